Context: an optimization exercise on an open-source flow, tuned for small area, a short achievable clock period and few clock cycles. The choices shown serve that exercise and are no tape-out recipe. At most, simulation tests tie the RTL to the original design; equivalence was not proved. The runs stand in the order in which they began. Some may have run side by side, so a run need not build on the results above it, and the first need not be the original design. The series may have gaps, and a smaller design here may also do less where the tests do not look. No functional check of the RTL was part of runs 3, 7 to 9, 11 and 16. Power and IR drop assume default switching activity.

$ cat flow/run.sh
#!/bin/bash
# synth_recipe.tcl (not shown) runs the flow's synth.tcl, then flattens the netlist and writes it again
# the make line also repeats each setting of config.mk as NAME=value (left out here)
make -C /OpenROAD-flow-scripts/flow DESIGN_CONFIG=/design/flow/config.mk WORK_HOME=/design/flow/orfs CLKGATE_MAP_FILE= SYNTH_SCRIPT=/design/flow/synth_recipe.tcl finish
$ cat flow/config.mk
export PLATFORM = sky130hd
export DESIGN_NAME = snow_column_top
export DESIGN_NICKNAME = snow_column_top
export VERILOG_FILES = /design/flow/design.v
export SDC_FILE = /design/flow/constraint.sdc
export NUM_CORES = 4
export LEC_CHECK = 0
export CAP_MARGIN = 20
export CORE_MARGIN = 2
export CORE_UTILIZATION = 40
export SLEW_MARGIN = 20
$ cat flow/constraint.sdc
create_clock -name core_clock -period 22.0 [get_ports {clk}]
set_input_delay 4.4000 -clock core_clock [delete_from_list [all_inputs] [get_ports {clk}]]
set_output_delay 4.4000 -clock core_clock [all_outputs]
set_load 0.01 [all_outputs]
$ cat flow/design.v
`default_nettype none
package snow_pkg;
	typedef logic signed [17:0] fx_t;
	typedef logic [3:0] cell_addr_t;
	typedef logic [2:0] wb_addr_t;
	typedef logic [31:0] wb_data_t;
	localparam int NUM_CELLS = 10;
	localparam cell_addr_t SEED_CELL = 4'd4;
	localparam fx_t FX_ONE = 18'sb01_0000000000000000;
	localparam fx_t FX_SIXTH = 18'sb00_0010101010101010;
	localparam wb_addr_t REG_CTRL = 3'd0;
	localparam wb_addr_t REG_ALPHA = 3'd1;
	localparam wb_addr_t REG_BETA = 3'd2;
	localparam wb_addr_t REG_GAMMA = 3'd3;
	localparam wb_addr_t REG_STEP = 3'd4;
	localparam wb_addr_t REG_CELL = 3'd5;
	localparam wb_addr_t REG_LAST_U = 3'd6;
	localparam wb_addr_t REG_LAST_V = 3'd7;
	typedef enum logic [2:0] {SEED, IDLE, FETCH, WAIT_READ, SOLVE, COMMIT} sweep_state_t;
	function automatic fx_t fx_mult(input fx_t a, input fx_t b);
		logic signed [35:0] prod;
		prod = a * b;
		fx_mult = {prod[35], prod[32:16]};
	endfunction
endpackage
`default_nettype wire
`timescale 1ns/100ps
`default_nettype none
module cell_memory
(
	input wire clk,
	input wire we,
	input snow_pkg::cell_addr_t waddr,
	input snow_pkg::cell_addr_t raddr,
	input snow_pkg::fx_t wdata,
	output snow_pkg::fx_t rdata
);
	snow_pkg::fx_t mem [0:9];
	always_ff @(posedge clk) begin
		if (we) begin
			mem[waddr] <= wdata;
		end
	end
	always_ff @(posedge clk) begin
		rdata <= mem[raddr];
	end
endmodule
`default_nettype wire
`timescale 1ns/100ps
`default_nettype none
module diffusion_solver
(
	input wire clk,
	input snow_pkg::fx_t u_top,
	input snow_pkg::fx_t u_bottom,
	input snow_pkg::fx_t u_self,
	input snow_pkg::fx_t v_eff,
	input snow_pkg::fx_t alpha,
	input snow_pkg::fx_t beta,
	output snow_pkg::fx_t u_next,
	output logic frozen
);
	snow_pkg::fx_t vert_sum;
	snow_pkg::fx_t side_sum;
	snow_pkg::fx_t u_avg;
	snow_pkg::fx_t u_delta;
	snow_pkg::fx_t u_step;
	snow_pkg::fx_t u_raw;
	snow_pkg::fx_t s_total;
	assign vert_sum = u_top + u_bottom + beta;
	assign side_sum = beta + beta + beta;
	assign u_avg = snow_pkg::fx_mult(vert_sum, snow_pkg::FX_SIXTH) + snow_pkg::fx_mult(side_sum, snow_pkg::FX_SIXTH);
	assign u_delta = u_avg - u_self;
	assign u_step = snow_pkg::fx_mult(alpha >>> 1, u_delta);
	assign u_raw = u_self + u_step;
	assign u_next = (u_raw >= snow_pkg::FX_ONE) ? snow_pkg::FX_ONE : u_raw;
	assign s_total = u_next + v_eff;
	always_ff @(posedge clk) begin
		frozen <= (s_total >= snow_pkg::FX_ONE);
	end
endmodule
`default_nettype wire
`timescale 1ns/100ps
`default_nettype none
module column_sweep
(
	input wire clk,
	input wire rst,
	input wire restart,
	input snow_pkg::fx_t alpha_in,
	input snow_pkg::fx_t beta_in,
	input snow_pkg::fx_t gamma_in,
	input wire step_pending,
	output logic step_done,
	output snow_pkg::cell_addr_t mem_raddr,
	output snow_pkg::cell_addr_t mem_waddr,
	output logic mem_we,
	output snow_pkg::fx_t u_wdata,
	output snow_pkg::fx_t v_wdata,
	input snow_pkg::fx_t u_rdata,
	input snow_pkg::fx_t v_rdata,
	output snow_pkg::fx_t u_top,
	output snow_pkg::fx_t u_bottom,
	output snow_pkg::fx_t u_self,
	output snow_pkg::fx_t v_eff,
	output snow_pkg::fx_t alpha,
	output snow_pkg::fx_t beta,
	input snow_pkg::fx_t u_next,
	input wire frozen,
	output snow_pkg::cell_addr_t last_index,
	output logic last_frozen,
	output snow_pkg::fx_t last_u,
	output snow_pkg::fx_t last_v,
	output logic [15:0] sweep_count
);
	snow_pkg::sweep_state_t state;
	snow_pkg::cell_addr_t cell_idx;
	snow_pkg::cell_addr_t top_addr;
	logic is_top;
	logic top_phase;
	snow_pkg::fx_t gamma;
	logic [9:0] frozen_vec;
	logic frozen_below;
	logic frozen_above;
	logic receptive;
	snow_pkg::fx_t seed_u;
	snow_pkg::fx_t seed_v;
	snow_pkg::fx_t seed_sum;
	snow_pkg::fx_t v_sum;
	snow_pkg::fx_t s_new;
	snow_pkg::fx_t commit_u;
	snow_pkg::fx_t commit_v;
	assign is_top = (cell_idx == snow_pkg::cell_addr_t'(snow_pkg::NUM_CELLS - 1));
	assign top_addr = is_top ? cell_idx : cell_idx + 4'd1;
	assign frozen_above = is_top ? 1'b0 : frozen_vec[top_addr];
	assign receptive = frozen_below | frozen_vec[cell_idx] | frozen_above;
	assign mem_raddr = (state == snow_pkg::WAIT_READ) ? top_addr : cell_idx;
	assign mem_waddr = cell_idx;
	assign mem_we = (state == snow_pkg::SEED) || (state == snow_pkg::COMMIT);
	always_comb begin
		if (cell_idx == snow_pkg::SEED_CELL) begin
			seed_u = '0;
			seed_v = snow_pkg::FX_ONE + gamma;
		end else if (cell_idx == snow_pkg::SEED_CELL - 4'd1 || cell_idx == snow_pkg::SEED_CELL + 4'd1) begin
			seed_u = '0;
			seed_v = beta + gamma;
		end else begin
			seed_u = beta;
			seed_v = '0;
		end
	end
	assign seed_sum = seed_u + seed_v;
	assign v_sum = v_rdata + gamma;
	assign s_new = u_next + v_eff;
	assign commit_u = receptive ? '0 : s_new;
	assign commit_v = receptive ? s_new : '0;
	assign u_wdata = (state == snow_pkg::SEED) ? seed_u : commit_u;
	assign v_wdata = (state == snow_pkg::SEED) ? seed_v : commit_v;
	assign step_done = (state == snow_pkg::COMMIT) && !restart;
	always_ff @(posedge clk) begin
		if (rst) begin
			state <= snow_pkg::SEED;
			cell_idx <= '0;
			top_phase <= 1'b0;
			alpha <= '0;
			beta <= '0;
			gamma <= '0;
			last_index <= '0;
			last_frozen <= 1'b0;
			last_u <= '0;
			last_v <= '0;
			sweep_count <= '0;
		end else if (restart) begin
			state <= snow_pkg::SEED;
			cell_idx <= '0;
			top_phase <= 1'b0;
			alpha <= alpha_in;
			beta <= beta_in;
			gamma <= gamma_in;
			sweep_count <= '0;
		end else begin
			case (state)
				snow_pkg::SEED: begin
					if (is_top) begin
						cell_idx <= '0;
						state <= snow_pkg::IDLE;
					end else begin
						cell_idx <= cell_idx + 4'd1;
					end
				end
				snow_pkg::IDLE: begin
					if (step_pending) begin
						state <= snow_pkg::FETCH;
					end
				end
				snow_pkg::FETCH: begin
					state <= snow_pkg::WAIT_READ;
				end
				snow_pkg::WAIT_READ: begin
					top_phase <= !top_phase;
					if (top_phase) begin
						state <= snow_pkg::SOLVE;
					end
				end
				snow_pkg::SOLVE: begin
					state <= snow_pkg::COMMIT;
				end
				snow_pkg::COMMIT: begin
					last_index <= cell_idx;
					last_frozen <= frozen;
					last_u <= commit_u;
					last_v <= commit_v;
					if (is_top) begin
						cell_idx <= '0;
						sweep_count <= sweep_count + 16'd1;
					end else begin
						cell_idx <= cell_idx + 4'd1;
					end
					state <= snow_pkg::IDLE;
				end
				default: begin
					state <= snow_pkg::IDLE;
				end
			endcase
		end
	end
	always_ff @(posedge clk) begin
		if (state == snow_pkg::SEED) begin
			frozen_vec[cell_idx] <= (seed_sum >= snow_pkg::FX_ONE);
			u_bottom <= beta;
			frozen_below <= 1'b0;
		end
		if (state == snow_pkg::WAIT_READ && !top_phase) begin
			u_self <= u_rdata;
			v_eff <= (v_sum >= snow_pkg::FX_ONE) ? snow_pkg::FX_ONE : v_sum;
		end
		if (state == snow_pkg::WAIT_READ && top_phase) begin
			u_top <= is_top ? beta : u_rdata;
		end
		if (state == snow_pkg::COMMIT) begin
			frozen_vec[cell_idx] <= frozen;
			frozen_below <= is_top ? 1'b0 : frozen_vec[cell_idx];
			u_bottom <= is_top ? beta : u_self;
		end
	end
endmodule
`default_nettype wire
`timescale 1ns/100ps
`default_nettype none
module host_regs
(
	input wire clk,
	input wire rst,
	input wire wb_cyc,
	input wire wb_stb,
	input wire wb_we,
	input snow_pkg::wb_addr_t wb_adr,
	input snow_pkg::wb_data_t wb_wdata,
	output snow_pkg::wb_data_t wb_rdata,
	output logic wb_ack,
	output logic restart,
	output snow_pkg::fx_t alpha,
	output snow_pkg::fx_t beta,
	output snow_pkg::fx_t gamma,
	output logic step_pending,
	input wire step_done,
	input snow_pkg::cell_addr_t last_index,
	input wire last_frozen,
	input snow_pkg::fx_t last_u,
	input snow_pkg::fx_t last_v,
	input wire [15:0] sweep_count
);
	logic req;
	logic wr_req;
	logic rd_req;
	snow_pkg::wb_data_t read_word;
	assign req = wb_cyc && wb_stb && !wb_ack;
	assign wr_req = req && wb_we;
	assign rd_req = req && !wb_we;
	always_comb begin
		case (wb_adr)
			snow_pkg::REG_CTRL: read_word = '0;
			snow_pkg::REG_ALPHA: read_word = {14'd0, alpha};
			snow_pkg::REG_BETA: read_word = {14'd0, beta};
			snow_pkg::REG_GAMMA: read_word = {14'd0, gamma};
			snow_pkg::REG_STEP: read_word = {31'd0, step_pending};
			snow_pkg::REG_CELL: read_word = {sweep_count, 7'd0, last_frozen, 4'd0, last_index};
			snow_pkg::REG_LAST_U: read_word = {{14{last_u[17]}}, last_u};
			snow_pkg::REG_LAST_V: read_word = {{14{last_v[17]}}, last_v};
			default: read_word = '0;
		endcase
	end
	always_ff @(posedge clk) begin
		if (rst) begin
			wb_ack <= 1'b0;
			wb_rdata <= '0;
			restart <= 1'b0;
			alpha <= '0;
			beta <= '0;
			gamma <= '0;
			step_pending <= 1'b0;
		end else begin
			wb_ack <= req;
			restart <= wr_req && (wb_adr == snow_pkg::REG_CTRL) && wb_wdata[0];
			if (wr_req) begin
				case (wb_adr)
					snow_pkg::REG_ALPHA: alpha <= wb_wdata[17:0];
					snow_pkg::REG_BETA: beta <= wb_wdata[17:0];
					snow_pkg::REG_GAMMA: gamma <= wb_wdata[17:0];
					default: ;
				endcase
			end
			if (wr_req && (wb_adr == snow_pkg::REG_STEP) && wb_wdata[0]) begin
				step_pending <= 1'b1;
			end else if (step_done) begin
				step_pending <= 1'b0;
			end
			if (rd_req) begin
				wb_rdata <= read_word;
			end
		end
	end
endmodule
`default_nettype wire
`timescale 1ns/100ps
`default_nettype none
module snow_column_top
(
	input wire clk,
	input wire rst,
	input wire wb_cyc,
	input wire wb_stb,
	input wire wb_we,
	input snow_pkg::wb_addr_t wb_adr,
	input snow_pkg::wb_data_t wb_wdata,
	output snow_pkg::wb_data_t wb_rdata,
	output logic wb_ack
);
	logic restart;
	logic step_pending;
	logic step_done;
	snow_pkg::fx_t param_alpha;
	snow_pkg::fx_t param_beta;
	snow_pkg::fx_t param_gamma;
	snow_pkg::cell_addr_t last_index;
	logic last_frozen;
	snow_pkg::fx_t last_u;
	snow_pkg::fx_t last_v;
	logic [15:0] sweep_count;
	snow_pkg::cell_addr_t mem_raddr;
	snow_pkg::cell_addr_t mem_waddr;
	logic mem_we;
	snow_pkg::fx_t u_wdata;
	snow_pkg::fx_t v_wdata;
	snow_pkg::fx_t u_rdata;
	snow_pkg::fx_t v_rdata;
	snow_pkg::fx_t u_top;
	snow_pkg::fx_t u_bottom;
	snow_pkg::fx_t u_self;
	snow_pkg::fx_t v_eff;
	snow_pkg::fx_t solve_alpha;
	snow_pkg::fx_t solve_beta;
	snow_pkg::fx_t u_next;
	logic frozen;
	host_regs host_regs_inst (
		.clk(clk),
		.rst(rst),
		.wb_cyc(wb_cyc),
		.wb_stb(wb_stb),
		.wb_we(wb_we),
		.wb_adr(wb_adr),
		.wb_wdata(wb_wdata),
		.wb_rdata(wb_rdata),
		.wb_ack(wb_ack),
		.restart(restart),
		.alpha(param_alpha),
		.beta(param_beta),
		.gamma(param_gamma),
		.step_pending(step_pending),
		.step_done(step_done),
		.last_index(last_index),
		.last_frozen(last_frozen),
		.last_u(last_u),
		.last_v(last_v),
		.sweep_count(sweep_count)
	);
	column_sweep column_sweep_inst (
		.clk(clk),
		.rst(rst),
		.restart(restart),
		.alpha_in(param_alpha),
		.beta_in(param_beta),
		.gamma_in(param_gamma),
		.step_pending(step_pending),
		.step_done(step_done),
		.mem_raddr(mem_raddr),
		.mem_waddr(mem_waddr),
		.mem_we(mem_we),
		.u_wdata(u_wdata),
		.v_wdata(v_wdata),
		.u_rdata(u_rdata),
		.v_rdata(v_rdata),
		.u_top(u_top),
		.u_bottom(u_bottom),
		.u_self(u_self),
		.v_eff(v_eff),
		.alpha(solve_alpha),
		.beta(solve_beta),
		.u_next(u_next),
		.frozen(frozen),
		.last_index(last_index),
		.last_frozen(last_frozen),
		.last_u(last_u),
		.last_v(last_v),
		.sweep_count(sweep_count)
	);
	diffusion_solver diffusion_solver_inst (
		.clk(clk),
		.u_top(u_top),
		.u_bottom(u_bottom),
		.u_self(u_self),
		.v_eff(v_eff),
		.alpha(solve_alpha),
		.beta(solve_beta),
		.u_next(u_next),
		.frozen(frozen)
	);
	cell_memory u_mem (
		.clk(clk),
		.we(mem_we),
		.waddr(mem_waddr),
		.raddr(mem_raddr),
		.wdata(u_wdata),
		.rdata(u_rdata)
	);
	cell_memory v_mem (
		.clk(clk),
		.we(mem_we),
		.waddr(mem_waddr),
		.raddr(mem_raddr),
		.wdata(v_wdata),
		.rdata(v_rdata)
	);
endmodule
`default_nettype wire
==> flow_summary_export.csv, run 1 <==
group,metric,value,unit
outcome,status,"no timing/DRC/antenna violations",
setup_path,cp-start-kind,"flip-flop",
die,die_w,369,um
clocking,clk_pin_slew,0.06,ns
worst_hold_path,hp-start,"u_mem.rdata[8]",
timing,tightest_slew,1.04,ns
timing,drv_slew,0,
timing,hold_viol_final,0,
timing,fin_skew,0.0348,ns
timing,tns,0,ns
setup_path,slowest_stage,"fa_1",
synth,ys_ff_latch,687,
power,p_per_area,59.0,nW/um^2
setup_path,r2r-end,"u_mem.mem[0][14]",
grt,grt_pass1_wl,214000,um
synth,yosys.area.top_type,"edfxtp_1",
synth,syn_avg_cell_area,10.7,um^2
job,maxCapViolations,0,
final_layout,fin_nets,6015,
final_layout,reg.largest.list,"u_mem.mem: 180 flops, v_mem.mem: 180 flops, host_regs_inst.wb_rdata: 32 flops",
clocking,cts_tree,"built",
synth,synth_top_flop_cell,"edfxtp_1",
die,initial_core_util,0.404,
grt,grt-ovfl-total,0,
die,fp-row-count,133,
route,ant_nets,0,
route,via_per_inst,5.23,
timing,rsz0062_at_grt,"false",
die,dieArea,136000,um^2
final_layout,drive_gt1_frac,0.0881,
route,routed_wl,135000,um
grt,grtUsageTotal,0.201,
clocking,clock_latency,0.62,ns
route,routed-via-count,35697,
placement,dp_slack,0.312,ns
timing,fmax,48.0,MHz
worst_hold_path,hold_depth,0,
setup_path,r2r_start,"column_sweep_inst.beta[0]",
worst_hold_path,hp-class,"reg2reg",
setup_path,cp.arrival,21.29,ns
timing,setup_violations,0,
final_layout,antennaDiodeCount,0,
timing,fin_ws,1.15,ns
synth,syn_nets,5958,
synth,synth_edf_count,433,
power,irDropWorstVdd,81.1,uV
synth,synth_warnings,4,
setup_path,path_max_fanout,10,
final_layout,synthToLayoutAreaGrowth,10.3,%
die,io_pins,73,
clocking,cts_root_buffer,"clkbuf_16",
placement,dp_hpwl,101000,um
final_layout,seqCellArea,18100,um^2
clocking,cts.sinks,687,
route,routedWlPerCell,19.7,um
clocking,cts.htree.levels,3,
synth,seq_area_frac_synth,0.339,
placement,place_congestion,0.888,
timing,maxSlewHeadroom,0.300,
timing,period_needed,20.85,ns
final_layout,multi_input_area,32100,um^2
die,die_h,369,um
synth,synth_area,53300,um^2
synth,synth_area_leaders,"edfxtp_1 24%, fa_1 20%, ha_1 10%",
grt,grt_antenna_before_repair,3,
synth,synth-async-reset-ratio,0,
synth,synth_top_area_share,0.244,
setup_path,slowest_delay,0.58,ns
route,first_pass_iters,6,
route,drc,0,
timing,fin_crit_sh,0.948,
power,leakage,26.6,nW
clocking,cts_made_buffers,71,
setup_path,reg2reg_slack,1.15,ns
worst_hold_path,hold_end,"column_sweep_inst.u_self[8]",
grt,grt_max_degree,98,
final_layout,fill_cells,12336,
setup_path,reg2regPathDepth,79,
placement,io_buffers,58,
synth,yosys.cell_types.count,83,
setup_path,crit_top_cell,"fa_1",
clocking,clockBufferDepth,3,
die,core_area,132000,um^2
route,drt_iter0_markers,2542,
setup_path,criticalPathCategory,"reg2reg",
synth,syn_inst,4959,
setup_path,required,22.44,ns
grt,grt_pass1_vias,36514,
setup_path,crit_path_end_kind,"flip-flop",
-- cell usage in the layout (no fill, tap or decap), types with 78 or more instances in the layout --
cell and instances:
inv_1 705, fa_1 521, ha_1 437, edfxtp_1 433
nand2_1 386, nor2_1 315, dfxtp_1 252, a21oi_1 247
and2_1 163, mux2i_1 151, xnor2_1 135, buf_4 127
nand3_1 103, mux4_2 79, o21ai_0 78
-- per-layer routing --
metal	vias to the layer above	global-route usage	routed length (um)	share of wire
met5	-	0	0	0
met4	0	0.0400	2050	0.015
met3	118	0.0142	5250	0.039
met2	802	0.341	65600	0.49
met1	17969	0.283	62000	0.46
li1	16808	-	-	-
-- synthesized netlist by cell type, types with 22 or more instances --
cell and instances:
a211oi_1 49, o21a_1 22, nor2_1 326, nand3_1 104, dfxtp_1 254, o21bai_1 25, and2_1 163, mux2i_1 152
clkbuf_1 174, nor2b_1 68, xor2_1 65, ha_1 437, a22oi_1 29, mux2_2 54, inv_1 706, xnor2_1 140
nor3_1 61, edfxtp_1 433, mux4_2 79, nand2b_1 22, nand2_1 388, a21o_1 58, and3_1 35, fa_1 522
o21ai_0 78, a21oi_1 255
-- kinds of logic after synthesis --
group	synth area share
simple gates	0.110
fa+ha+maj	0.299
buf+inv	0.0641
flops	0.339
compound gates	0.0790
mux	0.0733
xor+xnor	0.0344
-- worst max-delay path by stage --
stage	depth (start not counted)	startpoint	to	slack, ns
global placement	84	column_sweep_inst.beta[1]	v_mem.mem[4][17]	0.43
detailed placement	85	column_sweep_inst.beta[1]	v_mem.mem[6][17]	0.31
CTS	85	column_sweep_inst.beta[1]	v_mem.mem[6][17]	0.23
global route	84	column_sweep_inst.beta[1]	v_mem.mem[6][16]	0.007
finish	79	column_sweep_inst.beta[0]	u_mem.mem[0][14]	1.15
floorplan	89	column_sweep_inst.beta[1]	u_mem.mem[0][17]	1.35
-- metrics by stage --
| step | area, um^2 | power (mW) | utilization | hold WS (ns) | std cells |
|---|---|---|---|---|---|
| floorplan | 53300 | 1.95 | - | 0.403 | 4959 |
| global placement | 56400 | 2.30 | 0.428 | 0.415 | 6693 |
| detailed placement | 56400 | 2.31 | 0.428 | 0.415 | 6693 |
| CTS | 58600 | 3.48 | 0.445 | 0.426 | 6822 |
| global route | 58800 | 3.61 | 0.446 | 0.443 | 6827 |
| finish | 58800 | 3.47 | 0.446 | 0.427 | 6827 |
-- power by group --
group	internal (mW)	leakage, nW	switching (mW)	total [mW]
Clock	0.665	1.10	0.503	1.17
Combinational	0.269	19.2	0.589	0.858
Sequential	1.41	6.26	0.0263	1.44
Total	2.35	26.6	1.12	3.47
-- critical path, delay by kind of cell (launching register included) --
| family | cells | cell delay (ns) |
|---|---|---|
| adder cells (fa/ha/maj) | 21 | 8.74 |
| buffers and inverters | 6 | 0.59 |
| AO/OA/AOI/OAI | 36 | 7.33 |
| flip-flops | 1 | 0.35 |
| AND/OR/NAND/NOR | 11 | 2.06 |
| XOR/XNOR | 5 | 1.58 |
-- area by class of cell --
class / count / area share
Sequential cell: 687 / 0.308
Tap cell: 1755 / 0.0373
Clock buffer: 95 / 0.0339
Clock inverter: 34 / 0.00438
Multi-Input combinational cell: 3364 / 0.546
Timing Repair Buffer: 185 / 0.0260
Inverter: 707 / 0.0451
-- repair_timing --
item / in CTS / in global routing
hold buffers: 0 / 0
hold endpoints to repair: 0 / 0
setup endpoints to repair: 0 / 303
setup buffers: 0 / 5
resized for setup: 0 / 28
Testbench counts, summed over its fixed seeds: cycles 52,408.
==> inputs of run 2 (changes only) <==
==> flow/design.v (replaced) <==
`default_nettype none
package snow_pkg;
	typedef logic signed [17:0] fx_t;
	typedef logic [3:0] cell_addr_t;
	typedef logic [2:0] wb_addr_t;
	typedef logic [31:0] wb_data_t;
	localparam int NUM_CELLS = 10;
	localparam cell_addr_t SEED_CELL = 4'd4;
	localparam fx_t FX_ONE = 18'sb01_0000000000000000;
	localparam fx_t FX_SIXTH = 18'sb00_0010101010101010;
	localparam wb_addr_t REG_CTRL = 3'd0;
	localparam wb_addr_t REG_ALPHA = 3'd1;
	localparam wb_addr_t REG_BETA = 3'd2;
	localparam wb_addr_t REG_GAMMA = 3'd3;
	localparam wb_addr_t REG_STEP = 3'd4;
	localparam wb_addr_t REG_CELL = 3'd5;
	localparam wb_addr_t REG_LAST_U = 3'd6;
	localparam wb_addr_t REG_LAST_V = 3'd7;
	typedef enum logic [2:0] {SEED, IDLE, FETCH, WAIT_READ, SOLVE, COMMIT} sweep_state_t;
	function automatic fx_t fx_mult(input fx_t a, input fx_t b);
		logic signed [35:0] prod;
		prod = a * b;
		fx_mult = {prod[35], prod[32:16]};
	endfunction
endpackage
`default_nettype wire
`timescale 1ns/100ps
`default_nettype none
module snow_column_top
(
	input wire clk,
	input wire rst,
	input wire wb_cyc,
	input wire wb_stb,
	input wire wb_we,
	input snow_pkg::wb_addr_t wb_adr,
	input snow_pkg::wb_data_t wb_wdata,
	output snow_pkg::wb_data_t wb_rdata,
	output logic wb_ack
);
	typedef logic signed [17:0] fx_t;
	logic req, wr_req, rd_req;
	logic [17:0] h_alpha, h_beta, h_gamma;
	logic pending;
	logic restart_q;
	assign req = wb_cyc && wb_stb && !wb_ack;
	assign wr_req = req && wb_we;
	assign rd_req = req && !wb_we;
	logic [16:0] c_alpha;       
	fx_t c_beta, c_gamma;
	fx_t c_sixth;               
	logic [18:0] ring [0:9];    
	logic [18:0] prev;
	logic [18:0] last;
	logic [3:0] last_idx;
	logic [3:0] k;
	logic [15:0] sweep;
	logic seeding;
	logic [3:0] cnt;
	logic signed [16:0] acc1;   
	logic signed [18:0] acc2;   
	logic [18:0] dsh;           
	function automatic fx_t u_of(input logic [18:0] c);
		u_of = c[18] ? 18'sd0 : fx_t'(c[17:0]);
	endfunction
	function automatic fx_t v_of(input logic [18:0] c);
		v_of = c[18] ? fx_t'(c[17:0]) : 18'sd0;
	endfunction
	function automatic logic fz_of(input logic [18:0] c);
		fz_of = !c[17] && c[16];
	endfunction
	logic vcommit, rcommit, commit, shift;
	assign vcommit = seeding && (cnt == 4'd9);
	assign rcommit = !seeding && pending && (cnt == 4'd8);
	assign commit = vcommit || rcommit;
	assign shift = seeding || rcommit;
	logic [18:0] seed;
	fx_t beta_gamma;
	assign beta_gamma = c_beta + c_gamma;
	always_comb begin
		if (cnt == 4'd4) begin
			seed = {1'b1, c_gamma[17:16] + 2'd1, c_gamma[15:0]};
		end else if (cnt == 4'd3 || cnt == 4'd5) begin
			seed = {1'b1, beta_gamma};
		end else begin
			seed = {1'b0, c_beta};
		end
	end
	fx_t ub, ut, vert;
	logic signed [18:0] sum1;
	fx_t xs, dlt;
	assign ub = (k == 4'd9) ? c_beta : u_of(ring[0]);
	assign ut = (k == 4'd8 || seeding) ? c_beta : u_of(ring[2]);
	assign vert = ut + ub + c_beta;
	assign sum1 = acc1 + vert;
	assign xs = fx_t'(acc1 >>> 1);
	assign dlt = xs + c_sixth - u_of(ring[1]);
	logic [2:0] win;
	logic signed [19:0] a20, mag, pp;
	logic signed [18:0] acc_in;
	logic signed [18:0] sum2;
	assign win = commit ? {dlt[1:0], 1'b0} : dsh[2:0];
	assign a20 = {{3{c_alpha[16]}}, c_alpha};
	always_comb begin
		case (win)
			3'b001, 3'b010, 3'b101, 3'b110: mag = a20;
			3'b011, 3'b100: mag = a20 <<< 1;
			default: mag = '0;
		endcase
		pp = win[2] ? -mag : mag;
	end
	assign acc_in = commit ? 19'sd0 : (acc2 >>> 2);
	assign sum2 = acc_in + pp[18:0];
	fx_t fxp, u0, v0, raw, un, vsum, veff, s_new;
	logic hit;
	logic [18:0] result;
	assign fxp = {acc2[18], acc2[16:0]};
	assign u0 = u_of(ring[0]);
	assign v0 = v_of(ring[0]);
	assign raw = u0 + fxp;
	assign un = (!raw[17] && raw[16]) ? 18'sh10000 : raw;
	assign vsum = v0 + c_gamma;
	assign veff = (!vsum[17] && vsum[16]) ? 18'sh10000 : vsum;
	assign s_new = un + veff;
	assign hit = fz_of(ring[0]) || ((k != 4'd0) && fz_of(prev)) || ((k != 4'd9) && fz_of(ring[1]));
	assign result = {hit, s_new};
	fx_t lu, lv;
	assign lu = u_of(last);
	assign lv = v_of(last);
	always_ff @(posedge clk) begin
		if (rst) begin
			wb_ack <= 1'b0;
			restart_q <= 1'b0;
			h_alpha <= '0;
			h_beta <= '0;
			h_gamma <= '0;
			pending <= 1'b0;
		end else begin
			wb_ack <= req;
			restart_q <= wr_req && (wb_adr == snow_pkg::REG_CTRL) && wb_wdata[0];
			if (wr_req) begin
				case (wb_adr)
					snow_pkg::REG_ALPHA: h_alpha <= wb_wdata[17:0];
					snow_pkg::REG_BETA: h_beta <= wb_wdata[17:0];
					snow_pkg::REG_GAMMA: h_gamma <= wb_wdata[17:0];
					default: ;
				endcase
			end
			if (wr_req && (wb_adr == snow_pkg::REG_STEP) && wb_wdata[0]) begin
				pending <= 1'b1;
			end else if (rcommit) begin
				pending <= 1'b0;
			end
		end
		case (wb_adr)
			snow_pkg::REG_ALPHA: wb_rdata <= {14'd0, h_alpha};
			snow_pkg::REG_BETA: wb_rdata <= {14'd0, h_beta};
			snow_pkg::REG_GAMMA: wb_rdata <= {14'd0, h_gamma};
			snow_pkg::REG_STEP: wb_rdata <= {31'd0, pending};
			snow_pkg::REG_CELL: wb_rdata <= {sweep, 7'd0, fz_of(last), 4'd0, last_idx};
			snow_pkg::REG_LAST_U: wb_rdata <= {{14{lu[17]}}, lu};
			snow_pkg::REG_LAST_V: wb_rdata <= {{14{lv[17]}}, lv};
			default: wb_rdata <= '0;
		endcase
		if (rst || restart_q) begin
			if (rst) begin
				c_alpha <= '0;
				c_beta <= '0;
				c_gamma <= '0;
				last <= '0;
				last_idx <= '0;
			end else begin
				c_alpha <= h_alpha[17:1];
				c_beta <= h_beta;
				c_gamma <= h_gamma;
			end
			seeding <= 1'b1;
			cnt <= '0;
			k <= 4'd9;
			sweep <= '0;
		end else begin
			if (commit) begin
				cnt <= '0;
			end else if (seeding || cnt != 4'd8) begin
				cnt <= cnt + 4'd1;
			end
			if (vcommit) begin
				seeding <= 1'b0;
			end
			if (commit) begin
				k <= (k == 4'd9) ? 4'd0 : k + 4'd1;
			end
			if (rcommit) begin
				last <= result;
				last_idx <= k;
				if (k == 4'd9) begin
					sweep <= sweep + 16'd1;
				end
			end
		end
		if (shift) begin
			for (int i = 0; i < 9; i++) begin
				ring[i] <= ring[i + 1];
			end
			ring[9] <= seeding ? seed : result;
			prev <= ring[0];
		end
		if (seeding && cnt == 4'd7) begin
			c_sixth <= xs;
		end
		if (rst || restart_q || commit) begin
			acc1 <= '0;
		end else if (cnt <= 4'd6) begin
			acc1 <= 17'(sum1 >>> 2);
		end
		if (commit || cnt <= 4'd7) begin
			acc2 <= sum2;
		end
		dsh <= commit ? {dlt[17], dlt[17], dlt[17:1]} : {dsh[18], dsh[18], dsh[18:2]};
	end
endmodule
`default_nettype wire
==> flow_summary_export.csv, run 2 <==
group,metric,value,unit
die,initial_core_util,0.406,
die,die_h,252,um
power,irDropWorstVdd,63.4,uV
clocking,cts_resized,0,
clocking,cts_made_buffers,48,
timing,tns,0,ns
clocking,cts.htree.levels,2,
worst_hold_path,hp-class,"reg2reg",
grt,grt_antenna_before_repair,0,
timing,drv_slew,0,
route,drt_iter0_markers,1145,
route,routedWlPerCell,17.8,um
final_layout,layout_commonest_cell,"edfxtp_1",
timing,fmax,128,MHz
synth,synth-async-reset-ratio,0,
power,power,3.14,mW
final_layout,antennaDiodeCount,0,
route,drc,0,
clocking,clockBufferDepth,3,
final_layout,fin_nets,2645,
power,leakage,11.1,nW
timing,setup_violations,0,
setup_path,required,22.33,ns
setup_path,path_max_fanout,50,
route,routed_wl,57500,um
die,dieArea,63400,um^2
power,p_per_area,114,nW/um^2
clocking,cts_tree,"built",
synth,seq_area_frac_synth,0.492,
setup_path,criticalPathCategory,"reg2reg",
route,first_pass_iters,5,
setup_path,path_buf_inv,5,
final_layout,synthToLayoutAreaGrowth,12.2,%
clocking,clk_pin_slew,0.06,ns
job,maxCapViolations,0,
clocking,cts.sinks,452,
setup_path,crit_start,"cnt[0]",
setup_path,cp-start-kind,"flip-flop",
synth,syn_avg_cell_area,10.3,um^2
clocking,postCtsHoldBufs,0,
grt,grtUsageTotal,0.182,
setup_path,crit_path_end_kind,"flip-flop",
timing,fin_crit_sh,0.356,
worst_hold_path,hp-start,"ring[5][16]",
synth,syn_inst,2386,
outcome,status,"no timing/DRC/antenna violations",
timing,fin_skew,0.0170,ns
final_layout,mostFrequentLayoutCells,"304 x edfxtp_1, 265 x nand2_1, 180 x a21oi_1",
clocking,clock_latency,0.57,ns
setup_path,r2r_start,"cnt[0]",
synth,synth_area_leaders,"edfxtp_1 37%, dfxtp_1 12%, ha_1 7.3%",
synth,ys_ff_latch,452,
final_layout,top_register,"ring",
route,via_per_inst,5.29,
worst_hold_path,hold_end,"ring[4][16]",
timing,tightest_slew,1.09,ns
die,die_w,252,um
setup_path,r2r-end,"acc2[17]",
final_layout,reg.largest.list,"ring: 190 flops, wb_rdata: 32 flops",
synth,syn_nets,2609,
setup_path,reg2regPathDepth,28,
synth,synth_edf_count,304,
route,ant_nets,0,
worst_hold_path,hold_depth,0,
placement,io_buffers,58,
synth,synth_most_common_cell,"edfxtp_1",
grt,grt_pass1_wl,91400,um
route,routed-via-count,17140,
die,fp-row-count,90,
timing,maxSlewHeadroom,0.269,
synth,yosys.cell_types.count,85,
synth,synth_warnings,2,
placement,place_congestion,0.848,
timing,hold_viol_final,0,
clocking,cts_setup_buffers,0,
setup_path,slowest_stage,"mux2i_1",
grt,grt_pass1_vias,17039,
setup_path,cp.arrival,8.16,ns
synth,synth_top_area_share,0.372,
setup_path,crit_family,"compound AO/OA/AOI/OAI gates",
synth,yosys.area.top_type,"edfxtp_1",
grt,grt_max_degree,99,
synth,synth_area,24600,um^2
clocking,cts_root_buffer,"clkbuf_16",
die,io_pins,73,
setup_path,reg2reg_slack,14.17,ns
synth,synthTopCellsByCount,"304 x edfxtp_1, 265 x nand2_1, 180 x a21oi_1",
timing,period_needed,7.83,ns
setup_path,crit_top_cell,"ha_1",
timing,rsz0062_at_grt,"false",
final_layout,largest_register_ff_count,190,
final_layout,drive_gt1_frac,0.0574,
die,core_area,60600,um^2
setup_path,slowest_delay,0.53,ns
grt,grt-ovfl-total,0,
placement,dp_hpwl,42800,um
synth,synth_top_flop_cell,"edfxtp_1",
## run 2: cell types whose count changed after synthesis, moves of 106 or more
cell      delta
inv_1      -535
fa_1       -482
ha_1       -294
nor2_1     -186
edfxtp_1   -129
nand2_1    -123
mux2i_1    -122
and2_1     -114
dfxtp_1    -106
## run 2: per-stage QoR
step / util / worst slack [ns] / instance area [um^2] / hold WS [ns] / instances
final: 0.455 / 14.17 / 27600 / 0.411 / 3240
after global routing: 0.455 / 13.61 / 27600 / 0.413 / 3240
after CTS: 0.455 / 14.24 / 27600 / 0.415 / 3239
after detailed placement: 0.428 / 14.26 / 25900 / 0.405 / 3153
after global placement: 0.428 / 14.36 / 25900 / 0.400 / 3153
after floorplan: - / 15.07 / 24600 / 0.400 / 2386
## run 2: cell type report
cell class	instances	area, um^2
well taps	782	978
clock buffers	62	1350
fillers	5654	33000
clock inverters	24	278
inverters	172	646
multi-input cells	1667	11500
repair buffers	81	751
flip-flops and latches	452	12100
## run 2: routing by layer
layer  share of wire  up-vias  global-route usage  routed length [um]
met5               0        -                   0                   0
met1            0.46     8158               0.246               26600
met4           0.034        0              0.0642                1980
li1                -     8484                   -                   -
met3           0.047       97              0.0249                2710
met2            0.46      401               0.298               26200
## run 2: kinds of logic (layout without fill, tap and decap cells)
group           after synthesis  after routing  share of synthesized area
simple gates                755            755                      0.150
fa+ha+maj                   184            184                      0.106
mux                          43             43                     0.0182
xor+xnor                    137            137                     0.0491
buf+inv                     267            339                     0.0417
flops                       452            452                      0.492
compound gates              548            548                      0.143
## run 2: power breakdown
part | switching [mW] | total [mW] | internal, mW | leakage, nW
sequential | 0.0694 | 1.12 | 1.05 | 4.50
clock | 0.332 | 0.835 | 0.503 | 0.805
combinational | 0.696 | 1.19 | 0.492 | 5.80
## run 2: how the worst max path moves through the flow
stage | to | slack [ns] | cells past startpoint
2_1_floorplan | c_alpha[0] | 15.07 | 4
3_3_place_gp | acc2[17] | 14.36 | 27
3_5_place_dp | acc2[17] | 14.26 | 27
4_1_cts | acc2[17] | 14.24 | 27
5_1_grt | acc2[17] | 13.61 | 27
6_report | acc2[17] | 14.17 | 28
Testbench counts for the RTL of run 2, summed over its fixed seeds: cycles 34,008.
==> inputs of run 3 (changes only) <==
--- a/flow/design.v
+++ b/flow/design.v
@@ -71,20 +71,14 @@
 	endfunction
 	logic vcommit, rcommit, commit, shift;
-	assign vcommit = seeding && (cnt == 4'd9);
-	assign rcommit = !seeding && pending && (cnt == 4'd8);
+	logic ready, vready;
+	assign vcommit = vready;
+	assign rcommit = ready && pending;
 	assign commit = vcommit || rcommit;
 	assign shift = seeding || rcommit;
 	logic [18:0] seed;
-	fx_t beta_gamma;
-	assign beta_gamma = c_beta + c_gamma;
-	always_comb begin
-		if (cnt == 4'd4) begin
-			seed = {1'b1, c_gamma[17:16] + 2'd1, c_gamma[15:0]};
-		end else if (cnt == 4'd3 || cnt == 4'd5) begin
-			seed = {1'b1, beta_gamma};
-		end else begin
-			seed = {1'b0, c_beta};
-		end
-	end
+	logic seed_v;
+	fx_t vsum;
+	assign seed_v = (cnt == 4'd3) || (cnt == 4'd4) || (cnt == 4'd5);
+	assign seed = seed_v ? {1'b1, vsum} : {1'b0, c_beta};
 	fx_t ub, ut, vert;
 	logic signed [18:0] sum1;
@@ -112,10 +106,10 @@
 	assign acc_in = commit ? 19'sd0 : (acc2 >>> 2);
 	assign sum2 = acc_in + pp[18:0];
-	fx_t fxp, u0, v0, raw, un, vsum, veff, s_new;
+	fx_t fxp, u0, v0, raw, un, veff, s_new;
 	logic hit;
 	logic [18:0] result;
 	assign fxp = {acc2[18], acc2[16:0]};
 	assign u0 = u_of(ring[0]);
-	assign v0 = v_of(ring[0]);
+	assign v0 = !seeding ? v_of(ring[0]) : (cnt == 4'd4) ? 18'sh10000 : c_beta;
 	assign raw = u0 + fxp;
 	assign un = (!raw[17] && raw[16]) ? 18'sh10000 : raw;
@@ -131,5 +125,5 @@
 		if (rst) begin
 			wb_ack <= 1'b0;
-			restart_q <= 1'b0;
+			restart_q <= 1'b1;
 			h_alpha <= '0;
 			h_beta <= '0;
@@ -163,17 +157,20 @@
 			default: wb_rdata <= '0;
 		endcase
+		if (rst) begin
+			last <= '0;
+			last_idx <= '0;
+		end else if (rcommit) begin
+			last <= result;
+			last_idx <= k;
+		end
+		if (restart_q) begin
+			c_alpha <= h_alpha[17:1];
+			c_beta <= h_beta;
+			c_gamma <= h_gamma;
+		end
 		if (rst || restart_q) begin
-			if (rst) begin
-				c_alpha <= '0;
-				c_beta <= '0;
-				c_gamma <= '0;
-				last <= '0;
-				last_idx <= '0;
-			end else begin
-				c_alpha <= h_alpha[17:1];
-				c_beta <= h_beta;
-				c_gamma <= h_gamma;
-			end
 			seeding <= 1'b1;
+			ready <= 1'b0;
+			vready <= 1'b0;
 			cnt <= '0;
 			k <= 4'd9;
@@ -188,10 +185,10 @@
 				seeding <= 1'b0;
 			end
+			ready <= !commit && !seeding && (ready || cnt == 4'd7);
+			vready <= seeding && cnt == 4'd8;
 			if (commit) begin
 				k <= (k == 4'd9) ? 4'd0 : k + 4'd1;
 			end
 			if (rcommit) begin
-				last <= result;
-				last_idx <= k;
 				if (k == 4'd9) begin
 					sweep <= sweep + 16'd1;
@@ -209,5 +206,5 @@
 			c_sixth <= xs;
 		end
-		if (rst || restart_q || commit) begin
+		if (restart_q || commit) begin
 			acc1 <= '0;
 		end else if (cnt <= 4'd6) begin
==> flow_summary_export.csv, run 3 <==
group,metric,value,unit
power,p_sw,0.982,mW
final_layout,layout_commonest_cell,"edfxtp_1",
timing,tns,0,ns
final_layout,largest_register_ff_count,190,
setup_path,crit_top_cell,"a21oi_1",
clocking,cts_tree,"built",
final_layout,antennaDiodeCount,0,
setup_path,slowest_delay,0.50,ns
power,p_per_area,109,nW/um^2
die,initial_core_util,0.404,
placement,dp.cells,2990,
setup_path,slowest_stage,"inv_1",
clocking,postCtsHoldBufs,0,
route,routed_wl,59200,um
synth,synth-async-reset-ratio,0,
power,power_frac_seq,0.357,
final_layout,multi_input_area,10500,um^2
synth,synth_top_area_share,0.362,
synth,syn_avg_cell_area,10.4,um^2
placement,dp_slack,14.73,ns
power,irDropWorstVdd,51.1,uV
synth,synth_edf_count,281,
synth,ys_ff_latch,454,
final_layout,fin_nets,2482,
timing,fin_skew,0.0183,ns
clocking,cts_root_buffer,"clkbuf_16",
synth,syn_nets,2440,
timing,period_needed,7.43,ns
grt,grtUsageTotal,0.197,
synth,synth_top_flop_cell,"edfxtp_1",
route,drt_iter0_markers,1086,
timing,rsz0062_at_grt,"false",
setup_path,cp-start-kind,"flip-flop",
worst_hold_path,hp-class,"reg2reg",
power,power,2.85,mW
setup_path,cp.arrival,7.71,ns
grt,grt_pass1_wl,90800,um
timing,maxSlewHeadroom,0.352,
die,core_area,57600,um^2
timing,fin_crit_sh,0.338,
final_layout,fill_cells,5377,
power,sw_frac_of_total,0.344,
timing,drv_slew,0,
clocking,clock_latency,0.58,ns
die,die_w,245,um
timing,fmax,135,MHz
placement,dp_hpwl,44300,um
final_layout,reg.largest.list,"ring: 190 flops, wb_rdata: 32 flops",
die,io_pins,73,
outcome,status,"no timing/DRC/antenna violations",
setup_path,crit_path_end_kind,"flip-flop",
setup_path,path_max_fanout,33,
synth,seq_area_frac_synth,0.511,
clocking,clk_pin_slew,0.06,ns
route,drc,0,
synth,synth_most_common_cell,"edfxtp_1",
clocking,clockBufferDepth,3,
power,internal_power,1.87,mW
timing,hold_viol_final,0,
clocking,cts_resized,0,
synth,yosys.cell_types.count,75,
die,die_h,245,um
final_layout,top_register,"ring",
final_layout,mostFrequentLayoutCells,"281 x edfxtp_1, 275 x nand2_1, 208 x a21oi_1",
route,routed-via-count,16336,
placement,io_buffers,58,
final_layout,drive_gt1_frac,0.0597,
grt,grt_antenna_before_repair,0,
setup_path,required,22.27,ns
final_layout,instances_no_fill,3076,
timing,tightest_slew,0.972,ns
placement,place_congestion,0.968,
setup_path,criticalPathCategory,"reg2reg",
route,ant_nets,0,
clocking,cts_made_buffers,48,
die,fp-row-count,88,
grt,grt-ovfl-total,0,
clocking,cts_setup_buffers,0,
route,routedWlPerCell,19.3,um
power,pwr-share-clk,0.284,
route,first_pass_iters,5,
die,dieArea,60200,um^2
final_layout,synthToLayoutAreaGrowth,12.7,%
timing,setup_violations,0,
final_layout,seqCellArea,11900,um^2
clocking,cts.htree.levels,2,
synth,synthTopCellsByCount,"281 x edfxtp_1, 276 x nand2_1, 208 x a21oi_1",
synth,synth_area_leaders,"edfxtp_1 36%, dfxtp_1 15%, ha_1 6.9%",
grt,grt_max_degree,89,
synth,syn_inst,2233,
route,via_per_inst,5.31,
timing,fin_ws,14.57,ns
job,maxCapViolations,0,
synth,yosys.area.top_type,"edfxtp_1",
power,leakage,10.6,nW
synth,synth_area,23300,um^2
grt,grt_pass1_vias,15676,
synth,synth_warnings,2,
timing,finalHoldWorstSlack,0.409,ns
power,power_frac_comb,0.359,
clocking,cts.sinks,454,
-- run 3: power groups by stage --
stage	clock network, mW	registers (mW)	logic (mW)
2_1_floorplan	0	1.02	0.762
3_3_place_gp	0	1.04	0.989
3_5_place_dp	0	1.04	1.00
4_1_cts	0.830	1.02	1.01
5_1_grt	0.863	1.03	1.13
6_report	0.811	1.02	1.02
-- run 3: routing by layer --
layer,global-route usage,vias to the layer above,wire length [um]
met4,0.0694,0,2000
met2,0.320,396,27400
met1,0.269,7877,27300
met3,0.0271,88,2610
met5,0,-,0
li1,-,7975,-
-- run 3: cell type report --
cell class	count	share of cell area
sequential	454	0.454
timing repair buffer	81	0.0285
tap	765	0.0365
clock inverter	21	0.00968
inverter	144	0.0206
multi-input combinational	1546	0.401
clock buffer	65	0.0505
-- run 3: logic make-up after synthesis --
kind of cell	share of synthesized area
AO/OA/AOI/OAI	0.139
XOR/XNOR	0.0514
adder cells (fa/ha/maj)	0.102
buffers and inverters	0.0380
flip-flops	0.511
multiplexers	0.0196
AND/OR/NAND/NOR	0.139
-- run 3: worst paths after layout --
path,endpoint,cells after the start,from,slack (ns)
worst max-delay path,ring[9][14],29,seeding,14.57
worst min-delay path,ring[3][18],0,ring[4][18],0.41
worst max register to register,ring[9][14],29,seeding,14.57
worst min register to register,ring[3][18],0,ring[4][18],0.41
-- run 3: through the flow --
step / utilization / area (um^2)
floorplan: - / 23300
global placement: 0.428 / 24700
detailed placement: 0.428 / 24700
CTS: 0.456 / 26200
global route: 0.456 / 26200
finish: 0.456 / 26200
-- run 3: critical path, delay by kind of cell (launching register included) --
kind                     cells  cell delay (ns)
XOR/XNOR                     1             0.28
flip-flops                   1             0.30
AO/OA/AOI/OAI               15             3.44
buffers and inverters        3             0.80
AND/OR/NAND/NOR              5             0.64
adder cells (fa/ha/maj)      4             1.23
multiplexers                 1             0.42
==> inputs of run 4 (changes only) <==
--- a/flow/design.v
+++ b/flow/design.v
@@ -40,5 +40,5 @@
 );
 	typedef logic signed [17:0] fx_t;
-	logic req, wr_req, rd_req;
+	logic req, wr_req;
 	logic [17:0] h_alpha, h_beta, h_gamma;
 	logic pending;
@@ -46,9 +46,8 @@
 	assign req = wb_cyc && wb_stb && !wb_ack;
 	assign wr_req = req && wb_we;
-	assign rd_req = req && !wb_we;
-	logic [16:0] c_alpha;       
+	logic [16:0] c_alpha;        
 	fx_t c_beta, c_gamma;
-	fx_t c_sixth;               
-	logic [18:0] ring [0:9];    
+	fx_t c_sixth;                
+	logic [18:0] ring [0:9];     
 	logic [18:0] prev;
 	logic [18:0] last;
@@ -58,7 +57,11 @@
 	logic seeding;
 	logic [3:0] cnt;
-	logic signed [16:0] acc1;   
-	logic signed [18:0] acc2;   
-	logic [18:0] dsh;           
+	logic ready, vready;
+	logic seed_v, seed_4;        
+	fx_t vert_q;                 
+	logic signed [16:0] acc1;    
+	logic [18:0] dsh;            
+	logic signed [18:0] acc2;    
+	fx_t veff_q;                 
 	function automatic fx_t u_of(input logic [18:0] c);
 		u_of = c[18] ? 18'sd0 : fx_t'(c[17:0]);
@@ -70,29 +73,25 @@
 		fz_of = !c[17] && c[16];
 	endfunction
-	logic vcommit, rcommit, commit, shift;
-	logic ready, vready;
+	logic vcommit, rcommit, commit, shift, force_beta;
 	assign vcommit = vready;
 	assign rcommit = ready && pending;
 	assign commit = vcommit || rcommit;
-	assign shift = seeding || rcommit;
-	logic [18:0] seed;
-	logic seed_v;
-	fx_t vsum;
-	assign seed_v = (cnt == 4'd3) || (cnt == 4'd4) || (cnt == 4'd5);
-	assign seed = seed_v ? {1'b1, vsum} : {1'b0, c_beta};
-	fx_t ub, ut, vert;
+	assign shift = (seeding && cnt != 4'd8) || rcommit;
+	assign force_beta = seeding && !vready;
+	fx_t ub, ut, vert, xs, dlt;
+	logic [17:0] v_s, v_c, d_s, d_c;
 	logic signed [18:0] sum1;
-	fx_t xs, dlt;
-	assign ub = (k == 4'd9) ? c_beta : u_of(ring[0]);
-	assign ut = (k == 4'd8 || seeding) ? c_beta : u_of(ring[2]);
-	assign vert = ut + ub + c_beta;
-	assign sum1 = acc1 + vert;
+	assign ub = (k == 4'd8 || force_beta) ? c_beta : u_of(ring[1]);
+	assign ut = (k == 4'd7 || force_beta) ? c_beta : u_of(ring[3]);
+	csa #(18) vert_csa (.a(ut), .b(ub), .c(c_beta), .s(v_s), .cy(v_c));
+	add_fast #(18) vert_add (.a(v_s), .b(v_c), .ci(1'b0), .s(vert));
+	add_fast #(19) acc1_add (.a({{2{acc1[16]}}, acc1}), .b({vert_q[17], vert_q}), .ci(1'b0), .s(sum1));
 	assign xs = fx_t'(acc1 >>> 1);
-	assign dlt = xs + c_sixth - u_of(ring[1]);
+	csa #(18) dlt_csa (.a(xs), .b(c_sixth), .c(~u_of(ring[1])), .s(d_s), .cy(d_c));
+	add_fast #(18) dlt_add (.a(d_s), .b(d_c), .ci(1'b1), .s(dlt));
 	logic [2:0] win;
 	logic signed [19:0] a20, mag, pp;
-	logic signed [18:0] acc_in;
-	logic signed [18:0] sum2;
-	assign win = commit ? {dlt[1:0], 1'b0} : dsh[2:0];
+	logic signed [18:0] acc_in, sum2;
+	assign win = dsh[2:0];
 	assign a20 = {{3{c_alpha[16]}}, c_alpha};
 	always_comb begin
@@ -102,19 +101,23 @@
 			default: mag = '0;
 		endcase
-		pp = win[2] ? -mag : mag;
+		pp = win[2] ? ~mag : mag;
 	end
 	assign acc_in = commit ? 19'sd0 : (acc2 >>> 2);
-	assign sum2 = acc_in + pp[18:0];
-	fx_t fxp, u0, v0, raw, un, veff, s_new;
-	logic hit;
-	logic [18:0] result;
+	add_fast #(19) acc2_add (.a(acc_in), .b(pp[18:0]), .ci(win[2]), .s(sum2));
+	fx_t fxp, u0, v1, vsum, veff, raw, s_sum, s_new;
+	logic [17:0] s_s, s_c;
+	logic sat, hit;
+	logic [18:0] result, seed;
+	assign v1 = !seed_v ? v_of(ring[1]) : seed_4 ? 18'sh10000 : c_beta;
+	add_fast #(18) vsum_add (.a(v1), .b(c_gamma), .ci(1'b0), .s(vsum));
+	assign veff = (!vsum[17] && vsum[16]) ? 18'sh10000 : vsum;
+	assign seed = seed_v ? {1'b1, vsum} : {1'b0, c_beta};
 	assign fxp = {acc2[18], acc2[16:0]};
 	assign u0 = u_of(ring[0]);
-	assign v0 = !seeding ? v_of(ring[0]) : (cnt == 4'd4) ? 18'sh10000 : c_beta;
-	assign raw = u0 + fxp;
-	assign un = (!raw[17] && raw[16]) ? 18'sh10000 : raw;
-	assign vsum = v0 + c_gamma;
-	assign veff = (!vsum[17] && vsum[16]) ? 18'sh10000 : vsum;
-	assign s_new = un + veff;
+	add_fast #(18) raw_add (.a(u0), .b(fxp), .ci(1'b0), .s(raw));
+	assign sat = !raw[17] && raw[16];
+	csa #(18) s_csa (.a(u0), .b(fxp), .c(veff_q), .s(s_s), .cy(s_c));
+	add_fast #(18) s_add (.a(s_s), .b(s_c), .ci(1'b0), .s(s_sum));
+	assign s_new = sat ? {veff_q[17:16] + 2'd1, veff_q[15:0]} : s_sum;
 	assign hit = fz_of(ring[0]) || ((k != 4'd0) && fz_of(prev)) || ((k != 4'd9) && fz_of(ring[1]));
 	assign result = {hit, s_new};
@@ -171,7 +174,9 @@
 		if (rst || restart_q) begin
 			seeding <= 1'b1;
+			cnt <= 4'd15;
 			ready <= 1'b0;
 			vready <= 1'b0;
-			cnt <= '0;
+			seed_v <= 1'b0;
+			seed_4 <= 1'b0;
 			k <= 4'd9;
 			sweep <= '0;
@@ -187,11 +192,11 @@
 			ready <= !commit && !seeding && (ready || cnt == 4'd7);
 			vready <= seeding && cnt == 4'd8;
+			seed_v <= seeding && (cnt == 4'd1 || cnt == 4'd2 || cnt == 4'd3);
+			seed_4 <= seeding && cnt == 4'd2;
 			if (commit) begin
 				k <= (k == 4'd9) ? 4'd0 : k + 4'd1;
 			end
-			if (rcommit) begin
-				if (k == 4'd9) begin
-					sweep <= sweep + 16'd1;
-				end
+			if (rcommit && k == 4'd9) begin
+				sweep <= sweep + 16'd1;
 			end
 		end
@@ -203,6 +208,6 @@
 			prev <= ring[0];
 		end
-		if (seeding && cnt == 4'd7) begin
-			c_sixth <= xs;
+		if (commit || (seeding && cnt == 4'd15)) begin
+			vert_q <= vert;
 		end
 		if (restart_q || commit) begin
@@ -211,8 +216,60 @@
 			acc1 <= 17'(sum1 >>> 2);
 		end
+		if (seeding && cnt == 4'd7) begin
+			c_sixth <= xs;
+		end
+		if (seeding ? (cnt == 4'd8) : (cnt == 4'd7)) begin
+			dsh <= {dlt, 1'b0};
+		end else if (commit || cnt <= 4'd6) begin
+			dsh <= {dsh[18], dsh[18], dsh[18:2]};
+		end
 		if (commit || cnt <= 4'd7) begin
 			acc2 <= sum2;
 		end
-		dsh <= commit ? {dlt[17], dlt[17], dlt[17:1]} : {dsh[18], dsh[18], dsh[18:2]};
+		if (commit) begin
+			veff_q <= veff;
+		end
+	end
+endmodule
+module csa #(parameter int W = 18)
+(
+	input wire [W-1:0] a,
+	input wire [W-1:0] b,
+	input wire [W-1:0] c,
+	output logic [W-1:0] s,
+	output logic [W-1:0] cy
+);
+	logic [W-1:0] m;
+	assign s = a ^ b ^ c;
+	assign m = (a & b) | (a & c) | (b & c);
+	assign cy = {m[W-2:0], 1'b0};
+endmodule
+module add_fast #(parameter int W = 18)
+(
+	input wire [W-1:0] a,
+	input wire [W-1:0] b,
+	input wire ci,
+	output logic [W-1:0] s
+);
+	logic [W-1:0] p0;
+	logic [W-1:0] g, p, ng, np;
+	always_comb begin
+		p0 = a ^ b;
+		g = a & b;
+		p = p0;
+		g[0] = g[0] | (p0[0] & ci);
+		for (int l = 0; (1 << l) < W; l++) begin
+			ng = g;
+			np = p;
+			for (int i = 0; i < W; i++) begin
+				if (((i >> l) & 1) == 1) begin
+					ng[i] = g[i] | (p[i] & g[((i >> l) << l) - 1]);
+					np[i] = p[i] & p[((i >> l) << l) - 1];
+				end
+			end
+			g = ng;
+			p = np;
+		end
+		s = p0 ^ {g[W-2:0], ci};
 	end
 endmodule
==> flow_summary_export.csv, run 4 <==
group,metric,value,unit
outcome,status,"no timing/DRC/antenna violations",
route,drc,0,
synth,ys_ff_latch,493,
final_layout,fill_cells,5447,
final_layout,mostFrequentLayoutCells,"334 x edfxtp_1, 171 x inv_1, 168 x nor2_1",
die,core_area,60000,um^2
setup_path,cp-start-kind,"primary input",
timing,rsz0062_at_grt,"false",
clocking,clock_latency,0.61,ns
setup_path,cp.arrival,6.87,ns
timing,period_needed,6.42,ns
timing,drv_slew,0,
synth,synthTopCellsByCount,"334 x edfxtp_1, 171 x inv_1, 169 x nor2_1",
placement,dp.cells,2866,
route,ant_nets,0,
clocking,cts_root_buffer,"clkbuf_16",
timing,setup_violations,0,
final_layout,synthToLayoutAreaGrowth,12.8,%
synth,synth_top_flop_cell,"edfxtp_1",
worst_hold_path,hp-class,"reg2reg",
final_layout,seqCellArea,13200,um^2
timing,tns,0,ns
final_layout,multi_input_area,10000,um^2
synth,syn_nets,2316,
grt,grt_pass1_wl,92100,um
synth,synth_warnings,5,
timing,fin_skew,0.0313,ns
power,leakage,10.9,nW
power,p_per_area,86.5,nW/um^2
setup_path,path_cells,"clkdlybuf4s50_1 > buf_4 > nor2b_1 > and2_1 > buf_4 > mux2i_1 > nor2_1",
grt,grt_max_degree,91,
grt,grt_antenna_before_repair,1,
synth,synth_edf_count,334,
grt,grt_pass1_vias,15435,
die,initial_core_util,0.403,
clocking,cts_made_buffers,50,
grt,grt-ovfl-total,0,
clocking,cts.sinks,493,
synth,synth-async-reset-ratio,0,
timing,hold_viol_final,0,
placement,dp_hpwl,44300,um
final_layout,layout_commonest_cell,"edfxtp_1",
synth,seq_area_frac_synth,0.547,
setup_path,criticalPathCategory,"in2reg",
setup_path,path_max_fanout,21,
timing,tightest_slew,1.09,ns
clocking,cts_resized,0,
clocking,cts.htree.levels,2,
synth,synth_area,24200,um^2
final_layout,fin_nets,2369,
clocking,postCtsHoldBufs,0,
clocking,cts_tree,"built",
route,routedWlPerCell,20.2,um
job,maxCapViolations,0,
die,fp-row-count,90,
route,routed_wl,59900,um
route,routed-via-count,15647,
route,first_pass_iters,5,
final_layout,reg.largest.list,"ring: 190 flops, wb_rdata: 32 flops",
synth,synth_top_area_share,0.415,
final_layout,instances_no_fill,2961,
timing,maxSlewHeadroom,0.272,
route,drt_iter0_markers,1224,
synth,syn_inst,2083,
die,die_h,250,um
die,io_pins,73,
setup_path,path_buf_inv,3,
setup_path,crit_top_cell,"buf_4",
timing,fmax,156,MHz
clocking,cts_setup_buffers,0,
final_layout,top_register,"ring",
setup_path,crit_family,"simple AND/OR/NAND/NOR gates",
synth,yosys.cell_types.count,65,
synth,syn_avg_cell_area,11.6,um^2
synth,synth_area_leaders,"edfxtp_1 41%, dfxtp_1 13%, fa_1 6.5%",
die,die_w,250,um
final_layout,drive_gt1_frac,0.0698,
placement,place_congestion,0.935,
synth,synth_most_common_cell,"edfxtp_1",
power,irDropWorstVdd,59.4,uV
die,dieArea,62400,um^2
grt,grtUsageTotal,0.192,
synth,yosys.area.top_type,"edfxtp_1",
route,via_per_inst,5.28,
placement,io_buffers,58,
setup_path,slowest_stage,"and2_1",
timing,fin_crit_sh,0.292,
setup_path,slowest_delay,0.58,ns
final_layout,largest_register_ff_count,190,
clocking,clockBufferDepth,3,
setup_path,crit_path_end_kind,"flip-flop",
setup_path,required,22.45,ns
clocking,clk_pin_slew,0.07,ns
run 4: worst paths after layout:
kind	depth (start not counted)	from	to	slack (ns)
hold reg to reg	0	ring[4][13]	ring[3][13]	0.39
setup / recovery	7	wb_adr[1]	h_beta[13]	15.58
hold / removal	0	ring[4][13]	ring[3][13]	0.39
setup reg to reg	18	seed_v	veff_q[12]	16.46
run 4: area by class of cell:
cell class	count	share of cell area
Sequential cell	493	0.485
Clock buffer	66	0.0503
Timing Repair Buffer	86	0.0290
Multi-Input combinational cell	1333	0.367
Antenna cell	1	0.0000918
Clock inverter	28	0.00945
Inverter	172	0.0237
Tap cell	782	0.0359
run 4: per-stage QoR:
| step | power [mW] | hold slack, ns | area [um^2] | utilization | worst slack [ns] |
|---|---|---|---|---|---|
| 2_1_floorplan | 1.39 | 0.400 | 24200 | - | 16.12 |
| 3_3_place_gp | 1.51 | 0.400 | 25600 | 0.427 | 15.05 |
| 3_5_place_dp | 1.53 | 0.405 | 25600 | 0.427 | 15.00 |
| 4_1_cts | 2.37 | 0.396 | 27300 | 0.454 | 15.63 |
| 5_1_grt | 2.47 | 0.417 | 27300 | 0.454 | 15.47 |
| 6_report | 2.36 | 0.390 | 27300 | 0.454 | 15.58 |
run 4: cells by family (layout without fill, tap and decap cells):
kind of cell,Yosys count,after routing,synth area share
buf+inv,257,352,0.0404
mux,91,91,0.0390
flops,493,493,0.547
compound gates,419,419,0.112
xor+xnor,96,96,0.0354
other cells,0,1,0
simple gates,534,534,0.103
fa+ha+maj,193,193,0.124
run 4: power breakdown:
group / internal, mW / switching (mW) / total (mW)
combinational: 0.168 / 0.264 / 0.432
clock: 0.478 / 0.367 / 0.845
sequential: 1.05 / 0.0332 / 1.08
run 4: routing by layer:
layer	track usage	up-vias	part of all wire
li1	-	7475	-
met1	0.269	7627	0.45
met2	0.306	451	0.46
met3	0.0289	94	0.058
met4	0.0670	0	0.033
met5	0	-	0
Testbench counts for the RTL of run 4, summed over its fixed seeds: cycles 34,024.
==> inputs of run 5 (changes only) <==
--- a/flow/design.v
+++ b/flow/design.v
@@ -44,4 +44,6 @@
 	logic pending;
 	logic restart_q;
+	logic [17:0] wq_data;
+	logic wq_alpha, wq_beta, wq_gamma;
 	assign req = wb_cyc && wb_stb && !wb_ack;
 	assign wr_req = req && wb_we;
@@ -49,7 +51,8 @@
 	fx_t c_beta, c_gamma;
 	fx_t c_sixth;                
-	logic [18:0] ring [0:9];     
-	logic [18:0] prev;
-	logic [18:0] last;
+	logic [18:0] ring [0:8];     
+	logic prev_fz;               
+	logic [18:0] last;           
+	logic first;                 
 	logic [3:0] last_idx;
 	logic [3:0] k;
@@ -78,4 +81,6 @@
 	assign commit = vcommit || rcommit;
 	assign shift = (seeding && cnt != 4'd8) || rcommit;
+	logic [18:0] ring_in, seed;
+	assign ring_in = (seeding || first) ? seed : last;
 	assign force_beta = seeding && !vready;
 	fx_t ub, ut, vert, xs, dlt;
@@ -108,5 +113,5 @@
 	logic [17:0] s_s, s_c;
 	logic sat, hit;
-	logic [18:0] result, seed;
+	logic [18:0] result;
 	assign v1 = !seed_v ? v_of(ring[1]) : seed_4 ? 18'sh10000 : c_beta;
 	add_fast #(18) vsum_add (.a(v1), .b(c_gamma), .ci(1'b0), .s(vsum));
@@ -120,5 +125,5 @@
 	add_fast #(18) s_add (.a(s_s), .b(s_c), .ci(1'b0), .s(s_sum));
 	assign s_new = sat ? {veff_q[17:16] + 2'd1, veff_q[15:0]} : s_sum;
-	assign hit = fz_of(ring[0]) || ((k != 4'd0) && fz_of(prev)) || ((k != 4'd9) && fz_of(ring[1]));
+	assign hit = fz_of(ring[0]) || ((k != 4'd0) && prev_fz) || ((k != 4'd9) && fz_of(ring[1]));
 	assign result = {hit, s_new};
 	fx_t lu, lv;
@@ -132,15 +137,22 @@
 			h_beta <= '0;
 			h_gamma <= '0;
+			wq_alpha <= 1'b0;
+			wq_beta <= 1'b0;
+			wq_gamma <= 1'b0;
 			pending <= 1'b0;
 		end else begin
 			wb_ack <= req;
 			restart_q <= wr_req && (wb_adr == snow_pkg::REG_CTRL) && wb_wdata[0];
-			if (wr_req) begin
-				case (wb_adr)
-					snow_pkg::REG_ALPHA: h_alpha <= wb_wdata[17:0];
-					snow_pkg::REG_BETA: h_beta <= wb_wdata[17:0];
-					snow_pkg::REG_GAMMA: h_gamma <= wb_wdata[17:0];
-					default: ;
-				endcase
+			wq_alpha <= wr_req && (wb_adr == snow_pkg::REG_ALPHA);
+			wq_beta <= wr_req && (wb_adr == snow_pkg::REG_BETA);
+			wq_gamma <= wr_req && (wb_adr == snow_pkg::REG_GAMMA);
+			if (wq_alpha) begin
+				h_alpha <= wq_data;
+			end
+			if (wq_beta) begin
+				h_beta <= wq_data;
+			end
+			if (wq_gamma) begin
+				h_gamma <= wq_data;
 			end
 			if (wr_req && (wb_adr == snow_pkg::REG_STEP) && wb_wdata[0]) begin
@@ -150,4 +162,5 @@
 			end
 		end
+		wq_data <= wb_wdata[17:0];
 		case (wb_adr)
 			snow_pkg::REG_ALPHA: wb_rdata <= {14'd0, h_alpha};
@@ -181,4 +194,5 @@
 			k <= 4'd9;
 			sweep <= '0;
+			first <= 1'b1;
 		end else begin
 			if (commit) begin
@@ -192,9 +206,12 @@
 			ready <= !commit && !seeding && (ready || cnt == 4'd7);
 			vready <= seeding && cnt == 4'd8;
-			seed_v <= seeding && (cnt == 4'd1 || cnt == 4'd2 || cnt == 4'd3);
-			seed_4 <= seeding && cnt == 4'd2;
+			seed_v <= seeding && (cnt == 4'd2 || cnt == 4'd3 || cnt == 4'd4);
+			seed_4 <= seeding && cnt == 4'd3;
 			if (commit) begin
 				k <= (k == 4'd9) ? 4'd0 : k + 4'd1;
 			end
+			if (rcommit) begin
+				first <= 1'b0;
+			end
 			if (rcommit && k == 4'd9) begin
 				sweep <= sweep + 16'd1;
@@ -202,9 +219,9 @@
 		end
 		if (shift) begin
-			for (int i = 0; i < 9; i++) begin
+			for (int i = 0; i < 8; i++) begin
 				ring[i] <= ring[i + 1];
 			end
-			ring[9] <= seeding ? seed : result;
-			prev <= ring[0];
+			ring[8] <= ring_in;
+			prev_fz <= fz_of(ring[0]);
 		end
 		if (commit || (seeding && cnt == 4'd15)) begin
==> flow_summary_export.csv, run 5 <==
group,metric,value,unit
clocking,clockBufferDepth,3,
final_layout,reg.largest.list,"ring: 171 flops, wb_rdata: 32 flops",
grt,grtUsageTotal,0.195,
final_layout,instances_no_fill,2917,
final_layout,top_register,"ring",
clocking,cts_tree,"built",
synth,syn_nets,2283,
power,leakage,10.9,nW
synth,synth_warnings,5,
synth,synthTopCellsByCount,"314 x edfxtp_1, 181 x dfxtp_1, 178 x nor2_1",
die,io_pins,73,
placement,dp_hpwl,45200,um
clocking,cts_root_buffer,"clkbuf_16",
setup_path,slowest_delay,0.73,ns
synth,ys_ff_latch,495,
synth,seq_area_frac_synth,0.546,
grt,grt_pass1_wl,92600,um
route,routedWlPerCell,20.9,um
final_layout,drive_gt1_frac,0.0784,
die,fp-row-count,89,
setup_path,required,22.55,ns
route,first_pass_iters,6,
clocking,cts_made_buffers,51,
route,via_per_inst,5.34,
synth,yosys.area.top_type,"edfxtp_1",
synth,synth_area_leaders,"edfxtp_1 39%, dfxtp_1 15%, fa_1 6.6%",
timing,hold_viol_final,0,
worst_hold_path,hp-class,"reg2reg",
route,drc,0,
power,power,2.39,mW
setup_path,cp-start-kind,"primary input",
grt,grt-ovfl-total,0,
timing,fin_skew,0.0491,ns
route,ant_nets,0,
timing,fmax,156,MHz
synth,synth_edf_count,314,
final_layout,post-route-cell-area,27200,um^2
final_layout,antennaDiodeCount,0,
die,dieArea,61700,um^2
clocking,clk_pin_slew,0.07,ns
setup_path,criticalPathCategory,"in2reg",
timing,setup_violations,0,
power,irDropWorstVdd,73.5,uV
clocking,cts_resized,0,
synth,synth_most_common_cell,"edfxtp_1",
final_layout,fin_nets,2335,
route,drt_iter0_markers,1413,
synth,synth-async-reset-ratio,0,
clocking,cts_setup_buffers,0,
clocking,clock_latency,0.63,ns
job,maxCapViolations,0,
setup_path,crit_path_end_kind,"flip-flop",
placement,dp.cells,2822,
final_layout,mostFrequentLayoutCells,"314 x edfxtp_1, 180 x dfxtp_1, 176 x nor2_1",
synth,synth_area,23900,um^2
final_layout,layout_commonest_cell,"edfxtp_1",
grt,grt_pass1_vias,15133,
setup_path,path_buf_inv,2,
outcome,status,"no timing/DRC/antenna violations",
setup_path,cp.arrival,6.98,ns
grt,grt_antenna_before_repair,4,
setup_path,path_cells,"clkdlybuf4s50_1 > buf_4 > xnor2_1 > and3_1 > and2_1 > a21oi_1 > o21ai_0",
placement,place_area,25300,um^2
die,core_area,59000,um^2
route,routed-via-count,15570,
placement,place_congestion,0.878,
setup_path,path_max_fanout,25,
timing,drv_slew,0,
die,initial_core_util,0.405,
synth,yosys.cell_types.count,62,
clocking,postCtsHoldBufs,0,
clocking,cts.htree.levels,2,
die,die_h,248,um
synth,syn_avg_cell_area,11.7,um^2
grt,grt_max_degree,88,
timing,fin_crit_sh,0.292,
timing,rsz0062_at_grt,"false",
die,die_w,248,um
final_layout,synthToLayoutAreaGrowth,13.8,%
setup_path,crit_family,"simple AND/OR/NAND/NOR gates",
synth,synth_top_flop_cell,"edfxtp_1",
power,p_per_area,87.9,nW/um^2
timing,period_needed,6.43,ns
timing,tightest_slew,1.04,ns
route,routed_wl,61000,um
placement,io_buffers,58,
synth,synth_top_area_share,0.395,
clocking,cts.sinks,495,
timing,tns,0,ns
final_layout,largest_register_ff_count,171,
setup_path,slowest_stage,"and3_1",
synth,syn_inst,2051,
timing,maxSlewHeadroom,0.305,
==> run 5: cell types whose count changed after synthesis, moves of 9 or more <==
cell      delta
o21ai_0     -15
dfxtp_1     +22
clkbuf_1    +11
edfxtp_1    -20
mux2i_1     +10
nand2_1     -22
nor2_1       +9
==> run 5: logic make-up after synthesis <==
family                   synth area share
buffers and inverters              0.0399
XOR/XNOR                           0.0343
AO/OA/AOI/OAI                       0.110
flip-flops                          0.546
adder cells (fa/ha/maj)             0.125
AND/OR/NAND/NOR                    0.0978
multiplexers                       0.0465
==> run 5: per-layer routing <==
metal | GRT usage | wire (um) | vias up
li1 | - | - | 7338
met1 | 0.279 | 28100 | 7721
met2 | 0.308 | 28000 | 429
met3 | 0.0267 | 3160 | 82
met4 | 0.0602 | 1750 | 0
met5 | 0 | 0 | -
==> run 5: area by class of cell <==
| type | instances | area, um^2 |
|---|---|---|
| multi-input combinational | 1302 | 9920 |
| clock inverter | 28 | 354 |
| timing repair buffer | 87 | 793 |
| tap | 773 | 967 |
| sequential | 495 | 13100 |
| fill | 5403 | 31800 |
| clock buffer | 66 | 1500 |
| inverter | 166 | 623 |
==> run 5: through the flow <==
step / utilization / setup WS (ns) / hold slack (ns)
6_report: 0.461 / 15.57 / 0.385
5_1_grt: 0.461 / 15.46 / 0.394
4_1_cts: 0.461 / 15.66 / 0.373
3_5_place_dp: 0.429 / 15.00 / 0.405
3_3_place_gp: 0.429 / 15.03 / 0.400
2_1_floorplan: - / 16.06 / 0.400
==> run 5: worst paths after layout <==
path	startpoint	end	slack, ns	cells after the start
setup / recovery	wb_adr[0]	wb_rdata[17]	15.57	7
hold / removal	ring[2][16]	ring[1][16]	0.38	0
setup reg to reg	seed_v	veff_q[15]	16.30	20
hold reg to reg	ring[2][16]	ring[1][16]	0.38	0
==> run 5: power breakdown <==
| group | switching [mW] | internal, mW |
|---|---|---|
| registers | 0.0393 | 1.04 |
| clock network | 0.379 | 0.556 |
| logic | 0.218 | 0.154 |
| total | 0.637 | 1.75 |
==> run 5: worst register-to-register path, cell delays in order (launching register included) <==
cell	delay, ns
dfxtp_1	0.32
buf_4	0.30
inv_1	0.35
nor2_2	0.72
a22o_1	0.27
ha_1	0.14
inv_1	0.05
fa_1	0.44
nand2b_1	0.19
a21oi_1	0.21
o41ai_1	0.18
o21ai_1	0.38
a22oi_1	0.20
nand2b_1	0.11
a21oi_1	0.09
fa_1	0.41
xnor2_1	0.20
xnor2_1	0.17
nor2_1	0.35
buf_4	0.26
nor2_1	0.09
Testbench counts for the RTL of run 5, summed over its fixed seeds: cycles 34,024.
==> inputs of run 6 (changes only) <==
==> flow/flow/run.sh (new file) <==
#!/bin/bash
set -eo pipefail
export SETUP_SLACK_MARGIN=16.5
bash standard.sh > standard.log 2>&1
==> flow/standard.sh (new file) <==
#!/bin/bash
# synth_recipe.tcl (not shown) runs the flow's synth.tcl, then flattens the netlist and writes it again
# the make line also repeats each setting of config.mk as NAME=value (left out here)
make -C /OpenROAD-flow-scripts/flow DESIGN_CONFIG=/design/flow/config.mk WORK_HOME=/design/flow/orfs CLKGATE_MAP_FILE= SYNTH_SCRIPT=/design/flow/synth_recipe.tcl "${@:-finish}"
removed: flow/run.sh
==> flow_summary_export.csv, run 6 <==
group,metric,value,unit
final_layout,drive_gt1_frac,0.102,
clocking,clk_pin_slew,0.06,ns
power,irDropWorstVdd,66.7,uV
worst_hold_path,hold_end,"ring[5][16]",
worst_hold_path,hold_depth,0,
timing,fin_crit_sh,0.250,
synth,syn_inst,2051,
route,drt_iter0_markers,1319,
worst_hold_path,hp-start,"ring[6][16]",
clocking,cts_root_buffer,"clkbuf_16",
synth,syn_avg_cell_area,11.7,um^2
timing,hold_viol_final,0,
final_layout,fin_nets,2340,
final_layout,reg.largest.list,"ring: 171 flops, wb_rdata: 32 flops",
setup_path,slowest_stage,"dfxtp_2",
synth,synthTopCellsByCount,"314 x edfxtp_1, 181 x dfxtp_1, 178 x nor2_1",
setup_path,r2r_start,"seed_v",
clocking,cts.htree.levels,2,
setup_path,criticalPathCategory,"reg2out",
synth,yosys.area.top_type,"edfxtp_1",
clocking,cts_made_buffers,52,
synth,yosys.cell_types.count,62,
setup_path,reg2reg_slack,16.78,ns
grt,grt_antenna_before_repair,5,
setup_path,path_buf_inv,1,
route,first_pass_iters,7,
timing,maxSlewHeadroom,0.375,
timing,rsz0062_at_grt,"true",
clocking,cts_tree,"built",
final_layout,post-route-cell-area,27200,um^2
final_layout,post-route-util,0.461,
placement,io_buffers,58,
placement,place_congestion,0.958,
synth,syn_nets,2283,
route,drc,0,
synth,synth_edf_count,314,
setup_path,path_max_fanout,1,
grt,grt_pass1_vias,15206,
power,leakage,11.0,nW
die,fp-row-count,89,
setup_path,reg2regPathDepth,19,
placement,dp_hpwl,44900,um
final_layout,top_register,"ring",
setup_path,required,17.60,ns
final_layout,layout_commonest_cell,"edfxtp_1",
die,die_h,248,um
clocking,clock_latency,0.61,ns
synth,ys_ff_latch,495,
die,dieArea,61700,um^2
setup_path,cp.arrival,1.10,ns
timing,tns,0,ns
route,routed_wl,60800,um
route,via_per_inst,5.33,
die,die_w,248,um
grt,grtUsageTotal,0.194,
setup_path,path_cells,"buf_6",
final_layout,mostFrequentLayoutCells,"314 x edfxtp_1, 176 x nor2_1, 172 x dfxtp_1",
setup_path,cp-start-kind,"flip-flop",
synth,synth_area,23900,um^2
timing,fin_skew,0.0226,ns
synth,synth-async-reset-ratio,0,
synth,synth_most_common_cell,"edfxtp_1",
die,core_area,59000,um^2
clocking,clockBufferDepth,3,
grt,grt-ovfl-total,0,
synth,synth_top_flop_cell,"edfxtp_1",
setup_path,crit_path_end_kind,"output port",
synth,synth_top_area_share,0.395,
job,maxCapViolations,0,
route,ant_nets,0,
setup_path,slowest_delay,0.37,ns
route,routed-via-count,15599,
timing,setup_violations,0,
timing,tightest_slew,0.935,ns
clocking,postCtsHoldBufs,0,
worst_hold_path,hp-class,"reg2reg",
placement,place_area,25400,um^2
die,initial_core_util,0.405,
grt,grt_pass1_wl,92500,um
final_layout,synthToLayoutAreaGrowth,13.8,%
synth,seq_area_frac_synth,0.546,
timing,drv_slew,0,
synth,synth_area_leaders,"edfxtp_1 39%, dfxtp_1 15%, fa_1 6.6%",
outcome,status,"no timing/DRC/antenna violations",
timing,period_needed,5.50,ns
power,p_per_area,87.4,nW/um^2
synth,synth_warnings,5,
setup_path,r2r-end,"ring[8][16]",
clocking,cts.sinks,495,
setup_path,crit_family,"flip-flops",
grt,grt_max_degree,92,
route,routedWlPerCell,20.8,um
final_layout,largest_register_ff_count,171,
timing,fmax,182,MHz
die,io_pins,73,
-- run 6: changes by cell type in the layout (fill, tap and decap cells not counted), moves of 3 or more --
cell | before | now
clkbuf_1 | 4 | 8
buf_2 | 1 | 25
buf_6 | 0 | 15
dfxtp_2 | 1 | 9
clkdlybuf4s50_1 | 57 | 23
dfxtp_1 | 180 | 172
clkinv_2 | 7 | 10
buf_4 | 29 | 24
-- run 6: cell families after synthesis --
| logic type | count (synthesis) | synth area share |
|---|---|---|
| muxes | 107 | 0.0465 |
| xor gates and xnor gates | 92 | 0.0343 |
| and+or+nand+nor | 506 | 0.0978 |
| buffers and inverters | 254 | 0.0399 |
| AOI/OAI and AO/OA | 405 | 0.110 |
| DFF | 495 | 0.546 |
| adders and majority gates | 192 | 0.125 |
-- run 6: power by group --
| group | internal [mW] | switching [mW] |
|---|---|---|
| logic | 0.155 | 0.215 |
| registers | 1.04 | 0.0401 |
| clock network | 0.541 | 0.381 |
| total | 1.74 | 0.636 |
-- run 6: repair_timing --
item | 4_1_cts | 5_1_grt
endpoints found under the setup margin | 76 | 51
setup buffers | 0 | 1
pin swaps | 1 | 0
endpoints found under the hold margin | 0 | 0
gates resized for setup | 152 | 17
cloned | 1 | 1
-- run 6: final cells by class --
class | instances | area [um^2]
Fill cell | 5374 | 31800
Sequential cell | 495 | 13100
Tap cell | 773 | 967
Clock buffer | 69 | 1490
Timing Repair Buffer | 90 | 762
Inverter | 166 | 623
Clock inverter | 29 | 333
Antenna cell | 2 | 5.00
Multi-Input combinational cell | 1303 | 9950
-- run 6: how the worst max path moves through the flow --
stage	slack (ns)	end	depth (start not counted)	start
6_report	16.50	wb_rdata[3]	1	wb_rdata[3]
3_3_place_gp	15.42	wb_rdata[17]	8	wb_adr[0]
4_1_cts	16.27	wb_rdata[3]	1	wb_rdata[3]
3_5_place_dp	15.39	wb_rdata[16]	6	wb_adr[0]
5_1_grt	16.47	ring[8][16]	19	seed_v
2_1_floorplan	16.42	wb_rdata[18]	8	wb_adr[0]
-- run 6: per-layer routing --
metal	vias to the layer above	GRT usage	share of wire
li1	7347	-	-
met1	7660	0.277	0.46
met2	473	0.297	0.45
met3	117	0.0316	0.057
met4	2	0.0748	0.034
met5	-	0	0.00020
-- run 6: metrics by stage --
stage | hold slack, ns | worst slack, ns | total power, mW | cells
floorplan | 0.400 | 16.42 | 1.36 | 2051
global placement | 0.400 | 15.42 | 1.45 | 2824
detailed placement | 0.405 | 15.39 | 1.47 | 2824
CTS | 0.411 | 16.27 | 2.39 | 2923
global route | 0.411 | 16.47 | 2.48 | 2925
finish | 0.407 | 16.50 | 2.38 | 2927
==> inputs of run 7 (changes only) <==
--- a/flow/design.v
+++ b/flow/design.v
@@ -44,6 +44,4 @@
 	logic pending;
 	logic restart_q;
-	logic [17:0] wq_data;
-	logic wq_alpha, wq_beta, wq_gamma;
 	assign req = wb_cyc && wb_stb && !wb_ack;
 	assign wr_req = req && wb_we;
@@ -61,6 +59,6 @@
 	logic [3:0] cnt;
 	logic ready, vready;
+	logic dmode;                 
 	logic seed_v, seed_4;        
-	fx_t vert_q;                 
 	logic signed [16:0] acc1;    
 	logic [18:0] dsh;            
@@ -76,5 +74,5 @@
 		fz_of = !c[17] && c[16];
 	endfunction
-	logic vcommit, rcommit, commit, shift, force_beta;
+	logic vcommit, rcommit, commit, shift;
 	assign vcommit = vready;
 	assign rcommit = ready && pending;
@@ -83,16 +81,17 @@
 	logic [18:0] ring_in, seed;
 	assign ring_in = (seeding || first) ? seed : last;
-	assign force_beta = seeding && !vready;
-	fx_t ub, ut, vert, xs, dlt;
-	logic [17:0] v_s, v_c, d_s, d_c;
+	fx_t ub, ut, vert, xs, dlt, t_a, t_b, t_c;
+	logic [17:0] v_s, v_c;
 	logic signed [18:0] sum1;
-	assign ub = (k == 4'd8 || force_beta) ? c_beta : u_of(ring[1]);
-	assign ut = (k == 4'd7 || force_beta) ? c_beta : u_of(ring[3]);
-	csa #(18) vert_csa (.a(ut), .b(ub), .c(c_beta), .s(v_s), .cy(v_c));
-	add_fast #(18) vert_add (.a(v_s), .b(v_c), .ci(1'b0), .s(vert));
-	add_fast #(19) acc1_add (.a({{2{acc1[16]}}, acc1}), .b({vert_q[17], vert_q}), .ci(1'b0), .s(sum1));
+	assign ub = (k == 4'd9 || seeding) ? c_beta : u_of(ring[0]);
+	assign ut = (k == 4'd8 || seeding) ? c_beta : u_of(ring[2]);
 	assign xs = fx_t'(acc1 >>> 1);
-	csa #(18) dlt_csa (.a(xs), .b(c_sixth), .c(~u_of(ring[1])), .s(d_s), .cy(d_c));
-	add_fast #(18) dlt_add (.a(d_s), .b(d_c), .ci(1'b1), .s(dlt));
+	assign t_a = dmode ? xs : ut;
+	assign t_b = dmode ? c_sixth : ub;
+	assign t_c = dmode ? ~u_of(ring[1]) : c_beta;
+	csa #(18) vert_csa (.a(t_a), .b(t_b), .c(t_c), .s(v_s), .cy(v_c));
+	add_fast #(18) vert_add (.a(v_s), .b(v_c), .ci(dmode), .s(vert));
+	assign dlt = vert;
+	add_fast #(19) acc1_add (.a({{2{acc1[16]}}, acc1}), .b({vert[17], vert}), .ci(1'b0), .s(sum1));
 	logic [2:0] win;
 	logic signed [19:0] a20, mag, pp;
@@ -137,22 +136,15 @@
 			h_beta <= '0;
 			h_gamma <= '0;
-			wq_alpha <= 1'b0;
-			wq_beta <= 1'b0;
-			wq_gamma <= 1'b0;
 			pending <= 1'b0;
 		end else begin
 			wb_ack <= req;
 			restart_q <= wr_req && (wb_adr == snow_pkg::REG_CTRL) && wb_wdata[0];
-			wq_alpha <= wr_req && (wb_adr == snow_pkg::REG_ALPHA);
-			wq_beta <= wr_req && (wb_adr == snow_pkg::REG_BETA);
-			wq_gamma <= wr_req && (wb_adr == snow_pkg::REG_GAMMA);
-			if (wq_alpha) begin
-				h_alpha <= wq_data;
-			end
-			if (wq_beta) begin
-				h_beta <= wq_data;
-			end
-			if (wq_gamma) begin
-				h_gamma <= wq_data;
+			if (wr_req) begin
+				case (wb_adr)
+					snow_pkg::REG_ALPHA: h_alpha <= wb_wdata[17:0];
+					snow_pkg::REG_BETA: h_beta <= wb_wdata[17:0];
+					snow_pkg::REG_GAMMA: h_gamma <= wb_wdata[17:0];
+					default: ;
+				endcase
 			end
 			if (wr_req && (wb_adr == snow_pkg::REG_STEP) && wb_wdata[0]) begin
@@ -162,5 +154,4 @@
 			end
 		end
-		wq_data <= wb_wdata[17:0];
 		case (wb_adr)
 			snow_pkg::REG_ALPHA: wb_rdata <= {14'd0, h_alpha};
@@ -189,4 +180,5 @@
 			cnt <= 4'd15;
 			ready <= 1'b0;
+			dmode <= 1'b0;
 			vready <= 1'b0;
 			seed_v <= 1'b0;
@@ -206,4 +198,5 @@
 			ready <= !commit && !seeding && (ready || cnt == 4'd7);
 			vready <= seeding && cnt == 4'd8;
+			dmode <= !commit && (seeding ? (cnt == 4'd7) : (cnt == 4'd6));
 			seed_v <= seeding && (cnt == 4'd2 || cnt == 4'd3 || cnt == 4'd4);
 			seed_4 <= seeding && cnt == 4'd3;
@@ -225,7 +218,4 @@
 			prev_fz <= fz_of(ring[0]);
 		end
-		if (commit || (seeding && cnt == 4'd15)) begin
-			vert_q <= vert;
-		end
 		if (restart_q || commit) begin
 			acc1 <= '0;
@@ -236,5 +226,5 @@
 			c_sixth <= xs;
 		end
-		if (seeding ? (cnt == 4'd8) : (cnt == 4'd7)) begin
+		if (dmode) begin
 			dsh <= {dlt, 1'b0};
 		end else if (commit || cnt <= 4'd6) begin
==> flow_summary_export.csv, run 7 <==
group,metric,value,unit
outcome,status,"no timing/DRC/antenna violations",
placement,io_buffers,58,
placement,place_congestion,0.866,
final_layout,fill_cells,5033,
setup_path,crit_top_cell,"fa_2",
final_layout,post-route-util,0.475,
clocking,clock_latency,0.59,ns
timing,tightest_slew,0.947,ns
synth,synthTopCellsByCount,"296 x edfxtp_1, 225 x nand2_1, 168 x a21oi_1",
synth,seq_area_frac_synth,0.542,
synth,synth_adder_area_share,0.107,
synth,syn_inst,2003,
setup_path,r2r_start,"k[1]",
grt,grt_pass1_wl,88300,um
timing,fmax,174,MHz
synth,ys_ff_latch,457,
clocking,cts.htree.levels,2,
die,dieArea,57800,um^2
route,routed-via-count,15358,
die,io_pins,73,
placement,place_area,23800,um^2
timing,tns,0,ns
final_layout,mostFrequentLayoutCells,"296 x edfxtp_1, 217 x nand2_1, 160 x a21oi_1",
clocking,clockBufferDepth,3,
power,leakage,10.3,nW
grt,grt_pass1_vias,15480,
die,die_w,240,um
clocking,cts_made_buffers,48,
final_layout,drive_gt1_frac,0.148,
final_layout,instances_no_fill,2883,
power,pwr-share-clk,0.367,
synth,synth_compound_area_frac,0.135,
final_layout,synthToLayoutAreaGrowth,17.3,%
placement,dp.cells,2741,
route,routedWlPerCell,19.7,um
synth,synth_edf_count,296,
clocking,cts.sinks,457,
final_layout,top_register,"ring",
final_layout,layout_commonest_cell,"edfxtp_1",
synth,yosys.area.top_type,"edfxtp_1",
synth,syn_avg_cell_area,11.2,um^2
final_layout,largest_register_ff_count,171,
final_layout,reg.largest.list,"ring: 171 flops, wb_rdata: 32 flops",
synth,synth_top_area_share,0.398,
route,drt_iter0_markers,1171,
setup_path,path_max_fanout,5,
synth,synth_comb_area_leader,"compound AO/OA/AOI/OAI gates",
die,core_area,55200,um^2
synth,synth_most_common_cell,"edfxtp_1",
setup_path,cp-start-kind,"flip-flop",
route,first_pass_iters,6,
synth,synth-simple-area-share,0.114,
timing,maxSlewHeadroom,0.367,
die,die_h,240,um
timing,period_needed,5.75,ns
setup_path,required,22.51,ns
power,sw_frac_of_total,0.276,
synth,synth_area_leaders,"edfxtp_1 40%, dfxtp_1 14%, ha_1 5.5%",
route,drc,0,
power,irDropWorstVdd,52.2,uV
power,power_frac_comb,0.185,
synth,syn_nets,2199,
grt,grtUsageTotal,0.200,
grt,grt_antenna_before_repair,0,
synth,synth_warnings,5,
timing,setup_violations,0,
placement,dp_hpwl,39000,um
power,internal_power,1.60,mW
synth,synth.mux.area_fraction,0.0321,
worst_hold_path,hp-class,"reg2reg",
worst_hold_path,hp-start,"ring[5][5]",
grt,grt-ovfl-total,0,
setup_path,slowest_stage,"fa_2",
grt,grt_max_degree,91,
timing,finalHoldWorstSlack,0.408,ns
route,ant_nets,0,
job,maxCapViolations,0,
setup_path,cp.arrival,6.26,ns
final_layout,fin_nets,2291,
clocking,cts_root_buffer,"clkbuf_16",
clocking,cts_tree,"built",
final_layout,post-route-cell-area,26200,um^2
setup_path,slowest_delay,0.46,ns
route,via_per_inst,5.33,
synth,synth-async-reset-ratio,0,
synth,synth_top_flop_cell,"edfxtp_1",
timing,fin_skew,0.0207,ns
timing,drv_slew,0,
clocking,clk_pin_slew,0.06,ns
timing,rsz0062_at_grt,"true",
synth,yosys.cell_types.count,80,
die,initial_core_util,0.405,
setup_path,crit_start,"k[1]",
final_layout,antennaDiodeCount,0,
synth,yosys.area_share.xor_xnor,0.0333,
power,power_frac_seq,0.448,
route,routed_wl,56800,um
timing,fin_crit_sh,0.261,
timing,hold_viol_final,0,
power,p_per_area,84.2,nW/um^2
synth,synth_area,22400,um^2
setup_path,criticalPathCategory,"reg2reg",
die,fp-row-count,86,
power,p_sw,0.608,mW
setup_path,crit_path_end_kind,"flip-flop",
==> run 7: cell count changes in the layout (fill, tap and decap cells not counted), moves of 19 or more <==
cell and change:
a21oi_1 +59, buf_4 +34, dfxtp_1 -21, fa_1 -25, ha_1 -21, inv_1 -58
mux2_2 -19, nand2_1 +75, nand2b_1 -19, nor2_1 -23
==> run 7: layout make-up <==
class,count,area [um^2],share of cell area
Tap cell,748,936,0.0357
Clock inverter,24,200,0.00764
Clock buffer,66,1370,0.0522
Timing Repair Buffer,137,1280,0.0488
Multi-Input combinational cell,1335,9860,0.376
Inverter,116,445,0.0170
Sequential cell,457,12100,0.463
==> run 7: repair_timing <==
action / CTS / global route
gates resized for setup: 221 / 26
pin swaps: 26 / 24
hold buffers: 0 / 0
endpoints found under the setup margin: 153 / 59
cloned: 5 / 0
setup buffers: 34 / 12
endpoints found under the hold margin: 0 / 0
==> run 7: metal layers <==
layer / vias up / wire (um) / GRT usage
li1: 7327 / - / -
met1: 7529 / 25000 / 0.266
met5: - / 0 / 0
met3: 100 / 2860 / 0.0233
met2: 402 / 27100 / 0.334
met4: 0 / 1830 / 0.0772
==> run 7: logic make-up after synthesis <==
kind of cell | count (synthesis)
and+or+nand+nor | 549
AOI/OAI and AO/OA | 475
DFF | 457
buffers and inverters | 211
adders and majority gates | 156
xor gates and xnor gates | 85
muxes | 70
==> run 7: worst paths after layout <==
| path | to | slack (ns) | depth (start not counted) |
|---|---|---|---|
| worst max-delay path | acc1[14] | 16.25 | 30 |
| worst min-delay path | ring[4][5] | 0.41 | 0 |
| worst max register to register | acc1[14] | 16.25 | 30 |
| worst min register to register | ring[4][5] | 0.41 | 0 |
==> run 7: power by group through the flow <==
stage          registers [mW]  logic, mW  clock network, mW
2_1_floorplan           0.992      0.286                  0
3_3_place_gp             1.01      0.355                  0
3_5_place_dp             1.01      0.367                  0
4_1_cts                 0.988      0.397              0.827
5_1_grt                 0.993      0.456              0.856
6_report                0.989      0.408              0.810
==> run 7: critical path, delay by kind of cell, from the launching register on <==
kind,cells,cell delay (ns)
AO/OA/AOI/OAI,10,1.68
AND/OR/NAND/NOR,9,1.08
XOR/XNOR,1,0.19
flip-flops,1,0.35
buffers and inverters,4,0.33
adder cells (fa/ha/maj),6,2.01
==> run 7: through the flow <==
| step | power, mW | setup WS (ns) |
|---|---|---|
| 3_5_place_dp | 1.37 | 14.53 |
| 5_1_grt | 2.30 | 16.04 |
| 2_1_floorplan | 1.28 | 16.45 |
| 4_1_cts | 2.21 | 16.27 |
| 6_report | 2.21 | 16.25 |
| 3_3_place_gp | 1.36 | 14.56 |
==> inputs of run 8 (changes only) <==
--- a/flow/config.mk
+++ b/flow/config.mk
@@ -9,3 +9,4 @@
 export CORE_MARGIN = 2
 export CORE_UTILIZATION = 40
+export CTS_BUF_LIST = sky130_fd_sc_hd__clkbuf_4 sky130_fd_sc_hd__clkbuf_8
 export SLEW_MARGIN = 20
==> flow_summary_export.csv, run 8 <==
group,metric,value,unit
outcome,status,"no timing/DRC/antenna violations",
setup_path,crit_top_cell,"inv_2",
timing,tns,0,ns
route,routed_wl,57400,um
power,leakage,10.5,nW
power,p_per_area,84.7,nW/um^2
clocking,cts.htree.levels,3,
route,ant_nets,0,
route,drc,0,
timing,fin_skew,0.0428,ns
synth,syn_avg_cell_area,11.2,um^2
synth,synth-async-reset-ratio,0,
synth,syn_inst,2003,
clocking,clk_pin_slew,0.06,ns
synth,ys_ff_latch,457,
setup_path,slowest_stage,"fa_2",
timing,rsz0062_at_grt,"true",
route,routed-via-count,15579,
clocking,cts_root_buffer,"clkbuf_8",
placement,place_area,23800,um^2
synth,synth_top_area_share,0.398,
grt,grt-ovfl-total,0,
die,io_pins,73,
clocking,postCtsHoldBufs,0,
power,sw_frac_of_total,0.273,
power,power,2.24,mW
synth,synth_edf_count,296,
power,pwr-share-clk,0.378,
clocking,clock_latency,0.67,ns
clocking,cts_tree,"built",
timing,setup_violations,0,
setup_path,required,22.58,ns
synth,seq_area_frac_synth,0.542,
power,power_frac_comb,0.181,
synth,synth_area,22400,um^2
final_layout,post-route-cell-area,26500,um^2
grt,grt_pass1_vias,15688,
placement,dp_hpwl,39000,um
power,internal_power,1.63,mW
setup_path,slowest_delay,0.57,ns
final_layout,largest_register_ff_count,171,
die,core_area,55200,um^2
placement,place_congestion,0.866,
synth,synth_area_leaders,"edfxtp_1 40%, dfxtp_1 14%, ha_1 5.5%",
final_layout,reg.largest.list,"ring: 171 flops, wb_rdata: 32 flops",
timing,tightest_slew,1.00,ns
route,via_per_inst,5.30,
timing,maxSlewHeadroom,0.331,
setup_path,path_max_fanout,5,
clocking,cts.sinks,457,
setup_path,cp-start-kind,"flip-flop",
clocking,clockBufferDepth,3,
grt,grt_pass1_wl,88900,um
power,irDropWorstVdd,52.8,uV
timing,hold_viol_final,0,
clocking,cts_made_buffers,78,
job,maxCapViolations,0,
power,power_frac_seq,0.441,
final_layout,layout_commonest_cell,"edfxtp_1",
final_layout,fill_cells,5003,
grt,grt_antenna_before_repair,1,
timing,fin_crit_sh,0.262,
route,first_pass_iters,6,
synth,synthTopCellsByCount,"296 x edfxtp_1, 225 x nand2_1, 168 x a21oi_1",
power,p_sw,0.612,mW
synth,yosys.area.top_type,"edfxtp_1",
die,die_h,240,um
setup_path,crit_path_end_kind,"flip-flop",
die,fp-row-count,86,
final_layout,drive_gt1_frac,0.178,
route,routedWlPerCell,19.5,um
die,die_w,240,um
setup_path,cp.arrival,6.35,ns
grt,grt_max_degree,91,
worst_hold_path,hp-class,"reg2reg",
timing,drv_slew,0,
setup_path,criticalPathCategory,"reg2reg",
timing,finalHoldWorstSlack,0.412,ns
final_layout,mostFrequentLayoutCells,"296 x edfxtp_1, 218 x nand2_1, 159 x a21oi_1",
synth,synth_most_common_cell,"edfxtp_1",
synth,synth_warnings,5,
synth,syn_nets,2199,
final_layout,fin_nets,2320,
die,initial_core_util,0.405,
grt,grtUsageTotal,0.202,
synth,yosys.cell_types.count,80,
route,drt_iter0_markers,1180,
die,dieArea,57800,um^2
final_layout,top_register,"ring",
synth,synth_top_flop_cell,"edfxtp_1",
timing,period_needed,5.77,ns
final_layout,synthToLayoutAreaGrowth,18.6,%
placement,io_buffers,58,
timing,fmax,173,MHz
run 8: kinds of logic after synthesis:
group | share of synthesized area
and+or+nand+nor | 0.114
AOI/OAI and AO/OA | 0.135
adders and majority gates | 0.107
DFF | 0.542
muxes | 0.0321
xor gates and xnor gates | 0.0333
buffers and inverters | 0.0368
run 8: layout make-up:
class / count / area (um^2) / area share
clock buffer: 127 / 1570 / 0.0591
timing repair buffer: 136 / 1380 / 0.0519
sequential: 457 / 12200 / 0.458
inverter: 116 / 445 / 0.0168
clock inverter: 17 / 198 / 0.00746
multi-input combinational: 1335 / 9830 / 0.371
antenna: 1 / 2.50 / 0.0000944
tap: 748 / 936 / 0.0353
run 8: per-stage QoR:
stage               utilization  cells  worst slack [ns]
floorplan                     -   2003             16.45
global placement          0.432   2741             14.56
detailed placement        0.432   2741             14.53
CTS                       0.475   2922             16.14
global route              0.480   2937             16.00
finish                    0.480   2937             16.23
run 8: worst paths after layout:
check              startpoint           to  slack (ns)  depth (start not counted)
hold reg to reg   ring[5][12]  ring[4][12]        0.41                          0
setup reg to reg         k[2]     acc1[14]       16.23                         30
hold / removal    ring[5][12]  ring[4][12]        0.41                          0
setup / recovery         k[2]     acc1[14]       16.23                         30
run 8: power by group through the flow:
stage	Sequential [mW]	Combinational [mW]	Clock [mW]
after detailed placement	1.01	0.367	0
final	0.990	0.406	0.850
after global routing	0.993	0.452	0.905
after CTS	0.989	0.394	0.870
after global placement	1.01	0.355	0
after floorplan	0.992	0.286	0
run 8: timing repair:
| action | in CTS | in global routing |
|---|---|---|
| setup endpoints to repair | 152 | 103 |
| gates resized for setup | 231 | 43 |
| pin swaps | 32 | 32 |
| gates cloned | 4 | 1 |
| setup buffers | 33 | 11 |
run 8: routing by layer:
metal | vias to the layer above | routed length [um] | track usage
li1 | 7393 | - | -
met1 | 7662 | 25300 | 0.265
met2 | 427 | 27600 | 0.334
met3 | 97 | 2860 | 0.0307
met4 | 0 | 1680 | 0.0804
met5 | - | 0 | 0
run 8: critical path, delay by kind of cell, from the launching register on:
| kind | cells | cell delay (ns) |
|---|---|---|
| adder cells (fa/ha/maj) | 6 | 2.16 |
| AO/OA/AOI/OAI | 10 | 1.72 |
| AND/OR/NAND/NOR | 9 | 1.06 |
| buffers and inverters | 5 | 0.37 |
| flip-flops | 1 | 0.36 |
==> inputs of run 9 (changes only) <==
--- a/flow/design.v
+++ b/flow/design.v
@@ -61,4 +61,5 @@
 	logic dmode;                 
 	logic seed_v, seed_4;        
+	fx_t vert_q;                 
 	logic signed [16:0] acc1;    
 	logic [18:0] dsh;            
@@ -74,9 +75,10 @@
 		fz_of = !c[17] && c[16];
 	endfunction
-	logic vcommit, rcommit, commit, shift;
+	logic vcommit, rcommit, commit, shift, force_beta;
 	assign vcommit = vready;
 	assign rcommit = ready && pending;
 	assign commit = vcommit || rcommit;
 	assign shift = (seeding && cnt != 4'd8) || rcommit;
+	assign force_beta = seeding && !vready;
 	logic [18:0] ring_in, seed;
 	assign ring_in = (seeding || first) ? seed : last;
@@ -84,6 +86,6 @@
 	logic [17:0] v_s, v_c;
 	logic signed [18:0] sum1;
-	assign ub = (k == 4'd9 || seeding) ? c_beta : u_of(ring[0]);
-	assign ut = (k == 4'd8 || seeding) ? c_beta : u_of(ring[2]);
+	assign ub = (k == 4'd8 || force_beta) ? c_beta : u_of(ring[1]);
+	assign ut = (k == 4'd7 || force_beta) ? c_beta : u_of(ring[3]);
 	assign xs = fx_t'(acc1 >>> 1);
 	assign t_a = dmode ? xs : ut;
@@ -93,5 +95,5 @@
 	add_fast #(18) vert_add (.a(v_s), .b(v_c), .ci(dmode), .s(vert));
 	assign dlt = vert;
-	add_fast #(19) acc1_add (.a({{2{acc1[16]}}, acc1}), .b({vert[17], vert}), .ci(1'b0), .s(sum1));
+	add_fast #(19) acc1_add (.a({{2{acc1[16]}}, acc1}), .b({vert_q[17], vert_q}), .ci(1'b0), .s(sum1));
 	logic [2:0] win;
 	logic signed [19:0] a20, mag, pp;
@@ -218,4 +220,7 @@
 			prev_fz <= fz_of(ring[0]);
 		end
+		if (commit || (seeding && cnt == 4'd15)) begin
+			vert_q <= vert;
+		end
 		if (restart_q || commit) begin
 			acc1 <= '0;
--- a/flow/config.mk
+++ b/flow/config.mk
@@ -9,4 +9,3 @@
 export CORE_MARGIN = 2
 export CORE_UTILIZATION = 40
-export CTS_BUF_LIST = sky130_fd_sc_hd__clkbuf_4 sky130_fd_sc_hd__clkbuf_8
 export SLEW_MARGIN = 20
==> flow_summary_export.csv, run 9 <==
group,metric,value,unit
placement,io_buffers,58,
route,drt_iter0_markers,1556,
synth,yosys.cell_types.count,69,
synth,syn_avg_cell_area,11.3,um^2
route,routed-via-count,15828,
final_layout,reg.largest.list,"ring: 171 flops, wb_rdata: 32 flops",
final_layout,fin_nets,2300,
final_layout,synthToLayoutAreaGrowth,16.0,%
setup_path,cp-start-kind,"flip-flop",
timing,fin_skew,0.0217,ns
job,maxCapViolations,0,
synth,synth_most_common_cell,"edfxtp_1",
clocking,cts_made_buffers,52,
route,ant_nets,0,
setup_path,path_buf_inv,1,
placement,dp_hpwl,42900,um
clocking,cts.htree.levels,2,
final_layout,antennaDiodeCount,0,
timing,rsz0062_at_grt,"true",
power,p_per_area,88.5,nW/um^2
route,via_per_inst,5.45,
setup_path,slowest_stage,"dfxtp_2",
timing,period_needed,5.49,ns
setup_path,path_cells,"buf_6",
timing,fin_ws,16.51,ns
final_layout,top_register,"ring",
route,routedWlPerCell,20.7,um
final_layout,fill_cells,5067,
clocking,clockBufferDepth,3,
grt,grt_antenna_before_repair,0,
setup_path,crit_path_end_kind,"output port",
worst_hold_path,hp-class,"reg2reg",
synth,synth_area_leaders,"edfxtp_1 41%, dfxtp_1 14%, ha_1 5.3%",
timing,fin_crit_sh,0.250,
setup_path,slowest_delay,0.37,ns
synth,syn_nets,2231,
placement,dp_slack,15.06,ns
synth,synthTopCellsByCount,"314 x edfxtp_1, 205 x nand2_1, 186 x nor2_1",
route,routed_wl,60100,um
synth,ys_ff_latch,475,
grt,grt_pass1_wl,92000,um
placement,place_congestion,0.904,
timing,drv_slew,0,
setup_path,required,17.60,ns
outcome,status,"no timing/DRC/antenna violations",
power,leakage,10.4,nW
final_layout,post-route-util,0.470,
synth,synth-async-reset-ratio,0,
die,fp-row-count,87,
grt,grt_max_degree,89,
die,dieArea,59200,um^2
synth,synth_area,22900,um^2
power,irDropWorstVdd,63.6,uV
synth,syn_inst,2035,
clocking,clk_pin_slew,0.06,ns
die,core_area,56500,um^2
route,drc,0,
die,die_h,243,um
timing,tightest_slew,0.990,ns
die,die_w,243,um
final_layout,drive_gt1_frac,0.119,
clocking,cts_tree,"built",
final_layout,largest_register_ff_count,171,
die,io_pins,73,
grt,grtUsageTotal,0.201,
synth,synth_edf_count,314,
final_layout,post-route-cell-area,26600,um^2
setup_path,crit_family,"flip-flops",
synth,synth_top_area_share,0.411,
synth,yosys.area.top_type,"edfxtp_1",
die,initial_core_util,0.406,
timing,tns,0,ns
timing,maxSlewHeadroom,0.340,
synth,seq_area_frac_synth,0.552,
clocking,postCtsHoldBufs,0,
setup_path,criticalPathCategory,"reg2out",
clocking,cts_root_buffer,"clkbuf_16",
clocking,cts.sinks,475,
timing,hold_viol_final,0,
timing,setup_violations,0,
placement,place_area,24300,um^2
timing,fmax,182,MHz
synth,synth_top_flop_cell,"edfxtp_1",
final_layout,mostFrequentLayoutCells,"314 x edfxtp_1, 202 x nand2_1, 184 x a21oi_1",
route,first_pass_iters,5,
synth,synth_warnings,5,
final_layout,layout_commonest_cell,"edfxtp_1",
setup_path,cp.arrival,1.09,ns
setup_path,path_max_fanout,3,
grt,grt_pass1_vias,15527,
grt,grt-ovfl-total,0,
clocking,clock_latency,0.61,ns
==> run 9: cell types whose count changed in the layout (fill, tap and decap cells not counted), moves of 19 or more <==
| cell | change |
|---|---|
| a21oi_1 | +25 |
| buf_6 | -20 |
| clkbuf_16 | +57 |
| clkbuf_4 | -29 |
| clkbuf_8 | -89 |
| inv_1 | -19 |
| nor2_1 | +28 |
==> run 9: path summary, 6_finish.rpt <==
path                            cells after the start    endpoint  startpoint  slack (ns)
worst min-delay path                                0  ring[6][2]  ring[7][2]        0.41
worst max register to register                     22     dsh[18]        k[2]       16.71
worst max-delay path                                1      wb_ack      wb_ack       16.51
worst min register to register                      0  ring[6][2]  ring[7][2]        0.41
==> run 9: power by group <==
group / internal [mW] / switching (mW) / leakage (nW)
Clock: 0.559 / 0.373 / 0.911
Sequential: 1.01 / 0.0418 / 4.63
Combinational: 0.154 / 0.213 / 4.82
==> run 9: metal layers <==
| metal | share of wire | GRT usage |
|---|---|---|
| met1 | 0.45 | 0.276 |
| met2 | 0.47 | 0.323 |
| met3 | 0.055 | 0.0284 |
| met4 | 0.034 | 0.0774 |
| met5 | 0 | 0 |
==> run 9: logic make-up (layout without fill, tap and decap cells) <==
| logic type | after synthesis | count (layout) | synth area share |
|---|---|---|---|
| AND/OR/NAND/NOR | 584 | 587 | 0.117 |
| flip-flops | 475 | 475 | 0.552 |
| AO/OA/AOI/OAI | 474 | 474 | 0.131 |
| buffers and inverters | 193 | 303 | 0.0322 |
| adder cells (fa/ha/maj) | 156 | 156 | 0.104 |
| XOR/XNOR | 81 | 81 | 0.0310 |
| multiplexers | 72 | 72 | 0.0325 |
==> run 9: layout make-up <==
cell class                      instances  area [um^2]  area share
Sequential cell                       475        12700       0.477
Clock inverter                         21          302      0.0113
Tap cell                              756          946      0.0356
Inverter                               91          342      0.0129
Clock buffer                           77         1570      0.0591
Multi-Input combinational cell       1370         9740       0.366
Timing Repair Buffer                  114         1010      0.0380
==> run 9: repair_timing <==
item	4_1_cts	5_1_grt
pin swaps	5	17
gates cloned	1	5
resized for setup	172	35
endpoints found under the setup margin	157	76
setup buffers	8	20
==> run 9: metrics by stage <==
step	total power, mW	hold slack, ns	std cells
floorplan	1.33	0.400	2035
global placement	1.41	0.400	2771
detailed placement	1.43	0.405	2772
CTS	2.36	0.409	2879
global route	2.46	0.420	2904
finish	2.35	0.412	2904
==> inputs of run 10 (changes only) <==
--- a/flow/design.v
+++ b/flow/design.v
@@ -59,7 +59,5 @@
 	logic [3:0] cnt;
 	logic ready, vready;
-	logic dmode;                 
 	logic seed_v, seed_4;        
-	fx_t vert_q;                 
 	logic signed [16:0] acc1;    
 	logic [18:0] dsh;            
@@ -75,25 +73,22 @@
 		fz_of = !c[17] && c[16];
 	endfunction
-	logic vcommit, rcommit, commit, shift, force_beta;
+	logic vcommit, rcommit, commit, shift;
 	assign vcommit = vready;
 	assign rcommit = ready && pending;
 	assign commit = vcommit || rcommit;
 	assign shift = (seeding && cnt != 4'd8) || rcommit;
-	assign force_beta = seeding && !vready;
 	logic [18:0] ring_in, seed;
 	assign ring_in = (seeding || first) ? seed : last;
-	fx_t ub, ut, vert, xs, dlt, t_a, t_b, t_c;
-	logic [17:0] v_s, v_c;
+	fx_t ub, ut, vert, xs, dlt;
+	logic [17:0] v_s, v_c, d_s, d_c;
 	logic signed [18:0] sum1;
-	assign ub = (k == 4'd8 || force_beta) ? c_beta : u_of(ring[1]);
-	assign ut = (k == 4'd7 || force_beta) ? c_beta : u_of(ring[3]);
+	assign ub = (k == 4'd9 || seeding) ? c_beta : u_of(ring[0]);
+	assign ut = (k == 4'd8 || seeding) ? c_beta : u_of(ring[2]);
+	csa #(18) vert_csa (.a(ut), .b(ub), .c(c_beta), .s(v_s), .cy(v_c));
+	add_fast #(18) vert_add (.a(v_s), .b(v_c), .ci(1'b0), .s(vert));
+	add_fast #(19) acc1_add (.a({{2{acc1[16]}}, acc1}), .b({vert[17], vert}), .ci(1'b0), .s(sum1));
 	assign xs = fx_t'(acc1 >>> 1);
-	assign t_a = dmode ? xs : ut;
-	assign t_b = dmode ? c_sixth : ub;
-	assign t_c = dmode ? ~u_of(ring[1]) : c_beta;
-	csa #(18) vert_csa (.a(t_a), .b(t_b), .c(t_c), .s(v_s), .cy(v_c));
-	add_fast #(18) vert_add (.a(v_s), .b(v_c), .ci(dmode), .s(vert));
-	assign dlt = vert;
-	add_fast #(19) acc1_add (.a({{2{acc1[16]}}, acc1}), .b({vert_q[17], vert_q}), .ci(1'b0), .s(sum1));
+	csa #(18) dlt_csa (.a(xs), .b(c_sixth), .c(~u_of(ring[1])), .s(d_s), .cy(d_c));
+	add_fast #(18) dlt_add (.a(d_s), .b(d_c), .ci(1'b1), .s(dlt));
 	logic [2:0] win;
 	logic signed [19:0] a20, mag, pp;
@@ -182,5 +177,4 @@
 			cnt <= 4'd15;
 			ready <= 1'b0;
-			dmode <= 1'b0;
 			vready <= 1'b0;
 			seed_v <= 1'b0;
@@ -200,5 +194,4 @@
 			ready <= !commit && !seeding && (ready || cnt == 4'd7);
 			vready <= seeding && cnt == 4'd8;
-			dmode <= !commit && (seeding ? (cnt == 4'd7) : (cnt == 4'd6));
 			seed_v <= seeding && (cnt == 4'd2 || cnt == 4'd3 || cnt == 4'd4);
 			seed_4 <= seeding && cnt == 4'd3;
@@ -220,7 +213,4 @@
 			prev_fz <= fz_of(ring[0]);
 		end
-		if (commit || (seeding && cnt == 4'd15)) begin
-			vert_q <= vert;
-		end
 		if (restart_q || commit) begin
 			acc1 <= '0;
@@ -231,5 +221,5 @@
 			c_sixth <= xs;
 		end
-		if (dmode) begin
+		if (seeding ? (cnt == 4'd8) : (cnt == 4'd7)) begin
 			dsh <= {dlt, 1'b0};
 		end else if (commit || cnt <= 4'd6) begin
==> flow_summary_export.csv, run 10 <==
group,metric,value,unit
power,irDropWorstVdd,59.2,uV
synth,yosys.cell_types.count,73,
final_layout,multi_input_area,10300,um^2
clocking,clockBufferDepth,3,
setup_path,crit_start,"wb_rdata[3]",
final_layout,fin_nets,2420,
timing,period_needed,5.48,ns
timing,setup_violations,0,
final_layout,antennaDiodeCount,0,
placement,dp_hpwl,40500,um
synth,syn_inst,2108,
route,drt_iter0_markers,1040,
setup_path,crit_family,"flip-flops",
setup_path,slowest_stage,"dfxtp_2",
power,leakage,10.9,nW
clocking,clock_latency,0.60,ns
timing,hold_viol_final,0,
die,die_h,244,um
final_layout,seqCellArea,12100,um^2
synth,synth_area,23100,um^2
synth,synth_area_leaders,"edfxtp_1 38%, dfxtp_1 14%, fa_1 6.8%",
setup_path,path_max_fanout,1,
power,p_per_area,83.6,nW/um^2
final_layout,reg.largest.list,"ring: 171 flops, wb_rdata: 32 flops",
die,initial_core_util,0.402,
clocking,cts.sinks,456,
setup_path,criticalPathCategory,"reg2out",
synth,synth_edf_count,296,
die,io_pins,73,
route,via_per_inst,5.28,
synth,synth_most_common_cell,"edfxtp_1",
final_layout,drive_gt1_frac,0.120,
outcome,status,"no timing/DRC/antenna violations",
grt,grtUsageTotal,0.190,
setup_path,cp.arrival,1.08,ns
setup_path,cp-start-kind,"flip-flop",
synth,synth_top_area_share,0.384,
route,ant_nets,0,
setup_path,slowest_delay,0.37,ns
die,fp-row-count,88,
setup_path,path_buf_inv,1,
job,maxCapViolations,0,
grt,grt_pass1_wl,88700,um
final_layout,post-route-util,0.467,
final_layout,mostFrequentLayoutCells,"296 x edfxtp_1, 248 x nand2_1, 185 x inv_1",
route,routedWlPerCell,19.1,um
final_layout,synthToLayoutAreaGrowth,16.2,%
synth,synth-async-reset-ratio,0,
placement,place_area,24600,um^2
clocking,cts_made_buffers,49,
final_layout,layout_commonest_cell,"edfxtp_1",
final_layout,fill_cells,5196,
setup_path,required,17.60,ns
synth,syn_avg_cell_area,11.0,um^2
synth,ys_ff_latch,456,
synth,synth_warnings,5,
die,core_area,57500,um^2
synth,yosys.area.top_type,"edfxtp_1",
synth,synthTopCellsByCount,"296 x edfxtp_1, 255 x nand2_1, 186 x inv_1",
clocking,cts_tree,"built",
timing,tightest_slew,1.00,ns
timing,drv_slew,0,
grt,grt_max_degree,88,
clocking,cts_root_buffer,"clkbuf_16",
setup_path,path_cells,"buf_6",
worst_hold_path,hp-class,"reg2reg",
route,drc,0,
setup_path,r2r_start,"k[2]",
timing,fmax,183,MHz
final_layout,largest_register_ff_count,171,
timing,rsz0062_at_grt,"true",
timing,fin_skew,0.0409,ns
grt,grt-ovfl-total,0,
synth,seq_area_frac_synth,0.523,
placement,io_buffers,58,
route,routed_wl,57300,um
final_layout,top_register,"ring",
timing,tns,0,ns
final_layout,post-route-cell-area,26900,um^2
route,first_pass_iters,5,
route,routed-via-count,15799,
timing,fin_crit_sh,0.249,
die,dieArea,59800,um^2
synth,synth_top_flop_cell,"edfxtp_1",
grt,grt_antenna_before_repair,1,
placement,place_congestion,0.870,
grt,grt_pass1_vias,16021,
synth,syn_nets,2340,
timing,maxSlewHeadroom,0.334,
setup_path,crit_path_end_kind,"output port",
power,power,2.25,mW
clocking,cts.htree.levels,2,
worst_hold_path,hp-start,"ring[7][1]",
die,die_w,244,um
clocking,clk_pin_slew,0.06,ns
run 10: cell types whose count changed after synthesis, sizes merged, moves of 12 or more:
cell,previous run,this run
a21o,34,49
a21oi,186,156
edfxtp,314,296
fa,58,79
ha,98,113
inv,90,186
mux2i,53,30
nand2,205,255
nand3,26,14
nor2,186,133
o21ai,82,100
xnor2,46,59
run 10: layout make-up:
| type | instances | area share |
|---|---|---|
| clock buffers | 68 | 0.0529 |
| multi-input cells | 1383 | 0.383 |
| repair buffers | 111 | 0.0410 |
| inverters | 187 | 0.0263 |
| flip-flops and latches | 456 | 0.451 |
| clock inverters | 24 | 0.00955 |
| well taps | 765 | 0.0356 |
run 10: timing repair:
action	in CTS	in global routing
hold buffers	0	0
gates resized for setup	199	45
cloned	4	7
pin swaps	6	12
setup buffers	13	7
endpoints found under the setup margin	125	63
run 10: report_power, final:
part	total [mW]	switching [mW]	internal [mW]
combinational	0.412	0.239	0.173
sequential	0.981	0.0253	0.955
clock	0.852	0.350	0.502
total	2.25	0.615	1.63
run 10: per-stage QoR:
stage | cells | worst slack, ns | hold WS (ns)
finish | 2994 | 16.52 | 0.411
detailed placement | 2870 | 14.98 | 0.405
floorplan | 2108 | 16.46 | 0.400
CTS | 2979 | 16.47 | 0.417
global placement | 2870 | 14.94 | 0.401
global route | 2994 | 16.40 | 0.419
run 10: cells by family (layout without fill, tap and decap cells):
| logic type | after synthesis | count (layout) | share of synthesized area |
|---|---|---|---|
| AOI/OAI and AO/OA | 471 | 471 | 0.130 |
| xor gates and xnor gates | 91 | 91 | 0.0351 |
| adders and majority gates | 192 | 192 | 0.130 |
| buffers and inverters | 275 | 390 | 0.0455 |
| DFF | 456 | 456 | 0.523 |
| muxes | 48 | 48 | 0.0217 |
| and+or+nand+nor | 575 | 581 | 0.115 |
run 10: path summary, 6_finish.rpt:
path / end / slack [ns] / depth (start not counted)
worst max-delay path: wb_rdata[3] / 16.52 / 1
worst min-delay path: ring[6][1] / 0.41 / 0
worst max register to register: acc1[15] / 16.67 / 25
worst min register to register: ring[6][1] / 0.41 / 0
run 10: layer usage:
metal  part of all wire  wire, um  track usage  up-vias
li1                   -         -            -     7563
met1               0.44     25200        0.253     7667
met2               0.46     26400        0.306      451
met3              0.059      3380       0.0345      118
met4              0.040      2290       0.0782        0
met5                  0         0            0        -
Testbench counts for the RTL of run 10, summed over its fixed seeds: cycles 34,024.
==> inputs of run 11 (changes only) <==
==> flow/design.v: back to that of run 9 <==
--- a/flow/config.mk
+++ b/flow/config.mk
@@ -9,3 +9,5 @@
 export CORE_MARGIN = 2
 export CORE_UTILIZATION = 40
+export CTS_CLUSTER_DIAMETER = 100
+export CTS_CLUSTER_SIZE = 30
 export SLEW_MARGIN = 20
==> flow_summary_export.csv, run 11 <==
group,metric,value,unit
outcome,status,"no timing/DRC/antenna violations",
clocking,cts.htree.levels,1,
final_layout,layout_commonest_cell,"edfxtp_1",
synth,synth_area_leaders,"edfxtp_1 41%, dfxtp_1 14%, ha_1 5.3%",
synth,synth_edf_count,314,
die,io_pins,73,
timing,hold_viol_final,0,
synth,yosys.area.top_type,"edfxtp_1",
timing,period_needed,5.48,ns
timing,setup_violations,0,
timing,fin_skew,0.0353,ns
die,core_area,56500,um^2
final_layout,fill_cells,5201,
route,routed_wl,59500,um
power,p_per_area,76.5,nW/um^2
synth,synth_top_area_share,0.411,
setup_path,slowest_stage,"dfxtp_2",
route,via_per_inst,5.48,
timing,tightest_slew,1.05,ns
timing,fin_ws,16.52,ns
route,drt_iter0_markers,1446,
placement,dp.cells,2772,
grt,grt_max_degree,89,
route,routedWlPerCell,20.9,um
synth,syn_inst,2035,
setup_path,cp.arrival,1.08,ns
final_layout,seqCellArea,12700,um^2
timing,rsz0062_at_grt,"true",
timing,tns,0,ns
final_layout,multi_input_area,9740,um^2
route,routed-via-count,15594,
clocking,clock_latency,0.60,ns
timing,drv_slew,0,
clocking,clockBufferDepth,3,
final_layout,largest_register_ff_count,171,
clocking,cts_made_buffers,23,
die,die_h,243,um
synth,syn_nets,2231,
setup_path,crit_path_end_kind,"output port",
route,ant_nets,0,
die,fp-row-count,87,
synth,synth_most_common_cell,"edfxtp_1",
route,drc,0,
setup_path,criticalPathCategory,"reg2out",
clocking,cts_root_buffer,"clkbuf_16",
synth,yosys.cell_types.count,69,
timing,fin_crit_sh,0.249,
placement,place_congestion,0.904,
synth,synth_top_flop_cell,"edfxtp_1",
placement,dp_hpwl,42900,um
synth,ys_ff_latch,475,
synth,synth_area,22900,um^2
final_layout,instances_no_fill,2845,
synth,seq_area_frac_synth,0.552,
setup_path,crit_family,"flip-flops",
timing,maxSlewHeadroom,0.301,
clocking,cts_tree,"built",
grt,grt_antenna_before_repair,0,
worst_hold_path,hp-class,"reg2reg",
final_layout,mostFrequentLayoutCells,"314 x edfxtp_1, 202 x nand2_1, 184 x a21oi_1",
final_layout,reg.largest.list,"ring: 171 flops, wb_rdata: 32 flops",
synth,synthTopCellsByCount,"314 x edfxtp_1, 205 x nand2_1, 186 x nor2_1",
synth,synth_warnings,5,
timing,fmax,182,MHz
setup_path,cp-start-kind,"flip-flop",
final_layout,drive_gt1_frac,0.102,
grt,grt_pass1_wl,90400,um
setup_path,slowest_delay,0.37,ns
route,first_pass_iters,5,
final_layout,synthToLayoutAreaGrowth,11.1,%
power,irDropWorstVdd,44.1,uV
grt,grtUsageTotal,0.197,
final_layout,antennaDiodeCount,0,
synth,synth-async-reset-ratio,0,
grt,grt-ovfl-total,0,
setup_path,path_cells,"buf_2",
die,die_w,243,um
die,dieArea,59200,um^2
final_layout,fin_nets,2268,
clocking,clk_pin_slew,0.12,ns
job,maxCapViolations,0,
setup_path,required,17.60,ns
synth,syn_avg_cell_area,11.3,um^2
final_layout,top_register,"ring",
die,initial_core_util,0.406,
placement,dp_slack,15.06,ns
setup_path,path_buf_inv,1,
power,leakage,9.80,nW
setup_path,path_max_fanout,3,
placement,io_buffers,58,
grt,grt_pass1_vias,15204,
clocking,cts.sinks,475,
==> run 11: cell count changes after synthesis, moves of 15 or more <==
cell,before,now
nor2_1,130,186
a21o_1,49,34
inv_1,186,89
a21oi_1,155,184
mux2i_1,30,53
nand2_1,255,205
ha_1,113,98
o21ai_0,93,78
fa_1,79,58
edfxtp_1,296,314
==> run 11: worst paths after layout <==
path / slack (ns) / depth (start not counted) / start / to
worst max-delay path: 16.52 / 1 / wb_ack / wb_ack
worst max register to register: 16.75 / 22 / k[2] / vert_q[17]
worst min register to register: 0.41 / 0 / ring[4][3] / ring[3][3]
worst min-delay path: 0.41 / 0 / ring[4][3] / ring[3][3]
==> run 11: area by class of cell <==
type                            count  area share
Sequential cell                   475       0.498
Multi-Input combinational cell   1370       0.382
Timing Repair Buffer              111      0.0379
Tap cell                          756      0.0372
Clock buffer                       33      0.0245
Inverter                           91      0.0134
Clock inverter                      9     0.00624
==> run 11: routing by layer <==
layer,global-route usage,share of wire
met1,0.274,0.45
met2,0.318,0.46
met3,0.0250,0.053
met4,0.0671,0.031
met5,0,0
==> run 11: cell families (layout without fill, tap and decap cells) <==
kind of cell	count (synthesis)	after routing	share of synthesized area
flip-flops	475	475	0.552
adder cells (fa/ha/maj)	156	156	0.104
multiplexers	72	72	0.0325
AND/OR/NAND/NOR	584	587	0.117
XOR/XNOR	81	81	0.0310
buffers and inverters	193	244	0.0322
AO/OA/AOI/OAI	474	474	0.131
==> run 11: timing repair <==
item / 4_1_cts / 5_1_grt
hold buffers: 0 / 0
endpoints found under the setup margin: 157 / 81
cloned: 1 / 5
pin swaps: 5 / 15
resized for setup: 186 / 31
setup buffers: 9 / 16
==> run 11: stage by stage <==
stage	hold slack (ns)	area, um^2	util	power, mW
2_1_floorplan	0.400	23000	-	1.33
3_3_place_gp	0.400	24300	0.429	1.41
3_5_place_dp	0.405	24300	0.430	1.43
4_1_cts	0.410	25100	0.445	1.96
5_1_grt	0.412	25500	0.451	2.04
6_report	0.410	25500	0.451	1.95
==> run 11: power by group <==
group | switching [mW] | total (mW) | internal [mW] | leakage, nW
registers | 0.0423 | 1.05 | 1.01 | 4.63
clock network | 0.314 | 0.530 | 0.216 | 0.369
logic | 0.213 | 0.366 | 0.154 | 4.80
==> inputs of run 12 (changes only) <==
--- a/flow/design.v
+++ b/flow/design.v
@@ -43,7 +43,11 @@
 	logic [17:0] h_alpha, h_beta, h_gamma;
 	logic pending;
-	logic restart_q;
+	logic restart_q;             
+	logic restart_now;           
+	logic col_restart;
 	assign req = wb_cyc && wb_stb && !wb_ack;
 	assign wr_req = req && wb_we;
+	assign restart_now = wr_req && (wb_adr == snow_pkg::REG_CTRL) && wb_wdata[0];
+	assign col_restart = restart_q || restart_now;
 	logic [16:0] c_alpha;        
 	fx_t c_beta, c_gamma;
@@ -79,5 +83,5 @@
 	assign rcommit = ready && pending;
 	assign commit = vcommit || rcommit;
-	assign shift = (seeding && cnt != 4'd8) || rcommit;
+	assign shift = seeding || rcommit;
 	assign force_beta = seeding && !vready;
 	logic [18:0] ring_in, seed;
@@ -90,5 +94,5 @@
 	assign xs = fx_t'(acc1 >>> 1);
 	assign t_a = dmode ? xs : ut;
-	assign t_b = dmode ? c_sixth : ub;
+	assign t_b = !dmode ? ub : seeding ? xs : c_sixth;
 	assign t_c = dmode ? ~u_of(ring[1]) : c_beta;
 	csa #(18) vert_csa (.a(t_a), .b(t_b), .c(t_c), .s(v_s), .cy(v_c));
@@ -141,5 +145,5 @@
 		end else begin
 			wb_ack <= req;
-			restart_q <= wr_req && (wb_adr == snow_pkg::REG_CTRL) && wb_wdata[0];
+			restart_q <= 1'b0;
 			if (wr_req) begin
 				case (wb_adr)
@@ -173,10 +177,10 @@
 			last_idx <= k;
 		end
-		if (restart_q) begin
+		if (col_restart) begin
 			c_alpha <= h_alpha[17:1];
 			c_beta <= h_beta;
 			c_gamma <= h_gamma;
 		end
-		if (rst || restart_q) begin
+		if (rst || col_restart) begin
 			seeding <= 1'b1;
 			cnt <= 4'd15;
@@ -199,6 +203,6 @@
 			end
 			ready <= !commit && !seeding && (ready || cnt == 4'd7);
-			vready <= seeding && cnt == 4'd8;
-			dmode <= !commit && (seeding ? (cnt == 4'd7) : (cnt == 4'd6));
+			vready <= seeding && cnt == 4'd7;
+			dmode <= !commit && cnt == 4'd6;
 			seed_v <= seeding && (cnt == 4'd2 || cnt == 4'd3 || cnt == 4'd4);
 			seed_4 <= seeding && cnt == 4'd3;
@@ -223,5 +227,5 @@
 			vert_q <= vert;
 		end
-		if (restart_q || commit) begin
+		if (col_restart || commit) begin
 			acc1 <= '0;
 		end else if (cnt <= 4'd6) begin
--- a/flow/config.mk
+++ b/flow/config.mk
@@ -9,5 +9,3 @@
 export CORE_MARGIN = 2
 export CORE_UTILIZATION = 40
-export CTS_CLUSTER_DIAMETER = 100
-export CTS_CLUSTER_SIZE = 30
 export SLEW_MARGIN = 20
==> flow_summary_export.csv, run 12 <==
group,metric,value,unit
die,initial_core_util,0.403,
grt,grt_antenna_before_repair,0,
setup_path,reg2regPathDepth,21,
setup_path,required,17.60,ns
synth,synth_comb_area_leader,"compound AO/OA/AOI/OAI gates",
setup_path,cp_num_cells,1,
route,first_pass_iters,6,
placement,dp.cells,2808,
timing,drv_slew,0,
clocking,postCtsHoldBufs,0,
clocking,clockBufferDepth,3,
synth,synth_area,23100,um^2
clocking,clock_latency,0.61,ns
final_layout,largest_register_ff_count,171,
die,dieArea,59700,um^2
timing,rsz0062_at_grt,"false",
clocking,cts_root_buffer,"clkbuf_16",
timing,hold_viol_final,0,
die,fp-row-count,88,
timing,fin_skew,0.0227,ns
setup_path,cp-start-kind,"flip-flop",
synth,syn_avg_cell_area,11.2,um^2
setup_path,endpoint,"wb_rdata[2]",
power,leakage,10.3,nW
synth,synth_area_leaders,"edfxtp_1 41%, dfxtp_1 14%, ha_1 5.3%",
grt,grt_pass1_wl,95200,um
grt,grt_max_degree,91,
die,io_pins,73,
synth,synth_compound_area_frac,0.138,
synth,syn_inst,2059,
final_layout,instances_no_fill,2936,
die,die_h,244,um
timing,fin_ws,16.53,ns
clocking,cts.htree.levels,2,
placement,place_congestion,0.902,
job,maxCapViolations,0,
synth,yosys.area.top_type,"edfxtp_1",
synth,ys_ff_latch,475,
clocking,cts.sinks,475,
synth,yosys.area_share.xor_xnor,0.0294,
placement,io_buffers,58,
route,routedWlPerCell,21.4,um
placement,dp_hpwl,43000,um
setup_path,criticalPathCategory,"reg2out",
route,drc,0,
setup_path,slowest_delay,0.33,ns
synth,synth_adder_area_share,0.103,
timing,tns,0,ns
setup_path,path_max_fanout,1,
setup_path,crit_path_end_kind,"output port",
synth,synth_most_common_cell,"edfxtp_1",
synth,synth-async-reset-ratio,0,
synth,seq_area_frac_synth,0.547,
setup_path,path_buf_inv,1,
synth,synth_top_flop_cell,"edfxtp_1",
die,core_area,57400,um^2
final_layout,antennaDiodeCount,0,
final_layout,reg.largest.list,"ring: 171 flops, wb_rdata: 32 flops",
synth,synth-simple-area-share,0.119,
timing,period_needed,5.47,ns
setup_path,path_cells,"buf_2",
worst_hold_path,hp-class,"reg2reg",
synth,synth.mux.area_fraction,0.0297,
route,ant_nets,0,
grt,grt_pass1_vias,15820,
route,drt_iter0_markers,1713,
synth,yosys.cell_types.count,77,
synth,synth_edf_count,314,
timing,maxSlewHeadroom,0.273,
final_layout,top_register,"ring",
clocking,clk_pin_slew,0.06,ns
setup_path,crit_family,"flip-flops",
timing,tightest_slew,1.09,ns
grt,grtUsageTotal,0.208,
route,routed_wl,62800,um
die,die_w,244,um
setup_path,cp.arrival,1.07,ns
setup_path,r2r-end,"vert_q[17]",
clocking,cts_tree,"built",
timing,finalHoldWorstSlack,0.411,ns
setup_path,reg2reg_slack,16.80,ns
placement,dp_slack,14.71,ns
outcome,status,"no timing/DRC/antenna violations",
timing,fmax,183,MHz
clocking,cts_made_buffers,53,
synth,synthTopCellsByCount,"314 x edfxtp_1, 218 x nand2_1, 164 x a21oi_1",
final_layout,layout_commonest_cell,"edfxtp_1",
power,p_per_area,90.1,nW/um^2
setup_path,r2r_start,"k[2]",
synth,synth_top_area_share,0.408,
final_layout,drive_gt1_frac,0.125,
setup_path,crit_start,"wb_rdata[2]",
power,irDropWorstVdd,87.9,uV
grt,grt-ovfl-total,0,
synth,synth_warnings,5,
setup_path,slowest_stage,"dfxtp_1",
final_layout,synthToLayoutAreaGrowth,16.1,%
route,routed-via-count,16375,
synth,syn_nets,2255,
timing,setup_violations,0,
timing,fin_crit_sh,0.248,
final_layout,fin_nets,2322,
worst_hold_path,hold_depth,0,
final_layout,mostFrequentLayoutCells,"314 x edfxtp_1, 218 x nand2_1, 159 x a21oi_1",
route,via_per_inst,5.58,
run 12: where the power goes:
part	internal [mW]	total [mW]	switching, mW
combinational	0.176	0.416	0.240
sequential	1.02	1.06	0.0454
clock	0.559	0.940	0.380
total	1.75	2.42	0.665
run 12: how the worst min path moves through the flow:
stage | start | endpoint
final | ring[7][12] | ring[6][12]
after global placement | ring[2][16] | ring[1][16]
after global routing | ring[6][6] | ring[5][6]
after floorplan | ring[2][0] | ring[1][0]
after CTS | ring[4][11] | ring[3][11]
after detailed placement | ring[6][7] | ring[5][7]
run 12: repair_timing:
action                     4_1_cts  5_1_grt
setup endpoints to repair      238       35
pin swaps                        7        6
setup buffers                   13        6
gates cloned                     6        3
resized for setup              179       23
run 12: per-stage QoR:
step,cell area (um^2),power [mW],util
after floorplan,23300,1.37,-
after global placement,24500,1.47,0.428
after detailed placement,24600,1.48,0.428
after CTS,26600,2.43,0.464
after global routing,26800,2.53,0.468
final,26800,2.42,0.468
run 12: kinds of logic (layout without fill, tap and decap cells):
| group | Yosys count | after routing |
|---|---|---|
| buffers and inverters | 201 | 310 |
| multiplexers | 65 | 65 |
| flip-flops | 475 | 475 |
| adder cells (fa/ha/maj) | 156 | 156 |
| AO/OA/AOI/OAI | 500 | 502 |
| XOR/XNOR | 76 | 76 |
| AND/OR/NAND/NOR | 586 | 587 |
run 12: layer usage:
metal  vias to the layer above  part of all wire  track usage
li1                       7590                 -            -
met1                      8076              0.44        0.286
met2                       576              0.47        0.337
met3                       133             0.063       0.0291
met4                         0             0.033       0.0719
met5                         -                 0            0
run 12: layout make-up:
cell class | count | area (um^2)
clock inverter | 34 | 439
fill | 5187 | 30500
tap | 765 | 957
timing repair buffer | 112 | 1040
sequential | 475 | 12700
clock buffer | 66 | 1430
inverter | 98 | 368
multi-input combinational | 1386 | 9940
Testbench counts for the RTL of run 12, summed over its fixed seeds: cycles 33,864.
==> inputs of run 13 (changes only) <==
--- a/flow/config.mk
+++ b/flow/config.mk
@@ -9,3 +9,5 @@
 export CORE_MARGIN = 2
 export CORE_UTILIZATION = 40
+export CTS_CLUSTER_DIAMETER = 100
+export CTS_CLUSTER_SIZE = 20
 export SLEW_MARGIN = 20
==> flow_summary_export.csv, run 13 <==
group,metric,value,unit
setup_path,slowest_stage,"or2_4",
synth,synth_area_leaders,"edfxtp_1 41%, dfxtp_1 14%, ha_1 5.3%",
placement,dp_hpwl,43000,um
clocking,clk_pin_slew,0.09,ns
setup_path,path_cells,"dlygate4sd2_1 > buf_12 > nor2_4 > a31o_4 > or2_4 > a221o_1",
power,irDropWorstVdd,60.0,uV
route,routed_wl,61800,um
clocking,clockBufferDepth,3,
synth,synth-async-reset-ratio,0,
clocking,cts_made_buffers,28,
final_layout,layout_commonest_cell,"edfxtp_1",
route,drt_iter0_markers,1721,
route,routed-via-count,16122,
synth,synth_area,23100,um^2
grt,grtUsageTotal,0.203,
synth,seq_area_frac_synth,0.547,
synth,synth_most_common_cell,"edfxtp_1",
grt,grt-ovfl-total,0,
route,routedWlPerCell,21.4,um
setup_path,cp.arrival,5.99,ns
timing,fin_skew,0.0234,ns
route,drc,0,
timing,maxSlewHeadroom,0.278,
setup_path,cp-start-kind,"primary input",
die,initial_core_util,0.403,
placement,place_congestion,0.902,
clocking,cts_root_buffer,"clkbuf_16",
setup_path,criticalPathCategory,"in2reg",
synth,synth_edf_count,314,
synth,syn_inst,2059,
final_layout,fill_cells,5265,
timing,tns,0,ns
clocking,cts.htree.levels,1,
final_layout,multi_input_area,9920,um^2
setup_path,slowest_delay,0.40,ns
timing,fin_crit_sh,0.250,
final_layout,fin_nets,2290,
grt,grt_antenna_before_repair,2,
route,via_per_inst,5.59,
synth,synth_top_area_share,0.408,
die,die_w,244,um
final_layout,mostFrequentLayoutCells,"314 x edfxtp_1, 218 x nand2_1, 159 x a21oi_1",
outcome,status,"no timing/DRC/antenna violations",
setup_path,path_max_fanout,12,
placement,io_buffers,58,
grt,grt_pass1_vias,15490,
final_layout,top_register,"ring",
timing,tightest_slew,1.08,ns
setup_path,crit_path_end_kind,"flip-flop",
synth,synthTopCellsByCount,"314 x edfxtp_1, 218 x nand2_1, 164 x a21oi_1",
synth,ys_ff_latch,475,
die,io_pins,73,
final_layout,drive_gt1_frac,0.0992,
die,core_area,57400,um^2
final_layout,largest_register_ff_count,171,
power,leakage,9.80,nW
grt,grt_max_degree,91,
clocking,cts_tree,"built",
timing,finalHoldWorstSlack,0.412,ns
route,first_pass_iters,6,
timing,fmax,182,MHz
clocking,cts.sinks,475,
final_layout,post-route-util,0.448,
worst_hold_path,hp-class,"reg2reg",
timing,drv_slew,0,
die,die_h,244,um
job,maxCapViolations,0,
synth,yosys.cell_types.count,77,
synth,synth_top_flop_cell,"edfxtp_1",
grt,grt_pass1_wl,93700,um
die,fp-row-count,88,
route,ant_nets,0,
synth,syn_nets,2255,
timing,period_needed,5.51,ns
timing,rsz0062_at_grt,"true",
power,p_per_area,78.7,nW/um^2
die,dieArea,59700,um^2
final_layout,reg.largest.list,"ring: 171 flops, wb_rdata: 32 flops",
final_layout,seqCellArea,12700,um^2
synth,syn_avg_cell_area,11.2,um^2
timing,hold_viol_final,0,
synth,synth_warnings,5,
clocking,clock_latency,0.60,ns
setup_path,required,22.48,ns
final_layout,synthToLayoutAreaGrowth,11.3,%
synth,yosys.area.top_type,"edfxtp_1",
timing,setup_violations,0,
run 13: changes by cell type in the layout (fill, tap and decap cells not counted), sizes merged:
cell | before | now
buf | 82 | 75
bufinv | 8 | 0
clkbuf | 70 | 52
clkdlybuf4s15 | 0 | 1
clkinv | 21 | 5
clkinvlp | 5 | 0
diode | 0 | 2
inv | 98 | 96
run 13: cells by family (layout without fill, tap and decap cells):
family,Yosys count,in the layout,synth area share
multiplexers,65,65,0.0297
AND/OR/NAND/NOR,586,587,0.119
buffers and inverters,201,255,0.0331
flip-flops,475,475,0.547
adder cells (fa/ha/maj),156,156,0.103
XOR/XNOR,76,76,0.0294
AO/OA/AOI/OAI,500,502,0.138
other,0,2,0
run 13: critical path, delay by kind of cell:
kind | cells | cell delay [ns]
buffers and inverters | 2 | 0.53
and+or+nand+nor | 2 | 0.46
AOI/OAI and AO/OA | 2 | 0.59
run 13: metrics by stage:
stage	cells	setup slack (ns)	instance area [um^2]	total power [mW]
floorplan	2059	15.90	23300	1.37
global placement	2808	14.73	24500	1.47
detailed placement	2808	14.71	24600	1.48
CTS	2874	16.50	25500	2.04
global route	2881	16.45	25700	2.13
finish	2883	16.49	25700	2.02
run 13: routing by layer:
metal,part of all wire,global-route usage,wire length [um],vias to the layer above
met5,0.00021,0,13,-
met4,0.028,0.0574,1740,2
met2,0.47,0.335,29200,496
met1,0.45,0.285,27600,8008
met3,0.053,0.0226,3280,102
li1,-,-,-,7514
run 13: repair_timing:
action,in CTS,in global routing
cloned,6,3
endpoints found under the setup margin,239,32
pin swaps,7,6
setup buffers,8,4
hold buffers,0,0
gates resized for setup,181,16
run 13: path summary, 6_finish.rpt:
check                                  from           to  slack, ns  depth (start not counted)
worst min register to register  ring[2][17]  ring[1][17]       0.41                          0
worst min-delay path            ring[2][17]  ring[1][17]       0.41                          0
worst max register to register       vready   vert_q[17]      16.74                         22
worst max-delay path              wb_adr[1]         k[3]      16.49                          6
run 13: power breakdown:
part	internal (mW)	switching, mW	total (mW)
sequential	1.02	0.0451	1.06
combinational	0.175	0.241	0.416
clock	0.250	0.297	0.547
total	1.44	0.583	2.02
run 13: area by class of cell:
type / instances / area share
Sequential cell: 475 / 0.492
Multi-Input combinational cell: 1386 / 0.385
Timing Repair Buffer: 105 / 0.0382
Tap cell: 765 / 0.0372
Clock buffer: 49 / 0.0311
Inverter: 98 / 0.0143
Clock inverter: 3 / 0.00122
Antenna cell: 2 / 0.000195
==> inputs of run 14 (changes only) <==
--- a/flow/config.mk
+++ b/flow/config.mk
@@ -8,5 +8,5 @@
 export CAP_MARGIN = 20
 export CORE_MARGIN = 2
-export CORE_UTILIZATION = 40
+export CORE_UTILIZATION = 55
 export CTS_CLUSTER_DIAMETER = 100
 export CTS_CLUSTER_SIZE = 20
==> flow_summary_export.csv, run 14 <==
group,metric,value,unit
outcome,status,"no timing/DRC/antenna violations",
timing,fmax,182,MHz
grt,grt_pass1_wl,93600,um
clocking,cts.sinks,475,
synth,syn_nets,2255,
grt,grt_pass1_vias,15368,
power,power_frac_seq,0.527,
final_layout,reg.largest.list,"ring: 171 flops, wb_rdata: 32 flops",
setup_path,r2r-end,"dsh[18]",
setup_path,r2r_start,"seeding",
synth,ys_ff_latch,475,
clocking,postCtsHoldBufs,0,
setup_path,criticalPathCategory,"in2reg",
power,leakage,9.90,nW
timing,period_needed,5.49,ns
timing,tightest_slew,1.12,ns
synth,synth_top_flop_cell,"edfxtp_1",
placement,place_congestion,0.878,
timing,tns,0,ns
power,pwr-share-clk,0.263,
clocking,clockBufferDepth,3,
route,first_pass_iters,6,
route,drt_iter0_markers,1389,
synth,syn_inst,2059,
die,io_pins,73,
final_layout,seqCellArea,12700,um^2
die,dieArea,43700,um^2
grt,grt_max_degree,90,
die,initial_core_util,0.554,
synth,synth_top_area_share,0.408,
clocking,clock_latency,0.61,ns
final_layout,layout_commonest_cell,"edfxtp_1",
clocking,cts.htree.levels,1,
clocking,cts_made_buffers,27,
placement,dp_hpwl,41800,um
route,routedWlPerCell,23.0,um
die,fp-row-count,75,
worst_hold_path,hold_depth,0,
final_layout,drive_gt1_frac,0.110,
timing,drv_slew,0,
placement,place_area,24300,um^2
final_layout,multi_input_area,9980,um^2
timing,rsz0062_at_grt,"true",
final_layout,antennaDiodeCount,0,
grt,grt-ovfl-total,0,
synth,yosys.cell_types.count,77,
die,core_area,41800,um^2
power,power,2.01,mW
final_layout,fill_cells,3432,
setup_path,cp-start-kind,"primary input",
synth,synth-async-reset-ratio,0,
route,ant_nets,0,
synth,synth_area,23100,um^2
setup_path,crit_start,"wb_adr[2]",
route,routed_wl,61500,um
synth,syn_avg_cell_area,11.2,um^2
power,p_per_area,78.4,nW/um^2
power,sw_frac_of_total,0.287,
synth,synth_most_common_cell,"edfxtp_1",
timing,setup_violations,0,
timing,fin_crit_sh,0.249,
synth,synth_area_leaders,"edfxtp_1 41%, dfxtp_1 14%, ha_1 5.3%",
worst_hold_path,hp-class,"reg2reg",
final_layout,synthToLayoutAreaGrowth,10.9,%
final_layout,mostFrequentLayoutCells,"314 x edfxtp_1, 217 x nand2_1, 158 x a21oi_1",
power,internal_power,1.43,mW
grt,grtUsageTotal,0.282,
die,die_h,209,um
timing,maxSlewHeadroom,0.247,
route,via_per_inst,6.00,
final_layout,post-route-cell-area,25600,um^2
synth,synth_warnings,5,
clocking,cts_tree,"built",
final_layout,fin_nets,2309,
synth,synth_edf_count,314,
power,power_frac_comb,0.210,
synth,seq_area_frac_synth,0.547,
route,routed-via-count,16039,
placement,io_buffers,58,
clocking,clk_pin_slew,0.09,ns
job,maxCapViolations,0,
die,die_w,209,um
setup_path,cp.arrival,5.98,ns
setup_path,path_max_fanout,15,
timing,hold_viol_final,0,
power,p_sw,0.577,mW
synth,synthTopCellsByCount,"314 x edfxtp_1, 218 x nand2_1, 164 x a21oi_1",
worst_hold_path,hp-start,"ring[5][8]",
route,drc,0,
setup_path,reg2regPathDepth,21,
synth,yosys.area.top_type,"edfxtp_1",
setup_path,required,22.49,ns
setup_path,crit_path_end_kind,"flip-flop",
grt,grt_antenna_before_repair,0,
clocking,cts_root_buffer,"clkbuf_16",
timing,fin_skew,0.0320,ns
final_layout,top_register,"ring",
worst_hold_path,hold_end,"ring[4][8]",
setup_path,reg2reg_slack,16.76,ns
final_layout,largest_register_ff_count,171,
power,irDropWorstVdd,70.8,uV
run 14: cell types whose count changed in the layout (fill, tap and decap cells not counted), moves of 3 or more:
cell / before / now
buf_12: 5 / 11
buf_4: 31 / 46
clkbuf_16: 32 / 29
dfxtp_1: 151 / 145
dfxtp_2: 10 / 15
run 14: kinds of logic (layout without fill, tap and decap cells):
group	after synthesis	after routing	share of synthesized area
flip-flops	475	475	0.547
adder cells (fa/ha/maj)	156	156	0.103
multiplexers	65	65	0.0297
AO/OA/AOI/OAI	500	503	0.138
AND/OR/NAND/NOR	586	589	0.119
XOR/XNOR	76	76	0.0294
buffers and inverters	201	270	0.0331
run 14: power by group through the flow:
stage / Clock, mW / Combinational [mW] / Sequential (mW)
CTS: 0.541 / 0.418 / 1.06
global route: 0.571 / 0.475 / 1.07
detailed placement: 0 / 0.403 / 1.08
global placement: 0 / 0.392 / 1.08
finish: 0.527 / 0.422 / 1.06
floorplan: 0 / 0.316 / 1.06
run 14: worst max path at each step:
stage / endpoint / cells past startpoint
global placement: acc1[9] / 8
global route: dsh[18] / 23
detailed placement: acc1[9] / 8
floorplan: acc1[10] / 7
finish: k[3] / 6
CTS: wb_rdata[19] / 1
run 14: metrics by stage:
step | hold WS [ns] | util | worst slack (ns) | cells
floorplan | 0.400 | - | 15.90 | 2059
finish | 0.407 | 0.614 | 16.51 | 2673
detailed placement | 0.405 | 0.581 | 14.68 | 2581
global placement | 0.401 | 0.581 | 14.78 | 2581
CTS | 0.414 | 0.611 | 16.50 | 2667
global route | 0.418 | 0.614 | 16.48 | 2673
run 14: final cells by class:
cell class,count,area share
sequential,475,0.494
multi-input combinational,1389,0.389
inverter,98,0.0144
timing repair buffer,122,0.0449
tap,539,0.0263
clock buffer,48,0.0298
clock inverter,2,0.000976
run 14: what timing repair did:
item                       in CTS  in global routing
pin swaps                      14                  8
gates cloned                    9                  2
setup endpoints to repair     224                 26
setup buffers                  27                  4
gates resized for setup       198                 23
run 14: per-layer routing:
layer  part of all wire  wire length, um  vias up  track usage
met2               0.46            28000      456        0.444
met4              0.028             1730        0       0.0667
met5                  0                0        -            0
li1                   -                -     7563            -
met1               0.46            28200     7952        0.423
met3              0.058             3570       68       0.0301
run 14: critical path: stages:
cell and delay (ns):
clkdlybuf4s15_1 0.32, buf_12 0.20, nor2_4 0.08, a31o_4 0.31
or2_4 0.35, a221o_1 0.30
==> inputs of run 15 (changes only) <==
--- a/flow/config.mk
+++ b/flow/config.mk
@@ -6,8 +6,8 @@
 export NUM_CORES = 4
 export LEC_CHECK = 0
-export CAP_MARGIN = 20
+export CAP_MARGIN = 5
 export CORE_MARGIN = 2
-export CORE_UTILIZATION = 55
+export CORE_UTILIZATION = 40
 export CTS_CLUSTER_DIAMETER = 100
 export CTS_CLUSTER_SIZE = 20
-export SLEW_MARGIN = 20
+export SLEW_MARGIN = 5
==> flow_summary_export.csv, run 15 <==
group,metric,value,unit
die,initial_core_util,0.403,
final_layout,top_register,"ring",
placement,dp_hpwl,43000,um
grt,grt_max_degree,91,
route,drt_iter0_markers,1651,
power,p_per_area,78.8,nW/um^2
setup_path,crit_path_end_kind,"output port",
power,irDropWorstVdd,66.3,uV
die,die_h,244,um
clocking,clockBufferDepth,3,
worst_hold_path,hold_depth,0,
setup_path,required,17.60,ns
grt,grt_pass1_vias,15608,
setup_path,crit_family,"flip-flops",
setup_path,path_buf_inv,1,
job,maxCapViolations,0,
synth,synth_warnings,5,
setup_path,reg2reg_slack,16.72,ns
grt,grt-ovfl-total,0,
synth,synth_comb_area_leader,"compound AO/OA/AOI/OAI gates",
route,routedWlPerCell,21.5,um
route,drc,0,
synth,syn_inst,2059,
setup_path,r2r_start,"vready",
synth,yosys.area.top_type,"edfxtp_1",
synth,synthTopCellsByCount,"314 x edfxtp_1, 218 x nand2_1, 164 x a21oi_1",
synth,ys_ff_latch,475,
final_layout,drive_gt1_frac,0.104,
setup_path,criticalPathCategory,"reg2out",
timing,tightest_slew,1.21,ns
clocking,clock_latency,0.61,ns
timing,tns,0,ns
power,power,2.03,mW
worst_hold_path,hp-class,"reg2reg",
final_layout,reg.largest.list,"ring: 171 flops, wb_rdata: 32 flops",
outcome,status,"no timing/DRC/antenna violations",
synth,synth_most_common_cell,"edfxtp_1",
die,io_pins,73,
final_layout,antennaDiodeCount,0,
final_layout,mostFrequentLayoutCells,"314 x edfxtp_1, 218 x nand2_1, 159 x a21oi_1",
setup_path,r2r-end,"vert_q[17]",
route,routed-via-count,16097,
grt,grt_antenna_before_repair,0,
die,core_area,57400,um^2
timing,fmax,183,MHz
route,routed_wl,62000,um
timing,period_needed,5.47,ns
worst_hold_path,hp-start,"ring[6][1]",
die,fp-row-count,88,
setup_path,reg2regPathDepth,22,
timing,maxSlewHeadroom,0.193,
synth,synth_top_area_share,0.408,
synth,synth_area,23100,um^2
grt,grtUsageTotal,0.205,
final_layout,largest_register_ff_count,171,
route,first_pass_iters,6,
placement,place_congestion,0.902,
synth,synth_compound_area_frac,0.138,
worst_hold_path,hold_end,"ring[5][1]",
clocking,cts_tree,"built",
clocking,cts_made_buffers,28,
final_layout,fin_nets,2298,
synth,yosys.cell_types.count,77,
synth,syn_avg_cell_area,11.2,um^2
timing,hold_viol_final,0,
die,die_w,244,um
setup_path,cp-start-kind,"flip-flop",
route,via_per_inst,5.57,
clocking,clk_pin_slew,0.10,ns
grt,grt_pass1_wl,94200,um
synth,synth.mux.area_fraction,0.0297,
synth,syn_nets,2255,
synth,synth-async-reset-ratio,0,
clocking,cts.htree.levels,1,
clocking,cts_root_buffer,"clkbuf_16",
synth,synth_edf_count,314,
synth,synth_area_leaders,"edfxtp_1 41%, dfxtp_1 14%, ha_1 5.3%",
setup_path,path_max_fanout,2,
placement,io_buffers,58,
setup_path,cp.arrival,1.07,ns
setup_path,slowest_stage,"dfxtp_2",
setup_path,slowest_delay,0.34,ns
synth,synth_adder_area_share,0.103,
synth,synth-simple-area-share,0.119,
die,dieArea,59700,um^2
timing,fin_skew,0.0325,ns
synth,yosys.area_share.xor_xnor,0.0294,
clocking,postCtsHoldBufs,0,
route,ant_nets,0,
synth,seq_area_frac_synth,0.547,
timing,drv_slew,0,
timing,setup_violations,0,
final_layout,synthToLayoutAreaGrowth,11.6,%
timing,rsz0062_at_grt,"false",
synth,synth_top_flop_cell,"edfxtp_1",
power,leakage,9.85,nW
timing,fin_crit_sh,0.249,
final_layout,layout_commonest_cell,"edfxtp_1",
clocking,cts.sinks,475,
setup_path,path_cells,"buf_2",
==> run 15: changes by cell type in the layout (fill, tap and decap cells not counted), moves of 3 or more <==
cell and change:
buf_4 -8, buf_12 -6, clkbuf_16 +4, dfxtp_1 +4, dfxtp_2 -3
==> run 15: area by class of cell <==
type,count,area (um^2)
well taps,765,957
clock buffers,49,822
multi-input cells,1388,9930
repair buffers,111,1030
fillers,5299,31600
inverters,98,368
flip-flops and latches,475,12700
clock inverters,3,26.3
==> run 15: worst max-delay path by stage <==
stage	start	end	slack (ns)	cells past startpoint
6_report	wb_ack	wb_ack	16.53	1
5_1_grt	k[2]	dsh[18]	16.49	21
4_1_cts	wb_ack	wb_ack	16.50	1
3_5_place_dp	wb_stb	acc1[11]	14.70	8
3_3_place_gp	wb_stb	acc1[11]	14.73	8
2_1_floorplan	wb_we	acc1[10]	15.90	7
==> run 15: metal layers <==
layer / GRT usage / share of wire / vias up
met5: 0 / 0 / -
met4: 0.0590 / 0.031 / 0
met3: 0.0248 / 0.056 / 109
met2: 0.336 / 0.47 / 493
met1: 0.285 / 0.45 / 7974
li1: - / - / 7521
==> run 15: power breakdown <==
group	switching (mW)	total, mW	leakage (nW)	internal, mW
combinational	0.239	0.415	4.82	0.176
clock	0.301	0.558	0.407	0.256
sequential	0.0453	1.06	4.63	1.02
==> run 15: through the flow <==
stage,utilization,instance area (um^2),cells,worst slack [ns],hold WS [ns]
4_1_cts,0.447,25600,2881,16.50,0.412
5_1_grt,0.450,25800,2889,16.49,0.427
2_1_floorplan,-,23300,2059,15.90,0.400
3_3_place_gp,0.428,24500,2808,14.73,0.400
3_5_place_dp,0.428,24500,2808,14.70,0.405
6_report,0.450,25800,2889,16.53,0.413
==> run 15: kinds of logic after synthesis <==
kind of cell	Yosys count
mux	65
compound gates	500
fa+ha+maj	156
flops	475
xor+xnor	76
buf+inv	201
simple gates	586
==> run 15: worst register-to-register path: stages, from the launching register on <==
cell	delay [ns]
dfxtp_1	0.42
nand2b_2	0.21
o21ai_2	0.07
buf_6	0.20
nor3b_1	0.26
a21oi_1	0.06
nor2_1	0.11
a21oi_1	0.06
fa_1	0.50
inv_1	0.06
ha_1	0.20
fa_2	0.42
a211oi_2	0.21
o21bai_2	0.12
a2111oi_4	0.48
o2111ai_2	0.26
a31oi_4	0.21
o21bai_1	0.11
fa_1	0.47
xor2_2	0.18
xnor2_2	0.16
buf_4	0.14
xnor2_1	0.12
==> run 15: repair_timing <==
item | 4_1_cts | 5_1_grt
pin swaps | 7 | 6
gates resized for setup | 185 | 20
endpoints found under the setup margin | 239 | 37
setup buffers | 13 | 5
cloned | 8 | 3
==> inputs of run 16 (changes only) <==
--- a/flow/design.v
+++ b/flow/design.v
@@ -65,5 +65,5 @@
 	logic dmode;                 
 	logic seed_v, seed_4;        
-	fx_t vert_q;                 
+	logic ub_beta, ut_beta;      
 	logic signed [16:0] acc1;    
 	logic [18:0] dsh;            
@@ -79,10 +79,9 @@
 		fz_of = !c[17] && c[16];
 	endfunction
-	logic vcommit, rcommit, commit, shift, force_beta;
+	logic vcommit, rcommit, commit, shift;
 	assign vcommit = vready;
 	assign rcommit = ready && pending;
 	assign commit = vcommit || rcommit;
 	assign shift = seeding || rcommit;
-	assign force_beta = seeding && !vready;
 	logic [18:0] ring_in, seed;
 	assign ring_in = (seeding || first) ? seed : last;
@@ -90,6 +89,6 @@
 	logic [17:0] v_s, v_c;
 	logic signed [18:0] sum1;
-	assign ub = (k == 4'd8 || force_beta) ? c_beta : u_of(ring[1]);
-	assign ut = (k == 4'd7 || force_beta) ? c_beta : u_of(ring[3]);
+	assign ub = ub_beta ? c_beta : u_of(ring[0]);
+	assign ut = ut_beta ? c_beta : u_of(ring[2]);
 	assign xs = fx_t'(acc1 >>> 1);
 	assign t_a = dmode ? xs : ut;
@@ -99,5 +98,5 @@
 	add_fast #(18) vert_add (.a(v_s), .b(v_c), .ci(dmode), .s(vert));
 	assign dlt = vert;
-	add_fast #(19) acc1_add (.a({{2{acc1[16]}}, acc1}), .b({vert_q[17], vert_q}), .ci(1'b0), .s(sum1));
+	add_fast #(19) acc1_add (.a({{2{acc1[16]}}, acc1}), .b({vert[17], vert}), .ci(1'b0), .s(sum1));
 	logic [2:0] win;
 	logic signed [19:0] a20, mag, pp;
@@ -191,4 +190,6 @@
 			seed_4 <= 1'b0;
 			k <= 4'd9;
+			ub_beta <= 1'b1;
+			ut_beta <= 1'b1;
 			sweep <= '0;
 			first <= 1'b1;
@@ -209,4 +210,6 @@
 			if (commit) begin
 				k <= (k == 4'd9) ? 4'd0 : k + 4'd1;
+				ub_beta <= (k == 4'd8);
+				ut_beta <= (k == 4'd7);
 			end
 			if (rcommit) begin
@@ -223,7 +226,4 @@
 			ring[8] <= ring_in;
 			prev_fz <= fz_of(ring[0]);
-		end
-		if (commit || (seeding && cnt == 4'd15)) begin
-			vert_q <= vert;
 		end
 		if (col_restart || commit) begin
--- a/flow/config.mk
+++ b/flow/config.mk
@@ -6,8 +6,8 @@
 export NUM_CORES = 4
 export LEC_CHECK = 0
-export CAP_MARGIN = 5
+export CAP_MARGIN = 20
 export CORE_MARGIN = 2
 export CORE_UTILIZATION = 40
 export CTS_CLUSTER_DIAMETER = 100
 export CTS_CLUSTER_SIZE = 20
-export SLEW_MARGIN = 5
+export SLEW_MARGIN = 20
==> flow_summary_export.csv, run 16 <==
group,metric,value,unit
synth,synth_area_leaders,"edfxtp_1 40%, dfxtp_1 15%, ha_1 5.5%",
synth,synth_top_flop_cell,"edfxtp_1",
timing,maxSlewHeadroom,0.281,
route,first_pass_iters,7,
synth,synth_adder_area_share,0.107,
die,initial_core_util,0.405,
setup_path,criticalPathCategory,"reg2reg",
timing,period_needed,5.64,ns
die,core_area,55100,um^2
worst_hold_path,hp-class,"reg2reg",
setup_path,crit_path_end_kind,"flip-flop",
timing,fin_crit_sh,0.256,
clocking,postCtsHoldBufs,0,
placement,dp_slack,14.93,ns
synth,synth_edf_count,296,
grt,grt_pass1_wl,86600,um
power,irDropWorstVdd,57.3,uV
clocking,clock_latency,0.59,ns
placement,place_area,23700,um^2
power,power_frac_seq,0.514,
die,dieArea,57600,um^2
final_layout,top_register,"ring",
grt,grt_antenna_before_repair,0,
synth,syn_inst,2013,
clocking,clockBufferDepth,3,
power,power,1.94,mW
clocking,clk_pin_slew,0.10,ns
final_layout,layout_commonest_cell,"edfxtp_1",
synth,yosys.cell_types.count,71,
placement,io_buffers,58,
synth,synth.mux.area_fraction,0.0276,
synth,synth_area,22300,um^2
worst_hold_path,hold_depth,0,
synth,synth_comb_area_leader,"compound AO/OA/AOI/OAI gates",
synth,synth-simple-area-share,0.111,
setup_path,cp.arrival,6.16,ns
outcome,status,"no timing/DRC/antenna violations",
final_layout,mostFrequentLayoutCells,"296 x edfxtp_1, 268 x nand2_1, 156 x dfxtp_1",
final_layout,largest_register_ff_count,171,
power,pwr-share-clk,0.265,
synth,seq_area_frac_synth,0.545,
timing,fin_skew,0.0212,ns
grt,grt-ovfl-total,0,
timing,drv_slew,0,
final_layout,fin_nets,2271,
final_layout,post-route-util,0.457,
power,internal_power,1.38,mW
power,power_frac_comb,0.221,
clocking,cts_root_buffer,"clkbuf_16",
synth,syn_avg_cell_area,11.1,um^2
final_layout,reg.largest.list,"ring: 171 flops, wb_rdata: 32 flops",
synth,yosys.area_share.xor_xnor,0.0310,
power,p_per_area,76.9,nW/um^2
die,die_w,240,um
setup_path,cp-start-kind,"flip-flop",
power,p_sw,0.553,mW
clocking,cts.sinks,459,
synth,syn_nets,2209,
grt,grtUsageTotal,0.195,
synth,synth_compound_area_frac,0.142,
die,fp-row-count,86,
timing,hold_viol_final,0,
power,sw_frac_of_total,0.286,
timing,finalHoldWorstSlack,0.402,ns
timing,tns,0,ns
route,routed-via-count,15240,
clocking,cts.htree.levels,1,
grt,grt_pass1_vias,14863,
synth,synth_most_common_cell,"edfxtp_1",
timing,fmax,177,MHz
route,drt_iter0_markers,1263,
final_layout,instances_no_fill,2843,
placement,place_congestion,0.811,
synth,ys_ff_latch,459,
placement,dp_hpwl,39100,um
placement,dp.cells,2747,
clocking,cts_made_buffers,26,
synth,synth-async-reset-ratio,0,
final_layout,antennaDiodeCount,0,
job,maxCapViolations,0,
setup_path,path_max_fanout,4,
synth,synth_warnings,5,
synth,yosys.area.top_type,"edfxtp_1",
power,leakage,9.92,nW
final_layout,synthToLayoutAreaGrowth,13.0,%
final_layout,post-route-cell-area,25200,um^2
die,die_h,240,um
timing,fin_ws,16.36,ns
route,routed_wl,56200,um
grt,grt_max_degree,89,
die,io_pins,73,
setup_path,required,22.52,ns
timing,rsz0062_at_grt,"true",
timing,tightest_slew,1.08,ns
route,routedWlPerCell,19.8,um
synth,synthTopCellsByCount,"296 x edfxtp_1, 270 x nand2_1, 163 x dfxtp_1",
route,ant_nets,0,
synth,synth_top_area_share,0.399,
route,drc,0,
timing,setup_violations,0,
setup_path,reg2regPathDepth,27,
clocking,cts_tree,"built",
final_layout,drive_gt1_frac,0.120,
route,via_per_inst,5.36,
run 16: kinds of logic (layout without fill, tap and decap cells):
logic type	count (synthesis)	count (layout)
and+or+nand+nor	561	561
AOI/OAI and AO/OA	492	495
DFF	459	459
buffers and inverters	208	287
adders and majority gates	156	156
xor gates and xnor gates	79	79
muxes	58	58
run 16: layout make-up:
type | count | area [um^2]
well taps | 748 | 936
multi-input cells | 1349 | 9710
repair buffers | 135 | 1220
flip-flops and latches | 459 | 12200
clock buffers | 48 | 754
inverters | 104 | 392
fillers | 5150 | 29900
run 16: worst paths after layout:
check,to,from,slack [ns]
max,acc1[14],ut_beta,16.36
min,ring[3][8],ring[4][8],0.40
max reg2reg,acc1[14],ut_beta,16.36
min reg2reg,ring[3][8],ring[4][8],0.40
run 16: metal layers:
layer | GRT usage | up-vias | share of wire | wire [um]
met3 | 0.0219 | 79 | 0.055 | 3110
met1 | 0.264 | 7421 | 0.45 | 25100
met2 | 0.323 | 433 | 0.46 | 26000
li1 | - | 7307 | - | -
met4 | 0.0711 | 0 | 0.036 | 2020
met5 | 0 | - | 0 | 0
run 16: critical path, cell delays in order, from the launching register on:
cell and delay (ns):
dfxtp_4 0.36, buf_12 0.10, nor2_2 0.04, buf_6 0.14, a221o_1 0.36, o21ai_2 0.08, fa_1 0.44, inv_2 0.09
ha_4 0.13, inv_2 0.03, fa_2 0.36, nor2b_2 0.14, o21ai_2 0.08, a21oi_2 0.17, nand2b_4 0.15, a21o_1 0.15
a21oi_2 0.07, fa_2 0.55, inv_2 0.05, ha_4 0.21, and4_1 0.18, and3_4 0.18, or4_4 0.43, a21oi_4 0.21
a21oi_4 0.08, a21oi_2 0.18, fa_1 0.42, a211oi_2 0.21
run 16: timing repair:
action,4_1_cts,5_1_grt
setup buffers,31,8
pin swaps,22,15
cloned,7,1
gates resized for setup,228,28
setup endpoints to repair,222,105
run 16: power by group through the flow:
| stage | combinational (mW) | clock, mW | sequential, mW |
|---|---|---|---|
| after global placement | 0.382 | 0 | 1.01 |
| after CTS | 0.418 | 0.527 | 0.996 |
| after floorplan | 0.307 | 0 | 1.00 |
| final | 0.428 | 0.513 | 0.996 |
| after global routing | 0.482 | 0.553 | 1.00 |
| after detailed placement | 0.394 | 0 | 1.02 |
==> inputs of run 17 (changes only) <==
--- a/flow/design.v
+++ b/flow/design.v
@@ -65,5 +65,5 @@
 	logic dmode;                 
 	logic seed_v, seed_4;        
-	logic ub_beta, ut_beta;      
+	fx_t vert_q;                 
 	logic signed [16:0] acc1;    
 	logic [18:0] dsh;            
@@ -79,9 +79,10 @@
 		fz_of = !c[17] && c[16];
 	endfunction
-	logic vcommit, rcommit, commit, shift;
+	logic vcommit, rcommit, commit, shift, force_beta;
 	assign vcommit = vready;
 	assign rcommit = ready && pending;
 	assign commit = vcommit || rcommit;
 	assign shift = seeding || rcommit;
+	assign force_beta = seeding && !vready;
 	logic [18:0] ring_in, seed;
 	assign ring_in = (seeding || first) ? seed : last;
@@ -89,6 +90,6 @@
 	logic [17:0] v_s, v_c;
 	logic signed [18:0] sum1;
-	assign ub = ub_beta ? c_beta : u_of(ring[0]);
-	assign ut = ut_beta ? c_beta : u_of(ring[2]);
+	assign ub = (k == 4'd8 || force_beta) ? c_beta : u_of(ring[1]);
+	assign ut = (k == 4'd7 || force_beta) ? c_beta : u_of(ring[3]);
 	assign xs = fx_t'(acc1 >>> 1);
 	assign t_a = dmode ? xs : ut;
@@ -98,5 +99,5 @@
 	add_fast #(18) vert_add (.a(v_s), .b(v_c), .ci(dmode), .s(vert));
 	assign dlt = vert;
-	add_fast #(19) acc1_add (.a({{2{acc1[16]}}, acc1}), .b({vert[17], vert}), .ci(1'b0), .s(sum1));
+	add_fast #(19) acc1_add (.a({{2{acc1[16]}}, acc1}), .b({vert_q[17], vert_q}), .ci(1'b0), .s(sum1));
 	logic [2:0] win;
 	logic signed [19:0] a20, mag, pp;
@@ -190,6 +191,4 @@
 			seed_4 <= 1'b0;
 			k <= 4'd9;
-			ub_beta <= 1'b1;
-			ut_beta <= 1'b1;
 			sweep <= '0;
 			first <= 1'b1;
@@ -210,6 +209,4 @@
 			if (commit) begin
 				k <= (k == 4'd9) ? 4'd0 : k + 4'd1;
-				ub_beta <= (k == 4'd8);
-				ut_beta <= (k == 4'd7);
 			end
 			if (rcommit) begin
@@ -226,4 +223,7 @@
 			ring[8] <= ring_in;
 			prev_fz <= fz_of(ring[0]);
+		end
+		if (commit || (seeding && cnt == 4'd15)) begin
+			vert_q <= vert;
 		end
 		if (col_restart || commit) begin
--- a/flow/config.mk
+++ b/flow/config.mk
@@ -10,4 +10,4 @@
 export CORE_UTILIZATION = 40
 export CTS_CLUSTER_DIAMETER = 100
-export CTS_CLUSTER_SIZE = 20
+export CTS_CLUSTER_SIZE = 25
 export SLEW_MARGIN = 20
==> flow_summary_export.csv, run 17 <==
group,metric,value,unit
power,power,2.00,mW
synth,synth_area_leaders,"edfxtp_1 41%, dfxtp_1 14%, ha_1 5.3%",
synth,seq_area_frac_synth,0.547,
synth,synthTopCellsByCount,"314 x edfxtp_1, 218 x nand2_1, 164 x a21oi_1",
final_layout,largest_register_ff_count,171,
setup_path,reg2reg_slack,16.78,ns
worst_hold_path,hp-class,"reg2reg",
timing,period_needed,5.48,ns
clocking,clk_pin_slew,0.10,ns
route,first_pass_iters,6,
final_layout,mostFrequentLayoutCells,"314 x edfxtp_1, 218 x nand2_1, 159 x a21oi_1",
grt,grt.met2_usage,0.335,
setup_path,reg2regPathDepth,21,
route,routed_wl,62100,um
placement,io_buffers,58,
final_layout,synthToLayoutAreaGrowth,11.4,%
grt,grt_pass1_vias,15483,
grt,grt_pass1_wl,93900,um
route,routedWlPerCell,21.5,um
setup_path,cp-start-kind,"primary input",
worst_hold_path,hold_depth,0,
synth,synth_edf_count,314,
timing,fin_skew,0.0212,ns
route,ant_nets,0,
timing,maxSlewHeadroom,0.292,
synth,syn_inst,2059,
timing,fin_crit_sh,0.249,
setup_path,path_max_fanout,18,
job,maxCapViolations,0,
synth,syn_nets,2255,
setup_path,cp.arrival,5.92,ns
clocking,postCtsHoldBufs,0,
clocking,cts_tree,"built",
placement,place_congestion,0.902,
final_layout,post-route-util,0.449,
timing,drv_slew,0,
grt,grtUsageTotal,0.204,
route,via_per_inst,5.63,
final_layout,top_register,"ring",
placement,place_area,24600,um^2
clocking,cts.htree.levels,1,
setup_path,criticalPathCategory,"in2reg",
power,p_per_area,77.5,nW/um^2
grt,grt_max_degree,91,
grt,met3_usage,0.0240,
timing,fmax,183,MHz
final_layout,layout_commonest_cell,"edfxtp_1",
synth,yosys.area.top_type,"edfxtp_1",
die,initial_core_util,0.403,
setup_path,required,22.44,ns
power,leakage,9.82,nW
clocking,clockBufferDepth,3,
route,routed-via-count,16237,
die,dieArea,59700,um^2
final_layout,fin_nets,2295,
synth,yosys.cell_types.count,77,
grt,grt_antenna_before_repair,3,
die,fp-row-count,88,
clocking,clock_latency,0.59,ns
setup_path,r2r_start,"k[2]",
grt,grt-busiest-layer,"met2",
grt,grt-ovfl-total,0,
grt,use_met1,0.287,
power,irDropWorstVdd,76.0,uV
clocking,cts.sinks,475,
die,die_h,244,um
outcome,status,"no timing/DRC/antenna violations",
timing,tightest_slew,1.06,ns
final_layout,reg.largest.list,"ring: 171 flops, wb_rdata: 32 flops",
placement,dp_hpwl,43000,um
synth,synth_warnings,5,
synth,syn_avg_cell_area,11.2,um^2
timing,setup_violations,0,
worst_hold_path,hp-start,"ring[2][12]",
final_layout,drive_gt1_frac,0.106,
synth,synth_area,23100,um^2
synth,synth-async-reset-ratio,0,
die,die_w,244,um
synth,ys_ff_latch,475,
die,core_area,57400,um^2
die,io_pins,73,
route,drc,0,
route,drt_iter0_markers,1761,
synth,synth_top_area_share,0.408,
clocking,cts_made_buffers,24,
timing,hold_viol_final,0,
final_layout,post-route-cell-area,25800,um^2
synth,synth_most_common_cell,"edfxtp_1",
setup_path,crit_path_end_kind,"flip-flop",
timing,rsz0062_at_grt,"true",
setup_path,r2r-end,"vert_q[17]",
synth,synth_top_flop_cell,"edfxtp_1",
clocking,cts_root_buffer,"clkbuf_16",
worst_hold_path,hold_end,"ring[1][12]",
timing,tns,0,ns
[run 17: cell types whose count changed in the layout (fill, tap and decap cells not counted), moves of 14 or more]
cell      change
nand2_1      -50
nor2_1       +22
buf_4        -21
nor3b_1      +20
edfxtp_1     +18
a21oi_1      +16
nand3_1      +15
a22oi_1      -14
o311ai_0     +14
[run 17: power by group]
group,leakage (nW),switching (mW),internal [mW]
Combinational,4.83,0.241,0.176
Clock,0.357,0.298,0.220
Sequential,4.63,0.0454,1.02
Total,9.82,0.584,1.41
[run 17: critical path, cell delays in order]
cell	delay [ns]
clkdlybuf4s15_2	0.25
buf_12	0.19
xnor2_1	0.12
and3_1	0.18
buf_4	0.20
a221oi_1	0.40
o21ai_0	0.17
[run 17: cell type report]
| class | instances | area (um^2) |
|---|---|---|
| Antenna cell | 3 | 7.51 |
| Clock buffer | 38 | 674 |
| Clock inverter | 6 | 63.8 |
| Fill cell | 5282 | 31600 |
| Inverter | 98 | 368 |
| Multi-Input combinational cell | 1387 | 9940 |
| Sequential cell | 475 | 12700 |
| Tap cell | 765 | 957 |
| Timing Repair Buffer | 113 | 1060 |
[run 17: repair_timing]
action,4_1_cts,5_1_grt
gates cloned,7,4
gates resized for setup,189,22
setup buffers,13,6
pin swaps,8,6
setup endpoints to repair,239,33
[run 17: cells by family (layout without fill, tap and decap cells)]
group           count (synthesis)  in the layout  synth area share
buf+inv                       201            255            0.0331
fa+ha+maj                     156            156             0.103
xor+xnor                       76             76            0.0294
other cells                     0              3                 0
flops                         475            475             0.547
compound gates                500            502             0.138
mux                            65             65            0.0297
simple gates                  586            588             0.119
[run 17: worst max path at each step]
stage / from / endpoint / slack (ns) / depth (start not counted)
2_1_floorplan: wb_we / acc1[10] / 15.90 / 7
3_3_place_gp: wb_stb / acc1[11] / 14.73 / 8
3_5_place_dp: wb_stb / acc1[11] / 14.71 / 8
4_1_cts: wb_rdata[11] / wb_rdata[11] / 16.52 / 1
5_1_grt: wb_cyc / acc1[15] / 16.49 / 8
6_report: wb_adr[0] / wb_rdata[0] / 16.52 / 7
[run 17: layer usage]
metal | wire (um) | vias to the layer above
met2 | 28900 | 540
li1 | - | 7513
met5 | 23 | -
met1 | 27800 | 8070
met3 | 3380 | 110
met4 | 1960 | 4
[run 17: through the flow]
stage / hold WS, ns / std cells / worst slack (ns)
5_1_grt: 0.420 / 2882 / 16.49
3_5_place_dp: 0.405 / 2808 / 14.71
4_1_cts: 0.415 / 2872 / 16.52
2_1_floorplan: 0.400 / 2059 / 15.90
3_3_place_gp: 0.400 / 2808 / 14.73
6_report: 0.417 / 2885 / 16.52
Testbench counts for the RTL of run 17, summed over its fixed seeds: cycles 33,864.
==> inputs of run 18 (changes only) <==
==> flow/flow/run.sh (replaced) <==
#!/bin/bash
set -eo pipefail
export SETUP_SLACK_MARGIN=16.7
bash standard.sh > standard.log 2>&1
--- a/flow/config.mk
+++ b/flow/config.mk
@@ -10,4 +10,4 @@
 export CORE_UTILIZATION = 40
 export CTS_CLUSTER_DIAMETER = 100
-export CTS_CLUSTER_SIZE = 25
+export CTS_CLUSTER_SIZE = 20
 export SLEW_MARGIN = 20
==> flow_summary_export.csv, run 18 <==
group,metric,value,unit
outcome,status,"no timing/DRC/antenna violations",
final_layout,antennaDiodeCount,0,
final_layout,drive_gt1_frac,0.123,
grt,grt_pass1_vias,15715,
timing,fin_skew,0.0197,ns
synth,synth_area,23100,um^2
die,die_h,244,um
final_layout,largest_register_ff_count,171,
route,first_pass_iters,6,
synth,synthTopCellsByCount,"314 x edfxtp_1, 218 x nand2_1, 164 x a21oi_1",
placement,io_buffers,58,
placement,place_congestion,0.897,
power,p_per_area,77.9,nW/um^2
grt,grtUsageTotal,0.209,
route,routed-via-count,16344,
worst_hold_path,hp-class,"reg2reg",
final_layout,synthToLayoutAreaGrowth,13.2,%
worst_hold_path,hold_depth,0,
grt,grt_pass1_wl,95400,um
power,irDropWorstVdd,63.3,uV
timing,maxSlewHeadroom,0.301,
clocking,cts.sinks,475,
timing,setup_violations,0,
timing,tns,0,ns
clocking,cts_made_buffers,28,
route,via_per_inst,5.62,
route,ant_nets,0,
synth,seq_area_frac_synth,0.547,
grt,grt-busiest-layer,"met2",
synth,syn_avg_cell_area,11.2,um^2
synth,yosys.cell_types.count,77,
timing,drv_slew,0,
setup_path,crit_path_end_kind,"flip-flop",
synth,syn_inst,2059,
timing,finalHoldWorstSlack,0.420,ns
die,initial_core_util,0.403,
setup_path,crit_family,"simple AND/OR/NAND/NOR gates",
synth,synth_area_leaders,"edfxtp_1 41%, dfxtp_1 14%, ha_1 5.3%",
synth,synth_warnings,5,
route,routed_wl,63600,um
final_layout,fin_nets,2319,
final_layout,top_register,"ring",
synth,synth_top_area_share,0.408,
setup_path,slowest_stage,"or4b_4",
timing,hold_viol_final,0,
route,drc,0,
die,io_pins,73,
route,drt_iter0_markers,1784,
grt,grt.met2_usage,0.338,
die,die_w,244,um
timing,tightest_slew,1.05,ns
synth,syn_nets,2255,
setup_path,slowest_delay,0.69,ns
timing,rsz0062_at_grt,"true",
job,maxCapViolations,0,
die,dieArea,59700,um^2
route,routedWlPerCell,21.9,um
power,leakage,9.98,nW
clocking,clockBufferDepth,3,
final_layout,layout_commonest_cell,"edfxtp_1",
grt,grt_max_degree,86,
synth,synth_top_flop_cell,"edfxtp_1",
synth,yosys.area.top_type,"edfxtp_1",
setup_path,criticalPathCategory,"in2reg",
timing,period_needed,5.47,ns
setup_path,required,22.45,ns
clocking,postCtsHoldBufs,0,
synth,ys_ff_latch,475,
setup_path,cp_num_cells,6,
final_layout,mostFrequentLayoutCells,"314 x edfxtp_1, 218 x nand2_1, 159 x a21oi_1",
clocking,clk_pin_slew,0.09,ns
setup_path,path_max_fanout,18,
grt,met3_usage,0.0228,
clocking,cts.htree.levels,1,
grt,use_met1,0.293,
setup_path,path_buf_inv,3,
grt,grt-ovfl-total,0,
grt,grt_antenna_before_repair,2,
timing,fin_crit_sh,0.249,
setup_path,reg2regPathDepth,18,
clocking,clock_latency,0.60,ns
die,fp-row-count,88,
final_layout,reg.largest.list,"ring: 171 flops, wb_rdata: 32 flops",
setup_path,path_cells,"clkdlybuf4s15_2 > buf_12 > clkbuf_4 > or4b_4 > nand2_1 > a21oi_1",
clocking,cts_root_buffer,"clkbuf_16",
setup_path,cp.arrival,5.92,ns
setup_path,cp-start-kind,"primary input",
synth,synth_most_common_cell,"edfxtp_1",
placement,dp_hpwl,43900,um
die,core_area,57400,um^2
clocking,cts_tree,"built",
timing,fmax,183,MHz
synth,synth_edf_count,314,
synth,synth-async-reset-ratio,0,
[run 18: logic make-up after synthesis]
family	count (synthesis)	synth area share
simple gates	586	0.119
fa+ha+maj	156	0.103
buf+inv	201	0.0331
compound gates	500	0.138
flops	475	0.547
xor+xnor	76	0.0294
mux	65	0.0297
[run 18: layout make-up]
| type | count | area, um^2 |
|---|---|---|
| well taps | 765 | 957 |
| inverters | 98 | 374 |
| multi-input cells | 1386 | 9940 |
| repair buffers | 134 | 1370 |
| flip-flops and latches | 475 | 12700 |
| clock inverters | 3 | 31.3 |
| clock buffers | 48 | 807 |
| fillers | 5242 | 31200 |
[run 18: repair_timing]
action / CTS / global route
setup endpoints to repair: 242 / 109
gates resized for setup: 216 / 44
cloned: 8 / 0
setup buffers: 19 / 25
pin swaps: 9 / 10
[run 18: worst paths after layout]
check,startpoint,endpoint,slack [ns]
min,ring[8][2],ring[7][2],0.42
max reg2reg,ring[1][18],ring[8][17],16.86
min reg2reg,ring[8][2],ring[7][2],0.42
max,wb_adr[2],h_alpha[3],16.53
[run 18: report_power, final]
| part | switching (mW) | internal (mW) | total (mW) |
|---|---|---|---|
| Clock | 0.299 | 0.252 | 0.551 |
| Combinational | 0.242 | 0.180 | 0.423 |
| Sequential | 0.0469 | 1.02 | 1.06 |
[run 18: worst reg2reg max path: stages (launching register included)]
cell and delay, ns:
edfxtp_1 0.35, buf_6 0.26, inv_4 0.13, buf_4 0.21
nor2_2 0.39, buf_4 0.24, a22o_1 0.14, ha_1 0.16
fa_1 0.23, a211oi_1 0.12, o21ai_1 0.35, nand4_1 0.22
a21oi_1 0.29, a21oi_1 0.15, fa_1 0.44, xnor2_1 0.15
xnor2_1 0.48, mux2i_1 0.23, o21ai_1 0.38
[run 18: per-layer routing]
| layer | routed length (um) | vias up |
|---|---|---|
| met5 | 13 | - |
| met4 | 2320 | 2 |
| met3 | 3960 | 120 |
| met2 | 29500 | 577 |
| met1 | 27800 | 8075 |
| li1 | - | 7570 |
[run 18: stage by stage]
stage                     cells  instance area [um^2]  setup slack, ns  utilization  power [mW]
after floorplan            2059                 23300            15.90            -        1.37
after global placement     2804                 24500            14.71        0.428        1.47
after detailed placement   2806                 24600            14.72        0.428        1.48
after CTS                  2884                 25800            16.51        0.450        2.04
after global routing       2909                 26200            16.50        0.456        2.13
final                      2909                 26200            16.53        0.456        2.04
==> inputs of run 19 (changes only) <==
==> flow/flow/run.sh (replaced) <==
#!/bin/bash
set -eo pipefail
export SETUP_SLACK_MARGIN=16.5
bash standard.sh > standard.log 2>&1
--- a/flow/config.mk
+++ b/flow/config.mk
@@ -11,3 +11,4 @@
 export CTS_CLUSTER_DIAMETER = 100
 export CTS_CLUSTER_SIZE = 20
+export PLACE_DENSITY = 0.75
 export SLEW_MARGIN = 20
==> flow_summary_export.csv, run 19 <==
group,metric,value,unit
outcome,status,"no timing/DRC/antenna violations",
power,p_sw,0.576,mW
placement,dp.cells,2805,
final_layout,fin_nets,2296,
timing,drv_slew,0,
grt,grt_antenna_before_repair,0,
synth,synth_edf_count,314,
timing,rsz0062_at_grt,"true",
die,fp-row-count,88,
setup_path,path_buf_inv,1,
setup_path,slowest_delay,0.35,ns
route,routed-via-count,16391,
die,dieArea,59700,um^2
power,leakage,9.85,nW
power,sw_frac_of_total,0.286,
synth,synth_adder_area_share,0.103,
final_layout,instances_no_fill,2885,
synth,synth_area_leaders,"edfxtp_1 41%, dfxtp_1 14%, ha_1 5.3%",
synth,synth_compound_area_frac,0.138,
synth,ys_ff_latch,475,
timing,fmax,183,MHz
power,p_per_area,78.1,nW/um^2
clocking,clock_latency,0.60,ns
power,internal_power,1.44,mW
synth,seq_area_frac_synth,0.547,
die,die_h,244,um
synth,synth-async-reset-ratio,0,
die,initial_core_util,0.403,
timing,setup_violations,0,
final_layout,top_register,"ring",
timing,maxSlewHeadroom,0.303,
synth,synth_comb_area_leader,"compound AO/OA/AOI/OAI gates",
grt,grt-ovfl-total,0,
final_layout,mostFrequentLayoutCells,"314 x edfxtp_1, 217 x nand2_1, 158 x a21oi_1",
power,power_frac_seq,0.528,
final_layout,synthToLayoutAreaGrowth,11.7,%
synth,synth_top_flop_cell,"edfxtp_1",
final_layout,largest_register_ff_count,171,
synth,synth-simple-area-share,0.119,
die,core_area,57400,um^2
route,ant_nets,0,
synth,syn_avg_cell_area,11.2,um^2
timing,fin_crit_sh,0.249,
final_layout,drive_gt1_frac,0.100,
setup_path,crit_family,"flip-flops",
synth,yosys.area.top_type,"edfxtp_1",
final_layout,antennaDiodeCount,0,
setup_path,cp.arrival,1.07,ns
grt,grt_pass1_vias,15904,
route,via_per_inst,5.68,
setup_path,cp-start-kind,"flip-flop",
synth,yosys.cell_types.count,77,
setup_path,path_cells,"buf_2",
route,drc,0,
final_layout,fill_cells,5097,
final_layout,layout_commonest_cell,"edfxtp_1",
worst_hold_path,hp-start,"ring[7][3]",
route,first_pass_iters,5,
die,io_pins,73,
power,irDropWorstVdd,61.6,uV
placement,place_congestion,0.929,
clocking,cts.htree.levels,1,
placement,dp_hpwl,41600,um
synth,synth_area,23100,um^2
clocking,clockBufferDepth,3,
power,power_frac_comb,0.207,
synth,yosys.area_share.xor_xnor,0.0294,
synth,synth_most_common_cell,"edfxtp_1",
setup_path,criticalPathCategory,"reg2out",
timing,tightest_slew,1.04,ns
synth,synth_top_area_share,0.408,
clocking,clk_pin_slew,0.08,ns
clocking,cts_made_buffers,27,
worst_hold_path,hp-class,"reg2reg",
die,die_w,244,um
synth,syn_nets,2255,
job,maxCapViolations,0,
timing,period_needed,5.47,ns
synth,synth.mux.area_fraction,0.0297,
timing,tns,0,ns
grt,grtUsageTotal,0.196,
grt,grt_max_degree,93,
setup_path,required,17.60,ns
timing,hold_viol_final,0,
setup_path,crit_start,"wb_ack",
power,pwr-share-clk,0.265,
setup_path,r2r_start,"seed_v",
synth,synth_warnings,5,
setup_path,slowest_stage,"dfxtp_2",
placement,io_buffers,58,
clocking,cts_root_buffer,"clkbuf_16",
route,routed_wl,59900,um
synth,synthTopCellsByCount,"314 x edfxtp_1, 218 x nand2_1, 164 x a21oi_1",
grt,grt_pass1_wl,91400,um
timing,fin_skew,0.0187,ns
route,routedWlPerCell,20.8,um
setup_path,crit_path_end_kind,"output port",
setup_path,path_max_fanout,3,
final_layout,reg.largest.list,"ring: 171 flops, wb_rdata: 32 flops",
synth,syn_inst,2059,
route,drt_iter0_markers,1683,
clocking,cts.sinks,475,
clocking,cts_tree,"built",
==> run 19: cell counts after synthesis <==
No cell type changed its count.
==> run 19: per-stage QoR <==
step	power, mW	setup WS (ns)	utilization	hold WS (ns)	instance area [um^2]
2_1_floorplan	1.37	15.90	-	0.400	23300
5_1_grt	2.11	16.44	0.450	0.426	25800
6_report	2.02	16.53	0.450	0.415	25800
3_5_place_dp	1.48	14.61	0.428	0.405	24500
4_1_cts	2.02	16.50	0.447	0.420	25600
3_3_place_gp	1.46	14.75	0.428	0.401	24500
==> run 19: layer usage <==
metal / track usage / wire (um) / up-vias
met2: 0.318 / 27900 / 748
li1: - / - / 7525
met5: 0 / 0 / -
met3: 0.0285 / 4970 / 112
met1: 0.267 / 24800 / 8006
met4: 0.0694 / 2190 / 0
==> run 19: kinds of logic after synthesis <==
family	count (synthesis)
and+or+nand+nor	586
xor gates and xnor gates	76
AOI/OAI and AO/OA	500
buffers and inverters	201
muxes	65
adders and majority gates	156
DFF	475
==> run 19: path summary, 6_finish.rpt <==
path	cells after the start	slack (ns)	end
worst min-delay path	0	0.42	ring[6][3]
worst max-delay path	1	16.53	wb_ack
worst max register to register	17	16.77	veff_q[0]
worst min register to register	0	0.42	ring[6][3]
==> run 19: timing repair <==
item                                   CTS  global route
setup buffers                           13             7
cloned                                   9             2
setup endpoints to repair              250            40
resized for setup                      194            20
endpoints found under the hold margin    0             0
pin swaps                                9             9
hold buffers                             0             0
==> run 19: power by group through the flow <==
stage / registers (mW) / clock network, mW / logic (mW)
4_1_cts: 1.06 / 0.542 / 0.411
5_1_grt: 1.07 / 0.570 / 0.469
6_report: 1.06 / 0.534 / 0.417
3_3_place_gp: 1.08 / 0 / 0.380
2_1_floorplan: 1.06 / 0 / 0.316
3_5_place_dp: 1.08 / 0 / 0.397
==> run 19: layout make-up <==
cell class | instances | area (um^2) | area share
multi-input cells | 1389 | 9980 | 0.387
repair buffers | 109 | 1040 | 0.0404
well taps | 765 | 957 | 0.0371
clock buffers | 47 | 772 | 0.0299
inverters | 98 | 375 | 0.0145
flip-flops and latches | 475 | 12700 | 0.490
clock inverters | 2 | 26.3 | 0.00102
==> inputs of run 20 (changes only) <==
--- a/flow/config.mk
+++ b/flow/config.mk
@@ -11,4 +11,5 @@
 export CTS_CLUSTER_DIAMETER = 100
 export CTS_CLUSTER_SIZE = 20
-export PLACE_DENSITY = 0.75
+export GPL_ROUTABILITY_DRIVEN = 0
+export GPL_TIMING_DRIVEN = 0
 export SLEW_MARGIN = 20
==> flow_summary_export.csv, run 20 <==
group,metric,value,unit
setup_path,reg2reg_slack,16.70,ns
final_layout,top_register,"ring",
route,first_pass_iters,5,
synth,ys_ff_latch,475,
synth,synth_edf_count,314,
setup_path,required,22.53,ns
timing,tns,0,ns
final_layout,largest_register_ff_count,171,
synth,synth_top_flop_cell,"edfxtp_1",
job,maxCapViolations,0,
grt,grt_max_degree,60,
timing,setup_violations,0,
synth,synth_area,23100,um^2
setup_path,cp-start-kind,"primary input",
worst_hold_path,hold_depth,0,
timing,fmax,182,MHz
timing,tightest_slew,1.00,ns
final_layout,layout_commonest_cell,"edfxtp_1",
power,p_per_area,78.5,nW/um^2
placement,dp.cells,2887,
worst_hold_path,hp-start,"ring[6][12]",
synth,syn_avg_cell_area,11.2,um^2
worst_hold_path,hold_end,"ring[5][12]",
route,routedWlPerCell,21.9,um
route,drc,0,
synth,seq_area_frac_synth,0.547,
timing,period_needed,5.49,ns
die,io_pins,73,
grt,grt_antenna_before_repair,0,
power,sw_frac_of_total,0.295,
synth,yosys.area.top_type,"edfxtp_1",
setup_path,r2r_start,"seeding",
route,drt_iter0_markers,1661,
timing,hold_viol_final,0,
final_layout,mostFrequentLayoutCells,"314 x edfxtp_1, 218 x nand2_1, 159 x a21oi_1",
die,die_w,244,um
setup_path,reg2regPathDepth,23,
clocking,clockBufferDepth,3,
timing,finalHoldWorstSlack,0.415,ns
final_layout,fin_nets,2382,
setup_path,slowest_stage,"dlygate4sd2_1",
route,ant_nets,0,
grt,grt_pass1_vias,16104,
power,internal_power,1.45,mW
grt,grt_pass1_wl,98700,um
power,p_sw,0.607,mW
timing,fin_crit_sh,0.249,
clocking,cts.htree.levels,1,
route,routed-via-count,16729,
final_layout,antennaDiodeCount,0,
synth,synth_area_leaders,"edfxtp_1 41%, dfxtp_1 14%, ha_1 5.3%",
final_layout,reg.largest.list,"ring: 171 flops, wb_rdata: 32 flops",
clocking,clk_pin_slew,0.08,ns
power,irDropWorstVdd,61.1,uV
power,pwr-share-clk,0.271,
synth,synth_warnings,5,
final_layout,instances_no_fill,2973,
setup_path,crit_family,"buffers and inverters",
placement,io_buffers,57,
synth,yosys.cell_types.count,77,
final_layout,fill_cells,5247,
power,leakage,10.0,nW
grt,grt-ovfl-total,0,
grt,grtUsageTotal,0.216,
die,die_h,244,um
power,power_frac_comb,0.215,
timing,fin_skew,0.0341,ns
synth,syn_inst,2059,
final_layout,drive_gt1_frac,0.115,
setup_path,path_buf_inv,4,
die,fp-row-count,88,
route,routed_wl,65200,um
setup_path,path_cells,"dlygate4sd2_1 > a31o_4 > or2_4 > clkbuf_16 > clkbuf_16 > buf_12 > a21oi_2",
setup_path,cp.arrival,6.01,ns
final_layout,synthToLayoutAreaGrowth,13.4,%
die,initial_core_util,0.403,
setup_path,slowest_delay,0.40,ns
die,core_area,57400,um^2
clocking,cts_root_buffer,"clkbuf_16",
synth,synth_top_area_share,0.408,
power,power_frac_seq,0.514,
worst_hold_path,hp-class,"reg2reg",
synth,synthTopCellsByCount,"314 x edfxtp_1, 218 x nand2_1, 164 x a21oi_1",
synth,synth_most_common_cell,"edfxtp_1",
setup_path,crit_path_end_kind,"flip-flop",
placement,dp_hpwl,49700,um
clocking,cts.sinks,475,
synth,syn_nets,2255,
clocking,clock_latency,0.61,ns
clocking,cts_made_buffers,29,
timing,drv_slew,0,
route,via_per_inst,5.63,
synth,synth-async-reset-ratio,0,
outcome,status,"no timing/DRC/antenna violations",
die,dieArea,59700,um^2
timing,maxSlewHeadroom,0.331,
timing,rsz0062_at_grt,"true",
clocking,cts_tree,"built",
setup_path,r2r-end,"vert_q[17]",
setup_path,path_max_fanout,7,
setup_path,criticalPathCategory,"in2reg",
setup_path,crit_top_cell,"clkbuf_16",
## run 20: cell counts after synthesis
Identical to the previous run, type by type.
## run 20: cells by family after synthesis
| kind of cell | count (synthesis) | share of synthesized area |
|---|---|---|
| fa+ha+maj | 156 | 0.103 |
| flops | 475 | 0.547 |
| compound gates | 500 | 0.138 |
| buf+inv | 201 | 0.0331 |
| xor+xnor | 76 | 0.0294 |
| mux | 65 | 0.0297 |
| simple gates | 586 | 0.119 |
## run 20: layer usage
| layer | wire length, um | track usage |
|---|---|---|
| met2 | 30400 | 0.353 |
| met5 | 0 | 0 |
| met3 | 4270 | 0.0262 |
| met1 | 27600 | 0.291 |
| met4 | 2980 | 0.0911 |
## run 20: worst reg2reg max path, stage by stage (launching register included)
cell and delay [ns]:
dfxtp_1 0.31, clkbuf_8 0.18, nand2b_4 0.13, o31ai_4 0.09, buf_6 0.14, buf_6 0.13
clkbuf_4 0.19, o311ai_4 0.24, o21ai_2 0.10, fa_1 0.52, inv_1 0.05, ha_1 0.19
fa_2 0.37, a211oi_2 0.25, o21bai_2 0.12, a2111oi_4 0.44, o2111ai_2 0.20, a31oi_4 0.25
o21bai_2 0.11, fa_2 0.41, xor2_2 0.17, xnor2_2 0.16, buf_4 0.15, xnor2_2 0.14
## run 20: power by group through the flow
stage | clock, mW | sequential [mW] | combinational, mW
after floorplan | 0 | 1.06 | 0.316
after global placement | 0 | 1.08 | 0.404
after detailed placement | 0 | 1.08 | 0.419
after CTS | 0.569 | 1.06 | 0.433
after global routing | 0.602 | 1.06 | 0.492
final | 0.557 | 1.06 | 0.442
## run 20: timing repair
action / 4_1_cts / 5_1_grt
hold buffers: 0 / 0
gates cloned: 4 / 0
pin swaps: 12 / 13
setup buffers: 15 / 14
setup endpoints to repair: 249 / 73
resized for setup: 207 / 42
## run 20: worst max path at each step
| stage | startpoint | end | cells past startpoint |
|---|---|---|---|
| after detailed placement | wb_stb | acc1[9] | 8 |
| after global routing | wb_ack | wb_ack | 1 |
| after global placement | wb_stb | acc1[11] | 8 |
| final | wb_wdata[0] | sweep[15] | 7 |
| after CTS | wb_ack | wb_ack | 1 |
| after floorplan | wb_we | acc1[10] | 7 |
## run 20: cell type report
class / count / area [um^2] / share of cell area
flip-flops and latches: 475 / 12700 / 0.483
multi-input cells: 1385 / 9970 / 0.380
well taps: 765 / 957 / 0.0365
clock buffers: 46 / 790 / 0.0301
repair buffers: 94 / 772 / 0.0294
plain buffers: 103 / 633 / 0.0241
inverters: 98 / 368 / 0.0140
clock inverters: 7 / 63.8 / 0.00243
## run 20: through the flow
step	power, mW	setup slack (ns)	area, um^2	utilization
6_report	2.06	16.51	26200	0.457
5_1_grt	2.16	16.49	26200	0.457
3_5_place_dp	1.50	14.64	24900	0.435
3_3_place_gp	1.48	14.71	24800	0.432
2_1_floorplan	1.37	15.90	23300	-
4_1_cts	2.06	16.50	26100	0.454
==> inputs of run 21 (changes only) <==
--- a/flow/design.v
+++ b/flow/design.v
@@ -69,4 +69,5 @@
 	logic [18:0] dsh;            
 	logic signed [18:0] acc2;    
+	logic dlt_min;               
 	fx_t veff_q;                 
 	function automatic fx_t u_of(input logic [18:0] c);
@@ -113,8 +114,11 @@
 		pp = win[2] ? ~mag : mag;
 	end
+	logic signed [18:0] u_add;
+	logic [18:0] a_s, a_c;
 	assign acc_in = commit ? 19'sd0 : (acc2 >>> 2);
-	add_fast #(19) acc2_add (.a(acc_in), .b(pp[18:0]), .ci(win[2]), .s(sum2));
-	fx_t fxp, u0, v1, vsum, veff, raw, s_sum, s_new;
-	logic [17:0] s_s, s_c;
+	assign u_add = (cnt == 4'd7 && !commit) ? 19'(u_of(ring[0])) : 19'sd0;
+	csa #(19) acc2_csa (.a(acc_in), .b(pp[18:0]), .c(u_add), .s(a_s), .cy(a_c));
+	add_fast #(19) acc2_add (.a(a_s), .b(a_c), .ci(win[2]), .s(sum2));
+	fx_t v1, vsum, veff, raw, s_sum, s_new;
 	logic sat, hit;
 	logic [18:0] result;
@@ -123,10 +127,7 @@
 	assign veff = (!vsum[17] && vsum[16]) ? 18'sh10000 : vsum;
 	assign seed = seed_v ? {1'b1, vsum} : {1'b0, c_beta};
-	assign fxp = {acc2[18], acc2[16:0]};
-	assign u0 = u_of(ring[0]);
-	add_fast #(18) raw_add (.a(u0), .b(fxp), .ci(1'b0), .s(raw));
+	assign raw = {acc2[17] ^ (dlt_min && c_alpha == 17'h10000), acc2[16:0]};
 	assign sat = !raw[17] && raw[16];
-	csa #(18) s_csa (.a(u0), .b(fxp), .c(veff_q), .s(s_s), .cy(s_c));
-	add_fast #(18) s_add (.a(s_s), .b(s_c), .ci(1'b0), .s(s_sum));
+	add_fast #(18) s_add (.a(raw), .b(veff_q), .ci(1'b0), .s(s_sum));
 	assign s_new = sat ? {veff_q[17:16] + 2'd1, veff_q[15:0]} : s_sum;
 	assign hit = fz_of(ring[0]) || ((k != 4'd0) && prev_fz) || ((k != 4'd9) && fz_of(ring[1]));
@@ -244,4 +245,5 @@
 		end
 		if (commit) begin
+			dlt_min <= (dsh == {18'h20000, 1'b0});
 			veff_q <= veff;
 		end
--- a/flow/config.mk
+++ b/flow/config.mk
@@ -11,5 +11,3 @@
 export CTS_CLUSTER_DIAMETER = 100
 export CTS_CLUSTER_SIZE = 20
-export GPL_ROUTABILITY_DRIVEN = 0
-export GPL_TIMING_DRIVEN = 0
 export SLEW_MARGIN = 20
==> flow_summary_export.csv, run 21 <==
group,metric,value,unit
synth,seq_area_frac_synth,0.555,
synth,syn_nets,2244,
route,drt_iter0_markers,1156,
synth,synth_warnings,5,
placement,dp_slack,14.28,ns
timing,tightest_slew,1.05,ns
timing,drv_slew,0,
timing,tns,0,ns
worst_hold_path,hp-class,"reg2reg",
grt,grt_max_degree,91,
setup_path,path_max_fanout,14,
power,irDropWorstVdd,65.2,uV
die,io_pins,73,
setup_path,criticalPathCategory,"in2reg",
die,fp-row-count,87,
grt,grtUsageTotal,0.205,
timing,period_needed,5.47,ns
die,die_w,243,um
setup_path,cp-start-kind,"primary input",
power,p_per_area,81.2,nW/um^2
die,die_h,243,um
setup_path,cp.arrival,5.99,ns
clocking,cts_tree,"built",
grt,grt-ovfl-total,0,
route,drc,0,
placement,dp_hpwl,42800,um
synth,syn_avg_cell_area,11.1,um^2
final_layout,antennaDiodeCount,0,
final_layout,synthToLayoutAreaGrowth,11.9,%
clocking,cts.sinks,476,
timing,hold_viol_final,0,
final_layout,reg.largest.list,"ring: 171 flops, wb_rdata: 32 flops",
synth,synth_edf_count,315,
placement,place_congestion,0.871,
route,routed_wl,61400,um
timing,maxSlewHeadroom,0.301,
final_layout,drive_gt1_frac,0.104,
die,initial_core_util,0.405,
timing,fin_skew,0.0238,ns
die,core_area,56400,um^2
route,via_per_inst,5.49,
synth,synth_most_common_cell,"edfxtp_1",
timing,rsz0062_at_grt,"true",
die,dieArea,59100,um^2
grt,grt_pass1_wl,93300,um
clocking,cts.htree.levels,1,
clocking,clk_pin_slew,0.10,ns
timing,fin_ws,16.53,ns
clocking,cts_root_buffer,"clkbuf_16",
clocking,postCtsHoldBufs,0,
synth,syn_inst,2062,
timing,setup_violations,0,
final_layout,largest_register_ff_count,171,
synth,synth_top_area_share,0.414,
synth,synth_top_flop_cell,"edfxtp_1",
route,routed-via-count,15840,
clocking,clock_latency,0.62,ns
synth,synthTopCellsByCount,"315 x edfxtp_1, 276 x nand2_1, 176 x a21oi_1",
timing,fmax,183,MHz
synth,synth-async-reset-ratio,0,
grt,grt_antenna_before_repair,0,
power,leakage,9.86,nW
grt,grt_pass1_vias,15591,
setup_path,crit_path_end_kind,"flip-flop",
outcome,status,"no timing/DRC/antenna violations",
synth,ys_ff_latch,476,
route,ant_nets,0,
job,maxCapViolations,0,
clocking,clockBufferDepth,3,
placement,io_buffers,58,
timing,fin_crit_sh,0.249,
synth,synth_area,22800,um^2
setup_path,required,22.52,ns
route,first_pass_iters,5,
final_layout,fin_nets,2290,
final_layout,mostFrequentLayoutCells,"315 x edfxtp_1, 275 x nand2_1, 175 x a21oi_1",
synth,yosys.area.top_type,"edfxtp_1",
synth,synth_area_leaders,"edfxtp_1 41%, dfxtp_1 14%, fa_1 5.2%",
clocking,cts_made_buffers,28,
route,routedWlPerCell,21.3,um
final_layout,top_register,"ring",
synth,yosys.cell_types.count,75,
final_layout,layout_commonest_cell,"edfxtp_1",
==> run 21: repair_timing <==
action | in CTS | in global routing
setup buffers | 21 | 5
cloned | 4 | 2
resized for setup | 188 | 30
endpoints found under the setup margin | 223 | 68
pin swaps | 8 | 8
==> run 21: worst paths after layout <==
check                                start    endpoint  slack, ns  cells after the start
worst max-delay path             wb_adr[0]     acc1[1]      16.53                      8
worst max register to register        k[2]     dsh[18]      16.68                     21
worst min register to register  ring[8][2]  ring[7][2]       0.41                      0
worst min-delay path            ring[8][2]  ring[7][2]       0.41                      0
==> run 21: cells by family (layout without fill, tap and decap cells) <==
group	after synthesis	count (layout)	share of synthesized area
compound gates	500	500	0.136
flops	476	476	0.555
xor+xnor	79	79	0.0303
fa+ha+maj	142	142	0.0971
simple gates	584	585	0.118
mux	56	56	0.0260
buf+inv	225	292	0.0373
==> run 21: worst max-delay path, cell delays in order <==
cell and delay (ns):
clkdlybuf4s15_2 0.25, buf_12 0.17, nor2_2 0.06, a31o_4 0.29, buf_16 0.15, or2_4 0.30, buf_12 0.16, a211oi_1 0.18
==> run 21: routing by layer <==
| layer | global-route usage | vias up | routed length, um |
|---|---|---|---|
| met4 | 0.0731 | 0 | 2070 |
| li1 | - | 7454 | - |
| met3 | 0.0187 | 92 | 3560 |
| met2 | 0.330 | 533 | 28600 |
| met5 | 0 | - | 0 |
| met1 | 0.289 | 7761 | 27100 |
==> run 21: per-stage QoR <==
step | area (um^2) | total power [mW] | cells | hold slack (ns) | util
finish | 25600 | 2.08 | 2886 | 0.406 | 0.453
global route | 25600 | 2.18 | 2886 | 0.425 | 0.453
CTS | 25400 | 2.08 | 2879 | 0.414 | 0.450
detailed placement | 24300 | 1.52 | 2802 | 0.405 | 0.431
global placement | 24300 | 1.50 | 2802 | 0.400 | 0.431
floorplan | 23000 | 1.39 | 2062 | 0.400 | -
==> run 21: final cells by class <==
type | instances | area [um^2]
Fill cell | 5331 | 30800
Sequential cell | 476 | 12700
Multi-Input combinational cell | 1362 | 9510
Timing Repair Buffer | 122 | 1130
Tap cell | 756 | 946
Clock buffer | 48 | 807
Inverter | 118 | 443
Clock inverter | 4 | 41.3
==> run 21: power by group <==
part / switching (mW) / internal (mW) / leakage [nW] / total (mW)
clock network: 0.305 / 0.253 / 0.407 / 0.559
registers: 0.0437 / 1.03 / 4.64 / 1.07
logic: 0.262 / 0.184 / 4.81 / 0.446
total: 0.611 / 1.47 / 9.86 / 2.08
Testbench counts for the RTL of run 21, summed over its fixed seeds: cycles 33,864.

[re-timing with driven ports]
The flow's constraints put no driver on any port. The routed layouts listed below were extracted and timed again, unchanged, in two steps. Step 1 (the two cells are an assumption about what drives the block):
set clk [get_ports {clk}]
set_driving_cell -lib_cell sky130_fd_sc_hd__clkbuf_16 $clk
set_driving_cell -lib_cell sky130_fd_sc_hd__buf_2 [delete_from_list [all_inputs] $clk]
Step 2, shift: input delay + t, output delay - t, t = (earliest + latest rising clock arrival at the registers) / 2. This alone moves slack from input paths to output paths. Slacks: ideal / step 1 / step 2; pairs: ideal / step 1.
| run | t, ns | slack for setup (ns) | hold WS [ns] | clock arrival spread, ns | worst register clock-pin slew, ns |
|---|---|---|---|---|---|
| run 1 | 0.672 | 1.147 / 1.147 / 1.147 | 0.427 / 0.427 / 0.427 | 0.035 / 0.034 | 0.07 / 0.07 |
| run 2 | 0.623 | 14.171 / 14.171 / 14.171 | 0.411 / 0.411 / 0.411 | 0.017 / 0.017 | 0.06 / 0.06 |
| run 3 | 0.633 | 14.567 / 14.567 / 14.567 | 0.409 / 0.409 / 0.409 | 0.019 / 0.018 | 0.06 / 0.06 |
| run 4 | 0.659 | 15.579 / 15.614 / 14.955 | 0.390 / 0.390 / 0.390 | 0.033 / 0.032 | 0.07 / 0.07 |
| run 5 | 0.657 | 15.574 / 15.609 / 14.952 | 0.385 / 0.385 / 0.385 | 0.050 / 0.049 | 0.07 / 0.07 |
| run 6 | 0.654 | 16.503 / 16.446 / 15.918 | 0.407 / 0.407 / 0.407 | 0.024 / 0.024 | 0.07 / 0.07 |
| run 7 | 0.641 | 16.252 / 16.252 / 15.948 | 0.408 / 0.408 / 0.408 | 0.021 / 0.021 | 0.07 / 0.07 |
| run 8 | 0.699 | 16.227 / 16.227 / 15.913 | 0.412 / 0.412 / 0.412 | 0.044 / 0.043 | 0.07 / 0.07 |
| run 9 | 0.656 | 16.508 / 16.455 / 15.882 | 0.412 / 0.412 / 0.412 | 0.022 / 0.022 | 0.07 / 0.07 |
| run 10 | 0.645 | 16.523 / 16.462 / 15.990 | 0.411 / 0.411 / 0.411 | 0.041 / 0.042 | 0.07 / 0.07 |
| run 11 | 0.636 | 16.516 / 16.461 / 15.919 | 0.410 / 0.410 / 0.410 | 0.035 / 0.036 | 0.12 / 0.12 |
| run 12 | 0.659 | 16.534 / 16.475 / 15.899 | 0.411 / 0.411 / 0.411 | 0.023 / 0.023 | 0.07 / 0.07 |
| run 13 | 0.645 | 16.492 / 16.466 / 15.869 | 0.412 / 0.412 / 0.412 | 0.024 / 0.024 | 0.10 / 0.10 |
| run 14 | 0.647 | 16.512 / 16.476 / 15.892 | 0.407 / 0.407 / 0.407 | 0.033 / 0.033 | 0.09 / 0.09 |
| run 15 | 0.654 | 16.531 / 16.471 / 15.902 | 0.413 / 0.413 / 0.413 | 0.032 / 0.032 | 0.10 / 0.10 |
| run 16 | 0.638 | 16.360 / 16.360 / 15.803 | 0.402 / 0.402 / 0.402 | 0.022 / 0.022 | 0.10 / 0.10 |
| run 17 | 0.635 | 16.522 / 16.485 / 15.927 | 0.417 / 0.417 / 0.417 | 0.023 / 0.023 | 0.11 / 0.11 |
| run 18 | 0.657 | 16.527 / 16.483 / 15.913 | 0.420 / 0.420 / 0.420 | 0.019 / 0.020 | 0.09 / 0.09 |
| run 19 | 0.651 | 16.528 / 16.468 / 15.940 | 0.415 / 0.415 / 0.415 | 0.021 / 0.021 | 0.10 / 0.10 |
| run 20 | 0.654 | 16.514 / 16.479 / 15.895 | 0.415 / 0.415 / 0.415 | 0.034 / 0.034 | 0.10 / 0.10 |
| run 21 | 0.663 | 16.532 / 16.475 / 15.903 | 0.406 / 0.406 / 0.406 | 0.025 / 0.025 | 0.10 / 0.10 |
After both steps setup and hold are still met in every run listed. For run 12, which loses most, drivers alone change the setup slack by -0.059 ns; drivers and shift together by -0.635 ns.
